From an optimization exercise on the open Yosys and OpenROAD flow, aimed at small area, a short achievable clock period and few clock cycles per item; shortcuts taken in it are not production practice. Where RTL was checked, it was by simulation tests only, not by an equivalence proof against the original. Runs are listed by start time; runs that overlapped did not see each other's results, and the first one shown may already differ from the original design. Some runs may be left out. An edit can pass the tests and still lose a function that they never use. For runs 2 to 6, 10, 13 to 15, 17, 18 and 21, only the layout was checked, not whether the RTL still works. Power figures rest on the tool's default switching activity, not on a simulated workload.

`flow/run.sh`:
```
#!/bin/bash
# synth_recipe.tcl (not shown) runs the flow's synth.tcl, then flattens the netlist and writes it again
# the make line also repeats each setting of config.mk as NAME=value (left out here)
make -C /OpenROAD-flow-scripts/flow DESIGN_CONFIG=/design/flow/config.mk WORK_HOME=/design/flow/orfs CLKGATE_MAP_FILE= SYNTH_SCRIPT=/design/flow/synth_recipe.tcl finish
```
`flow/config.mk`:
```
export PLATFORM = sky130hd
export DESIGN_NAME = incubator_setpoint_and_alarm_supervisor
export DESIGN_NICKNAME = incubator_setpoint_and_alarm_supervisor
export VERILOG_FILES = /design/flow/design.v
export SDC_FILE = /design/flow/constraint.sdc
export NUM_CORES = 4
export LEC_CHECK = 0
export CAP_MARGIN = 20
export CORE_MARGIN = 2
export CORE_UTILIZATION = 40
export SLEW_MARGIN = 20
```
`flow/constraint.sdc`:
```
create_clock -name core_clock -period 8.0 [get_ports {clk}]
set_input_delay 1.6000 -clock core_clock [delete_from_list [all_inputs] [get_ports {clk}]]
set_output_delay 1.6000 -clock core_clock [all_outputs]
set_load 0.01 [all_outputs]
```
`flow/design.v`:
```
package isas_pkg;
  localparam int TEMP_W   = 12;
  localparam int HOST_W   = 15;
  localparam int SECS_W   = 32;
  localparam int MS_W     = 11;
  localparam int TICKMS_W = 10;
  localparam int BAND_W   = 9;
  localparam int CNT16_W  = 16;
  localparam int ERR_W    = 12;
  localparam int BEST_W   = 14;
  localparam int ALU_W    = 33;
  localparam int APB_AW   = 5;
  localparam int APB_DW   = 32;
  localparam logic [1:0] MODE_IDLE  = 2'd0;
  localparam logic [1:0] MODE_RUN   = 2'd1;
  localparam logic [1:0] MODE_SET   = 2'd2;
  localparam logic [1:0] MODE_ALARM = 2'd3;
  localparam logic [1:0] OP_TICK      = 2'd0;
  localparam logic [1:0] OP_KEY       = 2'd1;
  localparam logic [1:0] OP_HOST_SET  = 2'd2;
  localparam logic [1:0] OP_HOST_STOP = 2'd3;
  localparam logic [1:0] REPLY_NONE   = 2'd0;
  localparam logic [1:0] REPLY_ACCEPT = 2'd1;
  localparam logic [1:0] REPLY_RANGE  = 2'd2;
  localparam logic [3:0] KEY_DIGIT_MAX = 4'd9;
  localparam logic [3:0] KEY_STAR      = 4'd10;
  localparam logic [3:0] KEY_HASH      = 4'd11;
  localparam logic [2:0] CFG_IDX_BAND    = 3'd0;
  localparam logic [2:0] CFG_IDX_MIN     = 3'd1;
  localparam logic [2:0] CFG_IDX_MAX     = 3'd2;
  localparam logic [2:0] CFG_IDX_DEFAULT = 3'd3;
  localparam logic [2:0] CFG_IDX_STARTUP = 3'd4;
  localparam logic [2:0] CFG_IDX_STUCK   = 3'd5;
  localparam logic [2:0] CFG_IDX_TICKMS  = 3'd6;
  localparam logic [MS_W-1:0] MS_PER_SEC = 11'd1000;
  localparam logic [BAND_W-1:0]   BAND_RST    = 9'd20;
  localparam logic [TEMP_W-1:0]   MIN_RST     = 12'd200;
  localparam logic [TEMP_W-1:0]   MAX_RST     = 12'd600;
  localparam logic [TEMP_W-1:0]   DEFAULT_RST = 12'd370;
  localparam logic [CNT16_W-1:0]  STARTUP_RST = 16'd3000;
  localparam logic [CNT16_W-1:0]  STUCK_RST   = 16'd300;
  localparam logic [TICKMS_W-1:0] TICKMS_RST  = 10'd200;
  typedef logic signed [TEMP_W-1:0] temp_t;
  typedef struct packed {
    logic [BAND_W-1:0]   alarm_band;
    temp_t               min_target;
    temp_t               max_target;
    temp_t               default_target;
    logic [CNT16_W-1:0]  startup_ticks;
    logic [CNT16_W-1:0]  stuck_ticks;
    logic [TICKMS_W-1:0] tick_ms;
    logic                load_default;
  } cfg_regs_t;
  typedef struct packed {
    logic             sub;
    logic [ALU_W-1:0] a;
    logic [ALU_W-1:0] b;
  } alu_req_t;
  typedef struct packed {
    logic [ALU_W-1:0] sum;
    logic             neg;
  } alu_rsp_t;
endpackage
import isas_pkg::*;
module isas_cfg (
  input  logic              clk,
  input  logic              rst_n,
  input  logic              psel,
  input  logic              penable,
  input  logic              pwrite,
  input  logic [isas_pkg::APB_AW-1:0] paddr,
  input  logic [isas_pkg::APB_DW-1:0] pwdata,
  output logic [isas_pkg::APB_DW-1:0] prdata,
  output logic              pready,
  output isas_pkg::cfg_regs_t         cfg
);
  logic [BAND_W-1:0]   band_r;
  logic [TEMP_W-1:0]   min_r;
  logic [TEMP_W-1:0]   max_r;
  logic [TEMP_W-1:0]   default_r;
  logic [CNT16_W-1:0]  startup_r;
  logic [CNT16_W-1:0]  stuck_r;
  logic [TICKMS_W-1:0] tickms_r;
  logic                wr;
  logic [2:0]          idx;
  assign pready = 1'b1;
  assign wr     = psel && penable && pwrite;
  assign idx    = paddr[4:2];
  always_ff @(posedge clk) begin
    if (!rst_n) begin
      band_r    <= BAND_RST;
      min_r     <= MIN_RST;
      max_r     <= MAX_RST;
      default_r <= DEFAULT_RST;
      startup_r <= STARTUP_RST;
      stuck_r   <= STUCK_RST;
      tickms_r  <= TICKMS_RST;
    end else if (wr) begin
      unique case (idx)
        CFG_IDX_BAND:    band_r    <= pwdata[BAND_W-1:0];
        CFG_IDX_MIN:     min_r     <= pwdata[TEMP_W-1:0];
        CFG_IDX_MAX:     max_r     <= pwdata[TEMP_W-1:0];
        CFG_IDX_DEFAULT: default_r <= pwdata[TEMP_W-1:0];
        CFG_IDX_STARTUP: startup_r <= pwdata[CNT16_W-1:0];
        CFG_IDX_STUCK:   stuck_r   <= pwdata[CNT16_W-1:0];
        CFG_IDX_TICKMS:  tickms_r  <= pwdata[TICKMS_W-1:0];
        default: ;
      endcase
    end
  end
  always_comb begin
    prdata = '0;
    unique case (idx)
      CFG_IDX_BAND:    prdata = APB_DW'(band_r);
      CFG_IDX_MIN:     prdata = APB_DW'(min_r);
      CFG_IDX_MAX:     prdata = APB_DW'(max_r);
      CFG_IDX_DEFAULT: prdata = APB_DW'(default_r);
      CFG_IDX_STARTUP: prdata = APB_DW'(startup_r);
      CFG_IDX_STUCK:   prdata = APB_DW'(stuck_r);
      CFG_IDX_TICKMS:  prdata = APB_DW'(tickms_r);
      default:         prdata = '0;
    endcase
  end
  assign cfg.alarm_band     = band_r;
  assign cfg.min_target     = min_r;
  assign cfg.max_target     = max_r;
  assign cfg.default_target = pwdata[TEMP_W-1:0];
  assign cfg.startup_ticks  = startup_r;
  assign cfg.stuck_ticks    = stuck_r;
  assign cfg.tick_ms        = tickms_r;
  assign cfg.load_default   = wr && (idx == CFG_IDX_DEFAULT);
endmodule
import isas_pkg::*;
module incubator_setpoint_and_alarm_supervisor #(
  parameter int MAX_DIGITS = 4
) (
  input  logic              clk,
  input  logic              rst_n,
  input  logic              in_valid,
  output logic              in_ready,
  input  logic [1:0]        in_opcode,
  input  logic [isas_pkg::TEMP_W-1:0] in_measured_temp,
  input  logic [3:0]        in_key_code,
  input  logic [isas_pkg::HOST_W-1:0] in_host_target,
  output logic              out_valid,
  input  logic              out_ready,
  output logic [1:0]        out_mode,
  output logic              out_buzzer_on,
  output logic [isas_pkg::TEMP_W-1:0] out_target_temp,
  output logic [isas_pkg::SECS_W-1:0] out_run_seconds,
  output logic              out_control_active,
  output logic              out_controller_reset,
  output logic              out_drive_stop,
  output logic [1:0]        out_host_reply,
  input  logic              cfg_psel,
  input  logic              cfg_penable,
  input  logic              cfg_pwrite,
  input  logic [isas_pkg::APB_AW-1:0] cfg_paddr,
  input  logic [isas_pkg::APB_DW-1:0] cfg_pwdata,
  output logic [isas_pkg::APB_DW-1:0] cfg_prdata,
  output logic              cfg_pready
);
  localparam int BST_W = 12;    
  isas_pkg::cfg_regs_t cfg;
  logic              s1_v;
  logic [1:0]        s1_op;
  logic [TEMP_W-1:0] s1_data;
  logic              s1_ok;
  logic              h_ok;
  logic              in_fire;
  logic              adv;
  logic [1:0]          mode_r,   mode_nxt;
  logic [TEMP_W-1:0]   target_r, target_nxt;
  logic [2:0]          count_r,  count_nxt;
  logic [15:0]         dig_r,    dig_nxt;
  logic [CNT16_W-1:0]  blank_r,  blank_nxt;
  logic [BST_W-1:0]    best_r,   best_nxt;
  logic [CNT16_W-1:0]  nogain_r, nogain_nxt;
  logic                buzzer_r, buzzer_nxt;
  logic [9:0]          millis_r, millis_nxt;
  logic [SECS_W-1:0]   secs_r,   secs_nxt;
  logic                active_r, active_nxt;
  logic                pid_r,    pid_nxt;
  logic                stop_r,   stop_nxt;
  logic [1:0]          reply_r,  reply_nxt;
  logic                out_valid_r;
  isas_cfg u_cfg (
    .clk     (clk),
    .rst_n   (rst_n),
    .psel    (cfg_psel),
    .penable (cfg_penable),
    .pwrite  (cfg_pwrite),
    .paddr   (cfg_paddr),
    .pwdata  (cfg_pwdata),
    .prdata  (cfg_prdata),
    .pready  (cfg_pready),
    .cfg     (cfg)
  );
  assign adv      = s1_v && (!out_valid_r || out_ready);
  assign in_ready = !s1_v || !out_valid_r || out_ready;
  assign in_fire  = in_valid && in_ready;
  assign h_ok = ($signed(in_host_target) >= $signed(cfg.min_target)) &&
                ($signed(in_host_target) <= $signed(cfg.max_target));
  always_ff @(posedge clk) begin
    if (!rst_n) begin
      s1_v <= 1'b0;
    end else if (in_ready) begin
      s1_v <= in_valid;
    end
  end
  always_ff @(posedge clk) begin
    if (in_fire) begin
      s1_op <= in_opcode;
      s1_ok <= h_ok;
      if (in_opcode[1]) begin
        s1_data <= in_host_target[TEMP_W-1:0];
      end else if (in_opcode[0]) begin
        s1_data <= {8'd0, in_key_code};
      end else begin
        s1_data <= in_measured_temp;
      end
    end
  end
  logic              run_like;
  logic [TEMP_W:0]   d_mt, d_tm;
  logic [TEMP_W-1:0] err;
  logic              blanking;
  logic              in_band;
  logic              better;
  logic              stuck_inc;
  logic [16:0]       nogain_p1;
  logic [10:0]       ms_sum;
  logic [11:0]       ms_m1, ms_m2;
  logic [3:0]        key;
  logic [3:0]        e3, e2, e1, e0;
  logic [13:0]       kval;
  logic              k_ok;
  assign run_like = (mode_r == MODE_RUN) || (mode_r == MODE_ALARM);
  assign d_mt = {s1_data[TEMP_W-1], s1_data} - {target_r[TEMP_W-1], target_r};
  assign d_tm = {target_r[TEMP_W-1], target_r} - {s1_data[TEMP_W-1], s1_data};
  assign err  = d_mt[TEMP_W] ? d_tm[TEMP_W-1:0] : d_mt[TEMP_W-1:0];
  assign blanking  = blank_r < cfg.startup_ticks;
  assign in_band   = err <= BST_W'(cfg.alarm_band);
  assign better    = (best_r == '0) || (err < best_r);
  assign nogain_p1 = {1'b0, nogain_r} + 17'd1;
  assign stuck_inc = nogain_p1 >= {1'b0, cfg.stuck_ticks};
  assign ms_sum = {1'b0, millis_r} + {1'b0, cfg.tick_ms};
  assign ms_m1  = {1'b0, ms_sum} - 12'd1000;
  assign ms_m2  = {1'b0, ms_sum} - 12'd2000;
  assign key = s1_data[3:0];
  always_comb begin
    if (count_r < 3'd3) begin
      {e3, e2, e1, e0} = {dig_r[11:0], 4'd0};
    end else begin
      {e3, e2, e1, e0} = dig_r;
    end
  end
  assign kval = 14'(e3) * 14'd1000 + 14'(e2) * 14'd100 + 14'(e1) * 14'd10 + 14'(e0);
  assign k_ok = (count_r != 3'd0) &&
                ($signed({1'b0, kval}) >= $signed(cfg.min_target)) &&
                ($signed({1'b0, kval}) <= $signed(cfg.max_target));
  always_comb begin
    mode_nxt   = mode_r;
    target_nxt = target_r;
    count_nxt  = count_r;
    dig_nxt    = dig_r;
    blank_nxt  = blank_r;
    best_nxt   = best_r;
    nogain_nxt = nogain_r;
    buzzer_nxt = buzzer_r;
    millis_nxt = millis_r;
    secs_nxt   = secs_r;
    active_nxt = 1'b0;
    pid_nxt    = 1'b0;
    stop_nxt   = 1'b0;
    reply_nxt  = REPLY_NONE;
    unique case (s1_op)
      OP_TICK: begin
        if (!run_like) begin
          buzzer_nxt = 1'b0;
        end else begin
          active_nxt = 1'b1;
          if (blanking) begin
            buzzer_nxt = 1'b0;
            blank_nxt  = blank_r + 16'd1;
          end else if (in_band) begin
            buzzer_nxt = 1'b0;
            nogain_nxt = '0;
            best_nxt   = '0;
            mode_nxt   = MODE_RUN;
          end else if (better) begin
            best_nxt   = err;
            nogain_nxt = '0;
            if (cfg.stuck_ticks == '0) begin
              mode_nxt   = MODE_ALARM;
              buzzer_nxt = 1'b1;
            end
          end else begin
            if (!nogain_p1[16]) begin
              nogain_nxt = nogain_p1[15:0];
            end
            if (stuck_inc) begin
              mode_nxt   = MODE_ALARM;
              buzzer_nxt = 1'b1;
            end
          end
          if (!ms_m2[11]) begin
            millis_nxt = ms_m2[9:0];
            secs_nxt   = secs_r + 32'd2;
          end else if (!ms_m1[11]) begin
            millis_nxt = ms_m1[9:0];
            secs_nxt   = secs_r + 32'd1;
          end else begin
            millis_nxt = ms_sum[9:0];
          end
        end
      end
      OP_KEY: begin
        if (key == KEY_STAR) begin
          if (mode_r == MODE_SET) begin
            if (count_r != 3'd0) begin
              count_nxt = count_r - 3'd1;
              dig_nxt   = {4'd0, dig_r[15:4]};
            end
          end else begin
            mode_nxt  = MODE_SET;
            count_nxt = 3'd0;
            dig_nxt   = '0;
          end
        end else if (key == KEY_HASH) begin
          secs_nxt   = '0;
          millis_nxt = '0;
          if (mode_r == MODE_RUN) begin
            mode_nxt = MODE_IDLE;
            stop_nxt = 1'b1;
          end else begin
            if (mode_r == MODE_SET) begin
              if (k_ok) begin
                target_nxt = kval[TEMP_W-1:0];
              end
              count_nxt = 3'd0;
              pid_nxt   = 1'b1;
            end
            mode_nxt   = MODE_RUN;
            blank_nxt  = '0;
            best_nxt   = '0;
            nogain_nxt = '0;
            buzzer_nxt = 1'b0;
          end
        end else if (mode_r == MODE_SET && key <= KEY_DIGIT_MAX &&
                     count_r < 3'(MAX_DIGITS)) begin
          dig_nxt   = {dig_r[11:0], key};
          count_nxt = count_r + 3'd1;
        end
      end
      OP_HOST_SET: begin
        if (s1_ok) begin
          target_nxt = s1_data;
          pid_nxt    = 1'b1;
          reply_nxt  = REPLY_ACCEPT;
          if (mode_r != MODE_RUN) begin
            mode_nxt = MODE_RUN;
            secs_nxt = '0;
          end
        end else begin
          reply_nxt = REPLY_RANGE;
        end
      end
      default: begin
        mode_nxt   = MODE_IDLE;
        stop_nxt   = 1'b1;
        secs_nxt   = '0;
        millis_nxt = '0;
        reply_nxt  = REPLY_ACCEPT;
      end
    endcase
  end
  always_ff @(posedge clk) begin
    if (!rst_n) begin
      mode_r      <= MODE_IDLE;
      target_r    <= DEFAULT_RST;
      blank_r     <= '0;
      best_r      <= '0;
      nogain_r    <= '0;
      buzzer_r    <= 1'b0;
      millis_r    <= '0;
      secs_r      <= '0;
      out_valid_r <= 1'b0;
    end else begin
      if (adv) begin
        mode_r      <= mode_nxt;
        blank_r     <= blank_nxt;
        best_r      <= best_nxt;
        nogain_r    <= nogain_nxt;
        buzzer_r    <= buzzer_nxt;
        millis_r    <= millis_nxt;
        secs_r      <= secs_nxt;
      end
      if (cfg.load_default) begin
        target_r <= cfg.default_target;
      end else if (adv) begin
        target_r <= target_nxt;
      end
      if (adv) begin
        out_valid_r <= 1'b1;
      end else if (out_ready) begin
        out_valid_r <= 1'b0;
      end
    end
  end
  always_ff @(posedge clk) begin
    if (adv) begin
      count_r  <= count_nxt;
      dig_r    <= dig_nxt;
      active_r <= active_nxt;
      pid_r    <= pid_nxt;
      stop_r   <= stop_nxt;
      reply_r  <= reply_nxt;
    end
  end
  assign out_valid            = out_valid_r;
  assign out_mode             = mode_r;
  assign out_buzzer_on        = buzzer_r;
  assign out_target_temp      = target_r;
  assign out_run_seconds      = secs_r;
  assign out_control_active   = active_r;
  assign out_controller_reset = pid_r;
  assign out_drive_stop       = stop_r;
  assign out_host_reply       = reply_r;
endmodule
```
==> results of run 1 <==
worst max-delay path, cell delays in order, from the launching register on:
cell,delay (ps)
edfxtp_1,450
a21oi_1,160
buf_4,260
mux2i_1,380
inv_1,200
ha_1,320
inv_1,50
fa_1,510
fa_1,550
inv_1,50
fa_1,440
ha_1,310
ha_1,330
o21a_1,130
or3_1,310
a31oi_1,310
o21bai_1,100
a21oi_1,180
xnor2_1,200
ha_1,310
or2_2,290
a31o_2,260
a31o_2,210
a211oi_1,240
a22oi_1,110
buf_4,220
or3_1,380
o211ai_1,90
logic make-up after synthesis:
logic type,Yosys count,share of synthesized area
AOI/OAI and AO/OA,458,0.1815
xor gates and xnor gates,87,0.04468
adders and majority gates,228,0.1727
buffers and inverters,280,0.06584
DFF,229,0.2861
muxes,96,0.06195
other,2,0.0004319
and+or+nand+nor,672,0.1868
layout make-up:
cell class / count / area [um2] / share of cell area
Multi-Input combinational cell: 1558 / 11330 / 0.5648
Clock buffer: 38 / 789.5 / 0.03934
Inverter: 179 / 671.9 / 0.03348
Sequential cell: 229 / 4975 / 0.2479
Tap cell: 585 / 732.0 / 0.03648
Clock inverter: 14 / 152.6 / 0.007607
Timing Repair Buffer: 146 / 1411 / 0.07033
worst paths after layout:
check	from	to	slack [ps]	cells after the start
worst min-delay path	u_cfg.default_r[4]	u_cfg.default_r[4]	450	2
worst min register to register	u_cfg.default_r[4]	u_cfg.default_r[4]	450	2
worst max-delay path	count_r[2]	target_r[7]	580	27
worst max register to register	count_r[2]	target_r[7]	580	27
placed cells by master, fill, tap and decap left out, types with 32 or more instances in the layout:
cell             count
clkdlybuf4s50_1    127
mux2i_1             66
xor2_1              32
o21ai_0             87
nand4_1             44
ha_1               208
nand3_1             45
dfxtp_1            190
nor2_1             133
nand2_1            265
xnor2_1             53
inv_1              175
edfxtp_1            39
a21oi_1            138
layer usage:
layer  vias to the layer above  global-route usage  part of all wire
met5                         -                   0                 0
met4                         0             0.06848             0.032
met3                        87             0.02925             0.054
met2                       414              0.3754              0.46
met1                      7333              0.3122              0.45
li1                       7434                   -                 -
flip-flops by register name (all words and copies together), names as in the netlist, 3 cells and up:
signal and count:
secs_r 32, blank_r 16, dig_r 16, nogain_r 16, u_cfg.startup_r 16, u_cfg.stuck_r 16, best_r 12, s1_data 12
target_r 12, u_cfg.default_r 12, u_cfg.max_r 12, u_cfg.min_r 12, millis_r 10, u_cfg.tickms_r 10, u_cfg.band_r 9, count_r 3
per-stage QoR:
step             util  cell area, um2  worst slack (ps)  std cells  total power, uW
6_report       0.4669           20070             577.8       2749             3043
5_1_grt        0.4669           20070             146.7       2749             3160
4_1_cts        0.4669           20070             565.8       2749             3058
3_5_place_dp   0.4450           19120             639.7       2697             1742
3_3_place_gp   0.4450           19120             774.0       2697             1733
2_1_floorplan       -           17450             874.9       2067             1569
power by group through the flow:
| stage | Combinational, uW | Sequential [uW] | Clock [uW] |
|---|---|---|---|
| 6_report | 514 | 1210 | 1320 |
| 5_1_grt | 568 | 1210 | 1380 |
| 4_1_cts | 509 | 1210 | 1340 |
| 3_5_place_dp | 505 | 1240 | 0 |
| 3_3_place_gp | 497 | 1240 | 0 |
| 2_1_floorplan | 342 | 1230 | 0 |
==> results.txt, run 1 <==
status - timing/DRC/antenna clean
Sw Share - 0.2832
cts hold-fix bufs - 0
DRT antenna net count - 0
vias in the first global route - 14680
first-pass GRT wire length - 81.33 mm
RSZ-0062 raised after global routing - no
Port Buffers - 128
Setup CP Type - flip-flop to flip-flop
#FFs+latches synth - 229
Async SR Flop Fraction - 0
DR iter-0 viols - 929
DRC viols - 0
Clock transition at path regs - 60 ps
area grow syn2layout - 15.40%
row cnt - 76
PD cells - 151.6 mW/mm2
synth unique cells - 101
Commonest cells post-synth - nand2_1 (265), ha_1 (208), dfxtp_1 (190), inv_1 (176), a21oi_1 (138)
worst skew pair latency - 570 ps
detailed-route via count - 15270
initial antenna violation count - 0
Setup Total Neg Slack - 0 ps
fmax - 134.7 MHz
# resized after CTS - 0
Seq/Total Area, Yosys - 0.2861
power share of the sequential group - 0.398
Tcrit/Tclk final - 0.9278
critical path data required time - 8490 ps
Root Buffer - clkbuf_16
crit path max fanout - 23
share of layout cells above drive strength 1 - 0.06654
Max VDD drop - 0.1253 mV
YS warnings - 2
TritonCTS clock tree - built
Crit. End Element - flip-flop
Starting Density - 0.4046
H-tree depth - 1
NetSw - 861.7 uW
area leader, netlist - dfxtp_1
Overall Global Routing Usage - 0.2283
max-slew violation count - 0
I/O Pins - 164
Setup Skew - 25.71 ps
Synth top area share - 0.2187
routed length per instance - 18.87 um
antenna diode count - 0
Final Hold Fails - 0
TritonCTS buffer count - 29
max cap viols - 0
Rel. slew slack - 0.3632
Critical Path Source Type - flip-flop
DP HPWL - 39.98 mm
Cells after Synth - 2052
Initial DRT Pass Iterations - 5
min cycle time layout - 7422 ps
Die X - 212.5 um
core area - 0.04298 mm2
HP Class - flip-flop to flip-flop
Clock Sinks - 229
post-CTS setup buffer count - 0
Clock power frac - 0.433
Net count, final - 2448
Vias/cell - 5.554
most common cell in the netlist - nand2_1
GPL Wtd Cong - 0.9298
die area - 0.04516 mm2
WP data arrival - 7920 ps
CTS max path bufs - 3
Post-Syn Area - 0.01739 mm2
top post-synthesis cells by area - dfxtp_1 (22%), ha_1 (15%), edfxtp_1 (6.7%), nand2_1 (5.7%), a21oi_1 (4.0%)
grt total ovfl - 0
largest net degree at the start of global routing - 53
Synth Area per Inst - 8.474 um2
Leak - 0.008136 uW
part of the power in combinational logic - 0.169
Hold WS - 452.1 ps
Setup-failing EPs final - 0
total wire length - 51.88 mm
Die Y - 212.5 um
Post-synth EDFFs - 39
Top FF cell, synth - dfxtp_1
Worst Tran Pin Value - 952.6 ps
Internal - 2181 uW
FILL cells - 4257
Testbench counts, summed over its fixed seeds: cycles 20,016, items 20,000.
==> run 2: changes to the inputs <==
--- a/flow/design.v
+++ b/flow/design.v
@@ -169,2 +169,7 @@
   logic              h_ok;
+  logic [TEMP_W-1:0] t_eff;
+  logic [TEMP_W:0]   i_mt, i_tm;
+  logic [TEMP_W-1:0] i_err;
+  logic              s1_host_ok;
+  logic              s1_hash_set;
   logic              in_fire;
@@ -174,3 +179,7 @@
   logic [2:0]          count_r,  count_nxt;
-  logic [15:0]         dig_r,    dig_nxt;
+  logic [13:0]         kv_r,     kv_nxt;
+  logic [3:0]          div_step_r;
+  logic [3:0]          div_rem_r;
+  logic                div_start;
+  logic                busy;
   logic [CNT16_W-1:0]  blank_r,  blank_nxt;
@@ -198,4 +207,8 @@
   );
-  assign adv      = s1_v && (!out_valid_r || out_ready);
-  assign in_ready = !s1_v || !out_valid_r || out_ready;
+  assign busy        = (div_step_r != 4'd0);
+  assign adv         = s1_v && !busy && (!out_valid_r || out_ready);
+  assign s1_host_ok  = s1_v && (s1_op == OP_HOST_SET) && s1_ok;
+  assign s1_hash_set = (s1_op == OP_KEY) && (s1_data[3:0] == KEY_HASH) && (mode_r == MODE_SET);
+  assign in_ready    = !s1_v || (!busy && (!out_valid_r || out_ready) &&
+                                 !(s1_hash_set && in_opcode == OP_TICK));
   assign in_fire  = in_valid && in_ready;
@@ -203,2 +216,6 @@
                 ($signed(in_host_target) <= $signed(cfg.max_target));
+  assign t_eff = s1_host_ok ? s1_data : target_r;
+  assign i_mt  = {in_measured_temp[TEMP_W-1], in_measured_temp} - {t_eff[TEMP_W-1], t_eff};
+  assign i_tm  = {t_eff[TEMP_W-1], t_eff} - {in_measured_temp[TEMP_W-1], in_measured_temp};
+  assign i_err = i_mt[TEMP_W] ? i_tm[TEMP_W-1:0] : i_mt[TEMP_W-1:0];
   always_ff @(posedge clk) begin
@@ -206,4 +223,6 @@
       s1_v <= 1'b0;
-    end else if (in_ready) begin
-      s1_v <= in_valid;
+    end else if (in_fire) begin
+      s1_v <= 1'b1;
+    end else if (adv) begin
+      s1_v <= 1'b0;
     end
@@ -219,3 +238,3 @@
       end else begin
-        s1_data <= in_measured_temp;
+        s1_data <= i_err;
       end
@@ -224,3 +243,2 @@
   logic              run_like;
-  logic [TEMP_W:0]   d_mt, d_tm;
   logic [TEMP_W-1:0] err;
@@ -233,10 +251,10 @@
   logic [11:0]       ms_m1, ms_m2;
+  logic [SECS_W-1:1] secs_hi_p1;
+  logic [SECS_W-1:0] secs_p1, secs_p2;
   logic [3:0]        key;
-  logic [3:0]        e3, e2, e1, e0;
   logic [13:0]       kval;
+  logic [13:0]       kv_x10;
   logic              k_ok;
   assign run_like = (mode_r == MODE_RUN) || (mode_r == MODE_ALARM);
-  assign d_mt = {s1_data[TEMP_W-1], s1_data} - {target_r[TEMP_W-1], target_r};
-  assign d_tm = {target_r[TEMP_W-1], target_r} - {s1_data[TEMP_W-1], s1_data};
-  assign err  = d_mt[TEMP_W] ? d_tm[TEMP_W-1:0] : d_mt[TEMP_W-1:0];
+  assign err = s1_data;
   assign blanking  = blank_r < cfg.startup_ticks;
@@ -249,11 +267,8 @@
   assign ms_m2  = {1'b0, ms_sum} - 12'd2000;
+  assign secs_hi_p1 = secs_r[SECS_W-1:1] + 31'd1;
+  assign secs_p2    = {secs_hi_p1, secs_r[0]};
+  assign secs_p1    = secs_r[0] ? {secs_hi_p1, 1'b0} : {secs_r[SECS_W-1:1], 1'b1};
   assign key = s1_data[3:0];
-  always_comb begin
-    if (count_r < 3'd3) begin
-      {e3, e2, e1, e0} = {dig_r[11:0], 4'd0};
-    end else begin
-      {e3, e2, e1, e0} = dig_r;
-    end
-  end
-  assign kval = 14'(e3) * 14'd1000 + 14'(e2) * 14'd100 + 14'(e1) * 14'd10 + 14'(e0);
+  assign kval   = (count_r < 3'd3) ? (14'(kv_r[6:0]) << 3) + (14'(kv_r[6:0]) << 1) : kv_r;
+  assign kv_x10 = (14'(kv_r[9:0]) << 3) + (14'(kv_r[9:0]) << 1) + 14'(key);
   assign k_ok = (count_r != 3'd0) &&
@@ -265,3 +280,4 @@
     count_nxt  = count_r;
-    dig_nxt    = dig_r;
+    kv_nxt     = kv_r;
+    div_start  = 1'b0;
     blank_nxt  = blank_r;
@@ -308,6 +324,6 @@
             millis_nxt = ms_m2[9:0];
-            secs_nxt   = secs_r + 32'd2;
+            secs_nxt   = secs_p2;
           end else if (!ms_m1[11]) begin
             millis_nxt = ms_m1[9:0];
-            secs_nxt   = secs_r + 32'd1;
+            secs_nxt   = secs_p1;
           end else begin
@@ -322,3 +338,3 @@
               count_nxt = count_r - 3'd1;
-              dig_nxt   = {4'd0, dig_r[15:4]};
+              div_start = 1'b1;
             end
@@ -327,3 +343,3 @@
             count_nxt = 3'd0;
-            dig_nxt   = '0;
+            kv_nxt    = '0;
           end
@@ -351,3 +367,3 @@
                      count_r < 3'(MAX_DIGITS)) begin
-          dig_nxt   = {dig_r[11:0], key};
+          kv_nxt    = kv_x10;
           count_nxt = count_r + 3'd1;
@@ -410,2 +426,27 @@
   end
+  logic [4:0] div_r5;
+  logic       div_q;
+  assign div_r5 = {div_rem_r, kv_r[13]};
+  assign div_q  = (div_r5 >= 5'd10);
+  always_ff @(posedge clk) begin
+    if (!rst_n) begin
+      div_step_r <= 4'd0;
+    end else if (adv && div_start) begin
+      div_step_r <= 4'd14;
+    end else if (busy) begin
+      div_step_r <= div_step_r - 4'd1;
+    end
+  end
+  always_ff @(posedge clk) begin
+    if (adv) begin
+      div_rem_r <= 4'd0;
+    end else if (busy) begin
+      div_rem_r <= div_q ? 4'(div_r5 - 5'd10) : div_r5[3:0];
+    end
+    if (adv) begin
+      kv_r <= kv_nxt;
+    end else if (busy) begin
+      kv_r <= {kv_r[12:0], div_q};
+    end
+  end
   always_ff @(posedge clk) begin
@@ -413,3 +454,2 @@
       count_r  <= count_nxt;
-      dig_r    <= dig_nxt;
       active_r <= active_nxt;
==> results.txt, run 2 <==
status - timing/DRC/antenna clean
area grow syn2layout - 15.20%
detailed-route via count - 15340 (+0.49%)
Top FF cell, synth - dfxtp_1
Port Buffers - 128 (unchanged)
Overall Global Routing Usage - 0.2316 (+0.003309)
max-slew violation count - 0 (unchanged)
Starting Density - 0.4068 (+0.002174)
die area - 0.04326 mm2 (-4.2%)
H-tree depth - 1 (unchanged)
Synth top area share - 0.2381 (+0.01939)
critical path data required time - 6400 ps (-2090 ps)
Worst Tran Pin Value - 1076 ps (+123.7 ps)
Top cell by count, worst path - clkdlybuf4s50_1
Critical Path Source Type - input port
r2r setup slk - 2450 ps (+1870 ps)
placed insts - 2651 (-1.7%)
Async SR Flop Fraction - 0 (unchanged)
Setup-failing EPs final - 0 (unchanged)
core area - 0.04092 mm2 (-4.8%)
post-CTS setup buffer count - 0 (unchanged)
Crit path max-delay family - buffers and inverters
DP HPWL - 38.77 mm (-3.0%)
Leak - 0.007776 uW (-4.4%)
I/O Pins - 164 (unchanged)
Top reg by flops - secs_r
max cap viols - 0 (unchanged)
Root Buffer - clkbuf_16
crit path max fanout - 23 (unchanged)
Seq/Total Area, Yosys - 0.3049 (+0.01879)
Critical Path Max Stage Delay - 1030 ps (+480 ps)
GPL Wtd Cong - 0.9331 (+0.35%)
Seq. cell area - 0.005075 mm2 (+2.0%)
YS warnings - 2 (unchanged)
Initial DRT Pass Iterations - 5 (unchanged)
Cells after Synth - 2064 (+0.58%)
Post-synth EDFFs - 37 (-5.1%)
Final Hold Fails - 0 (unchanged)
PD cells - 147.0 mW/mm2 (-3.1%)
top post-synthesis cells by area - dfxtp_1 (24%), ha_1 (14%), edfxtp_1 (6.7%), nand2_1 (6.6%), a21oi_1 (5.8%)
synth unique cells - 77 (-24%)
Rel. slew slack - 0.2825 (-0.08065)
vias in the first global route - 14420 (-1.8%)
FILL cells - 4078 (-4.2%)
total wire length - 51.75 mm (-0.24%)
Setup Skew - 22.98 ps (-2.732 ps)
commonest non-fill, non-tap cell in the layout - nand2_1
DR iter-0 viols - 1128 (+21%)
min cycle time layout - 5887 ps (-1535 ps)
CTS max path bufs - 3 (unchanged)
#FFs+latches synth - 235 (+2.6%)
Die Y - 208.0 um (-2.1%)
Clock Sinks - 235 (+2.6%)
most frequent cells in the layout - nand2_1 (291), dfxtp_1 (198), a21oi_1 (193), ha_1 (180), inv_1 (152)
Clock transition at path regs - 60 ps (about the same)
initial antenna violation count - 0 (unchanged)
TritonCTS buffer count - 27 (-6.9%)
Post-Syn Area - 0.01665 mm2 (-4.3%)
crit path cell chain - clkdlybuf4s50_1, inv_1, nor2_1, a21oi_1, o221ai_1, clkdlybuf4s50_1
CP max-delay cell - clkdlybuf4s50_1
Net count, final - 2414 (-1.4%)
WP data arrival - 4290 ps (-3630 ps)
Tcrit/Tclk final - 0.7358 (-0.1919)
number of flip-flops in the largest register - 32 (unchanged)
Max VDD drop - 0.1277 mV (+1.9%)
Crit. End Element - output port
largest net degree at the start of global routing - 61 (+15%)
multi-input logic area - 0.01057 mm2 (-6.7%)
Setup Total Neg Slack - 0 ps (unchanged)
# resized after CTS - 0 (unchanged)
fin util - 0.4686 (+0.001698)
area leader, netlist - dfxtp_1
Die X - 208.0 um (-2.1%)
TritonCTS clock tree - built
DRT antenna net count - 0 (unchanged)
fmax - 169.9 MHz (+26%)
share of layout cells above drive strength 1 - 0.05210 (-0.01445)
HP Class - flip-flop to flip-flop
grt total ovfl - 0 (unchanged)
routed length per instance - 19.16 um (+1.5%)
Finished Layout Cells - 2701 (-1.7%)
most common cell in the netlist - nand2_1
Setup CP Type - input port to output port
RSZ-0062 raised after global routing - no
row cnt - 74 (-2.6%)
Commonest cells post-synth - nand2_1 (291), dfxtp_1 (198), a21oi_1 (194), ha_1 (180), inv_1 (152)
first-pass GRT wire length - 80.91 mm (-0.52%)
DRC viols - 0 (unchanged)
worst skew pair latency - 570 ps (about the same)
Vias/cell - 5.680 (+2.3%)
cts hold-fix bufs - 0 (unchanged)
WP buf/inv - 3 (-2)
antenna diode count - 0 (unchanged)
Synth Area per Inst - 8.065 um2 (-4.8%)
-- run 2: final timing paths --
| path | start | to | cells past startpoint |
|---|---|---|---|
| max | cfg_paddr[4] | cfg_prdata[0] | 6 |
| min reg2reg | u_cfg.default_r[5] | u_cfg.default_r[5] | 2 |
| max reg2reg | kv_r[0] | target_r[2] | 19 |
| min | u_cfg.default_r[5] | u_cfg.default_r[5] | 2 |
-- run 2: logic make-up (layout without fill, tap and decap cells) --
kind of cell               after synthesis  after routing  synth area share
adders and majority gates              189            189            0.1461
and+or+nand+nor                        716            716            0.2053
DFF                                    235            235            0.3049
xor gates and xnor gates                56             56           0.02946
buffers and inverters                  267            357           0.06509
muxes                                   80             80           0.05299
AOI/OAI and AO/OA                      519            519            0.1957
other                                    2             17         0.0004512
-- run 2: metrics by stage --
step | hold slack, ps | total power, uW | setup WS, ps | area (um2)
floorplan | 422.6 | 1508 | 3362 | 16700
global placement | 441.4 | 1640 | 2180 | 18350
detailed placement | 447.1 | 1646 | 2199 | 18350
CTS | 456.0 | 2839 | 2170 | 19180
global route | 473.3 | 2927 | 1946 | 19180
finish | 453.5 | 2819 | 2113 | 19180
-- run 2: cell type report --
class                   instances  share of cell area
repair buffers                152             0.07569
clock inverters                 7            0.002218
multi-input cells            1577              0.5513
inverters                     155             0.03041
clock buffers                  43             0.04098
flip-flops and latches        235              0.2646
well taps                     532             0.03471
-- run 2: report_power, final --
part / internal (uW) / switching, uW / leakage [uW]
sequential: 1220 / 26.4 / 0.00195
combinational: 155 / 226 / 0.00542
clock: 671 / 521 / 0.000406
total: 2050 / 773 / 0.00778
-- run 2: layer usage --
metal  track usage  vias up  part of all wire
met5       0.01557        -            0.0011
met4       0.05160        2             0.022
met3       0.04709       76             0.073
met2        0.3624      486              0.44
met1        0.3267     7283              0.46
li1              -     7496                 -
-- run 2: worst register-to-register path, stage by stage, from the launching register on --
cell       delay (ps)
edfxtp_1          530
ha_1              300
fa_1              400
nand3_1            90
nand2_1            90
a21oi_1           180
nor2_1             70
xnor2_1           120
o21ai_0           720
ha_1              390
nand4_1           170
a211oi_1           80
a2111oi_0         610
o21ai_0           270
o21ai_0           170
a21bo_2           230
a211oi_1          220
buf_4             240
mux2_2            360
a211oi_1          210
==> run 3: changes to the inputs <==
--- a/flow/design.v
+++ b/flow/design.v
@@ -172,4 +172,6 @@
   logic [TEMP_W-1:0] i_err;
-  logic              s1_host_ok;
-  logic              s1_hash_set;
+  logic              s1_prep;
+  logic              s1_is_hash;
+  logic              need_prep;
+  logic [HOST_W-1:0] rng_val;
   logic              in_fire;
@@ -209,10 +211,11 @@
   assign adv         = s1_v && !busy && (!out_valid_r || out_ready);
-  assign s1_host_ok  = s1_v && (s1_op == OP_HOST_SET) && s1_ok;
-  assign s1_hash_set = (s1_op == OP_KEY) && (s1_data[3:0] == KEY_HASH) && (mode_r == MODE_SET);
-  assign in_ready    = !s1_v || (!busy && (!out_valid_r || out_ready) &&
-                                 !(s1_hash_set && in_opcode == OP_TICK));
+  assign s1_is_hash  = (s1_op == OP_KEY) && (s1_data[3:0] == KEY_HASH) && s1_v;
+  assign need_prep   = s1_is_hash && (mode_r == MODE_SET) && !s1_prep;
+  assign adv         = s1_v && !busy && !need_prep && (!out_valid_r || out_ready);
+  assign in_ready    = !s1_v || adv;
   assign in_fire  = in_valid && in_ready;
-  assign h_ok = ($signed(in_host_target) >= $signed(cfg.min_target)) &&
-                ($signed(in_host_target) <= $signed(cfg.max_target));
-  assign t_eff = s1_host_ok ? s1_data : target_r;
+  assign rng_val = need_prep ? HOST_W'(kval) : in_host_target;
+  assign h_ok = ($signed(rng_val) >= $signed(cfg.min_target)) &&
+                ($signed(rng_val) <= $signed(cfg.max_target));
+  assign t_eff = (s1_v && s1_ok) ? s1_data : target_r;
   assign i_mt  = {in_measured_temp[TEMP_W-1], in_measured_temp} - {t_eff[TEMP_W-1], t_eff};
@@ -230,5 +233,10 @@
   always_ff @(posedge clk) begin
-    if (in_fire) begin
-      s1_op <= in_opcode;
-      s1_ok <= h_ok;
+    if (need_prep && !busy) begin
+      s1_prep <= 1'b1;
+      s1_ok   <= h_ok && (count_r != 3'd0);
+      s1_data <= kval[TEMP_W-1:0];
+    end else if (in_fire) begin
+      s1_op   <= in_opcode;
+      s1_ok   <= h_ok && (in_opcode == OP_HOST_SET);
+      s1_prep <= 1'b0;
       if (in_opcode[1]) begin
@@ -256,3 +264,3 @@
   logic [13:0]       kv_x10;
-  logic              k_ok;
+  logic              k_hash, k_star, k_digit;
   assign run_like = (mode_r == MODE_RUN) || (mode_r == MODE_ALARM);
@@ -270,8 +278,9 @@
   assign secs_p1    = secs_r[0] ? {secs_hi_p1, 1'b0} : {secs_r[SECS_W-1:1], 1'b1};
-  assign key = s1_data[3:0];
-  assign kval   = (count_r < 3'd3) ? (14'(kv_r[6:0]) << 3) + (14'(kv_r[6:0]) << 1) : kv_r;
-  assign kv_x10 = (14'(kv_r[9:0]) << 3) + (14'(kv_r[9:0]) << 1) + 14'(key);
-  assign k_ok = (count_r != 3'd0) &&
-                ($signed({1'b0, kval}) >= $signed(cfg.min_target)) &&
-                ($signed({1'b0, kval}) <= $signed(cfg.max_target));
+  assign key     = s1_data[3:0];
+  assign k_hash  = s1_prep || (key == KEY_HASH);
+  assign k_star  = !s1_prep && (key == KEY_STAR);
+  assign k_digit = !s1_prep && (key <= KEY_DIGIT_MAX);
+  assign kv_x10 = (14'(kv_r[9:0]) << 3) + (14'(kv_r[9:0]) << 1) +
+                  14'(need_prep ? 4'd0 : key);
+  assign kval   = (count_r < 3'd3) ? kv_x10 : kv_r;
   always_comb begin
@@ -334,3 +343,3 @@
       OP_KEY: begin
-        if (key == KEY_STAR) begin
+        if (k_star) begin
           if (mode_r == MODE_SET) begin
@@ -345,3 +354,3 @@
           end
-        end else if (key == KEY_HASH) begin
+        end else if (k_hash) begin
           secs_nxt   = '0;
@@ -353,4 +362,4 @@
             if (mode_r == MODE_SET) begin
-              if (k_ok) begin
-                target_nxt = kval[TEMP_W-1:0];
+              if (s1_ok) begin
+                target_nxt = s1_data;
               end
@@ -365,3 +374,3 @@
           end
-        end else if (mode_r == MODE_SET && key <= KEY_DIGIT_MAX &&
+        end else if (mode_r == MODE_SET && k_digit &&
                      count_r < 3'(MAX_DIGITS)) begin
--- a/flow/config.mk
+++ b/flow/config.mk
@@ -9,3 +9,4 @@
 export CORE_MARGIN = 2
-export CORE_UTILIZATION = 40
+export CORE_UTILIZATION = 60
+export SETUP_SLACK_MARGIN = 4
 export SLEW_MARGIN = 20
==> results.txt, run 3 <==
status - timing/DRC/antenna clean
Max VDD drop - 0.2030 mV (+59%)
Worst Tran Pin Value - 1170 ps (+93.69 ps)
YS warnings - 3 (+1)
Die X - 166.0 um (-20%)
die area - 0.02756 mm2 (-36%)
Post-Syn Area - 0.01575 mm2 (-5.4%)
core area - 0.02591 mm2 (-37%)
TritonCTS buffer count - 26 (-3.7%)
total wire length - 49.46 mm (-4.4%)
Tcrit/Tclk final - 0.6476 (-0.08820)
DRC viols - 0 (unchanged)
DRT antenna net count - 0 (unchanged)
Setup Total Neg Slack - 0 ps (unchanged)
Rel. slew slack - 0.2172 (-0.06534)
synth unique cells - 78 (+1.3%)
detailed-route via count - 15340 (-0.020%)
commonest non-fill, non-tap cell in the layout - nand2_1
worst skew pair latency - 550 ps (-20 ps)
H-tree depth - 1 (unchanged)
Commonest cells post-synth - nand2_1 (273), dfxtp_1 (199), a21oi_1 (163), ha_1 (149), inv_1 (135)
Port Buffers - 128 (unchanged)
WP buf/inv - 1 (-2)
area grow syn2layout - 26.58%
post-synthesis xor/xnor area fraction - 0.04227 (+0.01280)
WP depth - 25 (+19)
Synth Area per Inst - 8.085 um2 (+0.24%)
complex-gate fraction of the synthesized area - 0.1882 (-0.007521)
Critical Path Source Type - flip-flop
Starting Density - 0.6078 (+0.2011)
Adder-Cell Fraction of Synth Area - 0.1247 (-0.02139)
Hold Path Depth - 2 (unchanged)
I/O Pins - 164 (unchanged)
Place WS - 1938 ps (-261.0 ps)
Top reg by flops - secs_r
Cells after Synth - 1948 (-5.6%)
GPL Wtd Cong - 0.9333 (about the same)
min cycle time layout - 5181 ps (-705.6 ps)
Overall Global Routing Usage - 0.3369 (+0.1053)
DP HPWL - 33.67 mm (-13%)
Async SR Flop Fraction - 0 (unchanged)
CTS max path bufs - 3 (unchanged)
Clock transition at path regs - 70 ps (about the same)
PD cells - 151.5 mW/mm2 (+3.0%)
placed insts - 2337 (-12%)
Worst Reg-to-Reg Cells - 25 (+6)
Top cell by count, worst path - a21oi_2
number of flip-flops in the largest register - 32 (unchanged)
Seq/Total Area, Yosys - 0.3235 (+0.01864)
routed length per instance - 19.87 um (+3.7%)
max cap viols - 0 (unchanged)
Vias/cell - 6.163 (+8.5%)
Top FF cell, synth - dfxtp_1
Crit. End Element - flip-flop
Synth top area share - 0.2530 (+0.01484)
Post-synth EDFFs - 37 (unchanged)
row cnt - 59 (-20%)
Setup-failing EPs final - 0 (unchanged)
grt total ovfl - 0 (unchanged)
area leader, netlist - dfxtp_1
most common cell in the netlist - nand2_1
cts hold-fix bufs - 0 (unchanged)
vias in the first global route - 14280 (-0.94%)
WP data arrival - 5580 ps (+1290 ps)
Hold WS - 453.7 ps (+0.1210 ps)
Net count, final - 2368 (-1.9%)
Simple-Gate Fraction of Synth Area - 0.2031 (-0.002131)
Setup CP Type - flip-flop to flip-flop
Setup Skew - 13.69 ps (-9.296 ps)
RSZ-0062 raised after global routing - yes
antenna diode count - 0 (unchanged)
Initial DRT Pass Iterations - 5 (unchanged)
Leak - 0.008234 uW (+5.9%)
critical path data required time - 8400 ps (+2000 ps)
TritonCTS clock tree - built
HP Class - flip-flop to flip-flop
Critical Path Max Stage Delay - 490 ps (-540 ps)
largest family of logic cells by synthesized area - simple AND/OR/NAND/NOR gates
max-slew violation count - 0 (unchanged)
mux cell area share after synthesis - 0.05609 (+0.003098)
Finished Layout Cells - 2489 (-7.8%)
first-pass GRT wire length - 75.69 mm (-6.4%)
crit path max fanout - 3 (-87%)
top post-synthesis cells by area - dfxtp_1 (25%), ha_1 (12%), edfxtp_1 (7.1%), nand2_1 (6.5%), a21oi_1 (5.2%)
CP max-delay cell - fa_1
final setup margin - 2819 ps (+705.6 ps)
DR iter-0 viols - 1356 (+20%)
Crit path max-delay family - compound AO/OA/AOI/OAI gates
Die Y - 166.0 um (-20%)
initial antenna violation count - 0 (unchanged)
Root Buffer - clkbuf_16
largest net degree at the start of global routing - 86 (+41%)
fmax - 193.0 MHz (+14%)
Clock Sinks - 236 (+0.43%)
#FFs+latches synth - 236 (+0.43%)
share of layout cells above drive strength 1 - 0.1732 (+0.1211)
most frequent cells in the layout - nand2_1 (266), dfxtp_1 (198), a21oi_1 (146), ha_1 (132)
Final Hold Fails - 0 (unchanged)
[run 3: changes by cell type after synthesis, moves of 11 or more]
cell | before | now
a21oi_1 | 194 | 163
and3_1 | 19 | 30
ha_1 | 180 | 149
inv_1 | 152 | 135
nand2_1 | 291 | 273
nor2_1 | 105 | 131
o211ai_1 | 43 | 29
o21a_1 | 23 | 11
o21ai_0 | 85 | 125
o22ai_1 | 17 | 4
or3_1 | 30 | 13
or4_1 | 23 | 3
xor2_1 | 18 | 42
[run 3: per-stage QoR]
| stage | cell area, um2 | util | power (uW) |
|---|---|---|---|
| finish | 19940 | 0.7694 | 3020 |
| global route | 19940 | 0.7694 | 3105 |
| CTS | 19060 | 0.7355 | 2943 |
| detailed placement | 17420 | 0.6724 | 1701 |
| global placement | 17420 | 0.6724 | 1692 |
| floorplan | 16220 | - | 1567 |
[run 3: path summary, 6_finish.rpt]
kind                            slack, ps       startpoint         endpoint
worst min register to register        450  u_cfg.min_r[10]  u_cfg.min_r[10]
worst max-delay path                 2820       s1_data[3]            s1_ok
worst max register to register       2820       s1_data[3]            s1_ok
worst min-delay path                  450  u_cfg.min_r[10]  u_cfg.min_r[10]
[run 3: what timing repair did]
item	4_1_cts	5_1_grt
pin swaps	48	57
endpoints found under the setup margin	110	75
endpoints found under the hold margin	0	0
gates resized for setup	195	114
setup buffers	47	55
cloned	5	0
[run 3: cell type report]
type | instances | area (um2)
Multi-Input combinational cell | 1488 | 10640
Tap cell | 335 | 419.2
Fill cell | 1869 | 5976
Clock inverter | 12 | 125.1
Inverter | 137 | 536.8
Timing Repair Buffer | 248 | 2386
Clock buffer | 33 | 726.9
Sequential cell | 236 | 5099
[run 3: power breakdown]
group	switching [uW]	internal [uW]
Clock	506	704
Sequential	25.1	1230
Combinational	305	253
Total	836	2180
[run 3: worst register-to-register path: stages, from the launching register on]
cell	delay [ps]
edfxtp_1	430
and4b_1	250
and4b_4	220
nand2_8	90
nand2_4	50
fa_1	490
inv_2	70
fa_2	390
a21o_1	180
a21oi_2	150
o21bai_1	100
a21oi_2	150
o21bai_1	90
a21oi_2	220
xnor2_2	160
mux2i_2	110
o21ai_2	270
ha_1	290
and4_4	190
a21oi_2	110
nand2_1	80
a211oi_2	230
o21ai_1	100
mux2_2	290
o31ai_1	70
o2111a_2	280
[run 3: per-layer routing]
layer	vias to the layer above	part of all wire	GRT usage
li1	7220	-	-
met1	7254	0.42	0.4598
met2	754	0.46	0.5425
met3	112	0.089	0.06077
met4	0	0.032	0.1115
met5	-	0	0
[run 3: cell families after synthesis]
logic type      Yosys count
simple gates            683
compound gates          474
buf+inv                 241
flops                   236
fa+ha+maj               154
mux                      82
xor+xnor                 76
other cells               2
==> run 4: changes to the inputs <==
--- a/flow/config.mk
+++ b/flow/config.mk
@@ -9,4 +9,3 @@
 export CORE_MARGIN = 2
-export CORE_UTILIZATION = 60
-export SETUP_SLACK_MARGIN = 4
+export CORE_UTILIZATION = 40
 export SLEW_MARGIN = 20
==> results.txt, run 4 <==
status - timing/DRC/antenna clean
Internal - 2284 uW (+4.6%)
Setup Total Neg Slack - 0 ps (unchanged)
FILL cells - 3796 (+100%)
DR iter-0 viols - 947 (-30%)
cts hold-fix bufs - 0 (unchanged)
Sw Share - 0.2641 (-0.01266)
Async SR Flop Fraction - 0 (unchanged)
DRC viols - 0 (unchanged)
multi-input logic area - 0.009773 mm2 (-8.2%)
antenna diode count - 0 (unchanged)
I/O Pins - 164 (unchanged)
die area - 0.04098 mm2 (+49%)
Crit. End Element - flip-flop
met1 usage - 0.3192 (-0.1406)
post-CTS setup buffer count - 0 (-100%)
CP Capture Point - s1_ok
part of the power in combinational logic - 0.135 (-0.050)
routed length per instance - 18.41 um (-7.4%)
Worst Reg-to-Reg Cells - 26 (+4.0%)
Finished Layout Cells - 2576 (+3.5%)
Vias/cell - 5.564 (-9.7%)
Critical Path Source Type - flip-flop
Setup Skew - 39.11 ps (+25.42 ps)
Worst Tran Pin Value - 1164 ps (-5.891 ps)
Post-Syn Area - 0.01575 mm2 (unchanged)
max-slew violation count - 0 (unchanged)
synth unique cells - 78 (unchanged)
max cap viols - 0 (unchanged)
Die X - 202.4 um (+22%)
Overall Global Routing Usage - 0.2303 (-0.1067)
TritonCTS buffer count - 29 (+12%)
reg-to-reg critical path startpoint - s1_op[1]
total wire length - 47.42 mm (-4.1%)
final setup margin - 1363 ps (-1456 ps)
Hold WS - 454.0 ps (+0.3860 ps)
min cycle time layout - 6637 ps (+1456 ps)
Leak - 0.007494 uW (-9.0%)
grt total ovfl - 0 (unchanged)
#FFs+latches synth - 236 (unchanged)
largest net degree at the start of global routing - 66 (-23%)
vias in the first global route - 13720 (-3.9%)
RSZ-0062 raised after global routing - no
number of flip-flops in the largest register - 32 (unchanged)
R2R Path End - s1_ok
GR met3 Demand/Resource - 0.04031 (-0.02046)
fin util - 0.4776 (-0.2918)
area leader, netlist - dfxtp_1
detailed-route via count - 14330 (-6.6%)
NetSw - 819.6 uW (-1.9%)
Place WS - 1490 ps (-447.5 ps)
core area - 0.03874 mm2 (+50%)
H-tree depth - 1 (unchanged)
Clock Sinks - 236 (unchanged)
Port Buffers - 128 (unchanged)
Setup-failing EPs final - 0 (unchanged)
initial antenna violation count - 2 (+2)
CTS max path bufs - 3 (unchanged)
Initial DRT Pass Iterations - 5 (unchanged)
critical path data required time - 8440 ps (+40 ps)
GRT met2 Usage - 0.3586 (-0.1839)
HP Class - flip-flop to flip-flop
Seq/Total Area, Yosys - 0.3235 (unchanged)
Max VDD drop - 0.1802 mV (-11%)
Cells after Synth - 1948 (unchanged)
Rel. slew slack - 0.2211 (+0.003942)
YS warnings - 3 (unchanged)
worst skew pair latency - 580 ps (+30 ps)
commonest non-fill, non-tap cell in the layout - nand2_1
Setup CP Type - flip-flop to flip-flop
share of layout cells above drive strength 1 - 0.05831 (-0.1149)
most frequent cells in the layout - nand2_1 (273), dfxtp_1 (199), a21oi_1 (161), ha_1 (149), inv_1 (134)
Die Y - 202.4 um (+22%)
r2r setup slk - 1360 ps (-1460 ps)
# resized after CTS - 0 (-100%)
Clock transition at path regs - 60 ps (about the same)
Root Buffer - clkbuf_16
placed insts - 2522 (+7.9%)
Top FF cell, synth - dfxtp_1
PD cells - 167.7 mW/mm2 (+11%)
DP HPWL - 36.13 mm (+7.3%)
area grow syn2layout - 17.46%
Tcrit/Tclk final - 0.8297 (+0.1820)
crit path max fanout - 33 (+30)
power share of the sequential group - 0.404 (-0.011)
WP data arrival - 7070 ps (+1490 ps)
DRT antenna net count - 0 (unchanged)
row cnt - 72 (+22%)
top post-synthesis cells by area - dfxtp_1 (25%), ha_1 (12%), edfxtp_1 (7.1%), nand2_1 (6.5%), a21oi_1 (5.2%)
Synth Area per Inst - 8.085 um2 (unchanged)
Synth top area share - 0.2530 (unchanged)
most common cell in the netlist - nand2_1
Worst Setup SP - s1_op[1]
Starting Density - 0.4066 (-0.2012)
GPL Wtd Cong - 0.8844 (-5.2%)
most used routing layer - met2
Net count, final - 2266 (-4.3%)
Seq. cell area - 0.005095 mm2 (about the same)
Final Hold Fails - 0 (unchanged)
TritonCTS clock tree - built
Top reg by flops - secs_r
Post-synth EDFFs - 37 (unchanged)
first-pass GRT wire length - 75.47 mm (-0.29%)
Commonest cells post-synth - nand2_1 (273), dfxtp_1 (199), a21oi_1 (163), ha_1 (149), inv_1 (135)
Clock power frac - 0.461 (+0.060)
fmax - 150.7 MHz (-22%)
==> run 4: cell counts after synthesis <==
No cell type changed its count.
==> run 4: cells by family after synthesis <==
kind of cell	after synthesis	synth area share
flip-flops	236	0.3235
adder cells (fa/ha/maj)	154	0.1247
XOR/XNOR	76	0.04227
buffers and inverters	241	0.06157
AND/OR/NAND/NOR	683	0.2031
multiplexers	82	0.05609
AO/OA/AOI/OAI	474	0.1882
other	2	0.0004769
==> run 4: layout make-up <==
class | instances | area share
inverters | 137 | 0.02780
clock inverters | 10 | 0.007913
clock buffers | 44 | 0.04964
repair buffers | 145 | 0.07589
well taps | 518 | 0.03504
multi-input cells | 1486 | 0.5283
flip-flops and latches | 236 | 0.2754
==> run 4: metrics by stage <==
stage,power [uW],area [um2]
after floorplan,1538,15810
after global placement,1684,17430
after detailed placement,1691,17430
after CTS,3119,18500
after global routing,3209,18500
final,3103,18500
==> run 4: worst min path at each step <==
| stage | startpoint | to | cells past startpoint |
|---|---|---|---|
| 2_1_floorplan | u_cfg.default_r[2] | u_cfg.default_r[2] | 2 |
| 3_3_place_gp | u_cfg.min_r[1] | u_cfg.min_r[1] | 2 |
| 3_5_place_dp | u_cfg.max_r[1] | u_cfg.max_r[1] | 2 |
| 4_1_cts | u_cfg.max_r[1] | u_cfg.max_r[1] | 2 |
| 5_1_grt | u_cfg.default_r[9] | u_cfg.default_r[9] | 2 |
| 6_report | u_cfg.startup_r[1] | u_cfg.startup_r[1] | 2 |
==> run 4: power by group through the flow <==
stage,sequential [uW],combinational (uW),clock [uW]
2_1_floorplan,1270,271,0
3_3_place_gp,1280,404,0
3_5_place_dp,1280,411,0
4_1_cts,1250,415,1450
5_1_grt,1260,461,1490
6_report,1250,418,1430
==> run 4: worst max-delay path, stage by stage, from the launching register on <==
cell and delay [ps]:
edfxtp_1 430, inv_1 110, ha_1 430, and4b_1 330, nand2_1 560, and2_1 420, ha_1 190, ha_1 210
fa_1 410, a21o_1 180, a21oi_1 220, o21bai_1 100, a21oi_1 220, o21bai_1 90, a21oi_1 270, xnor2_1 180
mux2i_1 130, o21ai_0 340, ha_1 320, and4_1 210, a21oi_1 140, nand2_1 60, a211oi_1 230, o21ai_0 120
mux2_2 290, o31ai_1 70, o2111a_1 240
==> run 4: routing by layer <==
layer	routed length [um]	vias up
met3	3092	103
li1	-	7013
met4	1755	2
met1	21980	6792
met5	13	-
met2	20570	422
==> run 5: changes to the inputs <==
--- a/flow/design.v
+++ b/flow/design.v
@@ -110,15 +110,21 @@
   end
+  logic [CNT16_W-1:0] rd_sel;
+  logic [CNT16_W-1:0] rdata_r;
   always_comb begin
-    prdata = '0;
+    rd_sel = '0;
     unique case (idx)
-      CFG_IDX_BAND:    prdata = APB_DW'(band_r);
-      CFG_IDX_MIN:     prdata = APB_DW'(min_r);
-      CFG_IDX_MAX:     prdata = APB_DW'(max_r);
-      CFG_IDX_DEFAULT: prdata = APB_DW'(default_r);
-      CFG_IDX_STARTUP: prdata = APB_DW'(startup_r);
-      CFG_IDX_STUCK:   prdata = APB_DW'(stuck_r);
-      CFG_IDX_TICKMS:  prdata = APB_DW'(tickms_r);
-      default:         prdata = '0;
+      CFG_IDX_BAND:    rd_sel = CNT16_W'(band_r);
+      CFG_IDX_MIN:     rd_sel = CNT16_W'(min_r);
+      CFG_IDX_MAX:     rd_sel = CNT16_W'(max_r);
+      CFG_IDX_DEFAULT: rd_sel = CNT16_W'(default_r);
+      CFG_IDX_STARTUP: rd_sel = startup_r;
+      CFG_IDX_STUCK:   rd_sel = stuck_r;
+      CFG_IDX_TICKMS:  rd_sel = CNT16_W'(tickms_r);
+      default:         rd_sel = '0;
     endcase
   end
+  always_ff @(posedge clk) begin
+    rdata_r <= rd_sel;
+  end
+  assign prdata = APB_DW'(rdata_r);
   assign cfg.alarm_band     = band_r;
@@ -173,3 +179,3 @@
   logic              s1_prep;
-  logic              s1_is_hash;
+  logic              s1_kh, s1_ks, s1_kd;   
   logic              need_prep;
@@ -209,9 +215,7 @@
   );
-  assign busy        = (div_step_r != 4'd0);
-  assign adv         = s1_v && !busy && (!out_valid_r || out_ready);
-  assign s1_is_hash  = (s1_op == OP_KEY) && (s1_data[3:0] == KEY_HASH) && s1_v;
-  assign need_prep   = s1_is_hash && (mode_r == MODE_SET) && !s1_prep;
-  assign adv         = s1_v && !busy && !need_prep && (!out_valid_r || out_ready);
-  assign in_ready    = !s1_v || adv;
-  assign in_fire  = in_valid && in_ready;
+  assign busy      = (div_step_r != 4'd0);
+  assign need_prep = s1_v && s1_kh && !s1_prep && (mode_r == MODE_SET);
+  assign adv       = s1_v && !busy && !need_prep && (!out_valid_r || out_ready);
+  assign in_ready  = !s1_v || adv;
+  assign in_fire   = in_valid && in_ready;
   assign rng_val = need_prep ? HOST_W'(kval) : in_host_target;
@@ -241,2 +245,5 @@
       s1_prep <= 1'b0;
+      s1_kh   <= (in_opcode == OP_KEY) && (in_key_code == KEY_HASH);
+      s1_ks   <= (in_opcode == OP_KEY) && (in_key_code == KEY_STAR);
+      s1_kd   <= (in_opcode == OP_KEY) && (in_key_code <= KEY_DIGIT_MAX);
       if (in_opcode[1]) begin
@@ -264,3 +271,2 @@
   logic [13:0]       kv_x10;
-  logic              k_hash, k_star, k_digit;
   assign run_like = (mode_r == MODE_RUN) || (mode_r == MODE_ALARM);
@@ -278,8 +284,5 @@
   assign secs_p1    = secs_r[0] ? {secs_hi_p1, 1'b0} : {secs_r[SECS_W-1:1], 1'b1};
-  assign key     = s1_data[3:0];
-  assign k_hash  = s1_prep || (key == KEY_HASH);
-  assign k_star  = !s1_prep && (key == KEY_STAR);
-  assign k_digit = !s1_prep && (key <= KEY_DIGIT_MAX);
+  assign key = s1_data[3:0];
   assign kv_x10 = (14'(kv_r[9:0]) << 3) + (14'(kv_r[9:0]) << 1) +
-                  14'(need_prep ? 4'd0 : key);
+                  14'(s1_kh ? 4'd0 : key);
   assign kval   = (count_r < 3'd3) ? kv_x10 : kv_r;
@@ -343,3 +346,3 @@
       OP_KEY: begin
-        if (k_star) begin
+        if (s1_ks) begin
           if (mode_r == MODE_SET) begin
@@ -354,3 +357,3 @@
           end
-        end else if (k_hash) begin
+        end else if (s1_kh) begin
           secs_nxt   = '0;
@@ -374,3 +377,3 @@
           end
-        end else if (mode_r == MODE_SET && k_digit &&
+        end else if (mode_r == MODE_SET && s1_kd &&
                      count_r < 3'(MAX_DIGITS)) begin
--- a/flow/config.mk
+++ b/flow/config.mk
@@ -9,3 +9,4 @@
 export CORE_MARGIN = 2
-export CORE_UTILIZATION = 40
+export CORE_UTILIZATION = 60
+export SETUP_SLACK_MARGIN = 4
 export SLEW_MARGIN = 20
==> results.txt, run 5 <==
status - timing/DRC/antenna clean
YS warnings - 2 (-1)
DR iter-0 viols - 1558 (+65%)
most common cell in the netlist - nand2_1
row cnt - 60 (-17%)
area leader, netlist - dfxtp_1
Worst Tran Pin Value - 1080 ps (-84.36 ps)
NetSw - 1017 uW (+24%)
Crit. End Element - flip-flop
Post-Syn Area - 0.01658 mm2 (+5.3%)
DP HPWL - 35.33 mm (-2.2%)
core area - 0.02703 mm2 (-30%)
DRT antenna net count - 0 (unchanged)
#FFs+latches synth - 255 (+8.1%)
Final Hold Fails - 0 (unchanged)
worst skew pair latency - 560 ps (-20 ps)
Clock transition at path regs - 60 ps (about the same)
GPL Wtd Cong - 0.9004 (+1.8%)
Max VDD drop - 0.2377 mV (+32%)
Seq/Total Area, Yosys - 0.3321 (+0.008592)
total power - 3472 uW (+12%)
share of layout cells above drive strength 1 - 0.09334 (+0.03503)
vias in the first global route - 14340 (+4.5%)
antenna diode count - 0 (unchanged)
Starting Density - 0.6134 (+0.2068)
Async SR Flop Fraction - 0 (unchanged)
TritonCTS buffer count - 28 (-3.4%)
top post-synthesis cells by area - dfxtp_1 (26%), ha_1 (11%), edfxtp_1 (7.2%), nand2_1 (6.1%), a21oi_1 (4.5%)
synth unique cells - 94 (+21%)
Rel. slew slack - 0.2747 (+0.05357)
Top FF cell, synth - dfxtp_1
initial antenna violation count - 0 (-2)
min cycle time layout - 4745 ps (-1893 ps)
WP data arrival - 5050 ps (-2020 ps)
cts hold-fix bufs - 0 (unchanged)
I/O Pins - 164 (unchanged)
Overall Global Routing Usage - 0.3282 (+0.09789)
number of flip-flops in the largest register - 32 (unchanged)
Setup Total Neg Slack - 0 ps (unchanged)
Cells after Synth - 2010 (+3.2%)
RSZ-0062 raised after global routing - yes
die area - 0.02897 mm2 (-29%)
crit path max fanout - 6 (-82%)
HP Class - flip-flop to flip-flop
CTS max path bufs - 3 (unchanged)
area grow syn2layout - 18.06%
most frequent cells in the layout - nand2_1 (267), dfxtp_1 (214), a21oi_1 (144), inv_1 (138), ha_1 (133)
PD cells - 177.4 mW/mm2 (+5.8%)
Commonest cells post-synth - nand2_1 (270), dfxtp_1 (215), a21oi_1 (149), ha_1 (148), inv_1 (142)
power share of the sequential group - 0.403 (about the same)
largest net degree at the start of global routing - 89 (+35%)
Setup Skew - 30.87 ps (-8.238 ps)
Top reg by flops - secs_r
grt total ovfl - 0 (unchanged)
Root Buffer - clkbuf_16
Synth Area per Inst - 8.247 um2 (+2.0%)
critical path data required time - 8300 ps (-140 ps)
Sw Share - 0.2928 (+0.02869)
Net count, final - 2340 (+3.3%)
Clock Sinks - 255 (+8.1%)
Clock power frac - 0.388 (-0.073)
Internal - 2455 uW (+7.5%)
routed length per instance - 19.62 um (+6.6%)
Vias/cell - 6.247 (+12%)
Post-synth EDFFs - 40 (+8.1%)
Setup CP Type - flip-flop to flip-flop
Setup-failing EPs final - 0 (unchanged)
Die Y - 170.2 um (-16%)
fmax - 210.8 MHz (+40%)
part of the power in combinational logic - 0.208 (+0.073)
DRC viols - 0 (unchanged)
Critical Path Source Type - flip-flop
Initial DRT Pass Iterations - 8 (+3)
detailed-route via count - 15450 (+7.8%)
max cap viols - 0 (unchanged)
Tcrit/Tclk final - 0.5931 (-0.2366)
Die X - 170.2 um (-16%)
Leak - 0.008039 uW (+7.3%)
Port Buffers - 128 (unchanged)
commonest non-fill, non-tap cell in the layout - nand2_1
Synth top area share - 0.2596 (+0.006683)
total wire length - 48.52 mm (+2.3%)
TritonCTS clock tree - built
first-pass GRT wire length - 75.90 mm (+0.57%)
max-slew violation count - 0 (unchanged)
H-tree depth - 1 (unchanged)
## run 5: changes by cell type after synthesis, sizes merged, moves of 9 or more
| cell | delta |
|---|---|
| o21ai | -21 |
| nand4 | +10 |
| a221o | +21 |
| xnor2 | +10 |
| mux2i | +9 |
| xor2 | -31 |
| and2 | +9 |
| a21o | +9 |
| buf | +11 |
| nor4 | +13 |
| a21oi | -14 |
| dfxtp | +16 |
| o211ai | +13 |
## run 5: cell type report
type,count,area (um2)
Multi-Input combinational cell,1516,10520
Fill cell,2142,7455
Sequential cell,255,5507
Timing Repair Buffer,163,1593
Clock buffer,37,795.8
Inverter,146,556.8
Tap cell,341,426.7
Clock inverter,15,171.4
## run 5: through the flow
step	area, um2	instances	hold slack (ps)	util	setup slack (ps)
detailed placement	18090	2399	441.8	0.6693	2817
CTS	19300	2464	452.1	0.7140	3195
finish	19570	2473	453.6	0.7242	3255
global placement	18080	2399	441.3	0.6690	2821
floorplan	16750	2025	414.9	-	3702
global route	19570	2473	479.7	0.7242	3113
## run 5: path summary, 6_finish.rpt
kind / from / endpoint / slack (ps) / depth (start not counted)
setup reg to reg: s1_data[1] / s1_ok / 3260 / 21
setup / recovery: s1_data[1] / s1_ok / 3260 / 21
hold reg to reg: s1_prep / s1_prep / 450 / 2
hold / removal: s1_prep / s1_prep / 450 / 2
## run 5: power by group through the flow
| stage | sequential, uW | clock (uW) | combinational, uW |
|---|---|---|---|
| 5_1_grt | 1400 | 1410 | 787 |
| 2_1_floorplan | 1410 | 0 | 445 |
| 3_5_place_dp | 1430 | 0 | 631 |
| 3_3_place_gp | 1430 | 0 | 615 |
| 6_report | 1400 | 1350 | 723 |
| 4_1_cts | 1400 | 1360 | 666 |
## run 5: cells by family after synthesis
kind of cell / count (synthesis) / synth area share
adders and majority gates: 153 / 0.1177
other: 2 / 0.0004530
xor gates and xnor gates: 55 / 0.02996
buffers and inverters: 255 / 0.06325
muxes: 87 / 0.05600
DFF: 255 / 0.3321
and+or+nand+nor: 716 / 0.2084
AOI/OAI and AO/OA: 487 / 0.1921
## run 5: repair_timing
item | in CTS | in global routing
gates resized for setup | 43 | 43
endpoints found under the setup margin | 53 | 36
hold endpoints to repair | 0 | 0
gates cloned | 1 | 1
setup buffers | 12 | 8
pin swaps | 15 | 16
## run 5: per-layer routing
layer / track usage / vias up / part of all wire
met1: 0.4643 / 7294 / 0.44
met3: 0.05767 / 94 / 0.094
li1: - / 7343 / -
met2: 0.5209 / 719 / 0.44
met4: 0.08101 / 0 / 0.027
met5: 0 / - / 0
## run 5: worst max-delay path, stage by stage, from the launching register on
cell	delay, ps
edfxtp_1	520
nor2b_1	220
ha_1	190
ha_2	200
fa_2	410
a21o_1	180
a21oi_2	150
o21bai_2	120
a2111oi_4	330
nor3_2	110
a221o_1	320
xnor2_1	160
a31o_2	270
ha_4	270
nand4_1	100
nor3_2	170
nand3_1	100
o21ai_2	70
a21oi_1	50
a21oi_1	120
o21ai_1	90
a211oi_2	330
==> run 6: changes to the inputs <==
--- a/flow/config.mk
+++ b/flow/config.mk
@@ -10,3 +10,3 @@
 export CORE_UTILIZATION = 60
-export SETUP_SLACK_MARGIN = 4
+export SETUP_SLACK_MARGIN = 4.6
 export SLEW_MARGIN = 20
==> results.txt, run 6 <==
status - timing/DRC/antenna clean
Hold WS - 442.1 ps (-11.45 ps)
worst skew pair latency - 580 ps (+20 ps)
share of layout cells above drive strength 1 - 0.1508 (+0.05751)
commonest non-fill, non-tap cell in the layout - nand2_1
Starting Density - 0.6134 (unchanged)
YS warnings - 2 (unchanged)
Place WS - 2654 ps (-163.3 ps)
DR iter-0 viols - 1614 (+3.6%)
Root Buffer - clkbuf_16
Post-synth EDFFs - 40 (unchanged)
number of flip-flops in the largest register - 32 (unchanged)
min cycle time layout - 4627 ps (-117.6 ps)
Vias/cell - 6.299 (+0.83%)
Setup-failing EPs final - 0 (unchanged)
CTS max path bufs - 3 (unchanged)
Top FF cell, synth - dfxtp_1
Leak - 0.008324 uW (+3.5%)
row cnt - 60 (unchanged)
Setup CP Type - flip-flop to flip-flop
detailed-route via count - 15890 (+2.8%)
Port Buffers - 128 (unchanged)
Crit. End Element - flip-flop
Worst Reg-to-Reg Cells - 21 (unchanged)
most common cell in the netlist - nand2_1
most frequent cells in the layout - nand2_1 (264), dfxtp_1 (205), a21oi_1 (137), inv_1 (136), ha_1 (127)
power share of the sequential group - 0.405 (+0.002)
TritonCTS clock tree - built
area grow syn2layout - 23.68%
Top reg by flops - secs_r
total wire length - 51.39 mm (+5.9%)
Synth top area share - 0.2596 (unchanged)
Commonest cells post-synth - nand2_1 (270), dfxtp_1 (215), a21oi_1 (149), ha_1 (148), inv_1 (142)
final setup margin - 3373 ps (+117.6 ps)
RSZ-0062 raised after global routing - yes
Cells after Synth - 2010 (unchanged)
Synth Area per Inst - 8.247 um2 (unchanged)
I/O Pins - 164 (unchanged)
die area - 0.02897 mm2 (unchanged)
Finished Layout Cells - 2522 (+2.0%)
Worst Setup SP - s1_kh
Die Y - 170.2 um (unchanged)
Post-Syn Area - 0.01658 mm2 (unchanged)
grt total ovfl - 0 (unchanged)
routed length per instance - 20.38 um (+3.9%)
Net count, final - 2391 (+2.2%)
CP Capture Point - s1_ok
area leader, netlist - dfxtp_1
r2r setup slk - 3370 ps (+120 ps)
Rel. slew slack - 0.3596 (+0.08490)
R2R Path End - s1_ok
part of the power in combinational logic - 0.231 (+0.023)
Overall Global Routing Usage - 0.3474 (+0.01922)
Max VDD drop - 0.1515 mV (-36%)
reg-to-reg critical path startpoint - s1_kh
placed insts - 2399 (unchanged)
DRC viols - 0 (unchanged)
#FFs+latches synth - 255 (unchanged)
TritonCTS buffer count - 28 (unchanged)
initial antenna violation count - 0 (unchanged)
Clock Sinks - 255 (unchanged)
DP HPWL - 36.51 mm (+3.3%)
largest net degree at the start of global routing - 89 (unchanged)
max cap viols - 0 (unchanged)
H-tree depth - 1 (unchanged)
DRT antenna net count - 0 (unchanged)
top post-synthesis cells by area - dfxtp_1 (26%), ha_1 (11%), edfxtp_1 (7.2%), nand2_1 (6.1%), a21oi_1 (4.5%)
Die X - 170.2 um (unchanged)
first-pass GRT wire length - 80.25 mm (+5.7%)
NetSw - 1046 uW (+2.9%)
Seq/Total Area, Yosys - 0.3321 (unchanged)
fmax - 216.1 MHz (+2.5%)
Async SR Flop Fraction - 0 (unchanged)
GPL Wtd Cong - 0.9490 (+5.4%)
Clock power frac - 0.364 (-0.024)
crit path max fanout - 4 (-2)
Clock transition at path regs - 60 ps (about the same)
Setup Skew - 23.73 ps (-7.139 ps)
vias in the first global route - 14780 (+3.1%)
Tcrit/Tclk final - 0.5784 (-0.01470)
antenna diode count - 0 (unchanged)
Initial DRT Pass Iterations - 5 (-3)
max-slew violation count - 0 (unchanged)
PD cells - 168.8 mW/mm2 (-4.9%)
HP Class - flip-flop to flip-flop
synth unique cells - 94 (unchanged)
cts hold-fix bufs - 0 (unchanged)
Internal - 2414 uW (-1.7%)
WP data arrival - 5010 ps (-40 ps)
Worst Tran Pin Value - 960.6 ps (-119.0 ps)
Critical Path Source Type - flip-flop
Final Hold Fails - 0 (unchanged)
core area - 0.02703 mm2 (unchanged)
Sw Share - 0.3023 (+0.009481)
critical path data required time - 8380 ps (+80 ps)
Setup Total Neg Slack - 0 ps (unchanged)
run 6: cell families (layout without fill, tap and decap cells):
group | Yosys count | count (layout) | share of synthesized area
and+or+nand+nor | 716 | 719 | 0.2084
AOI/OAI and AO/OA | 487 | 487 | 0.1921
other | 2 | 17 | 0.0004530
xor gates and xnor gates | 55 | 55 | 0.02996
adders and majority gates | 153 | 153 | 0.1177
DFF | 255 | 255 | 0.3321
buffers and inverters | 255 | 408 | 0.06325
muxes | 87 | 87 | 0.05600
run 6: routing by layer:
| metal | routed length, um | global-route usage | up-vias |
|---|---|---|---|
| met1 | 22370 | 0.4948 | 7589 |
| li1 | - | - | 7485 |
| met3 | 4705 | 0.06070 | 120 |
| met2 | 22940 | 0.5454 | 693 |
| met5 | 0 | 0 | - |
| met4 | 1372 | 0.08919 | 0 |
run 6: metrics by stage:
step	power, uW	util	cell area, um2
after CTS	3401	0.7360	19890
final	3460	0.7586	20500
after global routing	3580	0.7586	20500
after floorplan	1867	-	16820
after global placement	2055	0.6710	18130
after detailed placement	2074	0.6712	18140
run 6: worst min path at each step:
stage	from	depth (start not counted)	slack, ps	end
floorplan	s1_prep	2	410	s1_prep
global placement	s1_prep	2	430	s1_prep
detailed placement	s1_prep	2	430	s1_prep
CTS	s1_prep	2	440	s1_prep
global route	u_cfg.startup_r[6]	2	480	u_cfg.startup_r[6]
finish	s1_prep	2	440	s1_prep
run 6: layout make-up:
class / instances / area [um2]
clock buffer: 37 / 754.5
inverter: 146 / 563.0
multi-input combinational: 1518 / 11120
clock inverter: 13 / 135.1
tap: 341 / 426.7
timing repair buffer: 212 / 1977
sequential: 255 / 5528
fill: 1983 / 6524
run 6: power groups by stage:
stage | sequential, uW | clock (uW) | combinational [uW]
2_1_floorplan | 1410 | 0 | 454
3_3_place_gp | 1430 | 0 | 627
3_5_place_dp | 1430 | 0 | 646
4_1_cts | 1400 | 1270 | 729
5_1_grt | 1400 | 1310 | 860
6_report | 1400 | 1260 | 798
run 6: timing repair:
action | in CTS | in global routing
hold endpoints to repair | 0 | 0
pin swaps | 45 | 45
cloned | 2 | 1
setup buffers | 51 | 18
setup endpoints to repair | 184 | 85
gates resized for setup | 133 | 95
run 6: worst max-delay path, cell delays in order (launching register included):
cell and delay [ps]:
edfxtp_1 520, nand2b_4 200, fa_1 500, inv_2 50
fa_2 340, a21o_1 180, a21oi_2 180, o21bai_2 110
a2111oi_4 320, nor3_2 100, a221o_1 370, xnor2_2 170
a31o_4 290, ha_4 280, nand4_1 80, nor3_2 110
nand3_1 100, o21ai_2 80, a21oi_1 60, a21oi_1 150
o21ai_1 90, a211oi_1 180
==> run 7: changes to the inputs <==
--- a/flow/design.v
+++ b/flow/design.v
@@ -84,2 +84,3 @@
   logic                wr;
+  logic                load_r;
   logic [2:0]          idx;
@@ -89,2 +90,5 @@
   always_ff @(posedge clk) begin
+    load_r <= rst_n && wr && (idx == CFG_IDX_DEFAULT);
+  end
+  always_ff @(posedge clk) begin
     if (!rst_n) begin
@@ -132,3 +136,3 @@
   assign cfg.max_target     = max_r;
-  assign cfg.default_target = pwdata[TEMP_W-1:0];
+  assign cfg.default_target = default_r;
   assign cfg.startup_ticks  = startup_r;
@@ -136,3 +140,3 @@
   assign cfg.tick_ms        = tickms_r;
-  assign cfg.load_default   = wr && (idx == CFG_IDX_DEFAULT);
+  assign cfg.load_default   = load_r;
 endmodule
@@ -248,8 +252,8 @@
       s1_kd   <= (in_opcode == OP_KEY) && (in_key_code <= KEY_DIGIT_MAX);
-      if (in_opcode[1]) begin
+      if (in_opcode == OP_TICK) begin
+        s1_data <= i_err;
+      end else if (in_opcode[1]) begin
         s1_data <= in_host_target[TEMP_W-1:0];
-      end else if (in_opcode[0]) begin
-        s1_data <= {8'd0, in_key_code};
       end else begin
-        s1_data <= i_err;
+        s1_data <= {8'd0, in_key_code};
       end
@@ -265,3 +269,4 @@
   logic [10:0]       ms_sum;
-  logic [11:0]       ms_m1, ms_m2;
+  logic              ms_c1, ms_c2;
+  logic [10:0]       ms_new;
   logic [SECS_W-1:1] secs_hi_p1;
@@ -271,2 +276,3 @@
   logic [13:0]       kv_x10;
+  logic [9:0]        kv10;      
   assign run_like = (mode_r == MODE_RUN) || (mode_r == MODE_ALARM);
@@ -279,4 +285,5 @@
   assign ms_sum = {1'b0, millis_r} + {1'b0, cfg.tick_ms};
-  assign ms_m1  = {1'b0, ms_sum} - 12'd1000;
-  assign ms_m2  = {1'b0, ms_sum} - 12'd2000;
+  assign ms_c1  = ms_sum >= 11'd1000;
+  assign ms_c2  = ms_sum >= 11'd2000;
+  assign ms_new = ms_sum - (ms_c2 ? 11'd2000 : ms_c1 ? 11'd1000 : 11'd0);
   assign secs_hi_p1 = secs_r[SECS_W-1:1] + 31'd1;
@@ -285,5 +292,5 @@
   assign key = s1_data[3:0];
-  assign kv_x10 = (14'(kv_r[9:0]) << 3) + (14'(kv_r[9:0]) << 1) +
-                  14'(s1_kh ? 4'd0 : key);
-  assign kval   = (count_r < 3'd3) ? kv_x10 : kv_r;
+  assign kv_x10 = (14'(kv_r[9:0]) << 3) + (14'(kv_r[9:0]) << 1) + 14'(key);
+  assign kv10   = (10'(kv_r[6:0]) << 3) + (10'(kv_r[6:0]) << 1);
+  assign kval   = (count_r < 3'd3) ? 14'(kv10) : kv_r;
   always_comb begin
@@ -334,10 +341,7 @@
           end
-          if (!ms_m2[11]) begin
-            millis_nxt = ms_m2[9:0];
-            secs_nxt   = secs_p2;
-          end else if (!ms_m1[11]) begin
-            millis_nxt = ms_m1[9:0];
-            secs_nxt   = secs_p1;
-          end else begin
-            millis_nxt = ms_sum[9:0];
+          millis_nxt = ms_new[9:0];
+          if (ms_c2) begin
+            secs_nxt = secs_p2;
+          end else if (ms_c1) begin
+            secs_nxt = secs_p1;
           end
@@ -427,3 +431,3 @@
       if (cfg.load_default) begin
-        target_r <= cfg.default_target;
+        target_r <= cfg.default_target;   
       end else if (adv) begin
--- a/flow/config.mk
+++ b/flow/config.mk
@@ -10,3 +10,3 @@
 export CORE_UTILIZATION = 60
-export SETUP_SLACK_MARGIN = 4.6
+export SETUP_SLACK_MARGIN = 4.3
 export SLEW_MARGIN = 20
==> results.txt, run 7 <==
status - timing/DRC/antenna clean
top post-synthesis cells by area - dfxtp_1 (25%), ha_1 (11%), edfxtp_1 (7.1%), nand2_1 (6.5%), a21oi_1 (5.6%)
Clock power frac - 0.436 (+0.072)
area grow syn2layout - 22.10%
share of layout cells above drive strength 1 - 0.1282 (-0.02265)
Final Hold Fails - 0 (unchanged)
Vias/cell - 6.202 (-1.5%)
first-pass GRT wire length - 80.16 mm (-0.11%)
max-slew violation count - 0 (unchanged)
routed length per instance - 19.75 um (-3.1%)
met1 WL - 20.75 mm (-7.2%)
power share of the sequential group - 0.404 (about the same)
row cnt - 61 (+1.7%)
Post-synth EDFFs - 40 (unchanged)
vias in the first global route - 15370 (+4.0%)
Worst Tran Pin Value - 1104 ps (+143.3 ps)
Rel. slew slack - 0.2584 (-0.1012)
most frequent cells in the layout - nand2_1 (291), dfxtp_1 (209), a21oi_1 (178), inv_1 (141), ha_1 (123)
Die Y - 172.3 um (+1.2%)
Tcrit/Tclk final - 0.4812 (-0.09723)
Commonest cells post-synth - nand2_1 (296), dfxtp_1 (216), a21oi_1 (191), ha_1 (151), inv_1 (149)
area leader, netlist - dfxtp_1
Sw Share - 0.2716 (-0.03066)
Internal - 2481 uW (+2.8%)
Setup Skew - 13.41 ps (-10.32 ps)
Net count, final - 2486 (+4.0%)
design area - 0.02074 mm2 (+1.2%)
Async SR Flop Fraction - 0 (unchanged)
crit path max fanout - 9 (+5)
largest net degree at the start of global routing - 79 (-11%)
Starting Density - 0.6098 (-0.003588)
Top reg by flops - secs_r
TritonCTS clock tree - built
min cycle time layout - 3849 ps (-777.9 ps)
initial antenna violation count - 1 (+1)
core area - 0.02786 mm2 (+3.1%)
Root Buffer - clkbuf_16
Clock transition at path regs - 70 ps (about the same)
Cells after Synth - 2110 (+5.0%)
HP Class - flip-flop to flip-flop
GPL Wtd Cong - 0.8990 (-5.3%)
met3 WL - 3.616 mm (-23%)
I/O Pins - 164 (unchanged)
TritonCTS buffer count - 29 (+3.6%)
PD cells - 164.2 mW/mm2 (-2.7%)
Leak - 0.008197 uW (-1.5%)
Die X - 172.3 um (+1.2%)
RSZ-0062 raised after global routing - yes
detailed-route via count - 16420 (+3.4%)
worst skew pair latency - 560 ps (-20 ps)
grt total ovfl - 0 (unchanged)
H-tree depth - 1 (unchanged)
Initial DRT Pass Iterations - 7 (+2)
#FFs+latches synth - 256 (+0.39%)
DR iter-0 viols - 1351 (-16%)
DP HPWL - 36.70 mm (+0.53%)
Seq/Total Area, Yosys - 0.3253 (-0.006845)
cts hold-fix bufs - 0 (unchanged)
commonest non-fill, non-tap cell in the layout - nand2_1
WP data arrival - 4330 ps (-680 ps)
Placed Area - 0.01851 mm2 (+2.1%)
Synth top area share - 0.2545 (-0.005094)
Port Buffers - 128 (unchanged)
DRT antenna net count - 0 (unchanged)
met2 WL - 25.01 mm (+9.0%)
Synth Area per Inst - 8.051 um2 (-2.4%)
DRC viols - 0 (unchanged)
NetSw - 925.4 uW (-12%)
Max VDD drop - 0.1847 mV (+22%)
YS warnings - 2 (unchanged)
synth unique cells - 82 (-13%)
die area - 0.02968 mm2 (+2.4%)
max cap viols - 0 (unchanged)
fmax - 259.8 MHz (+20%)
Crit. End Element - flip-flop
Setup CP Type - flip-flop to flip-flop
antenna diode count - 0 (unchanged)
Top FF cell, synth - dfxtp_1
total wire length - 52.30 mm (+1.8%)
Clock Sinks - 256 (+0.39%)
CTS max path bufs - 3 (unchanged)
Overall Global Routing Usage - 0.3410 (-0.006404)
top layer in use - met5
critical path data required time - 8480 ps (+100 ps)
Critical Path Source Type - flip-flop
Setup-failing EPs final - 0 (unchanged)
Setup Total Neg Slack - 0 ps (unchanged)
Post-Syn Area - 0.01699 mm2 (+2.5%)
most common cell in the netlist - nand2_1
part of the power in combinational logic - 0.159 (-0.072)
number of flip-flops in the largest register - 32 (unchanged)
run 7: cell types whose count changed in the layout (fill, tap and decap cells not counted), sizes merged, moves of 13 or more:
| cell | delta |
|---|---|
| nor2 | -13 |
| nand2 | +26 |
| or3 | +13 |
| xor2 | +14 |
| a221o | -18 |
| a211oi | +13 |
| a21oi | +42 |
run 7: through the flow:
stage          total power [uW]  setup slack [ps]  utilization  hold WS, ps  instances
2_1_floorplan              1709              4172            -        435.6       2125
4_1_cts                    3368              4143       0.7239        463.5       2614
3_3_place_gp               1861              3181       0.6644        441.9       2526
3_5_place_dp               1872              3079       0.6645        449.6       2526
6_report                   3407              4151       0.7446        460.3       2648
5_1_grt                    3509              4032       0.7446        485.0       2648
run 7: worst paths after layout:
check                         start         endpoint  slack [ps]  cells after the start
setup / recovery  u_cfg.tickms_r[5]      millis_r[9]        4150                     18
hold / removal      u_cfg.max_r[10]  u_cfg.max_r[10]         460                      2
setup reg to reg  u_cfg.tickms_r[5]      millis_r[9]        4150                     18
hold reg to reg     u_cfg.max_r[10]  u_cfg.max_r[10]         460                      2
run 7: cell families after synthesis:
kind of cell / count (synthesis) / synth area share
XOR/XNOR: 60 / 0.03093
AND/OR/NAND/NOR: 742 / 0.2075
buffers and inverters: 270 / 0.06423
multiplexers: 75 / 0.04773
adder cells (fa/ha/maj): 161 / 0.1230
AO/OA/AOI/OAI: 544 / 0.2009
other: 2 / 0.0004421
flip-flops: 256 / 0.3253
run 7: timing repair:
item                                    4_1_cts  5_1_grt
setup buffers                                34       34
gates cloned                                  1        0
resized for setup                            82       82
pin swaps                                    38       47
endpoints found under the setup margin       74       60
run 7: power groups by stage:
stage	sequential, uW	clock (uW)	combinational (uW)
after global routing	1380	1540	588
after detailed placement	1400	0	468
final	1380	1490	543
after CTS	1380	1490	502
after global placement	1400	0	456
after floorplan	1390	0	320
run 7: critical path, stage by stage (launching register included):
cell,delay [ps]
dfxtp_1,360
ha_2,440
nor2b_2,280
o2111ai_4,160
o211ai_4,120
nand4b_1,240
o21bai_2,270
nand2_4,110
inv_4,70
ha_4,130
fa_2,200
nor2b_2,50
o21a_1,200
o21a_1,220
o311ai_2,290
xnor2_1,170
xnor2_1,140
nand3_1,110
a21oi_1,200
run 7: routing by layer:
layer  global-route usage  vias to the layer above
li1                     -                     7763
met1               0.4307                     7744
met2               0.5766                      709
met3              0.04257                      206
met4               0.1692                        2
met5                    0                        -
run 7: final cells by class:
type,instances,area (um2)
clock buffers,35,799.5
clock inverters,18,262.8
fillers,2066,7116
inverters,151,584.3
multi-input cells,1599,11150
flip-flops and latches,256,5539
well taps,378,473.0
repair buffers,211,1936
Testbench counts for the RTL of run 7, summed over its fixed seeds: cycles 20,550, items 20,000.
==> run 8: changes to the inputs <==
--- a/flow/config.mk
+++ b/flow/config.mk
@@ -10,3 +10,3 @@
 export CORE_UTILIZATION = 60
-export SETUP_SLACK_MARGIN = 4.3
+export SETUP_SLACK_MARGIN = 4.6
 export SLEW_MARGIN = 20
==> results.txt, run 8 <==
Post-Syn Area - 0.01699 mm2 (unchanged)
share of layout cells above drive strength 1 - 0.1413 (+0.01309)
Synth top area share - 0.2545 (unchanged)
Synth Area per Inst - 8.051 um2 (unchanged)
Top cell by count, worst path - a21o_1
most frequent cells in the layout - nand2_1 (289), dfxtp_1 (206), a21oi_1 (175), inv_1 (141), ha_1 (124)
multi-input logic area - 0.01142 mm2 (+2.4%)
vias in the first global route - 15140 (-1.5%)
critical path data required time - 8290 ps (-190 ps)
status - timing/DRC/antenna clean
core area - 0.02786 mm2 (unchanged)
R2R Path End - s1_ok
DRC viols - 0 (unchanged)
Overall Global Routing Usage - 0.3414 (+0.0003924)
GPL Wtd Cong - 0.9156 (+1.8%)
worst skew pair latency - 550 ps (about the same)
grt total ovfl - 0 (unchanged)
CTS max path bufs - 3 (unchanged)
largest net degree at the start of global routing - 76 (-3.8%)
top post-synthesis cells by area - dfxtp_1 (25%), ha_1 (11%), edfxtp_1 (7.1%), nand2_1 (6.5%), a21oi_1 (5.6%)
FILL cells - 2129 (+3.0%)
Clock Sinks - 256 (unchanged)
area grow syn2layout - 22.63%
Net count, final - 2494 (+0.32%)
r2r setup slk - 4160 ps (about the same)
Setup-failing EPs final - 0 (unchanged)
WP data arrival - 4130 ps (-200 ps)
Critical Path Source Type - flip-flop
commonest non-fill, non-tap cell in the layout - nand2_1
Crit path max-delay family - compound AO/OA/AOI/OAI gates
die area - 0.02968 mm2 (unchanged)
Crit. End Element - flip-flop
Setup Skew - 18.44 ps (+5.021 ps)
Die X - 172.3 um (unchanged)
Async SR Flop Fraction - 0 (unchanged)
Port Buffers - 128 (unchanged)
GR met3 Demand/Resource - 0.03662 (-0.005951)
CP max-delay cell - edfxtp_1
reg-to-reg critical path startpoint - kv_r[2]
Top FF cell, synth - dfxtp_1
Initial DRT Pass Iterations - 5 (-2)
PD cells - 152.3 mW/mm2 (-7.3%)
Top reg by flops - secs_r
antenna diode count - 0 (unchanged)
cts hold-fix bufs - 0 (unchanged)
detailed-route via count - 16500 (+0.49%)
met1 usage - 0.4491 (+0.01845)
Seq/Total Area, Yosys - 0.3253 (unchanged)
DR iter-0 viols - 1322 (-2.1%)
Critical Path Max Stage Delay - 460 ps (+20 ps)
most used routing layer - met2
total wire length - 53.30 mm (+1.9%)
Hold Path Depth - 2 (unchanged)
RSZ-0062 raised after global routing - yes
destination of the worst hold path - u_cfg.max_r[2]
crit path max fanout - 2 (-7)
first-pass GRT wire length - 80.41 mm (+0.31%)
WP buf/inv - 2 (+1)
Seq. cell area - 0.005543 mm2 (about the same)
Worst Tran Pin Value - 932.9 ps (-171.0 ps)
Root Buffer - clkbuf_16
GRT met2 Usage - 0.5834 (+0.006810)
YS warnings - 2 (unchanged)
routed length per instance - 20.11 um (+1.8%)
initial antenna violation count - 0 (-1)
max-slew violation count - 0 (unchanged)
TritonCTS clock tree - built
H-tree depth - 1 (unchanged)
Tcrit/Tclk final - 0.4797 (-0.001445)
fmax - 260.6 MHz (+0.30%)
Clock transition at path regs - 60 ps (about the same)
total power - 3173 uW (-6.9%)
Commonest cells post-synth - nand2_1 (296), dfxtp_1 (216), a21oi_1 (191), ha_1 (151), inv_1 (149)
Setup Total Neg Slack - 0 ps (unchanged)
Vias/cell - 6.228 (+0.41%)
DP HPWL - 36.41 mm (-0.80%)
Post-synth EDFFs - 40 (unchanged)
I/O Pins - 164 (unchanged)
synth unique cells - 82 (unchanged)
crit path cell chain - buf_6, ha_2, inv_1, fa_2, nand2_2, a21oi_2, nor2_2, xnor2_2, a21oi_2, o21ai_2, ha_4, a21o_1, a21o_1, a21o_1, a21o_1, a21oi_1, or4bb_1, a21oi_2, a211oi_1
Worst Reg-to-Reg Cells - 19 (+1)
Setup CP Type - flip-flop to flip-flop
#FFs+latches synth - 256 (unchanged)
Leak - 0.008134 uW (-0.78%)
row cnt - 61 (unchanged)
min cycle time layout - 3838 ps (-11.56 ps)
most common cell in the netlist - nand2_1
area leader, netlist - dfxtp_1
DRT antenna net count - 0 (unchanged)
HP Class - flip-flop to flip-flop
Starting Density - 0.6098 (unchanged)
number of flip-flops in the largest register - 32 (unchanged)
Final Hold Fails - 0 (unchanged)
Rel. slew slack - 0.3733 (+0.1149)
TritonCTS buffer count - 28 (-3.4%)
Die Y - 172.3 um (unchanged)
max cap viols - 0 (unchanged)
min-delay src - u_cfg.max_r[2]
Max VDD drop - 0.1443 mV (-22%)
Cells after Synth - 2110 (unchanged)
==> run 8: layout make-up <==
cell class / count / share of cell area
Clock buffer: 35 / 0.03688
Clock inverter: 11 / 0.002703
Inverter: 151 / 0.02823
Multi-Input combinational cell: 1601 / 0.5482
Sequential cell: 256 / 0.2661
Tap cell: 378 / 0.02270
Timing Repair Buffer: 218 / 0.09520
==> run 8: cells by family after synthesis <==
family	Yosys count	share of synthesized area
XOR/XNOR	60	0.03093
buffers and inverters	270	0.06423
AND/OR/NAND/NOR	742	0.2075
adder cells (fa/ha/maj)	161	0.1230
other	2	0.0004421
AO/OA/AOI/OAI	544	0.2009
flip-flops	256	0.3253
multiplexers	75	0.04773
==> run 8: where the power goes <==
group / internal (uW) / switching [uW]
Sequential: 1340 / 39.2
Clock: 671 / 527
Combinational: 255 / 341
==> run 8: timing repair <==
item                       4_1_cts  5_1_grt
gates resized for setup        143       78
setup endpoints to repair      214       99
cloned                           1        1
pin swaps                       56       60
setup buffers                   48       26
==> run 8: worst register-to-register path: stages (launching register included) <==
cell and delay [ps]:
edfxtp_1 460, buf_6 140, ha_2 180, inv_1 50
fa_2 330, nand2_2 80, a21oi_2 60, nor2_2 130
xnor2_2 140, a21oi_2 110, o21ai_2 300, ha_4 250
a21o_1 170, a21o_1 170, a21o_1 140, a21o_1 140
a21oi_1 120, or4bb_1 420, a21oi_2 140, a211oi_1 60
==> run 8: metrics by stage <==
step,cell area (um2),std cells,setup slack (ps),hold WS (ps),utilization
floorplan,17290,2125,4179,435.6,-
global placement,18640,2528,2798,442.7,0.6689
detailed placement,18640,2528,2769,450.9,0.6689
CTS,20310,2623,4149,459.2,0.7290
global route,20830,2650,4040,484.1,0.7478
finish,20830,2650,4162,459.1,0.7478
==> run 8: per-layer routing <==
metal	vias to the layer above	share of wire
met5	-	0
met4	0	0.039
met3	146	0.073
met2	725	0.47
met1	7809	0.41
li1	7824	-
==> run 8: how the worst max path moves through the flow <==
stage                   startpoint            to  slack [ps]  cells past startpoint
6_report                   kv_r[2]         s1_ok        4160                     19
5_1_grt                    kv_r[2]         s1_ok        4040                     19
4_1_cts                    kv_r[0]         s1_ok        4150                     18
3_5_place_dp             out_ready  nogain_r[15]        2770                      8
3_3_place_gp             out_ready  nogain_r[15]        2800                      8
2_1_floorplan  in_measured_temp[7]    s1_data[7]        4180                     11
==> run 9: changes to the inputs <==
==> flow/flow/run.sh (new file) <==
#!/bin/bash
# Own layout flow: the standard flow (standard.sh, unchanged synthesis and
# steps) with two ORFS settings passed through the environment:
#   BUFFER_PORTS_ARGS  the port buffers are sky130_fd_sc_hd__buf_1 cells
#                      (the default picks a larger, slower delay buffer)
#   RECOVER_POWER      after the global-route timing repair, gates on paths
#                      with slack to spare are sized down
# Every port is still buffered and the clock period and constraints are the standard flow's.
set -euo pipefail
export BUFFER_PORTS_ARGS="-buffer_cell sky130_fd_sc_hd__buf_1"
export RECOVER_POWER=100
bash standard.sh > standard_flow.log 2>&1
==> flow/standard.sh (new file) <==
#!/bin/bash
# synth_recipe.tcl (not shown) runs the flow's synth.tcl, then flattens the netlist and writes it again
# the make line also repeats each setting of config.mk as NAME=value (left out here)
make -C /OpenROAD-flow-scripts/flow DESIGN_CONFIG=/design/flow/config.mk WORK_HOME=/design/flow/orfs CLKGATE_MAP_FILE= SYNTH_SCRIPT=/design/flow/synth_recipe.tcl "${@:-finish}"
removed: flow/run.sh
==> results.txt, run 9 <==
status - failed layout checks
reasons for failing layout checks - capacitance limit, slew limit
PD cells - 162.6 mW/mm2 (+6.8%)
Hold WS - 456.9 ps (-2.280 ps)
Seq/Total Area, Yosys - 0.3253 (unchanged)
crit path max fanout - 81 (+79)
WP data arrival - 5860 ps (+1730 ps)
Starting Density - 0.6098 (unchanged)
grt total ovfl - 0 (unchanged)
core area - 0.02786 mm2 (unchanged)
worst skew pair latency - 560 ps (about the same)
I/O Pins - 164 (unchanged)
min cycle time layout - 5371 ps (+1533 ps)
synth unique cells - 82 (unchanged)
Die X - 172.3 um (unchanged)
TritonCTS clock tree - built
Tcrit/Tclk final - 0.6714 (+0.1917)
Setup CP Type - input port to flip-flop
met3 WL - 3.642 mm (-6.0%)
Net count, final - 2483 (-0.44%)
row cnt - 61 (unchanged)
YS warnings - 2 (unchanged)
#FFs+latches synth - 256 (unchanged)
Critical Path Source Type - input port
Async SR Flop Fraction - 0 (unchanged)
Setup Skew - 19.34 ps (+0.9011 ps)
Synth Area per Inst - 8.051 um2 (unchanged)
HP Class - flip-flop to flip-flop
routed length per instance - 19.67 um (-2.2%)
DRC viols - 0 (unchanged)
RSZ-0062 raised after global routing - yes
Die Y - 172.3 um (unchanged)
Setup-failing EPs final - 0 (unchanged)
CP max-delay cell - clkinvlp_2
area grow syn2layout - 15.93%
Clock Sinks - 256 (unchanged)
critical path data required time - 8490 ps (+200 ps)
Leak - 0.007684 uW (-5.5%)
DR iter-0 viols - 1471 (+11%)
Commonest cells post-synth - nand2_1 (296), dfxtp_1 (216), a21oi_1 (191), ha_1 (151), inv_1 (149)
CTS max path bufs - 3 (unchanged)
area leader, netlist - dfxtp_1
initial antenna violation count - 0 (unchanged)
Crit path max-delay family - buffers and inverters
H-tree depth - 1 (unchanged)
die area - 0.02968 mm2 (unchanged)
commonest non-fill, non-tap cell in the layout - nand2_1
vias in the first global route - 14900 (-1.6%)
Final Hold Fails - 0 (unchanged)
Crit. End Element - flip-flop
Rel. slew slack - -1.071 (-1.445)
Overall Global Routing Usage - 0.3384 (-0.002968)
Clock transition at path regs - 70 ps (about the same)
Setup Total Neg Slack - 0 ps (unchanged)
Port Buffers - 128 (unchanged)
Post-synth EDFFs - 40 (unchanged)
max cap viols - 4 (+4)
largest net degree at the start of global routing - 82 (+7.9%)
Placed Area - 0.01784 mm2 (-4.3%)
Cells after Synth - 2110 (unchanged)
antenna diode count - 0 (unchanged)
met1 WL - 21.80 mm (-1.1%)
Worst Tran Pin Value - 3090 ps (+2157 ps)
total wire length - 52.02 mm (-2.4%)
design area - 0.01969 mm2 (-5.5%)
share of layout cells above drive strength 1 - 0.1151 (-0.02616)
max-slew violation count - 157 (+157)
detailed-route via count - 16280 (-1.4%)
Synth top area share - 0.2545 (unchanged)
Vias/cell - 6.154 (-1.2%)
Top reg by flops - secs_r
GPL Wtd Cong - 0.9299 (+1.6%)
most frequent cells in the layout - nand2_1 (290), dfxtp_1 (209), a21oi_1 (175), inv_1 (143), ha_1 (129)
DRT antenna net count - 0 (unchanged)
Post-Syn Area - 0.01699 mm2 (unchanged)
TritonCTS buffer count - 29 (+3.6%)
cts hold-fix bufs - 0 (unchanged)
met2 WL - 24.43 mm (-3.4%)
WP buf/inv - 3 (+1)
crit path cell chain - clkbuf_1, clkinvlp_2, buf_4, nor2_1, o31ai_1, mux2i_1
number of flip-flops in the largest register - 32 (unchanged)
DP HPWL - 36.13 mm (-0.75%)
first-pass GRT wire length - 79.23 mm (-1.5%)
Top FF cell, synth - dfxtp_1
fmax - 186.2 MHz (-29%)
Max VDD drop - 0.1608 mV (+11%)
top layer in use - met4
Critical Path Max Stage Delay - 2330 ps (+1870 ps)
top post-synthesis cells by area - dfxtp_1 (25%), ha_1 (11%), edfxtp_1 (7.1%), nand2_1 (6.5%), a21oi_1 (5.6%)
Root Buffer - clkbuf_16
most common cell in the netlist - nand2_1
Initial DRT Pass Iterations - 5 (unchanged)
fin util - 0.7069 (-0.04087)
==> run 9: changes by cell type in the layout (fill, tap and decap cells not counted), moves of 5 or more <==
cell             previous run  this run
buf_1                       0       118
clkdlybuf4s50_1           112         0
buf_4                      83        61
clkbuf_1                    4        23
ha_4                       23        16
buf_6                      10         5
ha_1                      124       129
==> run 9: final cells by class <==
class,count,area [um2]
clock inverter,12,121.4
timing repair buffer,206,1080
clock buffer,41,800.8
inverter,151,584.3
multi-input combinational,1601,11100
tap,378,473.0
fill,2300,8164
sequential,256,5534
==> run 9: repair_timing <==
item | 4_1_cts | 5_1_grt
setup buffers | 43 | 19
endpoints found under the setup margin | 97 | 76
resized for setup | 96 | 65
gates cloned | 2 | 0
endpoints found under the hold margin | 0 | 0
pin swaps | 52 | 45
==> run 9: metal layers <==
metal / global-route usage / up-vias
met1: 0.4453 / 7712
met2: 0.5684 / 661
met5: 0 / -
li1: - / 7780
met3: 0.03868 / 124
met4: 0.1363 / 0
==> run 9: worst paths after layout <==
| check | from | to | slack [ps] | cells past startpoint |
|---|---|---|---|---|
| setup / recovery | rst_n | mode_r[0] | 2630 | 6 |
| hold / removal | u_cfg.min_r[2] | u_cfg.min_r[2] | 460 | 2 |
| setup reg to reg | mode_r[0] | nogain_r[14] | 3670 | 9 |
| hold reg to reg | u_cfg.min_r[2] | u_cfg.min_r[2] | 460 | 2 |
==> run 9: cell families after synthesis <==
family,Yosys count,synth area share
AO/OA/AOI/OAI,544,0.2009
XOR/XNOR,60,0.03093
adder cells (fa/ha/maj),161,0.1230
buffers and inverters,270,0.06423
flip-flops,256,0.3253
multiplexers,75,0.04773
other,2,0.0004421
AND/OR/NAND/NOR,742,0.2075
==> run 9: power by group <==
group          internal, uW  switching [uW]  total, uW  leakage (uW)
combinational           200             313        512       0.00510
sequential             1340            38.7       1380       0.00213
clock                   761             551       1310      0.000455
==> run 9: worst reg2reg max path, cell delays in order, from the launching register on <==
cell and delay (ps):
dfxtp_1 510, nand2b_1 330, o2111ai_1 480, clkbuf_4 250, clkbuf_1 160, clkinvlp_2 690, nand2_1 640, a21o_1 720
o21ai_0 220, a21oi_1 160
==> run 9: stage by stage <==
step	std cells	total power [uW]	worst slack, ps
2_1_floorplan	2125	1715	4179
3_3_place_gp	2527	1838	3211
3_5_place_dp	2527	1847	3127
4_1_cts	2625	3178	4078
5_1_grt	2645	3298	2269
6_report	2645	3202	2629
==> run 10: changes to the inputs <==
--- a/flow/design.v
+++ b/flow/design.v
@@ -188,2 +188,13 @@
   logic              adv;
+  logic              s1_free;
+  logic              s1_load;
+  logic              sk_v;
+  logic [1:0]        sk_op;
+  logic [HOST_W-1:0] sk_data;
+  logic              sk_kh, sk_ks, sk_kd;
+  logic [1:0]        w_op;
+  logic [HOST_W-1:0] w_data;
+  logic [TEMP_W-1:0] w_temp;
+  logic [HOST_W-1:0] w_host, in_data;
+  logic              w_kh, w_ks, w_kd;
   logic [1:0]          mode_r,   mode_nxt;
@@ -222,5 +233,16 @@
   assign adv       = s1_v && !busy && !need_prep && (!out_valid_r || out_ready);
-  assign in_ready  = !s1_v || adv;
-  assign in_fire   = in_valid && in_ready;
-  assign rng_val = need_prep ? HOST_W'(kval) : in_host_target;
+  assign s1_free   = !s1_v || adv;
+  assign in_ready  = !sk_v;
+  assign in_fire   = in_valid && !sk_v;
+  assign s1_load   = s1_free && (sk_v || in_valid);
+  assign w_op   = sk_v ? sk_op   : in_opcode;
+  assign in_data = (in_opcode == OP_TICK) ? HOST_W'($signed(in_measured_temp)) :
+                   (in_opcode == OP_KEY)  ? HOST_W'(in_key_code) : in_host_target;
+  assign w_data  = sk_v ? sk_data : in_data;
+  assign w_host  = sk_v ? sk_data : in_host_target;
+  assign w_temp  = sk_v ? sk_data[TEMP_W-1:0] : in_measured_temp;
+  assign w_kh   = sk_v ? sk_kh : (in_opcode == OP_KEY) && (in_key_code == KEY_HASH);
+  assign w_ks   = sk_v ? sk_ks : (in_opcode == OP_KEY) && (in_key_code == KEY_STAR);
+  assign w_kd   = sk_v ? sk_kd : (in_opcode == OP_KEY) && (in_key_code <= KEY_DIGIT_MAX);
+  assign rng_val = need_prep ? HOST_W'(kval) : w_host;
   assign h_ok = ($signed(rng_val) >= $signed(cfg.min_target)) &&
@@ -228,4 +250,4 @@
   assign t_eff = (s1_v && s1_ok) ? s1_data : target_r;
-  assign i_mt  = {in_measured_temp[TEMP_W-1], in_measured_temp} - {t_eff[TEMP_W-1], t_eff};
-  assign i_tm  = {t_eff[TEMP_W-1], t_eff} - {in_measured_temp[TEMP_W-1], in_measured_temp};
+  assign i_mt  = {w_temp[TEMP_W-1], w_temp} - {t_eff[TEMP_W-1], t_eff};
+  assign i_tm  = {t_eff[TEMP_W-1], t_eff} - {w_temp[TEMP_W-1], w_temp};
   assign i_err = i_mt[TEMP_W] ? i_tm[TEMP_W-1:0] : i_mt[TEMP_W-1:0];
@@ -234,6 +256,25 @@
       s1_v <= 1'b0;
-    end else if (in_fire) begin
-      s1_v <= 1'b1;
-    end else if (adv) begin
-      s1_v <= 1'b0;
+      sk_v <= 1'b0;
+    end else begin
+      if (s1_load) begin
+        s1_v <= 1'b1;
+      end else if (adv) begin
+        s1_v <= 1'b0;
+      end
+      if (sk_v) begin
+        if (s1_free) begin
+          sk_v <= 1'b0;
+        end
+      end else if (in_valid && !s1_free) begin
+        sk_v <= 1'b1;
+      end
+    end
+  end
+  always_ff @(posedge clk) begin
+    if (!sk_v) begin
+      sk_op   <= in_opcode;
+      sk_data <= in_data;
+      sk_kh   <= w_kh;
+      sk_ks   <= w_ks;
+      sk_kd   <= w_kd;
     end
@@ -245,15 +286,13 @@
       s1_data <= kval[TEMP_W-1:0];
-    end else if (in_fire) begin
-      s1_op   <= in_opcode;
-      s1_ok   <= h_ok && (in_opcode == OP_HOST_SET);
+    end else if (s1_load) begin
+      s1_op   <= w_op;
+      s1_ok   <= h_ok && (w_op == OP_HOST_SET);
       s1_prep <= 1'b0;
-      s1_kh   <= (in_opcode == OP_KEY) && (in_key_code == KEY_HASH);
-      s1_ks   <= (in_opcode == OP_KEY) && (in_key_code == KEY_STAR);
-      s1_kd   <= (in_opcode == OP_KEY) && (in_key_code <= KEY_DIGIT_MAX);
-      if (in_opcode == OP_TICK) begin
+      s1_kh   <= w_kh;
+      s1_ks   <= w_ks;
+      s1_kd   <= w_kd;
+      if (w_op == OP_TICK) begin
         s1_data <= i_err;
-      end else if (in_opcode[1]) begin
-        s1_data <= in_host_target[TEMP_W-1:0];
       end else begin
-        s1_data <= {8'd0, in_key_code};
+        s1_data <= w_data[TEMP_W-1:0];
       end
@@ -271,4 +310,6 @@
   logic [10:0]       ms_new;
+  logic [11:0]       ms_s1, ms_s2;
   logic [SECS_W-1:1] secs_hi_p1;
-  logic [SECS_W-1:0] secs_p1, secs_p2;
+  logic              secs_cy;
+  logic [SECS_W-1:0] secs_tick;
   logic [3:0]        key;
@@ -285,8 +326,10 @@
   assign ms_sum = {1'b0, millis_r} + {1'b0, cfg.tick_ms};
-  assign ms_c1  = ms_sum >= 11'd1000;
-  assign ms_c2  = ms_sum >= 11'd2000;
-  assign ms_new = ms_sum - (ms_c2 ? 11'd2000 : ms_c1 ? 11'd1000 : 11'd0);
+  assign ms_s1  = {2'b0, millis_r} + {2'b0, cfg.tick_ms} - 12'd1000;
+  assign ms_s2  = {2'b0, millis_r} + {2'b0, cfg.tick_ms} - 12'd2000;
+  assign ms_c1  = !ms_s1[11];
+  assign ms_c2  = !ms_s2[11];
+  assign ms_new = ms_c2 ? ms_s2[10:0] : ms_c1 ? ms_s1[10:0] : ms_sum;
   assign secs_hi_p1 = secs_r[SECS_W-1:1] + 31'd1;
-  assign secs_p2    = {secs_hi_p1, secs_r[0]};
-  assign secs_p1    = secs_r[0] ? {secs_hi_p1, 1'b0} : {secs_r[SECS_W-1:1], 1'b1};
+  assign secs_cy    = ms_c2 || (ms_c1 && secs_r[0]);
+  assign secs_tick  = {secs_cy ? secs_hi_p1 : secs_r[SECS_W-1:1], secs_r[0] ^ (ms_c1 && !ms_c2)};
   assign key = s1_data[3:0];
@@ -342,7 +385,3 @@
           millis_nxt = ms_new[9:0];
-          if (ms_c2) begin
-            secs_nxt = secs_p2;
-          end else if (ms_c1) begin
-            secs_nxt = secs_p1;
-          end
+          secs_nxt   = secs_tick;
         end
==> flow/flow/run.sh (replaced) <==
#!/bin/bash
# Own layout flow: the standard flow (standard.sh: the standard synthesis
# and ORFS steps, unchanged) with one ORFS setting passed through the
# environment: BUFFER_PORTS_ARGS makes every port buffer a
# sky130_fd_sc_hd__buf_1 cell instead of the default delay buffer
# (clkdlybuf4s50_1), which is larger and slower. Every input and output port
# is still buffered; the clock period and constraints are the standard flow's.
# The make/ORFS output goes to standard_flow.log; each ORFS step keeps its own
# log under orfs/logs/.
set -euo pipefail
export BUFFER_PORTS_ARGS="-buffer_cell sky130_fd_sc_hd__buf_1"
bash standard.sh > standard_flow.log 2>&1
==> results.txt, run 10 <==
Rel. slew slack - 0.3390 (+1.410)
vias in the first global route - 15780 (+5.9%)
#FFs+latches synth - 277 (+8.2%)
Worst Reg-to-Reg Cells - 14 (+5)
Clock transition at path regs - 60 ps (about the same)
Setup CP Type - input port to flip-flop
max cap viols - 0 (-4)
Leak - 0.008354 uW (+8.7%)
Top reg by flops - secs_r
CTS max path bufs - 3 (unchanged)
DRC viols - 0 (unchanged)
Place WS - 2978 ps (-149.5 ps)
grt total ovfl - 0 (unchanged)
CP max-delay cell - o41a_1
Async SR Flop Fraction - 0 (unchanged)
Placed Area - 0.01809 mm2 (+1.4%)
row cnt - 62 (+1.6%)
WP buf/inv - 3 (unchanged)
Commonest cells post-synth - nand2_1 (268), dfxtp_1 (231), a21oi_1 (169), inv_1 (157), o21ai_0 (154)
Critical Path Max Stage Delay - 480 ps (-1850 ps)
I/O Pins - 164 (unchanged)
total wire length - 55.37 mm (+6.4%)
destination of the worst hold path - s1_prep
TritonCTS clock tree - built
fmax - 247.9 MHz (+33%)
status - timing/DRC/antenna clean
Setup-failing EPs final - 0 (unchanged)
antenna diode count - 0 (unchanged)
Setup Total Neg Slack - 0 ps (unchanged)
crit path max fanout - 8 (-90%)
crit path cell chain - buf_1, a21boi_2, inv_1, ha_2, a21o_1, a21o_1, o41a_1, o31ai_4, buf_6, mux2i_1, xnor2_1, a211o_1, o21ai_2
Finished Layout Cells - 2688 (+1.6%)
DR iter-0 viols - 1568 (+6.6%)
r2r setup slk - 4070 ps (+400 ps)
Worst Setup SP - in_measured_temp[7]
Overall Global Routing Usage - 0.3453 (+0.006949)
synth unique cells - 78 (-4.9%)
Tcrit/Tclk final - 0.5043 (-0.1671)
H-tree depth - 1 (unchanged)
Worst Tran Pin Value - 989.4 ps (-2101 ps)
Max VDD drop - 0.1764 mV (+9.7%)
final setup margin - 3966 ps (+1337 ps)
first-pass GRT wire length - 84.30 mm (+6.4%)
Cells after Synth - 2102 (-0.38%)
PD cells - 173.0 mW/mm2 (+6.4%)
Final Hold Fails - 0 (unchanged)
reg-to-reg critical path startpoint - s1_ok
Initial DRT Pass Iterations - 8 (+3)
largest net degree at the start of global routing - 80 (-2.4%)
Clock Sinks - 277 (+8.2%)
most frequent cells in the layout - nand2_1 (261), dfxtp_1 (223), inv_1 (152), a21oi_1 (140), ha_1 (132)
YS warnings - 2 (unchanged)
commonest non-fill, non-tap cell in the layout - nand2_1
worst skew pair latency - 580 ps (+20 ps)
HP Class - flip-flop to flip-flop
TritonCTS buffer count - 31 (+6.9%)
max-slew violation count - 0 (-100%)
die area - 0.03035 mm2 (+2.3%)
Post-Syn Area - 0.01739 mm2 (+2.3%)
top post-synthesis cells by area - dfxtp_1 (27%), ha_1 (11%), edfxtp_1 (7.9%), nand2_1 (5.8%), a21oi_1 (4.9%)
WP data arrival - 4320 ps (-1540 ps)
detailed-route via count - 16650 (+2.3%)
design area - 0.02112 mm2 (+7.2%)
Crit path max-delay family - compound AO/OA/AOI/OAI gates
Hold WS - 441.6 ps (-15.30 ps)
Port Buffers - 128 (unchanged)
number of flip-flops in the largest register - 32 (unchanged)
Hold Path Depth - 2 (unchanged)
area leader, netlist - dfxtp_1
Critical Path Source Type - input port
Post-synth EDFFs - 46 (+15%)
Setup Skew - 28.93 ps (+9.593 ps)
most common cell in the netlist - nand2_1
Synth Area per Inst - 8.271 um2 (+2.7%)
Net count, final - 2516 (+1.3%)
Crit. End Element - flip-flop
Die X - 174.2 um (+1.1%)
GPL Wtd Cong - 0.9262 (-0.40%)
DRT antenna net count - 0 (unchanged)
cts hold-fix bufs - 0 (unchanged)
Vias/cell - 6.193 (+0.64%)
share of layout cells above drive strength 1 - 0.1628 (+0.04763)
routed length per instance - 20.60 um (+4.7%)
Synth top area share - 0.2660 (+0.01145)
Root Buffer - clkbuf_16
RSZ-0062 raised after global routing - yes
core area - 0.02863 mm2 (+2.8%)
min-delay src - s1_prep
Top FF cell, synth - dfxtp_1
R2R Path End - s1_data[6]
DP HPWL - 37.09 mm (+2.7%)
area grow syn2layout - 21.49%
min cycle time layout - 4034 ps (-1337 ps)
critical path data required time - 8290 ps (-200 ps)
Seq/Total Area, Yosys - 0.3454 (+0.02019)
Starting Density - 0.6074 (-0.002439)
initial antenna violation count - 0 (unchanged)
Die Y - 174.2 um (+1.1%)
Top cell by count, worst path - a21o_1
placed insts - 2528 (+0.040%)
-- run 10: repair_timing --
| item | 4_1_cts | 5_1_grt |
|---|---|---|
| setup buffers | 54 | 43 |
| setup endpoints to repair | 89 | 87 |
| cloned | 7 | 0 |
| hold endpoints to repair | 0 | 0 |
| pin swaps | 89 | 64 |
| resized for setup | 149 | 128 |
-- run 10: cells by family (layout without fill, tap and decap cells) --
| logic type | count (synthesis) | after routing | synth area share |
|---|---|---|---|
| simple gates | 678 | 678 | 0.1837 |
| other cells | 2 | 17 | 0.0004320 |
| flops | 277 | 277 | 0.3454 |
| mux | 87 | 87 | 0.05556 |
| fa+ha+maj | 158 | 158 | 0.1176 |
| xor+xnor | 62 | 62 | 0.03123 |
| compound gates | 561 | 567 | 0.2019 |
| buf+inv | 277 | 458 | 0.06412 |
-- run 10: per-layer routing --
layer | GRT usage | wire (um)
met1 | 0.4507 | 22780
met2 | 0.5830 | 26440
met3 | 0.04024 | 3939
met4 | 0.1401 | 2208
met5 | 0 | 0
-- run 10: stage by stage --
| stage | util | power, uW |
|---|---|---|
| finish | 0.7379 | 3654 |
| detailed placement | 0.6321 | 2094 |
| floorplan | - | 1929 |
| global route | 0.7379 | 3774 |
| global placement | 0.6321 | 2083 |
| CTS | 0.7067 | 3580 |
-- run 10: worst register-to-register path, stage by stage, from the launching register on --
cell	delay (ps)
edfxtp_1	490
nand2_4	200
buf_4	180
mux2i_1	320
inv_1	120
ha_4	240
a21o_1	160
a21o_1	180
o41a_1	480
o31ai_4	410
buf_6	200
mux2i_1	220
xnor2_1	190
a211o_1	200
o21ai_2	80
-- run 10: how the worst max path moves through the flow --
stage | endpoint | cells after the start
3_5_place_dp | s1_data[8] | 13
4_1_cts | s1_data[8] | 13
3_3_place_gp | s1_data[8] | 13
6_report | s1_data[6] | 13
2_1_floorplan | s1_data[8] | 12
5_1_grt | s1_data[6] | 13
-- run 10: cell type report --
cell class	instances	area (um2)
clock buffer	52	1003
clock inverter	4	23.77
fill	2223	7503
inverter	158	603.1
multi-input combinational	1569	11500
sequential	277	6031
tap	384	480.5
timing repair buffer	243	1468
timing repair inverter	1	7.507
-- run 10: power breakdown --
group / switching, uW / internal [uW]
sequential: 48.4 / 1460
clock: 595 / 848
combinational: 420 / 278
==> run 11: changes to the inputs <==
--- a/flow/design.v
+++ b/flow/design.v
@@ -188,13 +188,2 @@
   logic              adv;
-  logic              s1_free;
-  logic              s1_load;
-  logic              sk_v;
-  logic [1:0]        sk_op;
-  logic [HOST_W-1:0] sk_data;
-  logic              sk_kh, sk_ks, sk_kd;
-  logic [1:0]        w_op;
-  logic [HOST_W-1:0] w_data;
-  logic [TEMP_W-1:0] w_temp;
-  logic [HOST_W-1:0] w_host, in_data;
-  logic              w_kh, w_ks, w_kd;
   logic [1:0]          mode_r,   mode_nxt;
@@ -233,16 +222,5 @@
   assign adv       = s1_v && !busy && !need_prep && (!out_valid_r || out_ready);
-  assign s1_free   = !s1_v || adv;
-  assign in_ready  = !sk_v;
-  assign in_fire   = in_valid && !sk_v;
-  assign s1_load   = s1_free && (sk_v || in_valid);
-  assign w_op   = sk_v ? sk_op   : in_opcode;
-  assign in_data = (in_opcode == OP_TICK) ? HOST_W'($signed(in_measured_temp)) :
-                   (in_opcode == OP_KEY)  ? HOST_W'(in_key_code) : in_host_target;
-  assign w_data  = sk_v ? sk_data : in_data;
-  assign w_host  = sk_v ? sk_data : in_host_target;
-  assign w_temp  = sk_v ? sk_data[TEMP_W-1:0] : in_measured_temp;
-  assign w_kh   = sk_v ? sk_kh : (in_opcode == OP_KEY) && (in_key_code == KEY_HASH);
-  assign w_ks   = sk_v ? sk_ks : (in_opcode == OP_KEY) && (in_key_code == KEY_STAR);
-  assign w_kd   = sk_v ? sk_kd : (in_opcode == OP_KEY) && (in_key_code <= KEY_DIGIT_MAX);
-  assign rng_val = need_prep ? HOST_W'(kval) : w_host;
+  assign in_ready  = !s1_v || adv;
+  assign in_fire   = in_valid && in_ready;
+  assign rng_val = need_prep ? HOST_W'(kval) : in_host_target;
   assign h_ok = ($signed(rng_val) >= $signed(cfg.min_target)) &&
@@ -250,4 +228,4 @@
   assign t_eff = (s1_v && s1_ok) ? s1_data : target_r;
-  assign i_mt  = {w_temp[TEMP_W-1], w_temp} - {t_eff[TEMP_W-1], t_eff};
-  assign i_tm  = {t_eff[TEMP_W-1], t_eff} - {w_temp[TEMP_W-1], w_temp};
+  assign i_mt  = {in_measured_temp[TEMP_W-1], in_measured_temp} - {t_eff[TEMP_W-1], t_eff};
+  assign i_tm  = {t_eff[TEMP_W-1], t_eff} - {in_measured_temp[TEMP_W-1], in_measured_temp};
   assign i_err = i_mt[TEMP_W] ? i_tm[TEMP_W-1:0] : i_mt[TEMP_W-1:0];
@@ -256,25 +234,6 @@
       s1_v <= 1'b0;
-      sk_v <= 1'b0;
-    end else begin
-      if (s1_load) begin
-        s1_v <= 1'b1;
-      end else if (adv) begin
-        s1_v <= 1'b0;
-      end
-      if (sk_v) begin
-        if (s1_free) begin
-          sk_v <= 1'b0;
-        end
-      end else if (in_valid && !s1_free) begin
-        sk_v <= 1'b1;
-      end
-    end
-  end
-  always_ff @(posedge clk) begin
-    if (!sk_v) begin
-      sk_op   <= in_opcode;
-      sk_data <= in_data;
-      sk_kh   <= w_kh;
-      sk_ks   <= w_ks;
-      sk_kd   <= w_kd;
+    end else if (in_fire) begin
+      s1_v <= 1'b1;
+    end else if (adv) begin
+      s1_v <= 1'b0;
     end
@@ -286,13 +245,15 @@
       s1_data <= kval[TEMP_W-1:0];
-    end else if (s1_load) begin
-      s1_op   <= w_op;
-      s1_ok   <= h_ok && (w_op == OP_HOST_SET);
+    end else if (in_fire) begin
+      s1_op   <= in_opcode;
+      s1_ok   <= h_ok && (in_opcode == OP_HOST_SET);
       s1_prep <= 1'b0;
-      s1_kh   <= w_kh;
-      s1_ks   <= w_ks;
-      s1_kd   <= w_kd;
-      if (w_op == OP_TICK) begin
+      s1_kh   <= (in_opcode == OP_KEY) && (in_key_code == KEY_HASH);
+      s1_ks   <= (in_opcode == OP_KEY) && (in_key_code == KEY_STAR);
+      s1_kd   <= (in_opcode == OP_KEY) && (in_key_code <= KEY_DIGIT_MAX);
+      if (in_opcode == OP_TICK) begin
         s1_data <= i_err;
+      end else if (in_opcode[1]) begin
+        s1_data <= in_host_target[TEMP_W-1:0];
       end else begin
-        s1_data <= w_data[TEMP_W-1:0];
+        s1_data <= {8'd0, in_key_code};
       end
==> results.txt, run 11 <==
Crit. End Element - output port
total wire length - 50.63 mm (-8.6%)
number of flip-flops in the largest register - 32 (unchanged)
fmax - 260.6 MHz (+5.2%)
min cycle time layout - 3837 ps (-197.7 ps)
placed insts - 2437 (-3.6%)
I/O Pins - 164 (unchanged)
Setup-failing EPs final - 0 (unchanged)
reg-to-reg critical path startpoint - kv_r[1]
Commonest cells post-synth - nand2_1 (281), dfxtp_1 (216), inv_1 (152), ha_1 (150), nor2_1 (111)
share of layout cells above drive strength 1 - 0.1393 (-0.02342)
PD cells - 223.2 mW/mm2 (+29%)
WP data arrival - 2240 ps (-2080 ps)
area grow syn2layout - 18.17%
max cap viols - 0 (unchanged)
Vias/cell - 6.016 (-2.9%)
H-tree depth - 1 (unchanged)
Die X - 171.4 um (-1.6%)
Clock transition at path regs - 60 ps (about the same)
Initial DRT Pass Iterations - 5 (-3)
grt total ovfl - 0 (unchanged)
Post-synth EDFFs - 40 (-13%)
Synth top area share - 0.2572 (-0.008795)
Finished Layout Cells - 2574 (-4.2%)
largest net degree at the start of global routing - 80 (unchanged)
Die Y - 171.4 um (-1.6%)
Clock Sinks - 256 (-7.6%)
antenna diode count - 0 (unchanged)
worst skew pair latency - 560 ps (-20 ps)
Top reg by flops - secs_r
Overall Global Routing Usage - 0.3270 (-0.01836)
Post-Syn Area - 0.01681 mm2 (-3.3%)
row cnt - 61 (-1.6%)
cts hold-fix bufs - 0 (unchanged)
first-pass GRT wire length - 75.68 mm (-10%)
status - timing/DRC/antenna clean
Hold Path Depth - 2 (unchanged)
Cells after Synth - 2008 (-4.5%)
r2r setup slk - 4420 ps (+350 ps)
Synth Area per Inst - 8.373 um2 (+1.2%)
Async SR Flop Fraction - 0 (unchanged)
Net count, final - 2410 (-4.2%)
initial antenna violation count - 0 (unchanged)
RSZ-0062 raised after global routing - yes
Worst Setup SP - out_ready
Root Buffer - clkbuf_16
max-slew violation count - 0 (unchanged)
area leader, netlist - dfxtp_1
#FFs+latches synth - 256 (-7.6%)
TritonCTS clock tree - built
CTS max path bufs - 3 (unchanged)
Setup Total Neg Slack - 0 ps (unchanged)
HP Class - flip-flop to flip-flop
Max VDD drop - 0.3271 mV (+85%)
Port Buffers - 128 (unchanged)
Leak - 0.007820 uW (-6.4%)
crit path max fanout - 2 (-6)
GPL Wtd Cong - 0.9345 (+0.90%)
routed length per instance - 19.67 um (-4.5%)
Top FF cell, synth - dfxtp_1
detailed-route via count - 15480 (-7.0%)
Tcrit/Tclk final - 0.4796 (-0.02471)
core area - 0.02771 mm2 (-3.2%)
top post-synthesis cells by area - dfxtp_1 (26%), ha_1 (11%), edfxtp_1 (7.1%), nand2_1 (6.3%), mux2i_1 (3.8%)
Worst Tran Pin Value - 1128 ps (+139.1 ps)
most common cell in the netlist - nand2_1
YS warnings - 2 (unchanged)
critical path data required time - 6400 ps (-1890 ps)
DRT antenna net count - 0 (unchanged)
DP HPWL - 34.54 mm (-6.9%)
die area - 0.02938 mm2 (-3.2%)
Starting Density - 0.6068 (about the same)
synth unique cells - 92 (+18%)
Setup CP Type - input port to output port
most frequent cells in the layout - nand2_1 (270), dfxtp_1 (211), inv_1 (146), ha_1 (137), buf_1 (122)
vias in the first global route - 13950 (-12%)
TritonCTS buffer count - 29 (-6.5%)
Seq/Total Area, Yosys - 0.3286 (-0.01680)
commonest non-fill, non-tap cell in the layout - nand2_1
min-delay src - u_cfg.min_r[4]
Worst Reg-to-Reg Cells - 20 (+6)
Critical Path Source Type - input port
Final Hold Fails - 0 (unchanged)
Setup Skew - 20.64 ps (-8.285 ps)
Rel. slew slack - 0.2419 (-0.09710)
DR iter-0 viols - 1248 (-20%)
R2R Path End - s1_ok
destination of the worst hold path - u_cfg.min_r[4]
DRC viols - 0 (unchanged)
[run 11: cell types whose count changed after synthesis, sizes merged, moves of 10 or more]
cell,delta
a21boi,+52
o21ai,-45
nor4,+13
nand2b,+11
xnor2,+15
nand2,+13
mux2i,-11
nor2b,+17
nand3,-36
or3,-10
a21oi,-76
dfxtp,-15
clkbuf,-15
a21o,-14
[run 11: cell type report]
type / instances / area, um2
Fill cell: 2163 / 7839
Clock inverter: 13 / 95.09
Clock buffer: 40 / 828.3
Inverter: 156 / 604.3
Tap cell: 378 / 473.0
Multi-Input combinational cell: 1511 / 10990
Timing Repair Buffer: 220 / 1341
Sequential cell: 256 / 5534
[run 11: kinds of logic after synthesis]
logic type	Yosys count	synth area share
flip-flops	256	0.3286
AO/OA/AOI/OAI	468	0.1870
AND/OR/NAND/NOR	711	0.2089
other	2	0.0004467
adder cells (fa/ha/maj)	159	0.1223
buffers and inverters	260	0.06296
multiplexers	78	0.05023
XOR/XNOR	74	0.03944
[run 11: power breakdown]
part | switching (uW) | leakage, uW | internal, uW | total [uW]
clock | 555 | 0.000461 | 753 | 1310
sequential | 97.8 | 0.00214 | 1440 | 1530
combinational | 899 | 0.00522 | 695 | 1590
[run 11: critical path: stages]
cell and delay (ps):
buf_1 60, nand2b_4 110, nand4_1 120, buf_6 170, nand2_4 70, buf_6 100
[run 11: worst max-delay path by stage]
stage | to | cells past startpoint
global route | s1_ok | 20
finish | in_ready | 6
CTS | in_ready | 6
detailed placement | s1_data[10] | 12
global placement | s1_data[10] | 12
floorplan | s1_data[9] | 13
[run 11: stage by stage]
stage	instance area, um2	worst slack, ps	util	hold slack, ps	total power (uW)
5_1_grt	19870	4091	0.7171	498.9	4637
3_5_place_dp	17520	3505	0.6323	453.5	2754
6_report	19870	4163	0.7171	469.7	4435
3_3_place_gp	17520	3542	0.6323	442.9	2721
4_1_cts	19130	4179	0.6905	466.3	4222
2_1_floorplan	16950	4207	-	431.8	2436
[run 11: repair_timing]
action / CTS / global route
resized for setup: 75 / 102
setup endpoints to repair: 120 / 121
cloned: 3 / 3
setup buffers: 46 / 32
pin swaps: 28 / 45
[run 11: layer usage]
layer | up-vias | routed length [um] | global-route usage
li1 | 7414 | - | -
met3 | 125 | 3134 | 0.03705
met1 | 7422 | 22300 | 0.4601
met2 | 523 | 23140 | 0.5200
met4 | 0 | 2055 | 0.1164
met5 | - | 0 | 0
Testbench counts for the RTL of run 11, summed over its fixed seeds: cycles 20,550, items 20,000.
==> run 12: changes to the inputs <==
--- a/flow/config.mk
+++ b/flow/config.mk
@@ -10,3 +10,3 @@
 export CORE_UTILIZATION = 60
-export SETUP_SLACK_MARGIN = 4.6
+export SETUP_SLACK_MARGIN = 4.0
 export SLEW_MARGIN = 20
==> results.txt, run 12 <==
status - timing/DRC/antenna clean
most frequent cells in the layout - nand2_1 (280), dfxtp_1 (216), inv_1 (152), ha_1 (150), buf_1 (124)
H-tree depth - 1 (unchanged)
total wire length - 48.21 mm (-4.8%)
Commonest cells post-synth - nand2_1 (281), dfxtp_1 (216), inv_1 (152), ha_1 (150), nor2_1 (111)
Synth top area share - 0.2572 (unchanged)
Overall Global Routing Usage - 0.3227 (-0.004268)
detailed-route via count - 15080 (-2.6%)
part of the power in combinational logic - 0.313 (-0.046)
largest net degree at the start of global routing - 64 (-20%)
CP max-delay cell - fa_1
worst skew pair latency - 550 ps (about the same)
Sw Share - 0.3457 (-0.004119)
Post-Syn Area - 0.01681 mm2 (unchanged)
#FFs+latches synth - 256 (unchanged)
final setup margin - 3988 ps (-174.8 ps)
TritonCTS buffer count - 29 (unchanged)
core area - 0.02771 mm2 (unchanged)
crit path max fanout - 2 (unchanged)
power share of the sequential group - 0.370 (+0.024)
max cap viols - 0 (unchanged)
DRC viols - 0 (unchanged)
fmax - 249.3 MHz (-4.4%)
Leak - 0.007392 uW (-5.5%)
I/O Pins - 164 (unchanged)
Seq. cell area - 0.005525 mm2 (-0.16%)
top post-synthesis cells by area - dfxtp_1 (26%), ha_1 (11%), edfxtp_1 (7.1%), nand2_1 (6.3%), mux2i_1 (3.8%)
crit path cell chain - ha_1, fa_1, nand3_1, nand2_1, a21oi_1, nor2_1, xnor2_1, o21ai_2, nand2_1, nand2_1, ha_1, a21o_1, a21oi_1, nor2b_1, o21ai_0, nand2b_1, a2111oi_1, a222oi_1, nor4_1
Port Buffers - 128 (unchanged)
cts hold-fix bufs - 0 (unchanged)
Max VDD drop - 0.2757 mV (-16%)
Crit. End Element - flip-flop
Synth Area per Inst - 8.373 um2 (unchanged)
Seq/Total Area, Yosys - 0.3286 (unchanged)
Clock transition at path regs - 60 ps (about the same)
Place WS - 3368 ps (-136.3 ps)
grt total ovfl - 0 (unchanged)
NetSw - 1428 uW (-8.0%)
synth unique cells - 92 (unchanged)
Final Hold Fails - 0 (unchanged)
Vias/cell - 6.011 (about the same)
Critical Path Source Type - flip-flop
row cnt - 61 (unchanged)
Root Buffer - clkbuf_16
Top reg by flops - secs_r
Critical Path Max Stage Delay - 430 ps (+260 ps)
vias in the first global route - 13960 (+0.079%)
Setup-failing EPs final - 0 (unchanged)
DR iter-0 viols - 1150 (-7.9%)
number of flip-flops in the largest register - 32 (unchanged)
Die X - 171.4 um (unchanged)
CTS max path bufs - 3 (unchanged)
Initial DRT Pass Iterations - 5 (unchanged)
min cycle time layout - 4012 ps (+174.8 ps)
Worst Tran Pin Value - 1112 ps (-16.66 ps)
GPL Wtd Cong - 0.9348 (about the same)
fin util - 0.6756 (-0.04146)
initial antenna violation count - 0 (unchanged)
first-pass GRT wire length - 75.02 mm (-0.88%)
Top FF cell, synth - dfxtp_1
share of layout cells above drive strength 1 - 0.07555 (-0.06379)
most common cell in the netlist - nand2_1
Clock Sinks - 256 (unchanged)
YS warnings - 2 (unchanged)
HP Class - flip-flop to flip-flop
die area - 0.02938 mm2 (unchanged)
area leader, netlist - dfxtp_1
Die Y - 171.4 um (unchanged)
Rel. slew slack - 0.2531 (+0.01119)
routed length per instance - 19.21 um (-2.3%)
Setup Total Neg Slack - 0 ps (unchanged)
max-slew violation count - 0 (unchanged)
TritonCTS clock tree - built
antenna diode count - 0 (unchanged)
RSZ-0062 raised after global routing - yes
multi-input logic area - 0.01048 mm2 (-4.7%)
Tcrit/Tclk final - 0.5014 (+0.02185)
critical path data required time - 8360 ps (+1960 ps)
DRT antenna net count - 0 (unchanged)
FILL cells - 2402 (+11%)
area grow syn2layout - 11.33%
commonest non-fill, non-tap cell in the layout - nand2_1
WP data arrival - 4380 ps (+2140 ps)
PD cells - 220.7 mW/mm2 (-1.2%)
Setup Skew - 7.805 ps (-12.84 ps)
Post-synth EDFFs - 40 (unchanged)
Net count, final - 2346 (-2.7%)
Top cell by count, worst path - nand2_1
Starting Density - 0.6068 (unchanged)
Hold WS - 470.9 ps (+1.221 ps)
Clock power frac - 0.317 (+0.022)
Internal - 2702 uW (-6.3%)
DP HPWL - 35.36 mm (+2.4%)
Cells after Synth - 2008 (unchanged)
Setup CP Type - flip-flop to flip-flop
Async SR Flop Fraction - 0 (unchanged)
-- run 12: cell type report --
class | instances | share of cell area
clock buffer | 36 | 0.04178
clock inverter | 16 | 0.007353
inverter | 156 | 0.03128
sequential | 256 | 0.2952
multi-input combinational | 1508 | 0.5597
timing repair buffer | 159 | 0.03944
tap | 378 | 0.02527
-- run 12: timing repair --
action                     4_1_cts  5_1_grt
setup endpoints to repair       32       53
gates resized for setup         16       19
setup buffers                    8        6
cloned                           2        0
pin swaps                        3        9
-- run 12: cells by family (layout without fill, tap and decap cells) --
group                    after synthesis  after routing  share of synthesized area
AND/OR/NAND/NOR                      711            711                     0.2089
flip-flops                           256            256                     0.3286
adder cells (fa/ha/maj)              159            159                     0.1223
other                                  2             17                  0.0004467
XOR/XNOR                              74             74                    0.03944
AO/OA/AOI/OAI                        468            469                     0.1870
multiplexers                          78             78                    0.05023
buffers and inverters                260            367                    0.06296
-- run 12: final timing paths --
kind	start	to	slack [ps]	cells past startpoint
worst min-delay path	millis_r[2]	millis_r[2]	470	2
worst max-delay path	kv_r[0]	s1_ok	3990	19
worst max register to register	kv_r[0]	s1_ok	3990	19
worst min register to register	millis_r[2]	millis_r[2]	470	2
-- run 12: critical path: cells and delay by family, from the launching register on --
kind            cells  cell delay (ps)
compound gates      7             1400
simple gates        8              950
fa+ha+maj           3              940
flops               1              410
xor+xnor            1              130
-- run 12: metal layers --
metal  part of all wire  wire length, um  track usage  vias up
li1                   -                -            -     7293
met1               0.45            21650       0.4516     7166
met2               0.45            21910       0.5245      510
met4              0.036             1754       0.1080        0
met3              0.060             2892      0.03014      112
met5                  0                0            0        -
-- run 12: per-stage QoR --
stage | std cells | power [uW] | area, um2
after floorplan | 2023 | 2421 | 16870
after detailed placement | 2441 | 2759 | 17500
after global placement | 2440 | 2714 | 17480
after global routing | 2509 | 4332 | 18720
final | 2509 | 4130 | 18720
after CTS | 2503 | 4109 | 18550
-- run 12: power by group through the flow --
stage	Clock, uW	Combinational, uW	Sequential (uW)
final	1310	1290	1530
after floorplan	0	890	1530
after detailed placement	0	1190	1560
after global routing	1360	1430	1540
after global placement	0	1150	1560
after CTS	1320	1270	1520
==> run 13: changes to the inputs <==
--- a/flow/design.v
+++ b/flow/design.v
@@ -180,4 +180,4 @@
   logic [TEMP_W-1:0] t_eff;
-  logic [TEMP_W:0]   i_mt, i_tm;
-  logic [TEMP_W-1:0] i_err;
+  logic [TEMP_W:0]   i_d;        
+  logic              s1_dsign;   
   logic              s1_prep;
@@ -188,2 +188,13 @@
   logic              adv;
+  logic              s1_free;
+  logic              s1_load;
+  logic              sk_v;
+  logic [1:0]        sk_op;
+  logic [HOST_W-1:0] sk_data;
+  logic              sk_kh, sk_ks, sk_kd;
+  logic [1:0]        w_op;
+  logic [HOST_W-1:0] w_data;
+  logic [TEMP_W-1:0] w_temp;
+  logic [HOST_W-1:0] w_host, in_data;
+  logic              w_kh, w_ks, w_kd;
   logic [1:0]          mode_r,   mode_nxt;
@@ -222,5 +233,16 @@
   assign adv       = s1_v && !busy && !need_prep && (!out_valid_r || out_ready);
-  assign in_ready  = !s1_v || adv;
-  assign in_fire   = in_valid && in_ready;
-  assign rng_val = need_prep ? HOST_W'(kval) : in_host_target;
+  assign s1_free   = !s1_v || adv;
+  assign in_ready  = !sk_v;
+  assign in_fire   = in_valid && !sk_v;
+  assign s1_load   = s1_free && (sk_v || in_valid);
+  assign w_op   = sk_v ? sk_op   : in_opcode;
+  assign in_data = (in_opcode == OP_TICK) ? HOST_W'($signed(in_measured_temp)) :
+                   (in_opcode == OP_KEY)  ? HOST_W'(in_key_code) : in_host_target;
+  assign w_data  = sk_v ? sk_data : in_data;
+  assign w_host  = sk_v ? sk_data : in_host_target;
+  assign w_temp  = sk_v ? sk_data[TEMP_W-1:0] : in_measured_temp;
+  assign w_kh   = sk_v ? sk_kh : (in_opcode == OP_KEY) && (in_key_code == KEY_HASH);
+  assign w_ks   = sk_v ? sk_ks : (in_opcode == OP_KEY) && (in_key_code == KEY_STAR);
+  assign w_kd   = sk_v ? sk_kd : (in_opcode == OP_KEY) && (in_key_code <= KEY_DIGIT_MAX);
+  assign rng_val = need_prep ? HOST_W'(kval) : w_host;
   assign h_ok = ($signed(rng_val) >= $signed(cfg.min_target)) &&
@@ -228,5 +250,3 @@
   assign t_eff = (s1_v && s1_ok) ? s1_data : target_r;
-  assign i_mt  = {in_measured_temp[TEMP_W-1], in_measured_temp} - {t_eff[TEMP_W-1], t_eff};
-  assign i_tm  = {t_eff[TEMP_W-1], t_eff} - {in_measured_temp[TEMP_W-1], in_measured_temp};
-  assign i_err = i_mt[TEMP_W] ? i_tm[TEMP_W-1:0] : i_mt[TEMP_W-1:0];
+  assign i_d = {w_temp[TEMP_W-1], w_temp} - {t_eff[TEMP_W-1], t_eff};
   always_ff @(posedge clk) begin
@@ -234,6 +254,25 @@
       s1_v <= 1'b0;
-    end else if (in_fire) begin
-      s1_v <= 1'b1;
-    end else if (adv) begin
-      s1_v <= 1'b0;
+      sk_v <= 1'b0;
+    end else begin
+      if (s1_load) begin
+        s1_v <= 1'b1;
+      end else if (adv) begin
+        s1_v <= 1'b0;
+      end
+      if (sk_v) begin
+        if (s1_free) begin
+          sk_v <= 1'b0;
+        end
+      end else if (in_valid && !s1_free) begin
+        sk_v <= 1'b1;
+      end
+    end
+  end
+  always_ff @(posedge clk) begin
+    if (!sk_v) begin
+      sk_op   <= in_opcode;
+      sk_data <= in_data;
+      sk_kh   <= w_kh;
+      sk_ks   <= w_ks;
+      sk_kd   <= w_kd;
     end
@@ -245,15 +284,14 @@
       s1_data <= kval[TEMP_W-1:0];
-    end else if (in_fire) begin
-      s1_op   <= in_opcode;
-      s1_ok   <= h_ok && (in_opcode == OP_HOST_SET);
+    end else if (s1_load) begin
+      s1_op   <= w_op;
+      s1_ok   <= h_ok && (w_op == OP_HOST_SET);
       s1_prep <= 1'b0;
-      s1_kh   <= (in_opcode == OP_KEY) && (in_key_code == KEY_HASH);
-      s1_ks   <= (in_opcode == OP_KEY) && (in_key_code == KEY_STAR);
-      s1_kd   <= (in_opcode == OP_KEY) && (in_key_code <= KEY_DIGIT_MAX);
-      if (in_opcode == OP_TICK) begin
-        s1_data <= i_err;
-      end else if (in_opcode[1]) begin
-        s1_data <= in_host_target[TEMP_W-1:0];
+      s1_kh   <= w_kh;
+      s1_ks   <= w_ks;
+      s1_kd   <= w_kd;
+      s1_dsign <= i_d[TEMP_W];
+      if (w_op == OP_TICK) begin
+        s1_data <= i_d[TEMP_W-1:0];
       end else begin
-        s1_data <= {8'd0, in_key_code};
+        s1_data <= w_data[TEMP_W-1:0];
       end
@@ -280,3 +318,3 @@
   assign run_like = (mode_r == MODE_RUN) || (mode_r == MODE_ALARM);
-  assign err = s1_data;
+  assign err = s1_dsign ? TEMP_W'(-$signed({s1_dsign, s1_data})) : s1_data;
   assign blanking  = blank_r < cfg.startup_ticks;
--- a/flow/config.mk
+++ b/flow/config.mk
@@ -10,3 +10,3 @@
 export CORE_UTILIZATION = 60
-export SETUP_SLACK_MARGIN = 4.0
+export SETUP_SLACK_MARGIN = 4.6
 export SLEW_MARGIN = 20
==> results.txt, run 13 <==
Final Hold Fails - 0 (unchanged)
Net count, final - 2487 (+6.0%)
H-tree depth - 1 (unchanged)
critical path data required time - 8450 ps (+90 ps)
min cycle time layout - 3786 ps (-225.8 ps)
die area - 0.03062 mm2 (+4.2%)
Max VDD drop - 0.1370 mV (-50%)
first-pass GRT wire length - 80.42 mm (+7.2%)
Tcrit/Tclk final - 0.4732 (-0.02823)
Async SR Flop Fraction - 0 (unchanged)
grt total ovfl - 0 (unchanged)
DRT antenna net count - 0 (unchanged)
Post-synth EDFFs - 47 (+18%)
crit path max fanout - 6 (+4)
Overall Global Routing Usage - 0.3268 (+0.004065)
YS warnings - 2 (unchanged)
WP data arrival - 4240 ps (-140 ps)
Top reg by flops - secs_r
Clock Sinks - 278 (+8.6%)
min-delay src - u_cfg.min_r[1]
GPL Wtd Cong - 0.9226 (-1.3%)
Leak - 0.008053 uW (+8.9%)
top post-synthesis cells by area - dfxtp_1 (26%), ha_1 (9.9%), edfxtp_1 (8.0%), nand2_1 (7.0%), mux2i_1 (4.4%)
TritonCTS buffer count - 30 (+3.4%)
detailed-route via count - 16170 (+7.2%)
Setup Total Neg Slack - 0 ps (unchanged)
area grow syn2layout - 18.54%
worst skew pair latency - 560 ps (about the same)
Seq/Total Area, Yosys - 0.3441 (+0.01541)
FILL cells - 2243 (-6.6%)
commonest non-fill, non-tap cell in the layout - nand2_1
reg-to-reg critical path startpoint - s1_data[4]
Worst Tran Pin Value - 1305 ps (+193.1 ps)
max cap viols - 0 (unchanged)
fmax - 264.2 MHz (+6.0%)
Synth Area per Inst - 8.302 um2 (-0.84%)
number of flip-flops in the largest register - 32 (unchanged)
Crit. End Element - flip-flop
NetSw - 1058 uW (-26%)
Clock power frac - 0.397 (+0.080)
antenna diode count - 0 (unchanged)
Rel. slew slack - 0.1276 (-0.1254)
Synth top area share - 0.2636 (+0.006404)
largest net degree at the start of global routing - 88 (+38%)
Cells after Synth - 2113 (+5.2%)
synth unique cells - 97 (+5.4%)
Setup-failing EPs final - 0 (unchanged)
routed length per instance - 19.56 um (+1.8%)
Post-Syn Area - 0.01754 mm2 (+4.3%)
RSZ-0062 raised after global routing - yes
Setup Skew - 14.04 ps (+6.231 ps)
core area - 0.02878 mm2 (+3.9%)
Die X - 175.0 um (+2.1%)
#FFs+latches synth - 278 (+8.6%)
total wire length - 52.23 mm (+8.3%)
max-slew violation count - 0 (unchanged)
Initial DRT Pass Iterations - 5 (unchanged)
area leader, netlist - dfxtp_1
I/O Pins - 164 (unchanged)
part of the power in combinational logic - 0.193 (-0.120)
vias in the first global route - 15040 (+7.7%)
Commonest cells post-synth - nand2_1 (326), dfxtp_1 (231), a21oi_1 (152), nor2_1 (152), inv_1 (143)
Internal - 2625 uW (-2.9%)
DR iter-0 viols - 1343 (+17%)
share of layout cells above drive strength 1 - 0.1470 (+0.07143)
PD cells - 177.1 mW/mm2 (-20%)
Port Buffers - 128 (unchanged)
most common cell in the netlist - nand2_1
TritonCTS clock tree - built
row cnt - 62 (+1.6%)
Clock transition at path regs - 60 ps (about the same)
Root Buffer - clkbuf_16
most frequent cells in the layout - nand2_1 (318), dfxtp_1 (226), nor2_1 (145), inv_1 (140), a21oi_1 (135)
Top FF cell, synth - dfxtp_1
power share of the sequential group - 0.411 (+0.041)
Critical Path Source Type - flip-flop
cts hold-fix bufs - 0 (unchanged)
Worst Setup SP - s1_data[4]
Setup CP Type - flip-flop to flip-flop
CTS max path bufs - 3 (unchanged)
HP Class - flip-flop to flip-flop
Vias/cell - 6.055 (+0.73%)
DRC viols - 0 (unchanged)
status - timing/DRC/antenna clean
Die Y - 175.0 um (+2.1%)
Sw Share - 0.2873 (-0.05838)
DP HPWL - 36.24 mm (+2.5%)
initial antenna violation count - 1 (+1)
Starting Density - 0.6096 (+0.002727)
fin util - 0.7226 (+0.04698)
## run 13: changes by cell type in the layout (fill, tap and decap cells not counted), sizes merged, moves of 15 or more
| cell | change |
|---|---|
| nand2 | +46 |
| nand3 | -15 |
| o21ai | +21 |
| nor2 | +53 |
| a21boi | -61 |
| a21oi | +60 |
| dfxtp | +15 |
| buf | +49 |
## run 13: power by group through the flow
stage | Combinational (uW) | Sequential, uW | Clock [uW]
finish | 710 | 1510 | 1460
floorplan | 411 | 1530 | 0
CTS | 626 | 1510 | 1470
detailed placement | 549 | 1550 | 0
global route | 773 | 1510 | 1530
global placement | 535 | 1540 | 0
## run 13: final timing paths
kind / end / slack [ps] / depth (start not counted)
max: nogain_r[12] / 4210 / 15
min: u_cfg.min_r[1] / 460 / 2
max reg2reg: nogain_r[12] / 4210 / 15
min reg2reg: u_cfg.min_r[1] / 460 / 2
## run 13: area by class of cell
cell class / count / area, um2 / area share
multi-input combinational: 1596 / 11480 / 0.5519
inverter: 148 / 569.3 / 0.02738
timing repair buffer: 209 / 1201 / 0.05776
clock buffer: 42 / 857.1 / 0.04121
sequential: 278 / 6045 / 0.2907
clock inverter: 13 / 166.4 / 0.008002
tap: 384 / 480.5 / 0.02310
## run 13: repair_timing
| action | 4_1_cts | 5_1_grt |
|---|---|---|
| setup buffers | 36 | 30 |
| pin swaps | 35 | 65 |
| cloned | 5 | 5 |
| setup endpoints to repair | 92 | 113 |
| resized for setup | 58 | 95 |
## run 13: logic make-up (layout without fill, tap and decap cells)
logic type,Yosys count,count (layout),share of synthesized area
other,2,17,0.0004281
XOR/XNOR,84,84,0.04194
AO/OA/AOI/OAI,487,492,0.1774
multiplexers,86,86,0.05164
flip-flops,278,278,0.3441
AND/OR/NAND/NOR,767,770,0.2144
buffers and inverters,262,412,0.06191
adder cells (fa/ha/maj),147,147,0.1083
## run 13: critical path, stage by stage (launching register included)
cell and delay (ps):
edfxtp_1 420, or3_4 440, or3b_4 420, nand2_4 110, xnor2_4 130, ha_4 230, a21o_1 190, a2111oi_4 290
o21ai_1 110, a221o_2 420, o211ai_4 110, buf_12 140, o221a_4 280, buf_12 150, nor2_2 40, a31o_2 210
## run 13: routing by layer
metal | part of all wire | routed length (um) | vias up | GRT usage
li1 | - | - | 7723 | -
met1 | 0.44 | 22890 | 7673 | 0.4613
met2 | 0.45 | 23480 | 640 | 0.5145
met3 | 0.074 | 3857 | 130 | 0.04199
met4 | 0.038 | 2005 | 0 | 0.1188
met5 | 0 | 0 | - | 0
## run 13: stage by stage
| step | worst slack (ps) | area (um2) | hold slack [ps] | std cells | total power (uW) |
|---|---|---|---|---|---|
| floorplan | 4333 | 17760 | 423.2 | 2128 | 1940 |
| detailed placement | 3431 | 18310 | 447.3 | 2539 | 2094 |
| global placement | 3483 | 18310 | 442.0 | 2539 | 2079 |
| finish | 4214 | 20800 | 460.4 | 2670 | 3683 |
| CTS | 4261 | 20000 | 456.1 | 2635 | 3608 |
| global route | 4061 | 20800 | 481.4 | 2670 | 3818 |
==> run 14: changes to the inputs <==
--- a/flow/design.v
+++ b/flow/design.v
@@ -175,3 +175,3 @@
   logic              s1_v;
-  logic [1:0]        s1_op;
+  logic              s1_tk, s1_ky, s1_hs;   
   logic [TEMP_W-1:0] s1_data;
@@ -285,3 +285,5 @@
     end else if (s1_load) begin
-      s1_op   <= w_op;
+      s1_tk   <= (w_op == OP_TICK);
+      s1_ky   <= (w_op == OP_KEY);
+      s1_hs   <= (w_op == OP_HOST_SET);
       s1_ok   <= h_ok && (w_op == OP_HOST_SET);
@@ -353,4 +355,3 @@
     reply_nxt  = REPLY_NONE;
-    unique case (s1_op)
-      OP_TICK: begin
+    if (s1_tk) begin
         if (!run_like) begin
@@ -386,4 +387,3 @@
         end
-      end
-      OP_KEY: begin
+    end else if (s1_ky) begin
         if (s1_ks) begin
@@ -424,4 +424,3 @@
         end
-      end
-      OP_HOST_SET: begin
+    end else if (s1_hs) begin
         if (s1_ok) begin
@@ -437,4 +436,3 @@
         end
-      end
-      default: begin
+    end else begin
         mode_nxt   = MODE_IDLE;
@@ -444,4 +442,3 @@
         reply_nxt  = REPLY_ACCEPT;
-      end
-    endcase
+    end
   end
==> results.txt, run 14 <==
Vias/cell - 6.212 (+2.6%)
Overall Global Routing Usage - 0.3321 (+0.005335)
YS warnings - 2 (unchanged)
GPL Wtd Cong - 1.002 (+8.6%)
Commonest cells post-synth - nand2_1 (330), dfxtp_1 (231), inv_1 (144), ha_1 (135), o21ai_0 (125)
fmax - 283.4 MHz (+7.3%)
crit path max fanout - 4 (-2)
Hold Path Depth - 2 (unchanged)
RSZ-0062 raised after global routing - yes
core area - 0.02886 mm2 (+0.27%)
max cap viols - 0 (unchanged)
number of flip-flops in the largest register - 32 (unchanged)
first-pass GRT wire length - 82.84 mm (+3.0%)
Tcrit/Tclk final - 0.4410 (-0.03221)
WP data arrival - 3910 ps (-330 ps)
Critical Path Max Stage Delay - 490 ps (+50 ps)
#FFs+latches synth - 279 (+0.36%)
critical path data required time - 8380 ps (-70 ps)
CTS max path bufs - 3 (unchanged)
Crit path max-delay family - compound AO/OA/AOI/OAI gates
Adder-Cell Fraction of Synth Area - 0.1043 (-0.003932)
Finished Layout Cells - 2690 (+0.75%)
r2r setup slk - 4470 ps (+260 ps)
Seq/Total Area, Yosys - 0.3422 (-0.001827)
Setup CP Type - flip-flop to flip-flop
cts hold-fix bufs - 0 (unchanged)
DR iter-0 viols - 1542 (+15%)
largest net degree at the start of global routing - 98 (+11%)
Net count, final - 2501 (+0.56%)
Starting Density - 0.6142 (+0.004648)
Cells after Synth - 2136 (+1.1%)
Final Hold Fails - 0 (unchanged)
crit path cell chain - buf_6, fa_2, nand3_2, nand2_2, and2_4, o21ai_2, xnor2_1, o21ai_2, a21o_1, ha_4, a21o_1, a21o_1, a21oi_2, o21ai_2, nor2_1, a21oi_2, nor4_4
min-delay src - s1_prep
DP HPWL - 37.13 mm (+2.5%)
Post-synth EDFFs - 48 (+2.1%)
Post-Syn Area - 0.01772 mm2 (+1.0%)
post-synthesis xor/xnor area fraction - 0.03099 (-0.01095)
Max VDD drop - 0.3475 mV (+150%)
Top FF cell, synth - dfxtp_1
total wire length - 53.92 mm (+3.2%)
detailed-route via count - 16710 (+3.4%)
most common cell in the netlist - nand2_1
min cycle time layout - 3528 ps (-257.7 ps)
DRT antenna net count - 0 (unchanged)
fin util - 0.7191 (-0.003460)
most frequent cells in the layout - nand2_1 (323), dfxtp_1 (225), inv_1 (138), buf_1 (125), ha_1 (124)
area grow syn2layout - 17.08%
Leak - 0.008336 uW (+3.5%)
WP depth - 17 (+2)
commonest non-fill, non-tap cell in the layout - nand2_1
Critical Path Source Type - flip-flop
row cnt - 62 (unchanged)
PD cells - 227.4 mW/mm2 (+28%)
TritonCTS buffer count - 31 (+3.3%)
Setup Skew - 10.09 ps (-3.945 ps)
Worst Reg-to-Reg Cells - 17 (+2)
Synth Area per Inst - 8.298 um2 (about the same)
Top reg by flops - secs_r
placed insts - 2554 (+0.59%)
antenna diode count - 0 (unchanged)
TritonCTS clock tree - built
Setup-failing EPs final - 0 (unchanged)
die area - 0.03093 mm2 (+1.0%)
Crit. End Element - flip-flop
Hold WS - 438.9 ps (-21.57 ps)
Setup Total Neg Slack - 0 ps (unchanged)
Initial DRT Pass Iterations - 6 (+1)
HP Class - flip-flop to flip-flop
area leader, netlist - dfxtp_1
worst skew pair latency - 570 ps (about the same)
largest family of logic cells by synthesized area - compound AO/OA/AOI/OAI gates
max-slew violation count - 0 (unchanged)
routed length per instance - 20.04 um (+2.5%)
initial antenna violation count - 0 (-1)
vias in the first global route - 15500 (+3.1%)
Clock Sinks - 279 (+0.36%)
Die Y - 175.9 um (+0.51%)
H-tree depth - 1 (unchanged)
FILL cells - 2272 (+1.3%)
WP buf/inv - 1 (-1)
status - timing/DRC/antenna clean
DRC viols - 0 (unchanged)
Die X - 175.9 um (+0.51%)
Root Buffer - clkbuf_16
Port Buffers - 128 (unchanged)
CP max-delay cell - edfxtp_1
Worst Setup SP - kv_r[3]
grt total ovfl - 0 (unchanged)
synth unique cells - 86 (-11%)
Async SR Flop Fraction - 0 (unchanged)
Worst Tran Pin Value - 1181 ps (-123.6 ps)
I/O Pins - 164 (unchanged)
Simple-Gate Fraction of Synth Area - 0.2046 (-0.009818)
mux cell area share after synthesis - 0.04857 (-0.003070)
top post-synthesis cells by area - dfxtp_1 (26%), ha_1 (9.5%), edfxtp_1 (8.1%), nand2_1 (7.0%), mux2i_1 (3.8%)
Clock transition at path regs - 60 ps (about the same)
share of layout cells above drive strength 1 - 0.1314 (-0.01559)
Rel. slew slack - 0.2096 (+0.08194)
Synth top area share - 0.2609 (-0.002698)
reg-to-reg critical path startpoint - kv_r[3]
complex-gate fraction of the synthesized area - 0.2064 (+0.02903)
[run 14: path summary, 6_finish.rpt]
check	endpoint
worst max-delay path	s1_ok
worst min-delay path	s1_prep
worst max register to register	s1_ok
worst min register to register	s1_prep
[run 14: worst register-to-register path, cell delays in order (launching register included)]
cell	delay, ps
edfxtp_1	490
buf_6	170
fa_2	390
nand3_2	80
nand2_2	60
and2_4	160
o21ai_2	140
xnor2_1	90
o21ai_2	220
a21o_1	270
ha_4	240
a21o_1	150
a21o_1	170
a21oi_2	140
o21ai_2	80
nor2_1	160
a21oi_2	90
nor4_4	250
[run 14: area by class of cell]
cell class	instances	area, um2	share of cell area
multi-input combinational	1606	11460	0.5521
sequential	279	6078	0.2929
timing repair buffer	217	1207	0.05818
clock buffer	45	899.6	0.04335
inverter	146	561.8	0.02707
tap	384	480.5	0.02315
clock inverter	13	67.56	0.003256
[run 14: through the flow]
stage	instance area, um2	worst slack (ps)	total power (uW)
after floorplan	17810	4407	2650
after global placement	18380	3607	2959
after global routing	20750	4346	4938
after detailed placement	18380	3590	3002
after CTS	19970	4353	4542
final	20750	4472	4720
[run 14: logic make-up after synthesis]
| logic type | count (synthesis) |
|---|---|
| AO/OA/AOI/OAI | 548 |
| XOR/XNOR | 61 |
| adder cells (fa/ha/maj) | 143 |
| buffers and inverters | 273 |
| flip-flops | 279 |
| multiplexers | 79 |
| other | 2 |
| AND/OR/NAND/NOR | 751 |
[run 14: what timing repair did]
action / CTS / global route
endpoints found under the setup margin: 73 / 104
cloned: 5 / 2
pin swaps: 29 / 68
setup buffers: 36 / 35
gates resized for setup: 71 / 104
[run 14: metal layers]
metal	part of all wire	track usage	up-vias
met3	0.069	0.03571	105
met1	0.43	0.4580	8018
met4	0.026	0.09676	0
li1	-	-	7936
met5	0	0	-
met2	0.47	0.5522	652
[run 14: power by group]
group / total (uW) / leakage, uW / switching [uW] / internal (uW)
clock: 1380 / 0.000480 / 605 / 776
sequential: 1670 / 0.00235 / 109 / 1570
combinational: 1660 / 0.00550 / 964 / 700
==> run 15: changes to the inputs <==
--- a/flow/design.v
+++ b/flow/design.v
@@ -92,23 +92,24 @@
   end
-  always_ff @(posedge clk) begin
-    if (!rst_n) begin
-      band_r    <= BAND_RST;
-      min_r     <= MIN_RST;
-      max_r     <= MAX_RST;
-      default_r <= DEFAULT_RST;
-      startup_r <= STARTUP_RST;
-      stuck_r   <= STUCK_RST;
-      tickms_r  <= TICKMS_RST;
-    end else if (wr) begin
-      unique case (idx)
-        CFG_IDX_BAND:    band_r    <= pwdata[BAND_W-1:0];
-        CFG_IDX_MIN:     min_r     <= pwdata[TEMP_W-1:0];
-        CFG_IDX_MAX:     max_r     <= pwdata[TEMP_W-1:0];
-        CFG_IDX_DEFAULT: default_r <= pwdata[TEMP_W-1:0];
-        CFG_IDX_STARTUP: startup_r <= pwdata[CNT16_W-1:0];
-        CFG_IDX_STUCK:   stuck_r   <= pwdata[CNT16_W-1:0];
-        CFG_IDX_TICKMS:  tickms_r  <= pwdata[TICKMS_W-1:0];
-        default: ;
-      endcase
+  logic [CNT16_W-1:0] wd0, wd1;
+  logic [7:0]         en;
+  assign wd0 = pwdata[CNT16_W-1:0] & {CNT16_W{rst_n}};
+  assign wd1 = pwdata[CNT16_W-1:0] | {CNT16_W{!rst_n}};
+  always_comb begin
+    for (int i = 0; i < 8; i++) begin
+      en[i] = !rst_n || (wr && (idx == 3'(i)));
+    end
+  end
+  function automatic logic [CNT16_W-1:0] rv(input logic [CNT16_W-1:0] rst_val);
+    for (int b = 0; b < CNT16_W; b++) begin
+      rv[b] = rst_val[b] ? wd1[b] : wd0[b];
     end
+  endfunction
+  always_ff @(posedge clk) begin
+    if (en[CFG_IDX_BAND])    band_r    <= BAND_W'(rv(CNT16_W'(BAND_RST)));
+    if (en[CFG_IDX_MIN])     min_r     <= TEMP_W'(rv(CNT16_W'(MIN_RST)));
+    if (en[CFG_IDX_MAX])     max_r     <= TEMP_W'(rv(CNT16_W'(MAX_RST)));
+    if (en[CFG_IDX_DEFAULT]) default_r <= TEMP_W'(rv(CNT16_W'(DEFAULT_RST)));
+    if (en[CFG_IDX_STARTUP]) startup_r <= rv(STARTUP_RST);
+    if (en[CFG_IDX_STUCK])   stuck_r   <= rv(STUCK_RST);
+    if (en[CFG_IDX_TICKMS])  tickms_r  <= TICKMS_W'(rv(CNT16_W'(TICKMS_RST)));
   end
@@ -175,3 +176,3 @@
   logic              s1_v;
-  logic              s1_tk, s1_ky, s1_hs;   
+  logic [1:0]        s1_op;
   logic [TEMP_W-1:0] s1_data;
@@ -180,4 +181,4 @@
   logic [TEMP_W-1:0] t_eff;
-  logic [TEMP_W:0]   i_d;        
-  logic              s1_dsign;   
+  logic [TEMP_W:0]   i_mt, i_tm;
+  logic [TEMP_W-1:0] i_err;
   logic              s1_prep;
@@ -188,13 +189,2 @@
   logic              adv;
-  logic              s1_free;
-  logic              s1_load;
-  logic              sk_v;
-  logic [1:0]        sk_op;
-  logic [HOST_W-1:0] sk_data;
-  logic              sk_kh, sk_ks, sk_kd;
-  logic [1:0]        w_op;
-  logic [HOST_W-1:0] w_data;
-  logic [TEMP_W-1:0] w_temp;
-  logic [HOST_W-1:0] w_host, in_data;
-  logic              w_kh, w_ks, w_kd;
   logic [1:0]          mode_r,   mode_nxt;
@@ -233,16 +223,5 @@
   assign adv       = s1_v && !busy && !need_prep && (!out_valid_r || out_ready);
-  assign s1_free   = !s1_v || adv;
-  assign in_ready  = !sk_v;
-  assign in_fire   = in_valid && !sk_v;
-  assign s1_load   = s1_free && (sk_v || in_valid);
-  assign w_op   = sk_v ? sk_op   : in_opcode;
-  assign in_data = (in_opcode == OP_TICK) ? HOST_W'($signed(in_measured_temp)) :
-                   (in_opcode == OP_KEY)  ? HOST_W'(in_key_code) : in_host_target;
-  assign w_data  = sk_v ? sk_data : in_data;
-  assign w_host  = sk_v ? sk_data : in_host_target;
-  assign w_temp  = sk_v ? sk_data[TEMP_W-1:0] : in_measured_temp;
-  assign w_kh   = sk_v ? sk_kh : (in_opcode == OP_KEY) && (in_key_code == KEY_HASH);
-  assign w_ks   = sk_v ? sk_ks : (in_opcode == OP_KEY) && (in_key_code == KEY_STAR);
-  assign w_kd   = sk_v ? sk_kd : (in_opcode == OP_KEY) && (in_key_code <= KEY_DIGIT_MAX);
-  assign rng_val = need_prep ? HOST_W'(kval) : w_host;
+  assign in_ready  = !s1_v || adv;
+  assign in_fire   = in_valid && in_ready;
+  assign rng_val = need_prep ? HOST_W'(kval) : in_host_target;
   assign h_ok = ($signed(rng_val) >= $signed(cfg.min_target)) &&
@@ -250,3 +229,5 @@
   assign t_eff = (s1_v && s1_ok) ? s1_data : target_r;
-  assign i_d = {w_temp[TEMP_W-1], w_temp} - {t_eff[TEMP_W-1], t_eff};
+  assign i_mt  = {in_measured_temp[TEMP_W-1], in_measured_temp} - {t_eff[TEMP_W-1], t_eff};
+  assign i_tm  = {t_eff[TEMP_W-1], t_eff} - {in_measured_temp[TEMP_W-1], in_measured_temp};
+  assign i_err = i_mt[TEMP_W] ? i_tm[TEMP_W-1:0] : i_mt[TEMP_W-1:0];
   always_ff @(posedge clk) begin
@@ -254,25 +235,6 @@
       s1_v <= 1'b0;
-      sk_v <= 1'b0;
-    end else begin
-      if (s1_load) begin
-        s1_v <= 1'b1;
-      end else if (adv) begin
-        s1_v <= 1'b0;
-      end
-      if (sk_v) begin
-        if (s1_free) begin
-          sk_v <= 1'b0;
-        end
-      end else if (in_valid && !s1_free) begin
-        sk_v <= 1'b1;
-      end
-    end
-  end
-  always_ff @(posedge clk) begin
-    if (!sk_v) begin
-      sk_op   <= in_opcode;
-      sk_data <= in_data;
-      sk_kh   <= w_kh;
-      sk_ks   <= w_ks;
-      sk_kd   <= w_kd;
+    end else if (in_fire) begin
+      s1_v <= 1'b1;
+    end else if (adv) begin
+      s1_v <= 1'b0;
     end
@@ -284,16 +246,15 @@
       s1_data <= kval[TEMP_W-1:0];
-    end else if (s1_load) begin
-      s1_tk   <= (w_op == OP_TICK);
-      s1_ky   <= (w_op == OP_KEY);
-      s1_hs   <= (w_op == OP_HOST_SET);
-      s1_ok   <= h_ok && (w_op == OP_HOST_SET);
+    end else if (in_fire) begin
+      s1_op   <= in_opcode;
+      s1_ok   <= h_ok && (in_opcode == OP_HOST_SET);
       s1_prep <= 1'b0;
-      s1_kh   <= w_kh;
-      s1_ks   <= w_ks;
-      s1_kd   <= w_kd;
-      s1_dsign <= i_d[TEMP_W];
-      if (w_op == OP_TICK) begin
-        s1_data <= i_d[TEMP_W-1:0];
+      s1_kh   <= (in_opcode == OP_KEY) && (in_key_code == KEY_HASH);
+      s1_ks   <= (in_opcode == OP_KEY) && (in_key_code == KEY_STAR);
+      s1_kd   <= (in_opcode == OP_KEY) && (in_key_code <= KEY_DIGIT_MAX);
+      if (in_opcode == OP_TICK) begin
+        s1_data <= i_err;
+      end else if (in_opcode[1]) begin
+        s1_data <= in_host_target[TEMP_W-1:0];
       end else begin
-        s1_data <= w_data[TEMP_W-1:0];
+        s1_data <= {8'd0, in_key_code};
       end
@@ -320,3 +281,3 @@
   assign run_like = (mode_r == MODE_RUN) || (mode_r == MODE_ALARM);
-  assign err = s1_dsign ? TEMP_W'(-$signed({s1_dsign, s1_data})) : s1_data;
+  assign err = s1_data;
   assign blanking  = blank_r < cfg.startup_ticks;
@@ -355,3 +316,4 @@
     reply_nxt  = REPLY_NONE;
-    if (s1_tk) begin
+    unique case (s1_op)
+      OP_TICK: begin
         if (!run_like) begin
@@ -387,3 +349,4 @@
         end
-    end else if (s1_ky) begin
+      end
+      OP_KEY: begin
         if (s1_ks) begin
@@ -424,3 +387,4 @@
         end
-    end else if (s1_hs) begin
+      end
+      OP_HOST_SET: begin
         if (s1_ok) begin
@@ -436,3 +400,4 @@
         end
-    end else begin
+      end
+      default: begin
         mode_nxt   = MODE_IDLE;
@@ -442,3 +407,4 @@
         reply_nxt  = REPLY_ACCEPT;
-    end
+      end
+    endcase
   end
==> results.txt, run 15 <==
detailed-route via count - 14600 (-13%)
Top FF cell, synth - dfxtp_1
Commonest cells post-synth - ha_1 (150), inv_1 (147), a21oi_1 (145), nand2_1 (133), dfxtp_1 (129)
DR iter-0 viols - 1299 (-16%)
Tcrit/Tclk final - 0.4728 (+0.03180)
commonest non-fill, non-tap cell in the layout - inv_1
WP data arrival - 2180 ps (-1730 ps)
fin util - 0.7377 (+0.01857)
Hold WS - 459.6 ps (+20.69 ps)
H-tree depth - 1 (unchanged)
Port Buffers - 128 (unchanged)
Setup Skew - 9.238 ps (-0.8525 ps)
first-pass GRT wire length - 73.28 mm (-12%)
max cap viols - 0 (unchanged)
Cells after Synth - 1803 (-16%)
core area - 0.02695 mm2 (-6.6%)
Leak - 0.007870 uW (-5.6%)
multi-input logic area - 0.01014 mm2 (-11%)
worst skew pair latency - 550 ps (-20 ps)
Clock transition at path regs - 60 ps (about the same)
Die X - 169.8 um (-3.4%)
vias in the first global route - 13710 (-12%)
RSZ-0062 raised after global routing - yes
Die Y - 169.8 um (-3.4%)
Seq/Total Area, Yosys - 0.3877 (+0.04543)
area grow syn2layout - 20.50%
Finished Layout Cells - 2338 (-13%)
most common cell in the netlist - ha_1
Worst Tran Pin Value - 1158 ps (-23.67 ps)
initial antenna violation count - 0 (unchanged)
fmax - 264.4 MHz (-6.7%)
row cnt - 60 (-3.2%)
Synth Area per Inst - 9.151 um2 (+10%)
Setup CP Type - input port to output port
Initial DRT Pass Iterations - 6 (unchanged)
largest net degree at the start of global routing - 64 (-35%)
Synth top area share - 0.2311 (-0.02977)
Final Hold Fails - 0 (unchanged)
Max VDD drop - 0.3775 mV (+8.6%)
PD cells - 231.8 mW/mm2 (+1.9%)
area leader, netlist - edfxtp_1
Top reg by flops - secs_r
total wire length - 47.88 mm (-11%)
min cycle time layout - 3782 ps (+254.4 ps)
DRT antenna net count - 0 (unchanged)
GPL Wtd Cong - 0.8775 (-12%)
Root Buffer - clkbuf_16
Rel. slew slack - 0.2236 (+0.01405)
Crit. End Element - output port
HP Class - flip-flop to flip-flop
die area - 0.02884 mm2 (-6.8%)
FILL cells - 1984 (-13%)
most frequent cells in the layout - inv_1 (140), ha_1 (137), nand2_1 (128), edfxtp_1 (127), dfxtp_1 (123)
antenna diode count - 0 (unchanged)
critical path data required time - 6400 ps (-1980 ps)
Setup-failing EPs final - 0 (unchanged)
DP HPWL - 32.75 mm (-12%)
top post-synthesis cells by area - edfxtp_1 (23%), dfxtp_1 (16%), ha_1 (11%), a21oi_1 (4.4%), mux2i_1 (3.7%)
crit path max fanout - 4 (unchanged)
DRC viols - 0 (unchanged)
TritonCTS clock tree - built
grt total ovfl - 0 (unchanged)
#FFs+latches synth - 256 (-8.2%)
Net count, final - 2211 (-12%)
I/O Pins - 164 (unchanged)
synth unique cells - 82 (-4.7%)
Seq. cell area - 0.006416 mm2 (+5.6%)
Post-synth EDFFs - 127 (+160%)
Starting Density - 0.6122 (-0.001994)
Async SR Flop Fraction - 0 (unchanged)
placed insts - 2201 (-14%)
Post-Syn Area - 0.01650 mm2 (-6.9%)
Vias/cell - 6.243 (+0.50%)
Overall Global Routing Usage - 0.3211 (-0.01102)
Setup Total Neg Slack - 0 ps (unchanged)
max-slew violation count - 0 (unchanged)
routed length per instance - 20.48 um (+2.2%)
Clock Sinks - 256 (-8.2%)
TritonCTS buffer count - 28 (-9.7%)
CTS max path bufs - 3 (unchanged)
share of layout cells above drive strength 1 - 0.1688 (+0.03736)
Critical Path Source Type - input port
YS warnings - 2 (unchanged)
number of flip-flops in the largest register - 32 (unchanged)
status - timing/DRC/antenna clean
total power - 4609 uW (-2.3%)
[run 15: worst max-delay path, cell delays in order]
cell and delay (ps):
buf_6 80, nand2b_4 120, o2111ai_4 160, nand2_4 120
buf_6 100
[run 15: worst paths after layout]
| path | from | to | slack [ps] | cells past startpoint |
|---|---|---|---|---|
| hold reg to reg | millis_r[2] | millis_r[2] | 460 | 2 |
| setup reg to reg | u_cfg.tickms_r[1] | secs_r[18] | 4390 | 14 |
| setup / recovery | out_ready | in_ready | 4220 | 5 |
| hold / removal | millis_r[2] | millis_r[2] | 460 | 2 |
[run 15: final cells by class]
cell class | count | area share
repair inverters | 1 | 0.0002517
clock buffers | 41 | 0.04078
repair buffers | 224 | 0.07130
flip-flops and latches | 256 | 0.3227
inverters | 148 | 0.02851
clock inverters | 11 | 0.004972
multi-input cells | 1316 | 0.5100
well taps | 341 | 0.02146
[run 15: cells by family (layout without fill, tap and decap cells)]
group / after synthesis / in the layout / share of synthesized area
buffers and inverters: 249 / 425 / 0.06226
DFF: 256 / 256 / 0.3877
adders and majority gates: 159 / 159 / 0.1247
other: 2 / 17 / 0.0004552
and+or+nand+nor: 555 / 556 / 0.1753
xor gates and xnor gates: 59 / 59 / 0.03132
muxes: 69 / 69 / 0.04588
AOI/OAI and AO/OA: 454 / 456 / 0.1724
[run 15: where the power goes]
group	switching [uW]	internal (uW)
clock	528	761
sequential	134	1550
combinational	950	691
total	1610	3000
[run 15: layer usage]
metal / global-route usage / routed length (um) / up-vias
met5: 0 / 0 / -
met3: 0.04349 / 3468 / 89
met1: 0.4468 / 20850 / 7077
met4: 0.08584 / 1161 / 0
met2: 0.5299 / 22400 / 564
li1: - / - / 6867
[run 15: stage by stage]
stage	area [um2]	setup slack (ps)
final	19880	4218
after global routing	19880	4201
after CTS	19120	4191
after detailed placement	17360	3224
after global placement	17350	3224
after floorplan	16820	4034
[run 15: what timing repair did]
item / 4_1_cts / 5_1_grt
setup endpoints to repair: 123 / 127
hold buffers: 0 / 0
cloned: 7 / 4
endpoints found under the hold margin: 0 / 0
pin swaps: 48 / 53
gates resized for setup: 95 / 113
setup buffers: 45 / 29
==> run 16: changes to the inputs <==
--- a/flow/design.v
+++ b/flow/design.v
@@ -188,2 +188,3 @@
   logic              in_fire;
+  logic              rdy_x_r, rdy_y_r;
   logic              adv;
@@ -223,4 +224,18 @@
   assign adv       = s1_v && !busy && !need_prep && (!out_valid_r || out_ready);
-  assign in_ready  = !s1_v || adv;
+  assign in_ready  = rdy_x_r || (rdy_y_r && out_ready);
   assign in_fire   = in_valid && in_ready;
+  logic       s1_v_d, out_valid_d, s1_kh_d, s1_prep_d, busy_d, need_prep_d, rdy_b_d;
+  logic [1:0] mode_d;
+  assign s1_v_d      = rst_n && (in_fire || (s1_v && !adv));
+  assign out_valid_d = rst_n && (adv || (out_valid_r && !out_ready));
+  assign s1_kh_d     = in_fire ? ((in_opcode == OP_KEY) && (in_key_code == KEY_HASH)) : s1_kh;
+  assign s1_prep_d   = (need_prep && !busy) || (s1_prep && !in_fire);
+  assign busy_d      = rst_n && ((adv && div_start) || (div_step_r > 4'd1));
+  assign mode_d      = !rst_n ? MODE_IDLE : adv ? mode_nxt : mode_r;
+  assign need_prep_d = s1_v_d && s1_kh_d && !s1_prep_d && (mode_d == MODE_SET);
+  assign rdy_b_d     = !busy_d && !need_prep_d;
+  always_ff @(posedge clk) begin
+    rdy_x_r <= !s1_v_d || (rdy_b_d && !out_valid_d);
+    rdy_y_r <= rdy_b_d;
+  end
   assign rng_val = need_prep ? HOST_W'(kval) : in_host_target;
==> results.txt, run 16 <==
Critical Path Max Stage Delay - 490 ps (+330 ps)
Cells after Synth - 1800 (-0.17%)
design area - 0.01997 mm2 (+0.45%)
CP Capture Point - s1_ok
Worst Reg-to-Reg Cells - 18 (+4)
total power - 3496 uW (-24%)
I/O Pins - 164 (unchanged)
reg-to-reg critical path startpoint - kv_r[2]
number of flip-flops in the largest register - 32 (unchanged)
DP HPWL - 34.55 mm (+5.5%)
Top reg by flops - secs_r
Final Hold Fails - 0 (unchanged)
worst skew pair latency - 560 ps (about the same)
min-delay src - millis_r[2]
Worst Tran Pin Value - 1117 ps (-40.72 ps)
Root Buffer - clkbuf_16
Async SR Flop Fraction - 0 (unchanged)
Commonest cells post-synth - nand2_1 (163), ha_1 (149), inv_1 (148), dfxtp_1 (131), edfxtp_1 (127)
grt total ovfl - 0 (unchanged)
CP max-delay cell - edfxtp_1
routed length per instance - 20.56 um (+0.38%)
crit path cell chain - ha_4, fa_2, a31oi_4, nor2b_1, o21ai_1, xor2_1, o21ai_2, nand2_1, nand2_2, ha_4, a21o_1, a21o_1, a21oi_1, nor2b_1, o21ai_1, a21oi_2, nor3_2, a211oi_2
share of layout cells above drive strength 1 - 0.1655 (-0.003257)
Die X - 170.5 um (+0.39%)
most common cell in the netlist - nand2_1
TritonCTS buffer count - 29 (+3.6%)
Initial DRT Pass Iterations - 5 (-1)
TritonCTS clock tree - built
R2R Path End - s1_ok
#FFs+latches synth - 258 (+0.78%)
Setup Skew - 20.77 ps (+11.53 ps)
Port Buffers - 128 (unchanged)
Tcrit/Tclk final - 0.4544 (-0.01842)
H-tree depth - 1 (unchanged)
status - timing/DRC/antenna clean
Vias/cell - 6.144 (-1.6%)
Post-synth EDFFs - 127 (unchanged)
Setup Total Neg Slack - 0 ps (unchanged)
Top FF cell, synth - dfxtp_1
Overall Global Routing Usage - 0.3242 (+0.003121)
Starting Density - 0.6138 (+0.001548)
RSZ-0062 raised after global routing - yes
Place WS - 3566 ps (+341.5 ps)
Finished Layout Cells - 2366 (+1.2%)
max cap viols - 0 (unchanged)
DRT antenna net count - 0 (unchanged)
Crit. End Element - flip-flop
total wire length - 48.64 mm (+1.6%)
DRC viols - 0 (unchanged)
initial antenna violation count - 0 (unchanged)
CTS max path bufs - 3 (unchanged)
max-slew violation count - 0 (unchanged)
YS warnings - 2 (unchanged)
Setup-failing EPs final - 0 (unchanged)
r2r setup slk - 4360 ps (-30 ps)
largest net degree at the start of global routing - 56 (-13%)
Max VDD drop - 0.2472 mV (-35%)
critical path data required time - 8280 ps (+1880 ps)
antenna diode count - 0 (unchanged)
Worst Setup SP - kv_r[2]
Critical Path Source Type - flip-flop
die area - 0.02907 mm2 (+0.79%)
Placed Area - 0.01753 mm2 (+1.0%)
synth unique cells - 87 (+6.1%)
area leader, netlist - edfxtp_1
Leak - 0.007868 uW (about the same)
GPL Wtd Cong - 0.9193 (+4.8%)
Hold Path Depth - 2 (unchanged)
row cnt - 60 (unchanged)
Rel. slew slack - 0.2504 (+0.02679)
commonest non-fill, non-tap cell in the layout - nand2_1
detailed-route via count - 14540 (-0.42%)
core area - 0.02710 mm2 (+0.56%)
top post-synthesis cells by area - edfxtp_1 (23%), dfxtp_1 (16%), ha_1 (11%), mux2i_1 (4.3%), a21oi_1 (3.7%)
PD cells - 175.1 mW/mm2 (-24%)
crit path max fanout - 4 (unchanged)
Die Y - 170.5 um (+0.39%)
vias in the first global route - 13430 (-2.0%)
most frequent cells in the layout - nand2_1 (161), inv_1 (144), ha_1 (128), edfxtp_1 (127), dfxtp_1 (126)
first-pass GRT wire length - 73.52 mm (+0.33%)
Setup CP Type - flip-flop to flip-flop
WP data arrival - 3920 ps (+1740 ps)
min cycle time layout - 3635 ps (-147.4 ps)
placed insts - 2237 (+1.6%)
DR iter-0 viols - 1413 (+8.8%)
Post-Syn Area - 0.01663 mm2 (+0.81%)
Synth Area per Inst - 9.241 um2 (+0.98%)
Clock transition at path regs - 70 ps (about the same)
final setup margin - 4365 ps (+147.4 ps)
Clock Sinks - 258 (+0.78%)
Seq/Total Area, Yosys - 0.3869 (-0.0007130)
HP Class - flip-flop to flip-flop
Synth top area share - 0.2293 (-0.001860)
area grow syn2layout - 20.06%
Net count, final - 2207 (-0.18%)
fmax - 275.1 MHz (+4.1%)
-- run 16: how the worst min path moves through the flow --
stage | to | slack, ps
2_1_floorplan | millis_r[3] | 430
3_3_place_gp | millis_r[0] | 440
3_5_place_dp | millis_r[0] | 450
4_1_cts | millis_r[2] | 460
5_1_grt | millis_r[2] | 470
6_report | millis_r[2] | 460
-- run 16: logic make-up (layout without fill, tap and decap cells) --
| family | Yosys count | count (layout) | synth area share |
|---|---|---|---|
| compound gates | 434 | 435 | 0.1706 |
| other cells | 2 | 17 | 0.0004515 |
| fa+ha+maj | 158 | 158 | 0.1229 |
| simple gates | 570 | 574 | 0.1764 |
| flops | 258 | 258 | 0.3869 |
| buf+inv | 238 | 412 | 0.05905 |
| xor+xnor | 61 | 61 | 0.03212 |
| mux | 79 | 79 | 0.05153 |
-- run 16: stage by stage --
step	hold slack, ps	util
final	463.9	0.7369
after floorplan	429.1	-
after CTS	463.4	0.7106
after global routing	472.9	0.7369
after detailed placement	452.2	0.6469
after global placement	441.8	0.6469
-- run 16: repair_timing --
item,CTS,global route
setup buffers,39,31
hold buffers,0,0
setup endpoints to repair,111,89
cloned,6,0
pin swaps,41,64
resized for setup,86,110
-- run 16: cell type report --
cell class	instances	area, um2
Multi-Input combinational cell	1324	10330
Fill cell	2033	7131
Sequential cell	258	6447
Timing Repair Buffer	211	1217
Clock buffer	40	807.0
Inverter	148	565.5
Tap cell	372	465.4
Clock inverter	13	140.1
-- run 16: power breakdown --
| group | switching (uW) | internal [uW] |
|---|---|---|
| registers | 69.7 | 1460 |
| logic | 371 | 263 |
| clock network | 559 | 773 |
-- run 16: worst max-delay path: cells and delay by family, from the launching register on --
family	cells	cell delay (ps)
flip-flops	1	490
AO/OA/AOI/OAI	9	1380
AND/OR/NAND/NOR	5	600
XOR/XNOR	1	100
adder cells (fa/ha/maj)	3	800
-- run 16: routing by layer --
| metal | GRT usage | share of wire |
|---|---|---|
| met5 | 0 | 0 |
| met4 | 0.09996 | 0.027 |
| met3 | 0.04788 | 0.067 |
| met2 | 0.5124 | 0.46 |
| met1 | 0.4614 | 0.45 |
Testbench counts for the RTL of run 16, summed over its fixed seeds: cycles 20,550, items 20,000.
==> run 17: changes to the inputs <==
--- a/flow/design.v
+++ b/flow/design.v
@@ -176,3 +176,3 @@
   logic              s1_v;
-  logic [1:0]        s1_op;
+  logic              s1_tk, s1_ky, s1_hs;   
   logic [TEMP_W-1:0] s1_data;
@@ -181,5 +181,8 @@
   logic [TEMP_W-1:0] t_eff;
-  logic [TEMP_W:0]   i_mt, i_tm;
-  logic [TEMP_W-1:0] i_err;
-  logic              s1_prep;
+  logic [TEMP_W:0]   i_d;        
+  logic              s1_dsign;   
+  logic              s1_prep;    
+  logic              s1_pre1;    
+  logic              prep_now;   
+  logic              prep_x10;   
   logic              s1_kh, s1_ks, s1_kd;   
@@ -227,3 +230,3 @@
   logic       s1_v_d, out_valid_d, s1_kh_d, s1_prep_d, busy_d, need_prep_d, rdy_b_d;
-  logic [1:0] mode_d;
+  logic       set_next, set_d;
   assign s1_v_d      = rst_n && (in_fire || (s1_v && !adv));
@@ -231,6 +234,8 @@
   assign s1_kh_d     = in_fire ? ((in_opcode == OP_KEY) && (in_key_code == KEY_HASH)) : s1_kh;
-  assign s1_prep_d   = (need_prep && !busy) || (s1_prep && !in_fire);
+  assign s1_prep_d   = prep_now || (s1_prep && !in_fire);
   assign busy_d      = rst_n && ((adv && div_start) || (div_step_r > 4'd1));
-  assign mode_d      = !rst_n ? MODE_IDLE : adv ? mode_nxt : mode_r;
-  assign need_prep_d = s1_v_d && s1_kh_d && !s1_prep_d && (mode_d == MODE_SET);
+  assign set_next    = s1_ks || ((mode_r == MODE_SET) &&
+                                 (s1_tk || (s1_ky && !s1_kh) || (s1_hs && !s1_ok)));
+  assign set_d       = rst_n && (adv ? set_next : (mode_r == MODE_SET));
+  assign need_prep_d = s1_v_d && s1_kh_d && !s1_prep_d && set_d;
   assign rdy_b_d     = !busy_d && !need_prep_d;
@@ -240,3 +245,6 @@
   end
-  assign rng_val = need_prep ? HOST_W'(kval) : in_host_target;
+  assign prep_x10 = need_prep && !busy && !s1_pre1 && (count_r == 3'd1 || count_r == 3'd2);
+  assign prep_now = need_prep && !busy && !prep_x10;
+  assign rng_val  = !need_prep ? in_host_target :
+                    s1_pre1    ? HOST_W'(s1_data) : HOST_W'(kv_r);
   assign h_ok = ($signed(rng_val) >= $signed(cfg.min_target)) &&
@@ -244,5 +252,3 @@
   assign t_eff = (s1_v && s1_ok) ? s1_data : target_r;
-  assign i_mt  = {in_measured_temp[TEMP_W-1], in_measured_temp} - {t_eff[TEMP_W-1], t_eff};
-  assign i_tm  = {t_eff[TEMP_W-1], t_eff} - {in_measured_temp[TEMP_W-1], in_measured_temp};
-  assign i_err = i_mt[TEMP_W] ? i_tm[TEMP_W-1:0] : i_mt[TEMP_W-1:0];
+  assign i_d   = {in_measured_temp[TEMP_W-1], in_measured_temp} - {t_eff[TEMP_W-1], t_eff};
   always_ff @(posedge clk) begin
@@ -257,10 +263,19 @@
   always_ff @(posedge clk) begin
-    if (need_prep && !busy) begin
+    if (prep_x10) begin
+      s1_pre1 <= 1'b1;
+      s1_data <= TEMP_W'(kv10);
+    end else if (prep_now) begin
       s1_prep <= 1'b1;
       s1_ok   <= h_ok && (count_r != 3'd0);
-      s1_data <= kval[TEMP_W-1:0];
+      if (!s1_pre1) begin
+        s1_data <= kv_r[TEMP_W-1:0];
+      end
     end else if (in_fire) begin
-      s1_op   <= in_opcode;
+      s1_tk   <= (in_opcode == OP_TICK);
+      s1_ky   <= (in_opcode == OP_KEY);
+      s1_hs   <= (in_opcode == OP_HOST_SET);
+      s1_dsign <= i_d[TEMP_W];
       s1_ok   <= h_ok && (in_opcode == OP_HOST_SET);
       s1_prep <= 1'b0;
+      s1_pre1 <= 1'b0;
       s1_kh   <= (in_opcode == OP_KEY) && (in_key_code == KEY_HASH);
@@ -269,3 +284,3 @@
       if (in_opcode == OP_TICK) begin
-        s1_data <= i_err;
+        s1_data <= i_d[TEMP_W-1:0];
       end else if (in_opcode[1]) begin
@@ -292,3 +307,2 @@
   logic [3:0]        key;
-  logic [13:0]       kval;
   logic [13:0]       kv_x10;
@@ -296,3 +310,3 @@
   assign run_like = (mode_r == MODE_RUN) || (mode_r == MODE_ALARM);
-  assign err = s1_data;
+  assign err = s1_dsign ? TEMP_W'(-$signed({s1_dsign, s1_data})) : s1_data;
   assign blanking  = blank_r < cfg.startup_ticks;
@@ -314,3 +328,2 @@
   assign kv10   = (10'(kv_r[6:0]) << 3) + (10'(kv_r[6:0]) << 1);
-  assign kval   = (count_r < 3'd3) ? 14'(kv10) : kv_r;
   always_comb begin
@@ -331,95 +344,90 @@
     reply_nxt  = REPLY_NONE;
-    unique case (s1_op)
-      OP_TICK: begin
-        if (!run_like) begin
+    if (s1_tk) begin
+      if (!run_like) begin
+        buzzer_nxt = 1'b0;
+      end else begin
+        active_nxt = 1'b1;
+        if (blanking) begin
           buzzer_nxt = 1'b0;
-        end else begin
-          active_nxt = 1'b1;
-          if (blanking) begin
-            buzzer_nxt = 1'b0;
-            blank_nxt  = blank_r + 16'd1;
-          end else if (in_band) begin
-            buzzer_nxt = 1'b0;
-            nogain_nxt = '0;
-            best_nxt   = '0;
-            mode_nxt   = MODE_RUN;
-          end else if (better) begin
-            best_nxt   = err;
-            nogain_nxt = '0;
-            if (cfg.stuck_ticks == '0) begin
-              mode_nxt   = MODE_ALARM;
-              buzzer_nxt = 1'b1;
-            end
-          end else begin
-            if (!nogain_p1[16]) begin
-              nogain_nxt = nogain_p1[15:0];
-            end
-            if (stuck_inc) begin
-              mode_nxt   = MODE_ALARM;
-              buzzer_nxt = 1'b1;
-            end
+          blank_nxt  = blank_r + 16'd1;
+        end else if (in_band) begin
+          buzzer_nxt = 1'b0;
+          nogain_nxt = '0;
+          best_nxt   = '0;
+          mode_nxt   = MODE_RUN;
+        end else if (better) begin
+          best_nxt   = err;
+          nogain_nxt = '0;
+          if (cfg.stuck_ticks == '0) begin
+            mode_nxt   = MODE_ALARM;
+            buzzer_nxt = 1'b1;
           end
-          millis_nxt = ms_new[9:0];
-          secs_nxt   = secs_tick;
-        end
-      end
-      OP_KEY: begin
-        if (s1_ks) begin
-          if (mode_r == MODE_SET) begin
-            if (count_r != 3'd0) begin
-              count_nxt = count_r - 3'd1;
-              div_start = 1'b1;
-            end
-          end else begin
-            mode_nxt  = MODE_SET;
-            count_nxt = 3'd0;
-            kv_nxt    = '0;
+        end else begin
+          if (!nogain_p1[16]) begin
+            nogain_nxt = nogain_p1[15:0];
           end
-        end else if (s1_kh) begin
-          secs_nxt   = '0;
-          millis_nxt = '0;
-          if (mode_r == MODE_RUN) begin
-            mode_nxt = MODE_IDLE;
-            stop_nxt = 1'b1;
-          end else begin
-            if (mode_r == MODE_SET) begin
-              if (s1_ok) begin
-                target_nxt = s1_data;
-              end
-              count_nxt = 3'd0;
-              pid_nxt   = 1'b1;
-            end
-            mode_nxt   = MODE_RUN;
-            blank_nxt  = '0;
-            best_nxt   = '0;
-            nogain_nxt = '0;
-            buzzer_nxt = 1'b0;
+          if (stuck_inc) begin
+            mode_nxt   = MODE_ALARM;
+            buzzer_nxt = 1'b1;
           end
-        end else if (mode_r == MODE_SET && s1_kd &&
-                     count_r < 3'(MAX_DIGITS)) begin
-          kv_nxt    = kv_x10;
-          count_nxt = count_r + 3'd1;
         end
+        millis_nxt = ms_new[9:0];
+        secs_nxt   = secs_tick;
       end
-      OP_HOST_SET: begin
-        if (s1_ok) begin
-          target_nxt = s1_data;
-          pid_nxt    = 1'b1;
-          reply_nxt  = REPLY_ACCEPT;
-          if (mode_r != MODE_RUN) begin
-            mode_nxt = MODE_RUN;
-            secs_nxt = '0;
+    end else if (s1_ky) begin
+      if (s1_ks) begin
+        if (mode_r == MODE_SET) begin
+          if (count_r != 3'd0) begin
+            count_nxt = count_r - 3'd1;
+            div_start = 1'b1;
           end
         end else begin
-          reply_nxt = REPLY_RANGE;
+          mode_nxt  = MODE_SET;
+          count_nxt = 3'd0;
+          kv_nxt    = '0;
         end
-      end
-      default: begin
-        mode_nxt   = MODE_IDLE;
-        stop_nxt   = 1'b1;
+      end else if (s1_kh) begin
         secs_nxt   = '0;
         millis_nxt = '0;
+        if (mode_r == MODE_RUN) begin
+          mode_nxt = MODE_IDLE;
+          stop_nxt = 1'b1;
+        end else begin
+          if (mode_r == MODE_SET) begin
+            if (s1_ok) begin
+              target_nxt = s1_data;
+            end
+            count_nxt = 3'd0;
+            pid_nxt   = 1'b1;
+          end
+          mode_nxt   = MODE_RUN;
+          blank_nxt  = '0;
+          best_nxt   = '0;
+          nogain_nxt = '0;
+          buzzer_nxt = 1'b0;
+        end
+      end else if (mode_r == MODE_SET && s1_kd &&
+                   count_r < 3'(MAX_DIGITS)) begin
+        kv_nxt    = kv_x10;
+        count_nxt = count_r + 3'd1;
+      end
+    end else if (s1_hs) begin
+      if (s1_ok) begin
+        target_nxt = s1_data;
+        pid_nxt    = 1'b1;
         reply_nxt  = REPLY_ACCEPT;
+        if (mode_r != MODE_RUN) begin
+          mode_nxt = MODE_RUN;
+          secs_nxt = '0;
+        end
+      end else begin
+        reply_nxt = REPLY_RANGE;
       end
-    endcase
+    end else begin
+      mode_nxt   = MODE_IDLE;
+      stop_nxt   = 1'b1;
+      secs_nxt   = '0;
+      millis_nxt = '0;
+      reply_nxt  = REPLY_ACCEPT;
+    end
   end
--- a/flow/config.mk
+++ b/flow/config.mk
@@ -10,3 +10,3 @@
 export CORE_UTILIZATION = 60
-export SETUP_SLACK_MARGIN = 4.6
+export SETUP_SLACK_MARGIN = 4.9
 export SLEW_MARGIN = 20
==> results.txt, run 17 <==
Crit. End Element - flip-flop
total wire length - 50.82 mm (+4.5%)
TritonCTS buffer count - 29 (unchanged)
H-tree depth - 1 (unchanged)
Post-synth EDFFs - 128 (+0.79%)
max-slew violation count - 0 (unchanged)
Setup Skew - 20.06 ps (-0.7091 ps)
DRC viols - 0 (unchanged)
TritonCTS clock tree - built
Vias/cell - 6.331 (+3.0%)
Critical Path Source Type - flip-flop
Initial DRT Pass Iterations - 6 (+1)
core area - 0.02710 mm2 (unchanged)
Overall Global Routing Usage - 0.3413 (+0.01704)
antenna diode count - 0 (unchanged)
Worst Tran Pin Value - 1094 ps (-23.18 ps)
#FFs+latches synth - 261 (+1.2%)
Max VDD drop - 0.2021 mV (-18%)
Top FF cell, synth - dfxtp_1
Starting Density - 0.6144 (about the same)
row cnt - 60 (unchanged)
Die Y - 170.6 um (about the same)
Async SR Flop Fraction - 0 (unchanged)
synth unique cells - 87 (unchanged)
Final Hold Fails - 0 (unchanged)
Net count, final - 2252 (+2.0%)
Tcrit/Tclk final - 0.5119 (+0.05748)
Die X - 170.6 um (about the same)
DR iter-0 viols - 1618 (+15%)
first-pass GRT wire length - 77.94 mm (+6.0%)
RSZ-0062 raised after global routing - yes
top post-synthesis cells by area - edfxtp_1 (23%), dfxtp_1 (16%), ha_1 (10%), nand2_1 (3.6%), a21oi_1 (3.5%)
DRT antenna net count - 0 (unchanged)
Clock Sinks - 261 (+1.2%)
Setup Total Neg Slack - 0 ps (unchanged)
share of layout cells above drive strength 1 - 0.1827 (+0.01716)
I/O Pins - 164 (unchanged)
Post-Syn Area - 0.01665 mm2 (about the same)
grt total ovfl - 0 (unchanged)
Root Buffer - clkbuf_16
total power - 3603 uW (+3.1%)
number of flip-flops in the largest register - 32 (unchanged)
Synth Area per Inst - 9.059 um2 (-2.0%)
Seq/Total Area, Yosys - 0.3908 (+0.003830)
Setup-failing EPs final - 0 (unchanged)
min cycle time layout - 4095 ps (+459.9 ps)
FILL cells - 1885 (-7.3%)
crit path max fanout - 4 (unchanged)
PD cells - 175.5 mW/mm2 (+0.28%)
HP Class - flip-flop to flip-flop
Rel. slew slack - 0.2709 (+0.02045)
status - timing/DRC/antenna clean
Top reg by flops - secs_r
Port Buffers - 128 (unchanged)
DP HPWL - 33.84 mm (-2.1%)
die area - 0.02910 mm2 (about the same)
area leader, netlist - edfxtp_1
worst skew pair latency - 560 ps (about the same)
YS warnings - 2 (unchanged)
Setup CP Type - flip-flop to flip-flop
commonest non-fill, non-tap cell in the layout - nand2_1
CTS max path bufs - 3 (unchanged)
initial antenna violation count - 1 (+1)
GPL Wtd Cong - 0.9186 (about the same)
Synth top area share - 0.2309 (+0.001580)
Commonest cells post-synth - nand2_1 (160), ha_1 (137), dfxtp_1 (133), nor2_1 (132), edfxtp_1 (128)
detailed-route via count - 15350 (+5.6%)
Clock transition at path regs - 60 ps (about the same)
max cap viols - 0 (unchanged)
most common cell in the netlist - nand2_1
critical path data required time - 8460 ps (+180 ps)
Cells after Synth - 1838 (+2.1%)
routed length per instance - 20.96 um (+2.0%)
largest net degree at the start of global routing - 52 (-7.1%)
most frequent cells in the layout - nand2_1 (154), dfxtp_1 (131), edfxtp_1 (128), nor2_1 (125), ha_1 (125)
fmax - 244.2 MHz (-11%)
vias in the first global route - 14300 (+6.5%)
cts hold-fix bufs - 0 (unchanged)
WP data arrival - 4550 ps (+630 ps)
Leak - 0.008222 uW (+4.5%)
area grow syn2layout - 23.28%
run 17: changes by cell type after synthesis, moves of 15 or more:
cell,delta
nor2_1,+30
inv_1,-21
nand2b_1,+20
o211ai_1,+20
clkbuf_1,+17
o21ai_0,+16
mux2i_1,-15
run 17: repair_timing:
action	in CTS	in global routing
gates cloned	8	1
endpoints found under the hold margin	0	0
endpoints found under the setup margin	209	104
pin swaps	114	54
setup buffers	71	29
resized for setup	140	72
run 17: worst max-delay path: stages (launching register included):
cell and delay, ps:
edfxtp_1 450, or4_4 560, or3_4 340, or2_4 240, o31a_1 270, xor2_2 160
ha_1 320, a2111o_1 400, nor2_1 150, a311oi_2 80, nand2_2 180, buf_4 150
mux2i_4 280, o21bai_1 150, a221oi_2 280
run 17: per-stage QoR:
stage               setup slack [ps]    util  hold slack, ps  std cells  cell area, um2
finish                          3905  0.7574           484.4       2425           20530
global route                    3810  0.7574           501.0       2425           20530
CTS                             4029  0.7367           479.3       2395           19960
detailed placement              3699  0.6518           451.4       2262           17670
global placement                3743  0.6518           444.7       2262           17670
floorplan                       4339       -           435.6       1853           17260
run 17: metal layers:
layer / vias to the layer above / wire length (um) / GRT usage
met1: 7384 / 20800 / 0.4691
met4: 2 / 1644 / 0.1085
met2: 772 / 23520 / 0.5520
li1: 7070 / - / -
met5: - / 18 / 0
met3: 124 / 4845 / 0.05690
run 17: cell type report:
| cell class | count | area, um2 | share of cell area |
|---|---|---|---|
| Timing Repair Buffer | 242 | 1614 | 0.07863 |
| Multi-Input combinational cell | 1367 | 10480 | 0.5108 |
| Inverter | 129 | 501.7 | 0.02444 |
| Clock inverter | 17 | 156.4 | 0.007620 |
| Clock buffer | 37 | 795.8 | 0.03877 |
| Sequential cell | 261 | 6509 | 0.3171 |
| Tap cell | 372 | 465.4 | 0.02268 |
run 17: path summary, 6_finish.rpt:
check / depth (start not counted) / end / startpoint / slack, ps
hold reg to reg: 2 / best_r[5] / best_r[5] / 480
setup / recovery: 14 / mode_r[1] / s1_data[6] / 3910
setup reg to reg: 14 / mode_r[1] / s1_data[6] / 3910
hold / removal: 2 / best_r[5] / best_r[5] / 480
run 17: where the power goes:
group | switching (uW) | internal (uW) | total (uW)
sequential | 73.6 | 1480 | 1550
combinational | 410 | 291 | 701
clock | 579 | 772 | 1350
total | 1060 | 2540 | 3600
run 17: kinds of logic (layout without fill, tap and decap cells):
group	after synthesis	in the layout	synth area share
and+or+nand+nor	629	630	0.1904
AOI/OAI and AO/OA	448	454	0.1748
DFF	261	261	0.3908
buffers and inverters	232	425	0.05659
adders and majority gates	145	145	0.1126
muxes	67	67	0.04607
xor gates and xnor gates	54	54	0.02841
other	2	17	0.0004511
==> run 18: changes to the inputs <==
--- a/flow/config.mk
+++ b/flow/config.mk
@@ -10,3 +10,3 @@
 export CORE_UTILIZATION = 60
-export SETUP_SLACK_MARGIN = 4.9
+export SETUP_SLACK_MARGIN = 4.6
 export SLEW_MARGIN = 20
==> results.txt, run 18 <==
Tcrit/Tclk final - 0.4962 (-0.01570)
total wire length - 48.60 mm (-4.4%)
Clock transition at path regs - 70 ps (about the same)
Finished Layout Cells - 2387 (-1.6%)
Max VDD drop - 0.2031 mV (+0.49%)
Synth top area share - 0.2309 (unchanged)
Starting Density - 0.6144 (unchanged)
number of flip-flops in the largest register - 32 (unchanged)
multi-input logic area - 0.01007 mm2 (-3.9%)
most frequent cells in the layout - nand2_1 (154), dfxtp_1 (132), ha_1 (131), edfxtp_1 (128), nor2_1 (125)
YS warnings - 2 (unchanged)
I/O Pins - 164 (unchanged)
largest net degree at the start of global routing - 55 (+5.8%)
synth unique cells - 87 (unchanged)
Root Buffer - clkbuf_16
worst skew pair latency - 560 ps (about the same)
max-slew violation count - 0 (unchanged)
share of layout cells above drive strength 1 - 0.1325 (-0.05015)
top layer in use - met4
Initial DRT Pass Iterations - 7 (+1)
initial antenna violation count - 0 (-1)
Synth Area per Inst - 9.059 um2 (unchanged)
DRT antenna net count - 0 (unchanged)
Critical Path Max Stage Delay - 570 ps (about the same)
Setup Total Neg Slack - 0 ps (unchanged)
commonest non-fill, non-tap cell in the layout - nand2_1
DR iter-0 viols - 1238 (-23%)
#FFs+latches synth - 261 (unchanged)
antenna diode count - 0 (unchanged)
die area - 0.02910 mm2 (unchanged)
core area - 0.02710 mm2 (unchanged)
Async SR Flop Fraction - 0 (unchanged)
CP max-delay cell - or4_4
met3 WL - 3.170 mm (-35%)
most common cell in the netlist - nand2_1
Leak - 0.007882 uW (-4.1%)
row cnt - 60 (unchanged)
Net count, final - 2215 (-1.6%)
H-tree depth - 1 (unchanged)
PD cells - 180.7 mW/mm2 (+3.0%)
detailed-route via count - 14660 (-4.5%)
Clock Sinks - 261 (unchanged)
GPL Wtd Cong - 0.9642 (+5.0%)
Final Hold Fails - 0 (unchanged)
Setup-failing EPs final - 0 (unchanged)
RSZ-0062 raised after global routing - yes
TritonCTS buffer count - 28 (-3.4%)
status - timing/DRC/antenna clean
area grow syn2layout - 18.28%
min cycle time layout - 3969 ps (-125.6 ps)
max cap viols - 0 (unchanged)
top post-synthesis cells by area - edfxtp_1 (23%), dfxtp_1 (16%), ha_1 (10%), nand2_1 (3.6%), a21oi_1 (3.5%)
DP HPWL - 33.53 mm (-0.90%)
first-pass GRT wire length - 72.77 mm (-6.6%)
Vias/cell - 6.142 (-3.0%)
final setup margin - 4031 ps (+125.6 ps)
DRC viols - 0 (unchanged)
Top FF cell, synth - dfxtp_1
area leader, netlist - edfxtp_1
Die X - 170.6 um (unchanged)
WP buf/inv - 0 (-1)
vias in the first global route - 13500 (-5.6%)
crit path max fanout - 4 (unchanged)
grt total ovfl - 0 (unchanged)
Seq/Total Area, Yosys - 0.3908 (unchanged)
Commonest cells post-synth - nand2_1 (160), ha_1 (137), dfxtp_1 (133), nor2_1 (132), edfxtp_1 (128)
Crit. End Element - flip-flop
Worst Tran Pin Value - 1034 ps (-59.29 ps)
Seq. cell area - 0.006507 mm2 (about the same)
met1 WL - 20.87 mm (+0.38%)
placed insts - 2268 (+0.27%)
fmax - 251.9 MHz (+3.2%)
critical path data required time - 8460 ps (about the same)
fin util - 0.7267 (-0.03070)
Cells after Synth - 1838 (unchanged)
HP Class - flip-flop to flip-flop
Setup CP Type - flip-flop to flip-flop
Port Buffers - 128 (unchanged)
Critical Path Source Type - flip-flop
Overall Global Routing Usage - 0.3195 (-0.02173)
Top reg by flops - secs_r
CTS max path bufs - 3 (unchanged)
TritonCTS clock tree - built
Die Y - 170.6 um (unchanged)
Place WS - 3671 ps (-27.60 ps)
Rel. slew slack - 0.3063 (+0.03538)
FILL cells - 2027 (+7.5%)
Hold WS - 466.4 ps (-18.00 ps)
WP data arrival - 4430 ps (-120 ps)
Crit path max-delay family - simple AND/OR/NAND/NOR gates
routed length per instance - 20.36 um (-2.9%)
Post-synth EDFFs - 128 (unchanged)
met2 WL - 22.63 mm (-3.8%)
Setup Skew - 15.88 ps (-4.177 ps)
crit path cell chain - or4_4, or3_4, or2_4, o31a_1, xor2_2, ha_1, a2111o_1, nor2_1, o211ai_1, nand2_4, mux2i_4, o21bai_1, a221oi_1
Post-Syn Area - 0.01665 mm2 (unchanged)
-- run 18: cell counts after synthesis --
Identical to the previous run, type by type.
-- run 18: worst paths after layout --
check | startpoint | to | slack [ps] | depth (start not counted)
max | s1_data[3] | mode_r[1] | 4030 | 13
min | millis_r[0] | millis_r[0] | 470 | 2
max reg2reg | s1_data[3] | mode_r[1] | 4030 | 13
min reg2reg | millis_r[0] | millis_r[0] | 470 | 2
-- run 18: cells by family after synthesis --
family	after synthesis	synth area share
AO/OA/AOI/OAI	448	0.1748
flip-flops	261	0.3908
AND/OR/NAND/NOR	629	0.1904
buffers and inverters	232	0.05659
multiplexers	67	0.04607
XOR/XNOR	54	0.02841
other	2	0.0004511
adder cells (fa/ha/maj)	145	0.1126
-- run 18: repair_timing --
action                     CTS  global route
setup buffers               35            22
hold buffers                 0             0
pin swaps                   24            38
resized for setup           57            86
setup endpoints to repair   93           103
gates cloned                 5             5
-- run 18: area by class of cell --
type | count | share of cell area
clock buffer | 42 | 0.04193
clock inverter | 10 | 0.006925
inverter | 129 | 0.02522
multi-input combinational | 1369 | 0.5114
sequential | 261 | 0.3304
tap | 372 | 0.02363
timing repair buffer | 204 | 0.06048
-- run 18: worst min-delay path: stages (launching register included) --
cell	delay [ps]
dfxtp_1	310
nand2_1	50
a21oi_1	50
-- run 18: power by group --
part,total (uW),internal (uW),switching [uW]
Sequential,1550,1480,72.8
Clock,1360,809,553
Combinational,645,260,385
Total,3560,2550,1010
-- run 18: stage by stage --
step	total power (uW)	cell area, um2
floorplan	1940	16930
global placement	2091	17510
detailed placement	2106	17510
CTS	3513	19100
global route	3680	19690
finish	3559	19690
-- run 18: metal layers --
metal,up-vias,global-route usage
met1,7017,0.4277
met4,0,0.1230
met3,106,0.05020
met2,533,0.5223
met5,-,0
li1,7005,-
==> run 19: changes to the inputs <==
--- a/flow/design.v
+++ b/flow/design.v
@@ -176,3 +176,3 @@
   logic              s1_v;
-  logic              s1_tk, s1_ky, s1_hs;   
+  logic [1:0]        s1_op;
   logic [TEMP_W-1:0] s1_data;
@@ -181,4 +181,4 @@
   logic [TEMP_W-1:0] t_eff;
-  logic [TEMP_W:0]   i_d;        
-  logic              s1_dsign;   
+  logic [TEMP_W:0]   i_mt, i_tm;
+  logic [TEMP_W-1:0] i_err;
   logic              s1_prep;    
@@ -230,3 +230,3 @@
   logic       s1_v_d, out_valid_d, s1_kh_d, s1_prep_d, busy_d, need_prep_d, rdy_b_d;
-  logic       set_next, set_d;
+  logic [1:0] mode_d;
   assign s1_v_d      = rst_n && (in_fire || (s1_v && !adv));
@@ -236,6 +236,4 @@
   assign busy_d      = rst_n && ((adv && div_start) || (div_step_r > 4'd1));
-  assign set_next    = s1_ks || ((mode_r == MODE_SET) &&
-                                 (s1_tk || (s1_ky && !s1_kh) || (s1_hs && !s1_ok)));
-  assign set_d       = rst_n && (adv ? set_next : (mode_r == MODE_SET));
-  assign need_prep_d = s1_v_d && s1_kh_d && !s1_prep_d && set_d;
+  assign mode_d      = !rst_n ? MODE_IDLE : adv ? mode_nxt : mode_r;
+  assign need_prep_d = s1_v_d && s1_kh_d && !s1_prep_d && (mode_d == MODE_SET);
   assign rdy_b_d     = !busy_d && !need_prep_d;
@@ -252,3 +250,5 @@
   assign t_eff = (s1_v && s1_ok) ? s1_data : target_r;
-  assign i_d   = {in_measured_temp[TEMP_W-1], in_measured_temp} - {t_eff[TEMP_W-1], t_eff};
+  assign i_mt  = {in_measured_temp[TEMP_W-1], in_measured_temp} - {t_eff[TEMP_W-1], t_eff};
+  assign i_tm  = {t_eff[TEMP_W-1], t_eff} - {in_measured_temp[TEMP_W-1], in_measured_temp};
+  assign i_err = i_mt[TEMP_W] ? i_tm[TEMP_W-1:0] : i_mt[TEMP_W-1:0];
   always_ff @(posedge clk) begin
@@ -273,6 +273,3 @@
     end else if (in_fire) begin
-      s1_tk   <= (in_opcode == OP_TICK);
-      s1_ky   <= (in_opcode == OP_KEY);
-      s1_hs   <= (in_opcode == OP_HOST_SET);
-      s1_dsign <= i_d[TEMP_W];
+      s1_op   <= in_opcode;
       s1_ok   <= h_ok && (in_opcode == OP_HOST_SET);
@@ -284,3 +281,3 @@
       if (in_opcode == OP_TICK) begin
-        s1_data <= i_d[TEMP_W-1:0];
+        s1_data <= i_err;
       end else if (in_opcode[1]) begin
@@ -310,3 +307,3 @@
   assign run_like = (mode_r == MODE_RUN) || (mode_r == MODE_ALARM);
-  assign err = s1_dsign ? TEMP_W'(-$signed({s1_dsign, s1_data})) : s1_data;
+  assign err = s1_data;
   assign blanking  = blank_r < cfg.startup_ticks;
@@ -344,90 +341,95 @@
     reply_nxt  = REPLY_NONE;
-    if (s1_tk) begin
-      if (!run_like) begin
-        buzzer_nxt = 1'b0;
-      end else begin
-        active_nxt = 1'b1;
-        if (blanking) begin
-          buzzer_nxt = 1'b0;
-          blank_nxt  = blank_r + 16'd1;
-        end else if (in_band) begin
+    unique case (s1_op)
+      OP_TICK: begin
+        if (!run_like) begin
           buzzer_nxt = 1'b0;
-          nogain_nxt = '0;
-          best_nxt   = '0;
-          mode_nxt   = MODE_RUN;
-        end else if (better) begin
-          best_nxt   = err;
-          nogain_nxt = '0;
-          if (cfg.stuck_ticks == '0) begin
-            mode_nxt   = MODE_ALARM;
-            buzzer_nxt = 1'b1;
-          end
         end else begin
-          if (!nogain_p1[16]) begin
-            nogain_nxt = nogain_p1[15:0];
-          end
-          if (stuck_inc) begin
-            mode_nxt   = MODE_ALARM;
-            buzzer_nxt = 1'b1;
+          active_nxt = 1'b1;
+          if (blanking) begin
+            buzzer_nxt = 1'b0;
+            blank_nxt  = blank_r + 16'd1;
+          end else if (in_band) begin
+            buzzer_nxt = 1'b0;
+            nogain_nxt = '0;
+            best_nxt   = '0;
+            mode_nxt   = MODE_RUN;
+          end else if (better) begin
+            best_nxt   = err;
+            nogain_nxt = '0;
+            if (cfg.stuck_ticks == '0) begin
+              mode_nxt   = MODE_ALARM;
+              buzzer_nxt = 1'b1;
+            end
+          end else begin
+            if (!nogain_p1[16]) begin
+              nogain_nxt = nogain_p1[15:0];
+            end
+            if (stuck_inc) begin
+              mode_nxt   = MODE_ALARM;
+              buzzer_nxt = 1'b1;
+            end
           end
+          millis_nxt = ms_new[9:0];
+          secs_nxt   = secs_tick;
         end
-        millis_nxt = ms_new[9:0];
-        secs_nxt   = secs_tick;
       end
-    end else if (s1_ky) begin
-      if (s1_ks) begin
-        if (mode_r == MODE_SET) begin
-          if (count_r != 3'd0) begin
-            count_nxt = count_r - 3'd1;
-            div_start = 1'b1;
-          end
-        end else begin
-          mode_nxt  = MODE_SET;
-          count_nxt = 3'd0;
-          kv_nxt    = '0;
-        end
-      end else if (s1_kh) begin
-        secs_nxt   = '0;
-        millis_nxt = '0;
-        if (mode_r == MODE_RUN) begin
-          mode_nxt = MODE_IDLE;
-          stop_nxt = 1'b1;
-        end else begin
+      OP_KEY: begin
+        if (s1_ks) begin
           if (mode_r == MODE_SET) begin
-            if (s1_ok) begin
-              target_nxt = s1_data;
+            if (count_r != 3'd0) begin
+              count_nxt = count_r - 3'd1;
+              div_start = 1'b1;
             end
+          end else begin
+            mode_nxt  = MODE_SET;
             count_nxt = 3'd0;
-            pid_nxt   = 1'b1;
+            kv_nxt    = '0;
           end
-          mode_nxt   = MODE_RUN;
-          blank_nxt  = '0;
-          best_nxt   = '0;
-          nogain_nxt = '0;
-          buzzer_nxt = 1'b0;
+        end else if (s1_kh) begin
+          secs_nxt   = '0;
+          millis_nxt = '0;
+          if (mode_r == MODE_RUN) begin
+            mode_nxt = MODE_IDLE;
+            stop_nxt = 1'b1;
+          end else begin
+            if (mode_r == MODE_SET) begin
+              if (s1_ok) begin
+                target_nxt = s1_data;
+              end
+              count_nxt = 3'd0;
+              pid_nxt   = 1'b1;
+            end
+            mode_nxt   = MODE_RUN;
+            blank_nxt  = '0;
+            best_nxt   = '0;
+            nogain_nxt = '0;
+            buzzer_nxt = 1'b0;
+          end
+        end else if (mode_r == MODE_SET && s1_kd &&
+                     count_r < 3'(MAX_DIGITS)) begin
+          kv_nxt    = kv_x10;
+          count_nxt = count_r + 3'd1;
         end
-      end else if (mode_r == MODE_SET && s1_kd &&
-                   count_r < 3'(MAX_DIGITS)) begin
-        kv_nxt    = kv_x10;
-        count_nxt = count_r + 3'd1;
       end
-    end else if (s1_hs) begin
-      if (s1_ok) begin
-        target_nxt = s1_data;
-        pid_nxt    = 1'b1;
-        reply_nxt  = REPLY_ACCEPT;
-        if (mode_r != MODE_RUN) begin
-          mode_nxt = MODE_RUN;
-          secs_nxt = '0;
+      OP_HOST_SET: begin
+        if (s1_ok) begin
+          target_nxt = s1_data;
+          pid_nxt    = 1'b1;
+          reply_nxt  = REPLY_ACCEPT;
+          if (mode_r != MODE_RUN) begin
+            mode_nxt = MODE_RUN;
+            secs_nxt = '0;
+          end
+        end else begin
+          reply_nxt = REPLY_RANGE;
         end
-      end else begin
-        reply_nxt = REPLY_RANGE;
       end
-    end else begin
-      mode_nxt   = MODE_IDLE;
-      stop_nxt   = 1'b1;
-      secs_nxt   = '0;
-      millis_nxt = '0;
-      reply_nxt  = REPLY_ACCEPT;
-    end
+      default: begin
+        mode_nxt   = MODE_IDLE;
+        stop_nxt   = 1'b1;
+        secs_nxt   = '0;
+        millis_nxt = '0;
+        reply_nxt  = REPLY_ACCEPT;
+      end
+    endcase
   end
==> results.txt, run 19 <==
status - timing/DRC/antenna clean
vias in the first global route - 13720 (+1.6%)
r2r setup slk - 4270 ps (+240 ps)
most common cell in the netlist - nand2_1
die area - 0.02888 mm2 (-0.74%)
Overall Global Routing Usage - 0.3260 (+0.006480)
Top reg by flops - secs_r
Worst Tran Pin Value - 1147 ps (+112.2 ps)
grt total ovfl - 0 (unchanged)
PD cells - 174.1 mW/mm2 (-3.7%)
Post-synth EDFFs - 126 (-1.6%)
Final Hold Fails - 0 (unchanged)
initial antenna violation count - 0 (unchanged)
Leak - 0.008010 uW (+1.6%)
destination of the worst hold path - millis_r[2]
R2R Path End - secs_r[16]
max cap viols - 0 (unchanged)
Setup CP Type - flip-flop to flip-flop
Cells after Synth - 1800 (-2.1%)
Port Buffers - 128 (unchanged)
Worst Reg-to-Reg Cells - 11 (-2)
top post-synthesis cells by area - edfxtp_1 (23%), dfxtp_1 (16%), ha_1 (11%), mux2i_1 (4.5%), a21oi_1 (4.1%)
DRT antenna net count - 0 (unchanged)
RSZ-0062 raised after global routing - yes
row cnt - 60 (unchanged)
#FFs+latches synth - 259 (-0.77%)
I/O Pins - 164 (unchanged)
Clock transition at path regs - 60 ps (about the same)
FILL cells - 2009 (-0.89%)
Async SR Flop Fraction - 0 (unchanged)
critical path data required time - 8480 ps (+20 ps)
Net count, final - 2215 (unchanged)
crit path max fanout - 4 (unchanged)
detailed-route via count - 14400 (-1.8%)
Max VDD drop - 0.1701 mV (-16%)
Top FF cell, synth - dfxtp_1
max-slew violation count - 0 (unchanged)
worst skew pair latency - 550 ps (about the same)
H-tree depth - 1 (unchanged)
Die X - 170.0 um (-0.37%)
fmax - 268.3 MHz (+6.5%)
Critical Path Source Type - flip-flop
Placed Area - 0.01767 mm2 (+0.89%)
HP Class - flip-flop to flip-flop
routed length per instance - 20.77 um (+2.0%)
YS warnings - 2 (unchanged)
min cycle time layout - 3727 ps (-242.8 ps)
largest net degree at the start of global routing - 72 (+31%)
Vias/cell - 6.153 (+0.19%)
design area - 0.01996 mm2 (+1.3%)
Initial DRT Pass Iterations - 5 (-2)
reg-to-reg critical path startpoint - u_cfg.tickms_r[0]
Setup Total Neg Slack - 0 ps (unchanged)
first-pass GRT wire length - 73.92 mm (+1.6%)
TritonCTS buffer count - 29 (+3.6%)
Post-Syn Area - 0.01652 mm2 (-0.76%)
core area - 0.02703 mm2 (-0.28%)
GPL Wtd Cong - 0.9393 (-2.6%)
area grow syn2layout - 20.79%
Starting Density - 0.6114 (-0.002969)
Synth Area per Inst - 9.180 um2 (+1.3%)
Root Buffer - clkbuf_16
min-delay src - millis_r[2]
TritonCTS clock tree - built
CTS max path bufs - 3 (unchanged)
antenna diode count - 0 (unchanged)
Setup-failing EPs final - 0 (unchanged)
total wire length - 48.60 mm (about the same)
number of flip-flops in the largest register - 32 (unchanged)
Hold Path Depth - 2 (unchanged)
Synth top area share - 0.2290 (-0.001869)
Seq/Total Area, Yosys - 0.3901 (-0.0006461)
commonest non-fill, non-tap cell in the layout - nand2_1
Setup Skew - 14.61 ps (-1.272 ps)
area leader, netlist - edfxtp_1
DR iter-0 viols - 1396 (+13%)
WP data arrival - 4210 ps (-220 ps)
Rel. slew slack - 0.2356 (-0.07066)
synth unique cells - 78 (-10%)
cts hold-fix bufs - 0 (unchanged)
DRC viols - 0 (unchanged)
most frequent cells in the layout - nand2_1 (165), ha_1 (139), nor2_1 (131), inv_1 (129), dfxtp_1 (128)
Die Y - 170.0 um (-0.37%)
Tcrit/Tclk final - 0.4658 (-0.03035)
Clock Sinks - 259 (-0.77%)
Crit. End Element - flip-flop
share of layout cells above drive strength 1 - 0.1541 (+0.02157)
DP HPWL - 33.92 mm (+1.2%)
Commonest cells post-synth - nand2_1 (168), ha_1 (151), a21oi_1 (136), inv_1 (136), nor2_1 (136)
run 19: changes by cell type after synthesis, sizes merged, moves of 14 or more:
cell	previous run	this run
o21ai	117	92
nand3	75	51
o211ai	31	10
a21oi	118	137
mux2i	56	75
or4	20	3
xnor2	35	52
ha	137	151
nand2b	44	30
run 19: critical path: stages, from the launching register on:
cell	delay (ps)
edfxtp_1	460
ha_4	210
fa_2	370
a211oi_4	320
o211ai_1	130
nand4b_1	180
or3b_4	430
or4b_4	530
o211a_4	210
or2_4	260
or4_1	420
a21oi_2	140
run 19: final cells by class:
type                            count  area, um2  area share
Sequential cell                   259       6455      0.3234
Inverter                          137      530.5     0.02658
Timing Repair Buffer              219       1339     0.06708
Tap cell                          341      426.7     0.02138
Multi-Input combinational cell   1332      10300      0.5163
Clock inverter                     20      166.4    0.008338
Clock buffer                       32      737.0     0.03692
run 19: worst max path at each step:
| stage | slack (ps) | to | cells after the start | start |
|---|---|---|---|---|
| 2_1_floorplan | 4260 | s1_data[9] | 13 | in_measured_temp[0] |
| 3_3_place_gp | 3090 | secs_r[31] | 11 | out_ready |
| 3_5_place_dp | 3040 | secs_r[31] | 11 | out_ready |
| 4_1_cts | 4370 | in_ready | 3 | out_ready |
| 5_1_grt | 4220 | secs_r[16] | 11 | u_cfg.tickms_r[2] |
| 6_report | 4270 | secs_r[16] | 11 | u_cfg.tickms_r[0] |
run 19: cell families after synthesis:
family,share of synthesized area
compound gates,0.1538
fa+ha+maj,0.1252
mux,0.05702
xor+xnor,0.04241
flops,0.3901
simple gates,0.1751
other cells,0.0004545
buf+inv,0.05588
run 19: timing repair:
item	CTS	global route
setup endpoints to repair	125	107
setup buffers	33	39
resized for setup	80	86
pin swaps	46	78
cloned	5	0
run 19: routing by layer:
metal	GRT usage	vias up	wire length [um]	share of wire
li1	-	6804	-	-
met1	0.4549	6941	20920	0.43
met2	0.5441	546	23040	0.47
met3	0.03698	108	3299	0.068
met4	0.08213	0	1345	0.028
met5	0	-	0	0
run 19: metrics by stage:
stage | cells | worst slack (ps) | hold slack [ps] | util | power, uW
4_1_cts | 2301 | 4366 | 460.1 | 0.7133 | 3407
2_1_floorplan | 1815 | 4261 | 429.1 | - | 1929
6_report | 2340 | 4273 | 454.8 | 0.7385 | 3475
3_3_place_gp | 2211 | 3085 | 448.4 | 0.6534 | 2072
3_5_place_dp | 2211 | 3045 | 451.9 | 0.6537 | 2085
5_1_grt | 2340 | 4223 | 482.5 | 0.7385 | 3605
run 19: power by group:
part | total (uW) | internal, uW | switching (uW)
Clock | 1290 | 727 | 560
Sequential | 1530 | 1470 | 61.2
Combinational | 661 | 275 | 386
Testbench counts for the RTL of run 19, summed over its fixed seeds: cycles 20,685, items 20,000.
==> run 20: changes to the inputs <==
--- a/flow/config.mk
+++ b/flow/config.mk
@@ -9,3 +9,4 @@
 export CORE_MARGIN = 2
-export CORE_UTILIZATION = 60
+export CORE_UTILIZATION = 70
+export PLACE_DENSITY = 0.74
 export SETUP_SLACK_MARGIN = 4.6
==> results.txt, run 20 <==
Post-Syn Area - 0.01652 mm2 (unchanged)
CTS max path bufs - 3 (unchanged)
share of layout cells above drive strength 1 - 0.1442 (-0.009841)
Port Buffers - 128 (unchanged)
Die Y - 157.6 um (-7.2%)
Die X - 157.6 um (-7.2%)
I/O Pins - 164 (unchanged)
Vias/cell - 6.544 (+6.3%)
WP data arrival - 4210 ps (about the same)
YS warnings - 2 (unchanged)
Net count, final - 2186 (-1.3%)
Tcrit/Tclk final - 0.4684 (+0.002545)
Synth top area share - 0.2290 (unchanged)
total wire length - 50.94 mm (+4.8%)
max cap viols - 0 (unchanged)
final setup margin - 4253 ps (-20.36 ps)
Max VDD drop - 0.1556 mV (-8.5%)
Root Buffer - clkbuf_16
die area - 0.02485 mm2 (-14%)
critical path data required time - 8470 ps (about the same)
Final Hold Fails - 0 (unchanged)
DP HPWL - 33.25 mm (-2.0%)
top post-synthesis cells by area - edfxtp_1 (23%), dfxtp_1 (16%), ha_1 (11%), mux2i_1 (4.5%), a21oi_1 (4.1%)
largest net degree at the start of global routing - 72 (unchanged)
Worst Reg-to-Reg Cells - 12 (+1)
CP max-delay cell - or4b_4
detailed-route via count - 14970 (+4.0%)
most common cell in the netlist - nand2_1
max-slew violation count - 0 (unchanged)
Clock Sinks - 259 (unchanged)
Synth Area per Inst - 9.180 um2 (unchanged)
Starting Density - 0.7082 (+0.09678)
Top FF cell, synth - dfxtp_1
min cycle time layout - 3747 ps (+20.36 ps)
TritonCTS buffer count - 27 (-6.9%)
vias in the first global route - 14320 (+4.4%)
Crit path max-delay family - simple AND/OR/NAND/NOR gates
Critical Path Max Stage Delay - 530 ps (about the same)
crit path max fanout - 5 (+1)
worst skew pair latency - 540 ps (about the same)
row cnt - 56 (-6.7%)
Rel. slew slack - 0.3183 (+0.08267)
grt total ovfl - 0 (unchanged)
crit path cell chain - ha_4, fa_2, a211oi_4, nor2_1, a21oi_2, inv_1, a2bb2oi_2, or4b_4, o211a_4, or2_4, or4_1, a21oi_1
fin util - 0.8440 (+0.1055)
Place WS - 3120 ps (+74.92 ps)
GPL Wtd Cong - 0.9947 (+5.9%)
Top reg by flops - secs_r
Setup-failing EPs final - 0 (unchanged)
Cells after Synth - 1800 (unchanged)
area grow syn2layout - 19.18%
Overall Global Routing Usage - 0.3899 (+0.06387)
fmax - 266.9 MHz (-0.54%)
most frequent cells in the layout - nand2_1 (165), ha_1 (139), inv_1 (130), nor2_1 (129), a21oi_1 (128)
PD cells - 181.7 mW/mm2 (+4.4%)
cts hold-fix bufs - 0 (unchanged)
commonest non-fill, non-tap cell in the layout - nand2_1
number of flip-flops in the largest register - 32 (unchanged)
Clock transition at path regs - 60 ps (about the same)
Critical Path Source Type - flip-flop
FILL cells - 1326 (-34%)
Setup Total Neg Slack - 0 ps (unchanged)
DR iter-0 viols - 1730 (+24%)
Async SR Flop Fraction - 0 (unchanged)
WP buf/inv - 1 (+1)
DRT antenna net count - 0 (unchanged)
Seq/Total Area, Yosys - 0.3901 (unchanged)
synth unique cells - 78 (unchanged)
Crit. End Element - flip-flop
RSZ-0062 raised after global routing - yes
routed length per instance - 22.26 um (+7.2%)
core area - 0.02333 mm2 (-14%)
Hold Path Depth - 2 (unchanged)
DRC viols - 0 (unchanged)
area leader, netlist - edfxtp_1
Worst Tran Pin Value - 1016 ps (-130.8 ps)
first-pass GRT wire length - 75.55 mm (+2.2%)
initial antenna violation count - 0 (unchanged)
Leak - 0.007912 uW (-1.2%)
Hold WS - 479.1 ps (+24.30 ps)
Post-synth EDFFs - 126 (unchanged)
#FFs+latches synth - 259 (unchanged)
WP depth - 12 (+1)
TritonCTS clock tree - built
status - timing/DRC/antenna clean
Setup Skew - 11.39 ps (-3.213 ps)
Commonest cells post-synth - nand2_1 (168), ha_1 (151), a21oi_1 (136), inv_1 (136), nor2_1 (136)
H-tree depth - 1 (unchanged)
HP Class - flip-flop to flip-flop
Initial DRT Pass Iterations - 6 (+1)
Setup CP Type - flip-flop to flip-flop
antenna diode count - 0 (unchanged)
==> run 20: cell types whose count changed in the layout (fill, tap and decap cells not counted), moves of 4 or more <==
| cell | delta |
|---|---|
| mux2i_4 | -4 |
| mux2i_1 | +4 |
| buf_4 | -14 |
| bufinv_16 | +4 |
| nand3_2 | +4 |
| nor2_2 | +5 |
| buf_6 | -13 |
==> run 20: area by class of cell <==
type                    instances  area (um2)  share of cell area
multi-input cells            1333       10280              0.5218
inverters                     137       530.5             0.02694
well taps                     319       399.1             0.02027
repair buffers                191        1056             0.05362
clock buffers                  31       721.9             0.03666
flip-flops and latches        259        6456              0.3278
clock inverters                18       252.7             0.01283
==> run 20: path summary, 6_finish.rpt <==
check | slack, ps | start | endpoint
worst max-delay path | 4250 | u_cfg.tickms_r[0] | secs_r[16]
worst min-delay path | 480 | millis_r[2] | millis_r[2]
worst max register to register | 4250 | u_cfg.tickms_r[0] | secs_r[16]
worst min register to register | 480 | millis_r[2] | millis_r[2]
==> run 20: tightest hold or removal path: cells and delay by family (launching register included) <==
| family | cells | cell delay (ps) |
|---|---|---|
| DFF | 1 | 320 |
| and+or+nand+nor | 1 | 60 |
| AOI/OAI and AO/OA | 1 | 50 |
==> run 20: repair_timing <==
item,in CTS,in global routing
gates resized for setup,91,58
setup endpoints to repair,121,99
setup buffers,28,16
cloned,6,0
pin swaps,55,40
==> run 20: layer usage <==
layer,part of all wire,GRT usage,wire (um),vias up
met5,0,0,0,-
met2,0.48,0.6553,24250,896
met3,0.096,0.07802,4886,206
met4,0.045,0.1528,2282,0
li1,-,-,-,6735
met1,0.38,0.4958,19520,7135
==> run 20: kinds of logic after synthesis <==
kind of cell,synth area share
xor gates and xnor gates,0.04241
adders and majority gates,0.1252
muxes,0.05702
AOI/OAI and AO/OA,0.1538
DFF,0.3901
and+or+nand+nor,0.1751
buffers and inverters,0.05588
other,0.0004545
==> run 20: power breakdown <==
part	switching, uW	internal, uW	total, uW
combinational	399	255	654
sequential	60.6	1470	1530
clock	557	841	1400
total	1020	2560	3580
==> run 20: stage by stage <==
stage,area (um2),power (uW),instances
detailed placement,17630,2084,2189
finish,19690,3578,2288
global placement,17630,2063,2189
global route,19690,3676,2288
CTS,19320,3511,2272
floorplan,17090,1929,1815
==> run 21: changes to the inputs <==
--- a/flow/design.v
+++ b/flow/design.v
@@ -51,2 +51,3 @@
     logic [TICKMS_W-1:0] tick_ms;
+    logic                tick_ms_write;
     logic                load_default;
@@ -141,2 +142,3 @@
   assign cfg.tick_ms        = tickms_r;
+  assign cfg.tick_ms_write  = rst_n && wr && (idx == CFG_IDX_TICKMS);
   assign cfg.load_default   = load_r;
@@ -205,3 +207,4 @@
   logic                buzzer_r, buzzer_nxt;
-  logic [9:0]          millis_r, millis_nxt;
+  logic [10:0]         msum_r;
+  logic                tm_fix_r;    
   logic [SECS_W-1:0]   secs_r,   secs_nxt;
@@ -296,6 +299,9 @@
   logic [16:0]       nogain_p1;
-  logic [10:0]       ms_sum;
   logic              ms_c1, ms_c2;
-  logic [10:0]       ms_new;
-  logic [11:0]       ms_s1, ms_s2;
+  logic [9:0]        ms_new;      
+  logic [10:0]       ms_base;
+  logic [10:0]       ms_word;     
+  logic              ms_upd;      
+  logic [10:0]       ms_old;
+  logic [10:0]       ms_add;
   logic [SECS_W-1:1] secs_hi_p1;
@@ -313,8 +319,8 @@
   assign stuck_inc = nogain_p1 >= {1'b0, cfg.stuck_ticks};
-  assign ms_sum = {1'b0, millis_r} + {1'b0, cfg.tick_ms};
-  assign ms_s1  = {2'b0, millis_r} + {2'b0, cfg.tick_ms} - 12'd1000;
-  assign ms_s2  = {2'b0, millis_r} + {2'b0, cfg.tick_ms} - 12'd2000;
-  assign ms_c1  = !ms_s1[11];
-  assign ms_c2  = !ms_s2[11];
-  assign ms_new = ms_c2 ? ms_s2[10:0] : ms_c1 ? ms_s1[10:0] : ms_sum;
+  assign ms_c1   = msum_r >= 11'd1000;
+  assign ms_c2   = msum_r >= 11'd2000;
+  assign ms_new  = 10'(msum_r - (ms_c2 ? 11'd2000 : ms_c1 ? 11'd1000 : 11'd0));
+  assign ms_old  = msum_r - {1'b0, cfg.tick_ms};    
+  assign ms_base = tm_fix_r ? msum_r : ms_word;
+  assign ms_add  = ms_base + {1'b0, cfg.tick_ms};
   assign secs_hi_p1 = secs_r[SECS_W-1:1] + 31'd1;
@@ -335,3 +341,4 @@
     buzzer_nxt = buzzer_r;
-    millis_nxt = millis_r;
+    ms_word    = '0;
+    ms_upd     = 1'b0;
     secs_nxt   = secs_r;
@@ -371,3 +378,4 @@
           end
-          millis_nxt = ms_new[9:0];
+          ms_upd     = 1'b1;
+          ms_word    = {1'b0, ms_new};
           secs_nxt   = secs_tick;
@@ -389,3 +397,3 @@
           secs_nxt   = '0;
-          millis_nxt = '0;
+          ms_upd     = 1'b1;
           if (mode_r == MODE_RUN) begin
@@ -430,3 +438,3 @@
         secs_nxt   = '0;
-        millis_nxt = '0;
+        ms_upd     = 1'b1;
         reply_nxt  = REPLY_ACCEPT;
@@ -443,3 +451,4 @@
       buzzer_r    <= 1'b0;
-      millis_r    <= '0;
+      msum_r      <= 11'(TICKMS_RST);   
+      tm_fix_r    <= 1'b0;
       secs_r      <= '0;
@@ -453,5 +462,10 @@
         buzzer_r    <= buzzer_nxt;
-        millis_r    <= millis_nxt;
         secs_r      <= secs_nxt;
       end
+      tm_fix_r <= cfg.tick_ms_write;
+      if (cfg.tick_ms_write) begin
+        msum_r <= ms_old;
+      end else if (tm_fix_r || (adv && ms_upd)) begin
+        msum_r <= ms_add;
+      end
       if (cfg.load_default) begin
--- a/flow/config.mk
+++ b/flow/config.mk
@@ -9,4 +9,3 @@
 export CORE_MARGIN = 2
-export CORE_UTILIZATION = 70
-export PLACE_DENSITY = 0.74
+export CORE_UTILIZATION = 60
 export SETUP_SLACK_MARGIN = 4.6
==> results.txt, run 21 <==
status - timing/DRC/antenna clean
Initial DRT Pass Iterations - 5 (-1)
Crit path max-delay family - simple AND/OR/NAND/NOR gates
Final Hold Fails - 0 (unchanged)
core area - 0.02801 mm2 (+20%)
detailed-route via count - 14990 (+0.087%)
die area - 0.03000 mm2 (+21%)
GPL Wtd Cong - 0.9185 (-7.7%)
Setup CP Type - flip-flop to flip-flop
Clock power frac - 0.384 (-0.007)
YS warnings - 2 (unchanged)
DP HPWL - 35.39 mm (+6.4%)
Seq/Total Area, Yosys - 0.3776 (-0.01253)
Max VDD drop - 0.1755 mV (+13%)
Starting Density - 0.6133 (-0.09491)
synth unique cells - 77 (-1.3%)
Overall Global Routing Usage - 0.3212 (-0.06867)
commonest non-fill, non-tap cell in the layout - nand2_1
Die X - 173.2 um (+9.9%)
Die Y - 173.2 um (+9.9%)
design area - 0.02027 mm2 (+2.9%)
worst skew pair latency - 570 ps (+30 ps)
Rel. slew slack - 0.3053 (-0.01298)
Top FF cell, synth - dfxtp_1
Cells after Synth - 1896 (+5.3%)
area leader, netlist - edfxtp_1
part of the power in combinational logic - 0.184 (about the same)
HP Class - flip-flop to flip-flop
WP buf/inv - 2 (+1)
row cnt - 61 (+8.9%)
Synth top area share - 0.2203 (-0.008723)
crit path max fanout - 3 (-2)
vias in the first global route - 14040 (-2.0%)
Worst Tran Pin Value - 1040 ps (+24.13 ps)
power share of the sequential group - 0.431 (+0.005)
Net count, final - 2311 (+5.7%)
routed length per instance - 20.37 um (-8.5%)
Placed Area - 0.01812 mm2 (+2.8%)
I/O Pins - 164 (unchanged)
Port Buffers - 128 (unchanged)
#FFs+latches synth - 261 (+0.77%)
Root Buffer - clkbuf_16
WP depth - 17 (+5)
top post-synthesis cells by area - edfxtp_1 (22%), dfxtp_1 (16%), ha_1 (12%), mux2i_1 (4.3%), a21oi_1 (3.8%)
NetSw - 1036 uW (+1.8%)
Sw Share - 0.2870 (+0.002655)
most common cell in the netlist - ha_1
largest net degree at the start of global routing - 47 (-35%)
most frequent cells in the layout - nand2_1 (154), nor2_1 (151), inv_1 (150), ha_1 (146), edfxtp_1 (126)
Vias/cell - 6.089 (-6.9%)
WP data arrival - 4050 ps (-160 ps)
Setup-failing EPs final - 0 (unchanged)
Setup Skew - 18.07 ps (+6.675 ps)
Commonest cells post-synth - ha_1 (163), nand2_1 (158), inv_1 (156), nor2_1 (154), dfxtp_1 (135)
Post-synth EDFFs - 126 (unchanged)
Worst Reg-to-Reg Cells - 17 (+5)
critical path data required time - 8420 ps (-50 ps)
Seq. cell area - 0.006524 mm2 (+1.0%)
area grow syn2layout - 17.98%
antenna diode count - 0 (unchanged)
Leak - 0.008323 uW (+5.2%)
total wire length - 50.14 mm (-1.6%)
CP max-delay cell - fa_2
PD cells - 178.1 mW/mm2 (-2.0%)
Internal - 2574 uW (+0.50%)
Hold WS - 492.6 ps (+13.54 ps)
fmax - 275.5 MHz (+3.2%)
CTS max path bufs - 3 (unchanged)
number of flip-flops in the largest register - 32 (unchanged)
DRC viols - 0 (unchanged)
Async SR Flop Fraction - 0 (unchanged)
DRT antenna net count - 0 (unchanged)
Crit. End Element - flip-flop
Top reg by flops - secs_r
Clock transition at path regs - 70 ps (about the same)
crit path cell chain - and4_4, o211ai_1, nand2b_4, inv_4, ha_4, inv_2, fa_2, nand2_1, o21ai_0, ha_1, or2_2, o311ai_2, nor2b_1, xor2_1, nor2_1, a211oi_1, o21ai_0
first-pass GRT wire length - 77.00 mm (+1.9%)
Tcrit/Tclk final - 0.4537 (-0.01469)
Post-Syn Area - 0.01718 mm2 (+4.0%)
TritonCTS clock tree - built
Setup Total Neg Slack - 0 ps (unchanged)
share of layout cells above drive strength 1 - 0.1359 (-0.008374)
grt total ovfl - 0 (unchanged)
initial antenna violation count - 0 (unchanged)
Hold Path Depth - 2 (unchanged)
cts hold-fix bufs - 0 (unchanged)
DR iter-0 viols - 1347 (-22%)
Critical Path Source Type - flip-flop
max cap viols - 0 (unchanged)
Top cell by count, worst path - o21ai_0
Clock Sinks - 261 (+0.77%)
FILL cells - 2164 (+63%)
min cycle time layout - 3629 ps (-117.5 ps)
H-tree depth - 1 (unchanged)
multi-input logic area - 0.01053 mm2 (+2.5%)
max-slew violation count - 0 (unchanged)
final setup margin - 4371 ps (+117.5 ps)
RSZ-0062 raised after global routing - yes
Synth Area per Inst - 9.060 um2 (-1.3%)
Critical Path Max Stage Delay - 510 ps (-20 ps)
Place WS - 3450 ps (+330.1 ps)
TritonCTS buffer count - 29 (+7.4%)
## run 21: cell count changes after synthesis, sizes merged, moves of 9 or more
cell	delta
xor2	+28
inv	+21
nor2	+19
nand2b	+16
xnor2	-15
ha	+12
o21ai	+12
nand2	-10
nor4	-10
nor4b	-10
a21o	-9
## run 21: metrics by stage
stage / power (uW) / util / std cells
floorplan: 1973 / - / 1911
global placement: 2137 / 0.6466 / 2344
detailed placement: 2153 / 0.6468 / 2344
CTS: 3560 / 0.7023 / 2431
global route: 3735 / 0.7235 / 2461
finish: 3609 / 0.7235 / 2461
## run 21: per-layer routing
layer,vias to the layer above,track usage,part of all wire
met5,-,0,0
met4,0,0.1045,0.034
met3,103,0.03870,0.075
met2,647,0.5238,0.46
met1,7185,0.4460,0.43
li1,7050,-,-
## run 21: layout make-up
type | count | area share
Clock inverter | 13 | 0.006112
Sequential cell | 261 | 0.3219
Inverter | 159 | 0.03019
Tap cell | 378 | 0.02334
Clock buffer | 41 | 0.04279
Multi-Input combinational cell | 1404 | 0.5196
Timing Repair Buffer | 205 | 0.05606
## run 21: final timing paths
kind,to,startpoint,slack [ps]
max,msum_r[6],msum_r[9],4370
min,best_r[5],best_r[5],490
min reg2reg,best_r[5],best_r[5],490
max reg2reg,msum_r[6],msum_r[9],4370
## run 21: timing repair
| action | in CTS | in global routing |
|---|---|---|
| hold endpoints to repair | 0 | 0 |
| setup buffers | 30 | 30 |
| resized for setup | 80 | 83 |
| pin swaps | 34 | 41 |
| cloned | 3 | 0 |
| endpoints found under the setup margin | 99 | 73 |
## run 21: worst min-delay path, cell delays in order, from the launching register on
cell and delay (ps):
dfxtp_1 320, nand2b_1 70, a21oi_1 50
## run 21: cells by family after synthesis
family,Yosys count,synth area share
mux,82,0.05099
xor+xnor,93,0.04742
flops,261,0.3776
simple gates,620,0.1795
buf+inv,248,0.05856
fa+ha+maj,174,0.1315
other cells,2,0.0004372
compound gates,416,0.1539
## run 21: power groups by stage
stage | clock (uW) | combinational (uW) | sequential, uW
floorplan | 0 | 422 | 1550
global placement | 0 | 554 | 1580
detailed placement | 0 | 568 | 1590
CTS | 1390 | 612 | 1560
global route | 1440 | 730 | 1560
finish | 1390 | 666 | 1560
==> run 22: changes to the inputs <==
==> flow/design.v: back to that of run 19 <==
--- a/flow/config.mk
+++ b/flow/config.mk
@@ -10,3 +10,3 @@
 export CORE_UTILIZATION = 60
-export SETUP_SLACK_MARGIN = 4.6
+export SETUP_SLACK_MARGIN = 4.4
 export SLEW_MARGIN = 20
==> results.txt, run 22 <==
Worst Tran Pin Value - 1097 ps (+57.28 ps)
Rel. slew slack - 0.2685 (-0.03676)
Seq/Total Area, Yosys - 0.3901 (+0.01253)
Root Buffer - clkbuf_16
Die X - 170.0 um (-1.9%)
Placed Area - 0.01737 mm2 (-4.1%)
DR iter-0 viols - 1321 (-1.9%)
FILL cells - 2089 (-3.5%)
max cap viols - 0 (unchanged)
placed insts - 2218 (-5.4%)
Max VDD drop - 0.1745 mV (-0.58%)
top post-synthesis cells by area - edfxtp_1 (23%), dfxtp_1 (16%), ha_1 (11%), mux2i_1 (4.5%), a21oi_1 (4.1%)
Setup CP Type - input port to flip-flop
Port Buffers - 128 (unchanged)
Hold WS - 464.2 ps (-28.42 ps)
die area - 0.02888 mm2 (-3.7%)
Setup Skew - 18.46 ps (+0.3917 ps)
row cnt - 60 (-1.6%)
YS warnings - 2 (unchanged)
Net count, final - 2201 (-4.8%)
crit path max fanout - 5 (+2)
most common cell in the netlist - nand2_1
most frequent cells in the layout - nand2_1 (167), ha_1 (138), nor2_1 (132), inv_1 (130), a21oi_1 (130)
Post-Syn Area - 0.01652 mm2 (-3.8%)
Tcrit/Tclk final - 0.4582 (+0.004516)
grt total ovfl - 0 (unchanged)
area leader, netlist - edfxtp_1
worst skew pair latency - 560 ps (about the same)
routed length per instance - 20.43 um (+0.25%)
Sw Share - 0.2822 (-0.004802)
max-slew violation count - 0 (unchanged)
Setup Total Neg Slack - 0 ps (unchanged)
commonest non-fill, non-tap cell in the layout - nand2_1
design area - 0.01955 mm2 (-3.5%)
DRT antenna net count - 0 (unchanged)
WP data arrival - 3960 ps (-90 ps)
detailed-route via count - 14260 (-4.8%)
initial antenna violation count - 0 (unchanged)
cts hold-fix bufs - 0 (unchanged)
Synth top area share - 0.2290 (+0.008723)
total wire length - 47.53 mm (-5.2%)
Starting Density - 0.6114 (-0.001869)
CP max-delay cell - or3b_4
synth unique cells - 78 (+1.3%)
fmax - 272.8 MHz (-0.99%)
Clock Sinks - 259 (-0.77%)
Die Y - 170.0 um (-1.9%)
Post-synth EDFFs - 126 (unchanged)
Critical Path Source Type - input port
Vias/cell - 6.129 (+0.66%)
WP buf/inv - 3 (+1)
GPL Wtd Cong - 0.9194 (about the same)
core area - 0.02703 mm2 (-3.5%)
Synth Area per Inst - 9.180 um2 (+1.3%)
antenna diode count - 0 (unchanged)
Leak - 0.007857 uW (-5.6%)
power share of the sequential group - 0.437 (+0.006)
CTS max path bufs - 3 (unchanged)
part of the power in combinational logic - 0.181 (-0.003)
crit path cell chain - buf_4, inv_4, ha_4, a21o_1, a21oi_2, o21ai_2, a221oi_2, a21oi_4, buf_4, or3b_4, a31oi_4, xor2_2, o21ai_1
HP Class - flip-flop to flip-flop
number of flip-flops in the largest register - 32 (unchanged)
Clock transition at path regs - 60 ps (about the same)
final setup margin - 4335 ps (-36.13 ps)
#FFs+latches synth - 259 (-0.77%)
Top reg by flops - secs_r
I/O Pins - 164 (unchanged)
area grow syn2layout - 18.30%
share of layout cells above drive strength 1 - 0.1380 (+0.002104)
TritonCTS clock tree - built
Cells after Synth - 1800 (-5.1%)
DRC viols - 0 (unchanged)
PD cells - 179.1 mW/mm2 (+0.58%)
Place WS - 3029 ps (-420.5 ps)
critical path data required time - 8300 ps (-120 ps)
min cycle time layout - 3665 ps (+36.13 ps)
TritonCTS buffer count - 29 (unchanged)
Setup-failing EPs final - 0 (unchanged)
RSZ-0062 raised after global routing - yes
DP HPWL - 33.55 mm (-5.2%)
Crit path max-delay family - compound AO/OA/AOI/OAI gates
status - timing/DRC/antenna clean
Initial DRT Pass Iterations - 5 (unchanged)
first-pass GRT wire length - 71.64 mm (-7.0%)
Clock power frac - 0.382 (-0.002)
largest net degree at the start of global routing - 72 (+53%)
NetSw - 987.9 uW (-4.6%)
Overall Global Routing Usage - 0.3152 (-0.006045)
Top FF cell, synth - dfxtp_1
Crit. End Element - flip-flop
Critical Path Max Stage Delay - 390 ps (-120 ps)
vias in the first global route - 13290 (-5.3%)
H-tree depth - 1 (unchanged)
Internal - 2514 uW (-2.3%)
Top cell by count, worst path - buf_4
Final Hold Fails - 0 (unchanged)
Finished Layout Cells - 2327 (-5.4%)
Commonest cells post-synth - nand2_1 (168), ha_1 (151), a21oi_1 (136), inv_1 (136), nor2_1 (136)
Async SR Flop Fraction - 0 (unchanged)
run 22: cell count changes after synthesis, moves of 10 or more:
cell      before  now
nand2_1      158  168
ha_1         163  151
nand2b_1      46   30
xor2_1        56   28
nor2_1       154  136
o21ai_0      104   89
inv_1        156  136
xnor2_1       37   52
run 22: final timing paths:
kind                                          start          end  slack, ps  cells after the start
worst max-delay path            in_measured_temp[4]   s1_data[5]       4330                     13
worst min register to register          millis_r[2]  millis_r[2]        460                      2
worst min-delay path                    millis_r[2]  millis_r[2]        460                      2
worst max register to register    u_cfg.tickms_r[0]   secs_r[16]       4380                     11
run 22: through the flow:
stage / util / total power (uW)
global placement: 0.6421 / 2070
CTS: 0.6905 / 3436
finish: 0.7233 / 3501
floorplan: - / 1916
global route: 0.7233 / 3623
detailed placement: 0.6426 / 2086
run 22: area by class of cell:
type                    count  area (um2)  share of cell area
repair buffers            205        1130             0.05780
well taps                 341       426.7             0.02183
clock inverters            13       145.1            0.007425
clock buffers              40       798.3             0.04084
inverters                 137       528.0             0.02701
flip-flops and latches    259        6455              0.3302
multi-input cells        1332       10060              0.5149
run 22: cell families after synthesis:
family,count (synthesis),share of synthesized area
flops,259,0.3901
mux,85,0.05702
buf+inv,228,0.05588
xor+xnor,80,0.04241
compound gates,405,0.1538
simple gates,581,0.1751
fa+ha+maj,160,0.1252
other cells,2,0.0004545
run 22: power by group through the flow:
stage / sequential, uW / combinational, uW / clock (uW)
after floorplan: 1530 / 384 / 0
after global placement: 1560 / 515 / 0
after detailed placement: 1560 / 529 / 0
after CTS: 1530 / 556 / 1350
after global routing: 1540 / 691 / 1400
final: 1530 / 633 / 1340
run 22: per-layer routing:
layer / share of wire / routed length, um / GRT usage / vias up
met5: 0 / 0 / 0 / -
met4: 0.027 / 1298 / 0.08250 / 0
met3: 0.072 / 3429 / 0.04488 / 93
met2: 0.47 / 22430 / 0.5295 / 560
met1: 0.43 / 20370 / 0.4291 / 6838
li1: - / - / - / 6771
run 22: what timing repair did:
action,CTS,global route
endpoints found under the hold margin,0,0
setup buffers,20,31
endpoints found under the setup margin,88,63
gates resized for setup,40,115
pin swaps,15,52
gates cloned,1,4
run 22: worst min-delay path, cell delays in order (launching register included):
cell and delay, ps:
dfxtp_1 320, nand2_1 50, a21oi_1 50
Testbench counts for the RTL of run 22, summed over its fixed seeds: cycles 20,685, items 20,000.
==> run 23: changes to the inputs <==
--- a/flow/config.mk
+++ b/flow/config.mk
@@ -10,3 +10,3 @@
 export CORE_UTILIZATION = 60
-export SETUP_SLACK_MARGIN = 4.4
+export SETUP_SLACK_MARGIN = 4.3
 export SLEW_MARGIN = 20
==> results.txt, run 23 <==
I/O Pins - 164 (unchanged)
commonest non-fill, non-tap cell in the layout - nand2_1
#FFs+latches synth - 259 (unchanged)
WP data arrival - 4170 ps (+210 ps)
DR iter-0 viols - 1153 (-13%)
DRT antenna net count - 0 (unchanged)
grt total ovfl - 0 (unchanged)
most common cell in the netlist - nand2_1
Internal - 2492 uW (-0.86%)
Die Y - 170.0 um (unchanged)
YS warnings - 2 (unchanged)
Clock transition at path regs - 60 ps (about the same)
Starting Density - 0.6114 (unchanged)
Overall Global Routing Usage - 0.3163 (+0.001186)
Port Buffers - 128 (unchanged)
Synth Area per Inst - 9.180 um2 (unchanged)
RSZ-0062 raised after global routing - yes
Post-synth EDFFs - 126 (unchanged)
top post-synthesis cells by area - edfxtp_1 (23%), dfxtp_1 (16%), ha_1 (11%), mux2i_1 (4.5%), a21oi_1 (4.1%)
met3 WL - 3.767 mm (+9.9%)
Setup-failing EPs final - 0 (unchanged)
Commonest cells post-synth - nand2_1 (168), ha_1 (151), a21oi_1 (136), inv_1 (136), nor2_1 (136)
Critical Path Source Type - flip-flop
placed insts - 2218 (unchanged)
most frequent cells in the layout - nand2_1 (167), ha_1 (147), nor2_1 (133), inv_1 (132)
TritonCTS clock tree - built
die area - 0.02888 mm2 (unchanged)
routed length per instance - 20.31 um (-0.58%)
worst skew pair latency - 550 ps (about the same)
Max VDD drop - 0.1520 mV (-13%)
Post-Syn Area - 0.01652 mm2 (unchanged)
GPL Wtd Cong - 0.9335 (+1.5%)
Setup Skew - 14.12 ps (-4.341 ps)
met2 WL - 21.61 mm (-3.7%)
initial antenna violation count - 1 (+1)
Clock Sinks - 259 (unchanged)
largest net degree at the start of global routing - 59 (-18%)
Worst Setup SP - u_cfg.tickms_r[0]
share of layout cells above drive strength 1 - 0.1093 (-0.02867)
PD cells - 181.0 mW/mm2 (+1.0%)
Async SR Flop Fraction - 0 (unchanged)
Seq. cell area - 0.006449 mm2 (about the same)
Top FF cell, synth - dfxtp_1
status - timing/DRC/antenna clean
WP buf/inv - 1 (-2)
FILL cells - 2148 (+2.8%)
core area - 0.02703 mm2 (unchanged)
top layer in use - met4
Seq/Total Area, Yosys - 0.3901 (unchanged)
Rel. slew slack - 0.4198 (+0.1513)
vias in the first global route - 13400 (+0.81%)
Clock power frac - 0.387 (+0.005)
Leak - 0.007729 uW (-1.6%)
number of flip-flops in the largest register - 32 (unchanged)
Sw Share - 0.2803 (-0.001842)
row cnt - 60 (unchanged)
Net count, final - 2173 (-1.3%)
Setup CP Type - flip-flop to flip-flop
HP Class - flip-flop to flip-flop
Vias/cell - 6.119 (-0.17%)
Root Buffer - clkbuf_16
critical path data required time - 8480 ps (+180 ps)
H-tree depth - 1 (unchanged)
crit path cell chain - ha_4, fa_2, a211oi_4, o211ai_1, nand4b_1, or3b_4, or4b_4, o211a_4, buf_12, or2_4, or4_4, a21oi_2
met1 WL - 19.67 mm (-3.4%)
CTS max path bufs - 3 (unchanged)
first-pass GRT wire length - 71.35 mm (-0.40%)
Place WS - 3033 ps (+3.330 ps)
final setup margin - 4307 ps (-27.83 ps)
Cells after Synth - 1800 (unchanged)
max cap viols - 0 (unchanged)
Top reg by flops - secs_r
Initial DRT Pass Iterations - 8 (+3)
DP HPWL - 33.45 mm (-0.30%)
fin util - 0.7080 (-0.01532)
crit path max fanout - 4 (-1)
Synth top area share - 0.2290 (unchanged)
synth unique cells - 78 (unchanged)
DRC viols - 0 (unchanged)
TritonCTS buffer count - 29 (unchanged)
detailed-route via count - 14070 (-1.3%)
CP max-delay cell - or4b_4
max-slew violation count - 0 (unchanged)
power share of the sequential group - 0.443 (+0.006)
Tcrit/Tclk final - 0.4617 (+0.003479)
Finished Layout Cells - 2300 (-1.2%)
Critical Path Max Stage Delay - 550 ps (+160 ps)
NetSw - 970.5 uW (-1.8%)
Crit path max-delay family - simple AND/OR/NAND/NOR gates
Worst Tran Pin Value - 861.1 ps (-236.1 ps)
area leader, netlist - edfxtp_1
part of the power in combinational logic - 0.171 (-0.010)
min-delay src - millis_r[2]
min cycle time layout - 3693 ps (+27.83 ps)
Die X - 170.0 um (unchanged)
Crit. End Element - flip-flop
Final Hold Fails - 0 (unchanged)
reg-to-reg critical path startpoint - u_cfg.tickms_r[0]
total wire length - 46.71 mm (-1.7%)
fmax - 270.8 MHz (-0.75%)
multi-input logic area - 0.009858 mm2 (-2.1%)
area grow syn2layout - 15.80%
Hold WS - 461.7 ps (-2.476 ps)
Setup Total Neg Slack - 0 ps (unchanged)
-- run 23: what timing repair did --
action | 4_1_cts | 5_1_grt
setup buffers | 16 | 6
resized for setup | 44 | 61
pin swaps | 15 | 17
cloned | 2 | 3
hold buffers | 0 | 0
endpoints found under the setup margin | 77 | 45
endpoints found under the hold margin | 0 | 0
-- run 23: final timing paths --
kind                 end  slack (ps)  depth (start not counted)
max           secs_r[16]        4310                         12
min          millis_r[2]         460                          2
max reg2reg   secs_r[16]        4310                         12
min reg2reg  millis_r[2]         460                          2
-- run 23: cell type report --
cell class | instances | share of cell area
Multi-Input combinational cell | 1331 | 0.5152
Sequential cell | 259 | 0.3370
Timing Repair Buffer | 178 | 0.04846
Clock buffer | 41 | 0.04224
Inverter | 137 | 0.02747
Tap cell | 341 | 0.02230
Clock inverter | 12 | 0.007128
Antenna cell | 1 | 0.0001308
-- run 23: power groups by stage --
stage / combinational, uW / clock (uW) / sequential [uW]
finish: 590 / 1340 / 1530
global route: 650 / 1390 / 1540
CTS: 555 / 1350 / 1530
detailed placement: 525 / 0 / 1560
global placement: 514 / 0 / 1560
floorplan: 383 / 0 / 1530
-- run 23: kinds of logic (layout without fill, tap and decap cells) --
| group | Yosys count | count (layout) | share of synthesized area |
|---|---|---|---|
| AO/OA/AOI/OAI | 405 | 407 | 0.1538 |
| XOR/XNOR | 80 | 80 | 0.04241 |
| adder cells (fa/ha/maj) | 160 | 160 | 0.1252 |
| buffers and inverters | 228 | 368 | 0.05588 |
| flip-flops | 259 | 259 | 0.3901 |
| multiplexers | 85 | 85 | 0.05702 |
| other | 2 | 18 | 0.0004545 |
| AND/OR/NAND/NOR | 581 | 582 | 0.1751 |
-- run 23: layer usage --
layer,vias to the layer above,GRT usage
met5,-,0
met4,0,0.1096
met3,109,0.05465
met2,541,0.5226
met1,6709,0.4214
li1,6714,-
-- run 23: tightest hold or removal path: stages (launching register included) --
cell     delay, ps
dfxtp_1        310
nand2_1         50
a21oi_1         50
-- run 23: per-stage QoR --
stage,power [uW],area [um2]
finish,3462,19130
global route,3581,19130
CTS,3435,18730
detailed placement,2083,17360
global placement,2070,17350
floorplan,1915,16680
==> run 24: changes to the inputs <==
--- a/flow/config.mk
+++ b/flow/config.mk
@@ -10,3 +10,3 @@
 export CORE_UTILIZATION = 60
-export SETUP_SLACK_MARGIN = 4.3
+export SETUP_SLACK_MARGIN = 4.2
 export SLEW_MARGIN = 20
==> results.txt, run 24 <==
first-pass GRT wire length - 71.08 mm (-0.37%)
max cap viols - 0 (unchanged)
Synth top area share - 0.2290 (unchanged)
HP Class - flip-flop to flip-flop
I/O Pins - 164 (unchanged)
Overall Global Routing Usage - 0.3122 (-0.004097)
crit path cell chain - buf_1, inv_1, ha_1, a21oi_4, o21ai_4, a221oi_4, a21oi_4, buf_12, buf_4, or3b_4, a31oi_4, xor2_1, o21ai_1
Crit. End Element - flip-flop
final setup margin - 4249 ps (-57.92 ps)
max-slew violation count - 0 (unchanged)
Synth Area per Inst - 9.180 um2 (unchanged)
DR iter-0 viols - 1129 (-2.1%)
Critical Path Max Stage Delay - 400 ps (-150 ps)
synth unique cells - 78 (unchanged)
Net count, final - 2175 (+0.092%)
Clock Sinks - 259 (unchanged)
min cycle time layout - 3751 ps (+57.92 ps)
Top FF cell, synth - dfxtp_1
share of layout cells above drive strength 1 - 0.09643 (-0.01287)
Starting Density - 0.6114 (unchanged)
most common cell in the netlist - nand2_1
row cnt - 60 (unchanged)
Initial DRT Pass Iterations - 5 (-3)
Tcrit/Tclk final - 0.4689 (+0.007240)
detailed-route via count - 13840 (-1.7%)
WP buf/inv - 4 (+3)
multi-input logic area - 0.009500 mm2 (-3.6%)
number of flip-flops in the largest register - 32 (unchanged)
Post-Syn Area - 0.01652 mm2 (unchanged)
area grow syn2layout - 13.58%
Crit path max-delay family - compound AO/OA/AOI/OAI gates
initial antenna violation count - 0 (-1)
Port Buffers - 128 (unchanged)
WP data arrival - 4050 ps (-120 ps)
Critical Path Source Type - input port
crit path max fanout - 5 (+1)
total power - 3427 uW (-1.0%)
Worst Tran Pin Value - 1085 ps (+224.0 ps)
r2r setup slk - 4300 ps (about the same)
most frequent cells in the layout - nand2_1 (167), ha_1 (145), nor2_1 (133)
worst skew pair latency - 550 ps (about the same)
commonest non-fill, non-tap cell in the layout - nand2_1
Die X - 170.0 um (unchanged)
Max VDD drop - 0.1590 mV (+4.6%)
CTS max path bufs - 3 (unchanged)
status - timing/DRC/antenna clean
largest net degree at the start of global routing - 44 (-25%)
Setup CP Type - input port to flip-flop
Vias/cell - 6.014 (-1.7%)
Hold WS - 465.9 ps (+4.243 ps)
Die Y - 170.0 um (unchanged)
Rel. slew slack - 0.2751 (-0.1448)
die area - 0.02888 mm2 (unchanged)
Post-synth EDFFs - 126 (unchanged)
antenna diode count - 0 (-1)
YS warnings - 2 (unchanged)
DRC viols - 0 (unchanged)
routed length per instance - 19.70 um (-3.0%)
vias in the first global route - 13210 (-1.4%)
RSZ-0062 raised after global routing - yes
H-tree depth - 1 (unchanged)
top post-synthesis cells by area - edfxtp_1 (23%), dfxtp_1 (16%), ha_1 (11%), mux2i_1 (4.5%), a21oi_1 (4.1%)
Top cell by count, worst path - a21oi_4
Async SR Flop Fraction - 0 (unchanged)
Seq. cell area - 0.006447 mm2 (about the same)
Place WS - 3161 ps (+127.9 ps)
TritonCTS buffer count - 29 (unchanged)
Root Buffer - clkbuf_16
Top reg by flops - secs_r
Clock transition at path regs - 60 ps (about the same)
CP max-delay cell - ha_1
total wire length - 45.33 mm (-2.9%)
DRT antenna net count - 0 (unchanged)
fmax - 266.6 MHz (-1.5%)
Setup Total Neg Slack - 0 ps (unchanged)
#FFs+latches synth - 259 (unchanged)
Setup-failing EPs final - 0 (unchanged)
grt total ovfl - 0 (unchanged)
area leader, netlist - edfxtp_1
DP HPWL - 33.78 mm (+0.99%)
critical path data required time - 8290 ps (-190 ps)
Placed Area - 0.01734 mm2 (-0.13%)
Commonest cells post-synth - nand2_1 (168), ha_1 (151), a21oi_1 (136), inv_1 (136), nor2_1 (136)
FILL cells - 2175 (+1.3%)
design area - 0.01877 mm2 (-1.9%)
GPL Wtd Cong - 0.9443 (+1.2%)
PD cells - 182.6 mW/mm2 (+0.91%)
Seq/Total Area, Yosys - 0.3901 (unchanged)
Final Hold Fails - 0 (unchanged)
Leak - 0.007627 uW (-1.3%)
TritonCTS clock tree - built
cts hold-fix bufs - 0 (unchanged)
Cells after Synth - 1800 (unchanged)
core area - 0.02703 mm2 (unchanged)
Setup Skew - 13.33 ps (-0.7927 ps)
==> run 24: cell counts after synthesis <==
No cell type changed its count.
==> run 24: per-stage QoR <==
stage	utilization	instances
2_1_floorplan	-	1815
3_3_place_gp	0.6408	2218
3_5_place_dp	0.6414	2219
4_1_cts	0.6808	2279
5_1_grt	0.6944	2301
6_report	0.6944	2301
==> run 24: report_power, final <==
group	total, uW	switching (uW)	internal (uW)
logic	575	344	230
registers	1530	62.9	1470
clock network	1320	554	770
total	3430	961	2470
==> run 24: layout make-up <==
| type | instances | share of cell area |
|---|---|---|
| timing repair buffer | 182 | 0.04934 |
| clock inverter | 16 | 0.008067 |
| tap | 341 | 0.02273 |
| multi-input combinational | 1329 | 0.5062 |
| sequential | 259 | 0.3436 |
| inverter | 137 | 0.02760 |
| clock buffer | 37 | 0.04247 |
==> run 24: worst register-to-register path: stages, from the launching register on <==
cell and delay, ps:
edfxtp_1 440, ha_4 210, fa_2 400, a211oi_4 250, o211ai_1 120, nand4b_1 150, or3b_4 430, or4b_4 560
o211a_4 170, or2_4 260, or4_1 500, a21oi_1 130
==> run 24: logic make-up (layout without fill, tap and decap cells) <==
family / Yosys count / in the layout / synth area share
buffers and inverters: 228 / 372 / 0.05588
muxes: 85 / 85 / 0.05702
adders and majority gates: 160 / 160 / 0.1252
and+or+nand+nor: 581 / 581 / 0.1751
other: 2 / 17 / 0.0004545
DFF: 259 / 259 / 0.3901
AOI/OAI and AO/OA: 405 / 406 / 0.1538
xor gates and xnor gates: 80 / 80 / 0.04241
==> run 24: per-layer routing <==
metal	GRT usage	vias up	part of all wire
li1	-	6727	-
met1	0.4445	6541	0.44
met2	0.5038	500	0.46
met3	0.04256	70	0.075
met4	0.08175	0	0.028
met5	0	-	0
==> run 24: what timing repair did <==
item | CTS | global route
pin swaps | 4 | 19
endpoints found under the setup margin | 61 | 48
gates cloned | 1 | 1
setup buffers | 6 | 21
gates resized for setup | 16 | 36
==> run 24: path summary, 6_finish.rpt <==
kind | start | end | cells past startpoint
setup / recovery | in_measured_temp[5] | s1_data[5] | 13
setup reg to reg | u_cfg.tickms_r[0] | secs_r[16] | 11
hold reg to reg | millis_r[2] | millis_r[2] | 2
hold / removal | millis_r[2] | millis_r[2] | 2
==> run 25: changes to the inputs <==
--- a/flow/config.mk
+++ b/flow/config.mk
@@ -10,3 +10,3 @@
 export CORE_UTILIZATION = 60
-export SETUP_SLACK_MARGIN = 4.2
+export SETUP_SLACK_MARGIN = 4.1
 export SLEW_MARGIN = 20
==> results.txt, run 25 <==
Rel. slew slack - 0.3440 (+0.06891)
Setup Total Neg Slack - 0 ps (unchanged)
Net count, final - 2165 (-0.46%)
crit path max fanout - 8 (+3)
NetSw - 940.7 uW (-2.1%)
power share of the sequential group - 0.443 (-0.003)
DP HPWL - 33.53 mm (-0.73%)
Max VDD drop - 0.1763 mV (+11%)
Commonest cells post-synth - nand2_1 (168), ha_1 (151), a21oi_1 (136), inv_1 (136), nor2_1 (136)
r2r setup slk - 4170 ps (-130 ps)
grt total ovfl - 0 (unchanged)
Worst Reg-to-Reg Cells - 11 (unchanged)
GPL Wtd Cong - 0.9353 (-0.95%)
Clock transition at path regs - 60 ps (about the same)
Initial DRT Pass Iterations - 5 (unchanged)
commonest non-fill, non-tap cell in the layout - nand2_1
WP data arrival - 4300 ps (+250 ps)
Starting Density - 0.6114 (unchanged)
Vias/cell - 6.013 (about the same)
critical path data required time - 8470 ps (+180 ps)
Crit. End Element - flip-flop
routed length per instance - 19.54 um (-0.80%)
Async SR Flop Fraction - 0 (unchanged)
Setup-failing EPs final - 0 (unchanged)
Top reg by flops - secs_r
DRT antenna net count - 0 (unchanged)
Synth Area per Inst - 9.180 um2 (unchanged)
R2R Path End - secs_r[16]
Post-Syn Area - 0.01652 mm2 (unchanged)
most common cell in the netlist - nand2_1
die area - 0.02888 mm2 (unchanged)
Leak - 0.007570 uW (-0.75%)
part of the power in combinational logic - 0.160 (-0.008)
TritonCTS clock tree - built
most frequent cells in the layout - nand2_1 (167), ha_1 (147), inv_1 (134), a21oi_1 (134), nor2_1 (134)
status - timing/DRC/antenna clean
Post-synth EDFFs - 126 (unchanged)
HP Class - flip-flop to flip-flop
initial antenna violation count - 2 (+2)
Cells after Synth - 1800 (unchanged)
Clock power frac - 0.397 (+0.011)
max-slew violation count - 0 (unchanged)
Clock Sinks - 259 (unchanged)
worst skew pair latency - 550 ps (about the same)
#FFs+latches synth - 259 (unchanged)
Die Y - 170.0 um (unchanged)
vias in the first global route - 13060 (-1.2%)
Worst Tran Pin Value - 984.0 ps (-101.1 ps)
CP Capture Point - secs_r[16]
fmax - 261.3 MHz (-2.0%)
Synth top area share - 0.2290 (unchanged)
I/O Pins - 164 (unchanged)
number of flip-flops in the largest register - 32 (unchanged)
Worst Setup SP - u_cfg.tickms_r[0]
max cap viols - 0 (unchanged)
Final Hold Fails - 0 (unchanged)
Place WS - 3146 ps (-14.33 ps)
Root Buffer - clkbuf_16
Port Buffers - 128 (unchanged)
first-pass GRT wire length - 69.99 mm (-1.5%)
Critical Path Source Type - flip-flop
total wire length - 44.79 mm (-1.2%)
Setup CP Type - flip-flop to flip-flop
row cnt - 60 (unchanged)
largest net degree at the start of global routing - 72 (+64%)
H-tree depth - 1 (unchanged)
Sw Share - 0.2729 (-0.007473)
Setup Skew - 16.20 ps (+2.876 ps)
reg-to-reg critical path startpoint - u_cfg.tickms_r[0]
TritonCTS buffer count - 28 (-3.4%)
CTS max path bufs - 3 (unchanged)
Internal - 2506 uW (+1.6%)
DR iter-0 viols - 1132 (+0.27%)
PD cells - 185.6 mW/mm2 (+1.6%)
final setup margin - 4174 ps (-75.08 ps)
RSZ-0062 raised after global routing - yes
synth unique cells - 78 (unchanged)
Top FF cell, synth - dfxtp_1
area leader, netlist - edfxtp_1
share of layout cells above drive strength 1 - 0.08256 (-0.01386)
Tcrit/Tclk final - 0.4783 (+0.009385)
DRC viols - 0 (unchanged)
top post-synthesis cells by area - edfxtp_1 (23%), dfxtp_1 (16%), ha_1 (11%), mux2i_1 (4.5%), a21oi_1 (4.1%)
core area - 0.02703 mm2 (unchanged)
Die X - 170.0 um (unchanged)
min cycle time layout - 3826 ps (+75.08 ps)
YS warnings - 2 (unchanged)
detailed-route via count - 13780 (-0.41%)
Seq/Total Area, Yosys - 0.3901 (unchanged)
area grow syn2layout - 12.40%
Overall Global Routing Usage - 0.3069 (-0.005377)
==> run 25: cell counts after synthesis <==
No cell type changed its count.
==> run 25: power groups by stage <==
stage	Clock, uW	Combinational, uW	Sequential (uW)
global placement	0	507	1550
floorplan	0	378	1530
CTS	1380	524	1530
global route	1430	615	1530
finish	1370	551	1530
detailed placement	0	518	1560
==> run 25: critical path, stage by stage, from the launching register on <==
cell and delay [ps]:
edfxtp_1 420, ha_2 230, fa_2 390, a211oi_4 300
o211ai_1 130, nand4b_1 170, or3b_4 440, or4b_4 560
o211a_4 210, or2_4 260, or4_1 500, a21oi_1 150
==> run 25: through the flow <==
stage	hold WS (ps)	util	std cells	power (uW)	cell area (um2)
6_report	464.1	0.6872	2292	3447	18570
5_1_grt	476.8	0.6871	2291	3576	18570
4_1_cts	460.5	0.6781	2271	3433	18330
3_5_place_dp	451.6	0.6412	2219	2074	17330
3_3_place_gp	444.7	0.6408	2219	2061	17320
2_1_floorplan	429.1	-	1815	1910	16620
==> run 25: cell families after synthesis <==
logic type / count (synthesis) / synth area share
AO/OA/AOI/OAI: 405 / 0.1538
other: 2 / 0.0004545
flip-flops: 259 / 0.3901
multiplexers: 85 / 0.05702
XOR/XNOR: 80 / 0.04241
adder cells (fa/ha/maj): 160 / 0.1252
buffers and inverters: 228 / 0.05588
AND/OR/NAND/NOR: 581 / 0.1751
==> run 25: what timing repair did <==
| action | in CTS | in global routing |
|---|---|---|
| endpoints found under the setup margin | 52 | 38 |
| gates resized for setup | 9 | 22 |
| hold buffers | 0 | 0 |
| gates cloned | 0 | 1 |
| setup buffers | 0 | 19 |
| pin swaps | 0 | 5 |
==> run 25: final cells by class <==
class / instances / area (um2)
Multi-Input combinational cell: 1329 / 9380
Antenna cell: 1 / 2.502
Clock buffer: 39 / 793.3
Timing Repair Buffer: 173 / 824.5
Clock inverter: 13 / 178.9
Sequential cell: 259 / 6447
Tap cell: 341 / 426.7
Fill cell: 2221 / 8454
Inverter: 137 / 518.0
==> run 25: worst min-delay path by stage <==
stage,endpoint,slack (ps),cells after the start,startpoint
3_3_place_gp,millis_r[0],440,2,millis_r[0]
6_report,millis_r[0],460,2,millis_r[0]
2_1_floorplan,millis_r[3],430,2,millis_r[3]
5_1_grt,millis_r[0],480,2,millis_r[0]
4_1_cts,millis_r[0],460,2,millis_r[0]
3_5_place_dp,millis_r[0],450,2,millis_r[0]
==> run 25: per-layer routing <==
metal	GRT usage	share of wire	vias to the layer above
met5	0	0	-
met4	0.07581	0.022	0
met3	0.04116	0.075	60
met2	0.4925	0.45	497
met1	0.4414	0.45	6528
li1	-	-	6696
==> run 26: changes to the inputs <==
--- a/flow/design.v
+++ b/flow/design.v
@@ -183,6 +183,3 @@
   logic [TEMP_W-1:0] i_err;
-  logic              s1_prep;    
-  logic              s1_pre1;    
-  logic              prep_now;   
-  logic              prep_x10;   
+  logic              s1_prep;
   logic              s1_kh, s1_ks, s1_kd;   
@@ -234,3 +231,3 @@
   assign s1_kh_d     = in_fire ? ((in_opcode == OP_KEY) && (in_key_code == KEY_HASH)) : s1_kh;
-  assign s1_prep_d   = prep_now || (s1_prep && !in_fire);
+  assign s1_prep_d   = (need_prep && !busy) || (s1_prep && !in_fire);
   assign busy_d      = rst_n && ((adv && div_start) || (div_step_r > 4'd1));
@@ -243,6 +240,3 @@
   end
-  assign prep_x10 = need_prep && !busy && !s1_pre1 && (count_r == 3'd1 || count_r == 3'd2);
-  assign prep_now = need_prep && !busy && !prep_x10;
-  assign rng_val  = !need_prep ? in_host_target :
-                    s1_pre1    ? HOST_W'(s1_data) : HOST_W'(kv_r);
+  assign rng_val = need_prep ? HOST_W'(kval) : in_host_target;
   assign h_ok = ($signed(rng_val) >= $signed(cfg.min_target)) &&
@@ -263,11 +257,6 @@
   always_ff @(posedge clk) begin
-    if (prep_x10) begin
-      s1_pre1 <= 1'b1;
-      s1_data <= TEMP_W'(kv10);
-    end else if (prep_now) begin
+    if (need_prep && !busy) begin
       s1_prep <= 1'b1;
       s1_ok   <= h_ok && (count_r != 3'd0);
-      if (!s1_pre1) begin
-        s1_data <= kv_r[TEMP_W-1:0];
-      end
+      s1_data <= kval[TEMP_W-1:0];
     end else if (in_fire) begin
@@ -276,3 +265,2 @@
       s1_prep <= 1'b0;
-      s1_pre1 <= 1'b0;
       s1_kh   <= (in_opcode == OP_KEY) && (in_key_code == KEY_HASH);
@@ -304,2 +292,3 @@
   logic [3:0]        key;
+  logic [13:0]       kval;
   logic [13:0]       kv_x10;
@@ -325,2 +314,3 @@
   assign kv10   = (10'(kv_r[6:0]) << 3) + (10'(kv_r[6:0]) << 1);
+  assign kval   = (count_r < 3'd3) ? 14'(kv10) : kv_r;
   always_comb begin
--- a/flow/config.mk
+++ b/flow/config.mk
@@ -10,3 +10,3 @@
 export CORE_UTILIZATION = 60
-export SETUP_SLACK_MARGIN = 4.1
+export SETUP_SLACK_MARGIN = 4.2
 export SLEW_MARGIN = 20
==> results.txt, run 26 <==
max cap viols - 0 (unchanged)
max-slew violation count - 0 (unchanged)
Die Y - 170.5 um (+0.32%)
Max VDD drop - 0.2334 mV (+32%)
worst skew pair latency - 550 ps (about the same)
Leak - 0.007586 uW (+0.22%)
NetSw - 941.4 uW (about the same)
GPL Wtd Cong - 0.9241 (-1.2%)
DP HPWL - 34.71 mm (+3.5%)
share of layout cells above drive strength 1 - 0.09745 (+0.01488)
Root Buffer - clkbuf_16
Initial DRT Pass Iterations - 5 (unchanged)
vias in the first global route - 13290 (+1.7%)
RSZ-0062 raised after global routing - yes
Setup Total Neg Slack - 0 ps (unchanged)
Synth top area share - 0.2293 (+0.0002895)
number of flip-flops in the largest register - 32 (unchanged)
Setup Skew - 10.26 ps (-5.945 ps)
Internal - 2435 uW (-2.8%)
Worst Tran Pin Value - 1016 ps (+32.02 ps)
Starting Density - 0.6138 (+0.002369)
power share of the sequential group - 0.452 (+0.009)
crit path max fanout - 3 (-5)
final setup margin - 4113 ps (-60.34 ps)
most common cell in the netlist - nand2_1
Vias/cell - 6.132 (+2.0%)
fmax - 257.3 MHz (-1.6%)
area grow syn2layout - 13.34%
Top reg by flops - secs_r
detailed-route via count - 14300 (+3.8%)
Clock transition at path regs - 60 ps (about the same)
total wire length - 46.99 mm (+4.9%)
DRC viols - 0 (unchanged)
Sw Share - 0.2789 (+0.005927)
largest net degree at the start of global routing - 62 (-14%)
initial antenna violation count - 1 (-1)
Async SR Flop Fraction - 0 (unchanged)
DRT antenna net count - 0 (unchanged)
YS warnings - 2 (unchanged)
row cnt - 60 (unchanged)
WP data arrival - 4170 ps (-130 ps)
CTS max path bufs - 3 (unchanged)
die area - 0.02907 mm2 (+0.65%)
Hold WS - 470.2 ps (+6.107 ps)
Net count, final - 2173 (+0.37%)
area leader, netlist - edfxtp_1
Top FF cell, synth - dfxtp_1
Synth Area per Inst - 9.241 um2 (+0.67%)
DR iter-0 viols - 1286 (+14%)
min cycle time layout - 3887 ps (+60.34 ps)
routed length per instance - 20.15 um (+3.1%)
Seq/Total Area, Yosys - 0.3869 (-0.003184)
Clock Sinks - 258 (-0.39%)
Place WS - 3573 ps (+426.7 ps)
cts hold-fix bufs - 0 (unchanged)
H-tree depth - 1 (unchanged)
Post-synth EDFFs - 127 (+0.79%)
core area - 0.02710 mm2 (+0.28%)
#FFs+latches synth - 258 (-0.39%)
Rel. slew slack - 0.3174 (-0.02656)
commonest non-fill, non-tap cell in the layout - nand2_1
antenna diode count - 0 (-1)
Die X - 170.5 um (+0.32%)
HP Class - flip-flop to flip-flop
Cells after Synth - 1800 (unchanged)
part of the power in combinational logic - 0.165 (+0.005)
Setup-failing EPs final - 0 (unchanged)
I/O Pins - 164 (unchanged)
Critical Path Source Type - flip-flop
TritonCTS clock tree - built
grt total ovfl - 0 (unchanged)
Overall Global Routing Usage - 0.3160 (+0.009169)
Crit. End Element - flip-flop
Clock power frac - 0.383 (-0.014)
synth unique cells - 87 (+12%)
Port Buffers - 128 (unchanged)
Setup CP Type - flip-flop to flip-flop
Tcrit/Tclk final - 0.4858 (+0.007543)
Commonest cells post-synth - nand2_1 (163), ha_1 (149), inv_1 (148), dfxtp_1 (131), edfxtp_1 (127)
TritonCTS buffer count - 28 (unchanged)
status - timing/DRC/antenna clean
most frequent cells in the layout - nand2_1 (161), inv_1 (148), ha_1 (142), dfxtp_1 (130), edfxtp_1 (127)
Post-Syn Area - 0.01663 mm2 (+0.67%)
Final Hold Fails - 0 (unchanged)
critical path data required time - 8280 ps (-190 ps)
first-pass GRT wire length - 72.02 mm (+2.9%)
top post-synthesis cells by area - edfxtp_1 (23%), dfxtp_1 (16%), ha_1 (11%), mux2i_1 (4.3%), a21oi_1 (3.7%)
PD cells - 179.1 mW/mm2 (-3.5%)
## run 26: changes by cell type after synthesis, moves of 11 or more
cell	delta
nor2_1	-34
xnor2_1	-21
a21oi_1	-13
inv_1	+12
nand3_1	+11
## run 26: power by group through the flow
stage	sequential, uW	clock [uW]	combinational (uW)
2_1_floorplan	1520	0	376
3_3_place_gp	1550	0	494
3_5_place_dp	1550	0	509
4_1_cts	1530	1300	526
5_1_grt	1530	1360	616
6_report	1530	1290	557
## run 26: worst paths after layout
path / cells past startpoint / slack [ps] / startpoint / end
worst max-delay path: 19 / 4110 / kv_r[2] / s1_ok
worst min-delay path: 2 / 470 / millis_r[2] / millis_r[2]
worst max register to register: 19 / 4110 / kv_r[2] / s1_ok
worst min register to register: 2 / 470 / millis_r[2] / millis_r[2]
## run 26: logic make-up (layout without fill, tap and decap cells)
logic type               Yosys count  in the layout  synth area share
AND/OR/NAND/NOR                  570            574            0.1764
AO/OA/AOI/OAI                    434            434            0.1706
flip-flops                       258            258            0.3869
buffers and inverters            238            379           0.05905
adder cells (fa/ha/maj)          158            158            0.1229
multiplexers                      79             79           0.05153
XOR/XNOR                          61             61           0.03212
other                              2             17         0.0004515
## run 26: critical path, stage by stage, from the launching register on
cell and delay [ps]:
edfxtp_1 400, buf_4 180, ha_1 220, fa_1 380
a31oi_2 210, nor2b_1 70, o21ai_1 140, xor2_1 90
o21ai_2 280, nand2_1 120, nand2_2 130, ha_1 240
a21o_1 180, a21o_1 170, a21oi_1 130, nor2b_1 50
o21ai_0 150, a21oi_1 150, o221ai_1 250, a211oi_2 80
## run 26: layout make-up
type | instances | area [um2]
Clock inverter | 9 | 82.58
Sequential cell | 258 | 6437
Timing Repair Buffer | 179 | 895.9
Fill cell | 2227 | 8249
Clock buffer | 43 | 838.3
Inverter | 148 | 555.5
Multi-Input combinational cell | 1323 | 9577
Tap cell | 372 | 465.4
## run 26: timing repair
item	CTS	global route
pin swaps	9	9
resized for setup	16	39
cloned	2	2
setup buffers	14	19
endpoints found under the setup margin	42	51
## run 26: stage by stage
| stage | cells | instance area (um2) | power [uW] | utilization |
|---|---|---|---|---|
| finish | 2332 | 18850 | 3376 | 0.6956 |
| global route | 2332 | 18850 | 3505 | 0.6956 |
| CTS | 2311 | 18520 | 3353 | 0.6834 |
| detailed placement | 2243 | 17390 | 2063 | 0.6417 |
| global placement | 2243 | 17390 | 2047 | 0.6416 |
| floorplan | 1815 | 16730 | 1901 | - |
## run 26: metal layers
layer	global-route usage	vias to the layer above	wire length (um)
met5	0	-	13
met4	0.07581	2	1038
met3	0.04881	77	3323
met2	0.5047	485	21580
met1	0.4525	6944	21030
li1	-	6791	-
Testbench counts for the RTL of run 26, summed over its fixed seeds: cycles 20,550, items 20,000.

[what the ideal ports hide]
The flow's constraints put no driver on any port. The routed layouts listed below were extracted and timed again, unchanged, in two steps.
Step 1 (the two cells are an assumption about what drives the block):
set clk [get_ports {clk}]
set_driving_cell -lib_cell sky130_fd_sc_hd__clkbuf_16 $clk
set_driving_cell -lib_cell sky130_fd_sc_hd__buf_2 [delete_from_list [all_inputs] $clk]
Step 2, shift: input delay + t, output delay - t, t = (earliest + latest rising clock arrival at the registers) / 2. This alone moves slack from input paths to output paths.
Three values: ideal, step 1, step 2; two values: the first two.
run	t (ns)	setup WS [ns]	worst slew at a driven data input, ns
run 1	0.615	0.578 / 0.578 / 0.578	0.05
run 2	0.609	2.113 / 2.090 / 2.090	0.04
run 3	0.595	2.819 / 2.819 / 2.819	0.11
run 4	0.617	1.363 / 1.363 / 1.363	0.04
run 5	0.597	3.255 / 3.255 / 3.255	0.04
run 6	0.615	3.373 / 3.373 / 3.373	0.09
run 7	0.603	4.151 / 4.116 / 3.609	0.04
run 8	0.591	4.162 / 4.162 / 3.604	0.06
run 9	0.596	2.629 / 2.654 / 2.058	0.06
run 10	0.619	3.966 / 3.984 / 3.365	0.05
run 11	0.605	4.163 / 4.140 / 3.695	0.05
run 12	0.598	3.988 / 3.988 / 3.590	0.05
run 13	0.611	4.214 / 4.214 / 3.711	0.04
run 14	0.619	4.472 / 4.472 / 3.921	0.04
run 15	0.602	4.218 / 4.173 / 3.732	0.06
run 16	0.598	4.365 / 4.365 / 3.794	0.09
run 17	0.603	3.905 / 3.905 / 3.905	0.06
run 18	0.610	4.031 / 4.031 / 4.031	0.05
run 19	0.597	4.273 / 4.273 / 3.864	0.07
run 20	0.583	4.253 / 4.253 / 3.882	0.06
run 21	0.615	4.371 / 4.371 / 3.926	0.05
run 22	0.599	4.335 / 4.350 / 3.751	0.05
run 23	0.597	4.307 / 4.307 / 3.802	0.06
run 24	0.593	4.249 / 4.263 / 3.670	0.05
run 25	0.594	4.174 / 4.174 / 3.664	0.06
run 26	0.591	4.113 / 4.113 / 3.733	0.08
The setup slack of run 10, which loses most, moves by +0.018 ns with the drivers and by -0.601 ns with both steps.
